Context: an optimization exercise on an open-source flow, tuned for small area, a short achievable clock period and few clock cycles per item. The choices shown serve that exercise and are no tape-out recipe.
At most, simulation tests tie the RTL to the original design; equivalence was not proved.
The runs stand in the order in which they began. Some may have run side by side, so a run need not build on the results above it, and the first need not be the original design.
Not every run is shown, and edits may drop behaviour that the tests do not exercise.
Only the layout flow was run in runs 2 to 9, 12 to 14 and 25; the RTL was not checked for function there.
Power figures rest on the tool's default switching activity, not on a simulated workload.

===== design.v =====
`default_nettype none
module kalman_filter_mc #(
    parameter int DW    = 13,
    parameter int CH    = 3,
    parameter int CW    = 2,
    parameter int FRAC  = 12,
    parameter int Q_DEF = 1,
    parameter int R_DEF = 64
) (
    input  logic              clk,
    input  logic              rst_n,
    input  logic              cfg_we,
    input  logic [DW-2:0]     q_cfg,
    input  logic [DW-2:0]     r_cfg,
    input  logic              clr,
    input  logic              in_valid,
    output logic              in_ready,
    input  logic [CW-1:0]     in_ch,
    input  logic signed [DW-1:0] in_data,
    output logic              out_valid,
    output logic [CW-1:0]     out_ch,
    output logic signed [DW-1:0] out_data
);
    localparam int PW  = DW - 1;            
    localparam int NW  = DW + FRAC;         
    localparam int KW  = FRAC + 1;          
    localparam int MXW = KW + DW + 2;       
    localparam int MPW = KW + PW;           
    localparam logic [PW-1:0]         c_P_MAX = '1;
    localparam logic [KW-1:0]         c_K_ONE = {1'b1, {FRAC{1'b0}}};
    localparam logic signed [MXW-1:0] c_X_MAX = MXW'((1 << (DW-1)) - 1);
    localparam logic signed [MXW-1:0] c_X_MIN = ~c_X_MAX;
    typedef enum logic [2:0] {
        S_IDLE = 3'd0,
        S_PRED = 3'd1,
        S_GAIN = 3'd2,
        S_DIV  = 3'd3,
        S_MUL  = 3'd4,
        S_SUM  = 3'd5,
        S_WB   = 3'd6
    } state_t;
    state_t                r_state;
    logic signed [DW-1:0]  r_x [CH];
    logic [PW-1:0]         r_p [CH];
    logic [CH-1:0]         r_seeded;
    logic [PW-1:0]         r_q;
    logic [PW-1:0]         r_r;
    logic [PW-1:0]         r_q_s;
    logic [PW-1:0]         r_r_s;
    logic signed [DW-1:0]  r_z;
    logic [CW-1:0]         r_ch;
    logic                  r_seed;
    logic signed [DW-1:0]  r_xf;
    logic [PW-1:0]         r_pf;
    logic [NW-1:0]         r_num;
    logic [DW:0]           r_den;
    logic signed [DW:0]    r_innov;
    logic [KW-1:0]         r_k;
    logic signed [MXW-1:0] r_mx;
    logic [MPW-1:0]        r_mp;
    logic signed [DW-1:0]  r_xn;
    logic [PW-1:0]         r_pn;
    logic                  r_in_ready;
    logic                  r_out_valid;
    logic [CW-1:0]         r_out_ch;
    logic signed [DW-1:0]  r_out_data;
    logic                  w_ch_ok;
    logic [PW:0]           w_psum;
    logic [NW-1:0]         w_quot;
    logic [KW-1:0]         w_k;
    logic signed [MXW-1:0] w_xsum;
    logic signed [DW-1:0]  w_xn;
    logic [MPW-1:0]        w_mp_sh;
    logic [PW-1:0]         w_pn;
    always_comb begin
        w_ch_ok = (int'(in_ch) < CH);
        w_psum  = {1'b0, r_p[r_ch]} + {1'b0, r_q_s};
        w_quot = '0;
        w_k    = '0;
        if (r_den != '0) begin
            w_quot = r_num / NW'(r_den);
            w_k    = (w_quot > NW'(c_K_ONE)) ? c_K_ONE : w_quot[KW-1:0];
        end
        w_xsum = MXW'(r_xf) + (r_mx >>> FRAC);
        if (w_xsum > c_X_MAX)
            w_xn = c_X_MAX[DW-1:0];
        else if (w_xsum < c_X_MIN)
            w_xn = c_X_MIN[DW-1:0];
        else
            w_xn = w_xsum[DW-1:0];
        w_mp_sh = r_mp >> FRAC;
        if (w_mp_sh >= MPW'(r_pf))
            w_pn = '0;
        else
            w_pn = r_pf - w_mp_sh[PW-1:0];
    end
    always_ff @(posedge clk or negedge rst_n) begin
        if (!rst_n) begin
            r_state     <= S_IDLE;
            for (int i = 0; i < CH; i++) begin
                r_x[i] <= '0;
                r_p[i] <= '0;
            end
            r_seeded    <= '0;
            r_q         <= PW'(Q_DEF);
            r_r         <= PW'(R_DEF);
            r_q_s       <= PW'(Q_DEF);
            r_r_s       <= PW'(R_DEF);
            r_z         <= '0;
            r_ch        <= '0;
            r_seed      <= 1'b0;
            r_xf        <= '0;
            r_pf        <= '0;
            r_num       <= '0;
            r_den       <= '0;
            r_innov     <= '0;
            r_k         <= '0;
            r_mx        <= '0;
            r_mp        <= '0;
            r_xn        <= '0;
            r_pn        <= '0;
            r_in_ready  <= 1'b1;
            r_out_valid <= 1'b0;
            r_out_ch    <= '0;
            r_out_data  <= '0;
        end else begin
            r_out_valid <= 1'b0;
            if (cfg_we) begin
                r_q <= q_cfg;
                r_r <= r_cfg;
            end
            if (clr)
                r_seeded <= '0;
            case (r_state)
                S_IDLE: begin
                    r_in_ready <= 1'b1;
                    if (in_valid && r_in_ready && w_ch_ok) begin
                        r_z        <= in_data;
                        r_ch       <= in_ch;
                        r_q_s      <= r_q;
                        r_r_s      <= r_r;
                        r_in_ready <= 1'b0;
                        r_state    <= S_PRED;
                    end
                end
                S_PRED: begin
                    r_xf    <= r_x[r_ch];
                    r_pf    <= w_psum[PW] ? c_P_MAX : w_psum[PW-1:0];
                    r_seed  <= ~r_seeded[r_ch];
                    r_state <= S_GAIN;
                end
                S_GAIN: begin
                    r_num   <= NW'(r_pf) << FRAC;
                    r_den   <= (DW+1)'(r_pf) + (DW+1)'(r_r_s);
                    r_innov <= (DW+1)'(r_z) - (DW+1)'(r_xf);
                    r_state <= S_DIV;
                end
                S_DIV: begin
                    r_k     <= w_k;
                    r_state <= S_MUL;
                end
                S_MUL: begin
                    r_mx    <= MXW'($signed({1'b0, r_k})) * MXW'(r_innov);
                    r_mp    <= MPW'(r_k) * MPW'(r_pf);
                    r_state <= S_SUM;
                end
                S_SUM: begin
                    r_xn    <= r_seed ? r_z : w_xn;
                    r_pn    <= r_seed ? r_r_s : w_pn;
                    r_state <= S_WB;
                end
                S_WB: begin
                    r_x[r_ch]      <= r_xn;
                    r_p[r_ch]      <= r_pn;
                    r_seeded[r_ch] <= 1'b1;
                    r_out_data     <= r_xn;
                    r_out_ch       <= r_ch;
                    r_out_valid    <= 1'b1;
                    r_in_ready     <= 1'b1;
                    r_state        <= S_IDLE;
                end
                default: begin
                    r_in_ready <= 1'b1;
                    r_state    <= S_IDLE;
                end
            endcase
        end
    end
    assign in_ready  = r_in_ready;
    assign out_valid = r_out_valid;
    assign out_ch    = r_out_ch;
    assign out_data  = r_out_data;
endmodule
`default_nettype wire

===== run.sh =====
#!/bin/bash
# synth_recipe.tcl (not shown) runs the flow's synth.tcl, then flattens the netlist and writes it again
# the make line also repeats each setting of config.mk as NAME=value (left out here)
make -C /OpenROAD-flow-scripts/flow DESIGN_CONFIG=/design/flow/config.mk WORK_HOME=/design/flow/orfs CLKGATE_MAP_FILE= SYNTH_SCRIPT=/design/flow/synth_recipe.tcl finish

===== config.mk =====
export PLATFORM = sky130hd
export DESIGN_NAME = kalman_filter_mc
export DESIGN_NICKNAME = kalman_filter_mc
export VERILOG_FILES = /design/flow/design.v
export SDC_FILE = /design/flow/constraint.sdc
export NUM_CORES = 4
export LEC_CHECK = 0
export CAP_MARGIN = 20
export CORE_MARGIN = 2
export CORE_UTILIZATION = 40
export SLEW_MARGIN = 20

===== constraint.sdc =====
create_clock -name core_clock -period 50.0 [get_ports {clk}]
set_input_delay 10.0000 -clock core_clock [delete_from_list [all_inputs] [get_ports {clk}]]
set_output_delay 10.0000 -clock core_clock [all_outputs]
set_load 0.01 [all_outputs]

==> summary.md, run 1 <==
| Metric | Value |
|---|---|
| Outcome | timing/DRC/antenna clean |
| CTS tree | built |
| GR Util All Layers | 22.25% |
| Wirelength per Cell | 18.51 um |
| Worst setup EP type | flop |
| Number of global-route vias before repair | ~34000 |
| Antenna violations before repair | 0 |
| Hold Vio Cnt, Final | 0 |
| Num CTS Buffers | 36 |
| Min-Delay Endpoint | r_out_data[12] |
| Final period util | 97.46% |
| Area Overhead vs Synth | 19.50% |
| Synthesized flop and latch total | between 200 and 300 |
| Area of the multi-input gates | 0.03209 mm^2 |
| Worst path bufs/invs | 10 |
| CTS Sinks | roughly 290 |
| Final net count | roughly 5700 |
| Hold Crit Depth | 2 |
| YS warnings | 3 |
| Initial Util | 40.26% |
| Utilization after layout | 48.11% |
| RePlAce Congestion | 0.9808 |
| Fillers | about 9400 |
| Critical path type | reg2reg |
| Setup TNS | 0 ps |
| Critical path's most frequent cell | o21ai_2 |
| Clock skew | 27.08 ps |
| ANT cells | 0 |
| Register area share after synthesis | 18.57% |
| Worst slew pin tran | 1052 ps |
| Area of the core | slightly below 0.1 mm^2 |
| CP peak stage delay | between 500 and 600 ps |
| Finish-stage setup viols | 0 |
| First-pass GRT wire length | 184.0 mm |
| Router iterations before antenna repair | 5 |
| Via count | 34440 |
| Initial DRC Count | just over 2000 |
| I/O Pins | 61 |
| H-tree Lvls | 2 |
| Dpl hpwl | 86.02 mm |
| WP data arrival | ~50000 ps |
| Worst R2R Path Depth | 270 |
| Unrepaired setup endpoints after global routing | yes |
| Residual DRC | 0 |
| Hold slack | 475.9 ps |
| Area leader, netlist | dfrtp_1 |
| Num rows | 115 |
| Synth area leaders | dfrtp_1 18%, ha_1 15%, fa_1 12%, mux2_2 5.5%, nand2_1 5.2% |
| Netlist Area Pre-Place | 0.03951 mm^2 |
| Syn Nets | between 5000 and 6000 |
| Die Wd | 318.3 um |
| Hold Crit Start | r_out_data[12] |
| # hold bufs at CTS | 0 |
| Skew-Pair Late Insertion Delay | 570 ps |
| Max Freq | approximately 0.021 GHz |
| Port Buffers | 60 |
| Critical path's top delay family | compound AO/OA/AOI/OAI gates |
| Min cycle time layout | 48730 ps |
| Number of synthesized flops with an enable pin | 0 |
| Largest net degree at the start of global routing | 159 |
| Die area | 0.1013 mm^2 |
| Die Y | 318.3 um |
| Worst R2R Start | r_den[12] |
| Mapped Avg Cell Area | approximately 8.5 um^2 |
| Synth async-reset ratio | 100.0% |
| Grt ovf | 0 |
| FF-to-FF End | r_k[0] |
| Worst-path clk slew | 60 ps |
| Crit-path max FO | 13 |
| Vias per cell | about 5.5 |
| Storage cell area | 0.007338 mm^2 |
| Yosys top cell area share | 18.24% |
| Final Max Slew Viols | 0 |
| Final Cell Area | between 0.04 and 0.05 mm^2 |
| Reg2Reg Setup Slack | 1270 ps |
| Remaining antenna violation count | 0 |
| Rel. slew slack | 28.76% |
| Netlist cell types | 112 |
| Clk root buf | clkbuf_16 |
| Hold WC Path Type | reg2reg |
| Setup crit start kind | flop |
| Max Cap Viol | 0 |
| Clock Tree Buf Depth | 3 |
| Main synth FF type | dfrtp_1 |
| Placed cell area | 0.04353 mm^2 |
| Critical Path RT | between 50000 and 60000 ps |
| Share of cells above drive strength 1 | 19.96% |
| Mapped Cells | 4635 |
| Slowest cell on the critical path | or4_4 |
| WL final | roughly 120 mm |
-- layer usage --
metal / GRT usage, % / part of all wire (%) / up-vias
met4: 6.130 / 3.3 / 0
met5: 0 / 0 / -
li1: - / - / 16740
met3: 1.685 / 3.5 / 184
met1: 28.88 / 43 / 16810
met2: 39.68 / 50 / 708
-- what timing repair did --
action,in CTS,in global routing
gates cloned,2,3
hold endpoints to repair,0,0
resized for setup,30,256
pin swaps,25,237
endpoints found under the setup margin,1,2
setup buffers,27,110
-- synthesized netlist by cell type (92+ instances only) --
cell type / number
and2_1: 132
ha_1: 479
xnor2_1: 155
o21a_1: 92
nor2_1: 282
fa_1: 244
clkbuf_1: 155
a21o_1: 132
a21oi_1: 259
dfrtp_1: 288
mux2_2: 192
inv_1: 418
nand2_1: 547
o21ai_0: 261
-- final cells by class --
type | instances | share of cell area [%]
multi-input combinational | 3747 | 67.97
clock inverter | 10 | 0.2968
inverter | 420 | 3.347
tap | 1287 | 3.411
sequential | 293 | 15.54
timing repair buffer | 414 | 7.190
clock buffer | 56 | 2.237
-- state kept, by name, indices dropped and copies added, names as in the netlist, 2 cells and up --
name        count
r_ch            2
r_den          13
r_innov        14
r_k            13
r_mp           13
r_mx           16
r_num          12
r_out_ch        2
r_out_data     13
r_p            36
r_pf           12
r_pn           12
r_q            12
r_q_s          12
r_r            12
r_r_s          12
r_seeded        3
r_state         3
r_x            39
r_xf           13
r_xn           13
r_z            13
-- cell usage in the layout, fill, tap and decap left out, types with 39 or more instances in the layout --
cell type / count
dfrtp_1: 288
inv_1: 413
nor2b_1: 56
o21a_1: 83
o21ai_2: 39
and2_1: 126
xnor2_1: 155
buf_4: 330
ha_1: 427
a22oi_1: 40
nand2_1: 537
a21oi_1: 225
ha_4: 47
xor2_1: 75
mux2_2: 181
nand2b_1: 56
nor2_1: 256
o21ai_0: 203
o21bai_1: 40
fa_1: 244
nor3_1: 75
a21o_1: 131
nand3_1: 56
clkdlybuf4s50_1: 58
-- metrics by stage --
stage | worst slack (ps) | cells
finish | 1268 | 6227
global route | -1367 | 6227
CTS | 6.295 | 6114
detailed placement | -1362 | 6019
global placement | -534.0 | 6019
floorplan | 2.821 | 4635
-- worst register-to-register path: cells and delay by family (launching register included) --
kind | cells | cell delay (ps)
and+or+nand+nor | 74 | 12230
AOI/OAI and AO/OA | 157 | 26530
buffers and inverters | 10 | 1550
DFF | 1 | 380
muxes | 6 | 1580
adders and majority gates | 23 | 6340
-- worst max path at each step --
stage / cells after the start / end / slack [ps] / from
2_1_floorplan: 294 / r_k[0] / 3 / r_den[11]
3_3_place_gp: 268 / r_k[0] / -530 / r_den[5]
3_5_place_dp: 272 / r_k[0] / -1360 / r_den[5]
4_1_cts: 276 / r_k[0] / 6 / r_den[5]
5_1_grt: 279 / r_k[0] / -1370 / r_den[5]
6_report: 270 / r_k[0] / 1270 / r_den[12]
-- cell families (layout without fill, tap and decap cells) --
group | count (synthesis) | count (layout) | share of synthesized area (%)
AND/OR/NAND/NOR | 1409 | 1411 | 17.12
AO/OA/AOI/OAI | 1147 | 1148 | 19.32
adder cells (fa/ha/maj) | 723 | 723 | 27.53
buffers and inverters | 598 | 900 | 5.751
flip-flops | 293 | 293 | 18.57
multiplexers | 234 | 234 | 6.590
XOR/XNOR | 230 | 230 | 5.099
other | 1 | 1 | 0.009492
Testbench counts, summed over its fixed seeds: cycles 84,008, items 12,000.
Power of run 1 is not shown: default switching activity piles up to over one toggle a cycle in this logic, so the estimate is an artifact.
==> run 2, diff against run 1 <==
==> design.v (replaced) <==
`default_nettype none
module kalman_filter_mc #(
    parameter int DW    = 13,
    parameter int CH    = 3,
    parameter int CW    = 2,
    parameter int FRAC  = 12,
    parameter int Q_DEF = 1,
    parameter int R_DEF = 64,
    parameter int B     = 3           
) (
    input  logic              clk,
    input  logic              rst_n,
    input  logic              cfg_we,
    input  logic [DW-2:0]     q_cfg,
    input  logic [DW-2:0]     r_cfg,
    input  logic              clr,
    input  logic              in_valid,
    output logic              in_ready,
    input  logic [CW-1:0]     in_ch,
    input  logic signed [DW-1:0] in_data,
    output logic              out_valid,
    output logic [CW-1:0]     out_ch,
    output logic signed [DW-1:0] out_data
);
    localparam int PW  = DW - 1;            
    localparam int KW  = FRAC + 1;          
    localparam int DNW = PW + 2;            
    localparam int AW  = KW + PW - 1;       
    localparam int NIT = FRAC / B;          
    logic [PW-1:0] r_q, r_r;         
    logic [PW-1:0] r_qe, r_re;       
    logic          r_dirty;          
    logic signed [DW-1:0] r_x  [CH];
    logic [PW-1:0]        r_p  [CH];
    logic [KW-1:0]        r_k  [CH];    
    logic [PW-1:0]        r_pn [CH];    
    logic [CH-1:0]        r_seeded;
    logic [CH-1:0]        r_kv;         
    logic [CH-1:0]        r_fx;         
    logic                 r_s_valid;
    logic [CW-1:0]        r_s_ch;
    logic signed [DW-1:0] r_s_z;
    logic                 r_in_ready;
    logic                 r_out_valid;
    logic [CW-1:0]        r_out_ch;
    logic signed [DW-1:0] r_out_data;
    logic                 r_e_busy;
    logic [CW-1:0]        r_e_ch;
    logic [$clog2(NIT+1)-1:0] r_e_cnt;
    logic [PW-1:0]        r_e_pf;
    logic [DNW-1:0]       r_e_den;
    logic [DNW-1:0]       r_e_rem;
    logic                 r_e_q12;
    logic [FRAC-1:0]      r_e_q;
    logic [AW-1:0]        r_e_acc;
    logic                 r_e_dz;       
    logic                 w_s_seeded, w_s_kv, w_fire;
    logic signed [DW-1:0] w_x, w_xn;
    logic [KW-1:0]        w_k;
    logic signed [DW:0]   w_innov;
    logic signed [KW+DW:0] w_prod;
    always_comb begin
        w_s_seeded = r_seeded[r_s_ch];
        w_s_kv     = r_kv[r_s_ch];
        w_fire     = r_s_valid && (!w_s_seeded || w_s_kv);
        w_x        = r_x[r_s_ch];
        w_k        = r_k[r_s_ch];
        w_innov    = (DW+1)'(r_s_z) - (DW+1)'(w_x);
        w_prod     = $signed({1'b0, w_k}) * w_innov;
        w_xn       = w_s_seeded ? w_x + w_prod[FRAC+DW-1:FRAC] : r_s_z;
    end
    logic [DNW-1:0] w_rem [B+1];
    logic [AW-1:0]  w_acc [B+1];
    logic [B-1:0]   w_qb;
    logic [DNW:0]   w_t   [B];
    logic           w_e_last;
    logic [KW-1:0]  w_e_k;
    logic [PW-1:0]  w_e_m, w_e_pn;
    logic           w_e_fx;
    always_comb begin
        w_rem[0] = r_e_rem;
        w_acc[0] = r_e_acc;
        for (int i = 0; i < B; i++) begin
            w_t[i] = {w_rem[i], 1'b0} - {1'b0, r_e_den};
            w_qb[B-1-i] = !w_t[i][DNW] && !r_e_dz;
            w_rem[i+1]  = w_qb[B-1-i] ? w_t[i][DNW-1:0] : {w_rem[i][DNW-2:0], 1'b0};
            w_acc[i+1]  = {w_acc[i][AW-2:0], 1'b0} + (w_qb[B-1-i] ? AW'(r_e_pf) : AW'(0));
        end
        w_e_last = (r_e_cnt == 1);
        w_e_k    = {r_e_q12, r_e_q[FRAC-1-B:0], w_qb};
        w_e_m    = w_acc[B][AW-1:FRAC];
        w_e_pn   = r_e_pf - w_e_m;
        w_e_fx   = (w_e_pn == r_p[r_e_ch]);
    end
    logic           w_l_go;
    logic [CW-1:0]  w_l_ch;
    logic [PW:0]    w_l_psum;
    logic [PW-1:0]  w_l_pf;
    logic [DNW-1:0] w_l_den;
    logic           w_l_r0;
    logic           w_inval;
    logic           w_e_done;
    logic [CH-1:0]  w_cand;
    always_comb begin
        w_inval  = r_in_ready && r_dirty;
        w_e_done = r_e_busy && w_e_last;
        for (int c = 0; c < CH; c++)
            w_cand[c] = !r_kv[c] && r_seeded[c] && !(w_fire && r_s_ch == CW'(c))
                        && !(w_e_done && r_e_ch == CW'(c));
        w_l_go = 1'b0;
        w_l_ch = '0;
        for (int c = CH-1; c >= 0; c--)
            if (w_cand[c]) begin
                w_l_go = 1'b1;
                w_l_ch = CW'(c);
            end
        if (r_s_valid && w_cand[r_s_ch])
            w_l_ch = r_s_ch;
        w_l_go   = w_l_go && (!r_e_busy || w_e_last) && !w_inval;
        w_l_psum = {1'b0, r_p[w_l_ch]} + {1'b0, r_qe};
        w_l_pf   = w_l_psum[PW] ? '1 : w_l_psum[PW-1:0];
        w_l_den  = DNW'(w_l_pf) + DNW'(r_re);
        w_l_r0   = (r_re == '0);
    end
    logic [CH-1:0] w_seeded_n, w_kv_n, w_ok_n;
    logic          w_e_abort;
    always_comb begin
        w_e_abort = w_inval || (w_fire && !w_s_seeded && r_s_ch == r_e_ch);
        for (int c = 0; c < CH; c++) begin
            w_seeded_n[c] = r_seeded[c] && !clr;
            w_kv_n[c]     = r_kv[c];
            if (w_e_done && !w_e_abort && r_e_ch == CW'(c))
                w_kv_n[c] = 1'b1;
            if (w_fire && r_s_ch == CW'(c)) begin
                w_seeded_n[c] = 1'b1;
                w_kv_n[c]     = w_s_seeded && r_fx[c];
            end
            if (w_inval)
                w_kv_n[c] = 1'b0;
            w_ok_n[c] = !w_seeded_n[c] || w_kv_n[c];
        end
    end
    always_ff @(posedge clk or negedge rst_n) begin
        if (!rst_n) begin
            r_qe        <= PW'(Q_DEF);
            r_re        <= PW'(R_DEF);
            r_dirty     <= 1'b0;
            r_seeded    <= '0;
            r_kv        <= '0;
            r_s_valid   <= 1'b0;
            r_in_ready  <= 1'b1;
            r_out_valid <= 1'b0;
            r_e_busy    <= 1'b0;
        end else begin
            if (r_in_ready) begin
                if (r_dirty) begin
                    r_qe <= r_q;
                    r_re <= r_r;
                end
                r_dirty <= cfg_we;
            end else if (cfg_we) begin
                r_dirty <= 1'b1;
            end
            r_seeded    <= w_seeded_n;
            r_kv        <= w_kv_n;
            r_out_valid <= w_fire;
            if (r_in_ready) begin
                r_s_valid  <= in_valid && (in_ch != 2'd3);
                r_in_ready <= !(in_valid && (in_ch != 2'd3)) || w_ok_n[in_ch];
            end else begin
                r_s_valid  <= r_s_valid && !w_fire;
                r_in_ready <= w_ok_n[r_s_ch];
            end
            if (w_l_go)
                r_e_busy <= 1'b1;
            else if (w_e_done || w_e_abort)
                r_e_busy <= 1'b0;
        end
    end
    always_ff @(posedge clk) begin
        if (cfg_we) begin
            r_q <= q_cfg;
            r_r <= r_cfg;
        end
        if (r_in_ready) begin
            r_s_z  <= in_data;
            r_s_ch <= in_ch;
        end
        if (w_fire) begin
            r_x[r_s_ch]  <= w_xn;
            r_p[r_s_ch]  <= w_s_seeded ? r_pn[r_s_ch] : r_re;
            r_out_ch     <= r_s_ch;
            r_out_data   <= w_xn;
        end
        if (w_e_done) begin
            r_k[r_e_ch]  <= w_e_k;
            r_pn[r_e_ch] <= w_e_pn;
            r_fx[r_e_ch] <= w_e_fx;
        end
        if (w_l_go) begin
            r_e_ch  <= w_l_ch;
            r_e_cnt <= NIT[$bits(r_e_cnt)-1:0];
            r_e_pf  <= w_l_pf;
            r_e_den <= w_l_den;
            r_e_dz  <= (w_l_den == '0);
            r_e_rem <= w_l_r0 ? '0 : DNW'(w_l_pf);
            r_e_q12 <= w_l_r0 && w_l_pf != '0;
            r_e_acc <= (w_l_r0 && w_l_pf != '0) ? AW'(w_l_pf) : '0;
        end else if (r_e_busy) begin
            r_e_cnt <= r_e_cnt - 1'b1;
            r_e_rem <= w_rem[B];
            r_e_acc <= w_acc[B];
            r_e_q   <= w_e_k[FRAC-1:0];
        end
    end
    assign in_ready  = r_in_ready;
    assign out_valid = r_out_valid;
    assign out_ch    = r_out_ch;
    assign out_data  = r_out_data;
endmodule
`default_nettype wire
==> run 2 against run 1 <==
Critical path depth down 209. Setup slack improved by 33000 ps. Synthesized cell count decreased by 46%. Non-clock buffer count fell by 324. Via count is 46% lower. Final area down 40%. Sequential share of layout area up 18 points. Register-to-register slack better by 33000 ps. Maximum frequency grew to 3.1 times the previous value. Critical path type unchanged.
==> summary.md, run 2 <==
| Metric | Value |
|---|---|
| Netlist cell types | 108 (-3.6%) |
| Die Y | 257.0 um (-19%) |
| Post-synth top cells | 280 x edfxtp_1, 276 x inv_1, 238 x nand2_1, 215 x ha_1, 199 x nor2_1 |
| Max Cap Viol | 0 (unchanged) |
| Final Max Slew Viols | 0 (unchanged) |
| Most numerous cell in the Yosys netlist | edfxtp_1 |
| Final net count | 2970 (-48%) |
| First-pass GRT wire length | 104.0 mm (-43%) |
| Worst setup EP type | flop |
| Num rows | 92 (-20%) |
| Netlist Area Pre-Place | 0.02560 mm^2 (-35%) |
| Finish-stage setup viols | 0 (unchanged) |
| # hold bufs at CTS | 0 (unchanged) |
| Die area | 0.06605 mm^2 (-35%) |
| Residual DRC | 0 (unchanged) |
| Critical path type | reg2reg |
| Commonest non-fill, non-tap cell in the layout | edfxtp_1 |
| Number of global-route vias before repair | 19250 (-43%) |
| Dpl hpwl | 50.68 mm (-41%) |
| CP peak stage delay | 730 ps (+180 ps) |
| Mapped Avg Cell Area | 10.15 um^2 (+19%) |
| Worst slew pin tran | 1071 ps (+18.70 ps) |
| YS warnings | 4 (+1) |
| Worst path bufs/invs | 5 (-5) |
| RePlAce Congestion | 0.9527 (-2.9%) |
| Post-CTS resize count | 0 (-100%) |
| H-tree Lvls | 2 (unchanged) |
| Setup TNS | 0 ps (unchanged) |
| Antenna violations before repair | 1 (+1) |
| Utilization after layout | 44.91% (-3.2 points) |
| Unrepaired setup endpoints after global routing | no |
| Mapped Cells | 2523 (-46%) |
| Num CTS Buffers | 37 (+2.8%) |
| Final period util | 31.65% (-66 points) |
| Slowest cell on the critical path | and2_1 |
| Min cycle time layout | 15830 ps (-32900 ps) |
| Rel. slew slack | 28.62% (-0.14 points) |
| GR Util All Layers | 19.79% (-2.5 points) |
| Setup Slack @ Placement | 34190 ps (+35550 ps) |
| Vias per cell | 5.398 (-2.4%) |
| Register area share after synthesis | 36.82% (+18 points) |
| CTS tree | built |
| Initial Util | 40.52% (+0.26 points) |
| Setup bufs post-CTS | 0 (-100%) |
| Remaining antenna violation count | 0 (unchanged) |
| Number of synthesized flops with an enable pin | 280 (+280) |
| WP data arrival | 16260 ps (-32890 ps) |
| Share of cells above drive strength 1 | 6.767% (-13 points) |
| Largest net degree at the start of global routing | 70 (-56%) |
| Area leader, netlist | edfxtp_1 |
| Clock skew | 28.43 ps (+1.356 ps) |
| Yosys top cell area share | 32.84% (+15 points) |
| Worst-path clk slew | 60 ps (about the same) |
| Max Freq | 0.06318 GHz (+210%) |
| CTS Sinks | 322 (+9.9%) |
| Synthesized flop and latch total | 322 (+9.9%) |
| Placed cell area | 0.02720 mm^2 (-38%) |
| Setup crit start kind | flop |
| ANT cells | 0 (unchanged) |
| Wirelength per Cell | 18.97 um (+2.5%) |
| Critical path's most frequent cell | a21o_1 |
| Critical Path RT | 50440 ps (+20 ps) |
| Area Overhead vs Synth | 10.84% |
| WL final | 65.40 mm (-43%) |
| Hold WC Path Type | reg2reg |
| Final Cell Area | 0.02838 mm^2 (-40%) |
| Area of the core | 0.06320 mm^2 (-36%) |
| Die Wd | 257.0 um (-19%) |
| Clk root buf | clkbuf_16 |
| Initial DRC Count | 1230 (-40%) |
| Outcome | timing/DRC/antenna clean |
| Hold Vio Cnt, Final | 0 (unchanged) |
| Syn Nets | 2920 (-46%) |
| Setup ws final | 34170 ps (+32900 ps) |
| Main synth FF type | edfxtp_1 |
| Router iterations before antenna repair | 6 (+1) |
| Skew-Pair Late Insertion Delay | 560 ps (about the same) |
| Grt ovf | 0 (unchanged) |
| Port Buffers | 60 (unchanged) |
| I/O Pins | 61 (unchanged) |
| Clock Tree Buf Depth | 3 (unchanged) |
| Synth area leaders | edfxtp_1 33%, fa_1 11%, ha_1 11%, inv_1 4.0%, xnor2_1 3.6% |
| Crit-path max FO | 23 (+10) |
| Critical path's top delay family | compound AO/OA/AOI/OAI gates |
| Synth async-reset ratio | 10.87% (-89 points) |
| Via count | 18610 (-46%) |
| Registers with the most flip-flops | r_k x39, r_x x39 |
| Most frequent cells in the layout | 280 x edfxtp_1, 275 x inv_1, 238 x nand2_1, 215 x ha_1, 199 x nor2_1 |
[run 2: kinds of logic (layout without fill, tap and decap cells)]
group | after synthesis | in the layout | synth area share [%]
buffers and inverters | 356 | 434 | 5.278
AO/OA/AOI/OAI | 508 | 508 | 12.93
multiplexers | 121 | 121 | 4.926
XOR/XNOR | 155 | 155 | 5.390
flip-flops | 322 | 322 | 36.82
AND/OR/NAND/NOR | 706 | 706 | 13.29
adder cells (fa/ha/maj) | 355 | 355 | 21.37
[run 2: worst reg2reg max path, delay by kind of cell (launching register included)]
| family | cells | cell delay, ps |
|---|---|---|
| AO/OA/AOI/OAI | 28 | 6140 |
| XOR/XNOR | 2 | 420 |
| adder cells (fa/ha/maj) | 6 | 2020 |
| buffers and inverters | 5 | 1450 |
| flip-flops | 1 | 510 |
| multiplexers | 4 | 960 |
| AND/OR/NAND/NOR | 16 | 4210 |
[run 2: layout make-up]
class,instances,area (um^2)
clock buffers,52,1023
clock inverters,15,157.7
fillers,5893,34810
inverters,277,1040
multi-input cells,1845,14860
flip-flops and latches,322,9430
well taps,846,1059
repair buffers,90,815.8
[run 2: worst paths after layout]
kind,slack (ps),start,to,depth (start not counted)
min,470,r_e_q[7],r_k[0][10],0
max,34170,r_e_den[0],r_fx[1],61
min reg2reg,470,r_e_q[7],r_k[0][10],0
max in group asynchronous,39890,rst_n,r_re[7],1
max reg2reg,34170,r_e_den[0],r_fx[1],61
min in group asynchronous,9550,rst_n,r_e_busy,1
[run 2: metrics by stage]
| step | hold slack (ps) | std cells |
|---|---|---|
| global placement | 449.0 | 3380 |
| global route | 480.8 | 3447 |
| detailed placement | 463.3 | 3380 |
| finish | 471.9 | 3447 |
| CTS | 468.8 | 3447 |
| floorplan | 424.4 | 2523 |
[run 2: layer usage]
metal	wire length (um)	GRT usage [%]	vias to the layer above	part of all wire (%)
li1	-	-	8926	-
met1	29480	26.02	9190	45
met2	31870	34.43	390	49
met3	2479	2.216	100	3.8
met4	1574	5.556	0	2.4
met5	0	0	-	0
Power of run 2 is left out for the same reason.
==> run 3, diff against run 2 <==
--- a/design.v
+++ b/design.v
@@ -6,7 +6,7 @@
     parameter int FRAC  = 12,
     parameter int Q_DEF = 1,
     parameter int R_DEF = 64,
-    parameter int B     = 3           
+    parameter int B     = 2           
 ) (
     input  logic              clk,
     input  logic              rst_n,
--- a/config.mk
+++ b/config.mk
@@ -5,6 +5,7 @@
 export SDC_FILE = /design/flow/constraint.sdc
 export NUM_CORES = 4
 export LEC_CHECK = 0
+export ABC_CLOCK_PERIOD_IN_PS = 10000
 export CAP_MARGIN = 20
 export CORE_MARGIN = 2
 export CORE_UTILIZATION = 40
==> run 3 against run 2 <==
First-iteration DRC count fell by 20%. Global-route usage shrank 1.3 points. Register-to-register slack better by 3200 ps.
==> summary.md, run 3 <==
| Metric | Value |
|---|---|
| Netlist cell types | 93 (-14%) |
| Reg2Reg Setup Slack | 37350 ps (+3180 ps) |
| Netlist Area Pre-Place | 0.02417 mm^2 (-5.6%) |
| Slowest cell on the critical path | xnor2_1 |
| I/O Pins | 61 (unchanged) |
| Die Y | 249.8 um (-2.8%) |
| Number of synthesized flops with an enable pin | 282 (+0.71%) |
| Via count | 16970 (-8.8%) |
| # hold bufs at CTS | 0 (unchanged) |
| Synth area leaders | edfxtp_1 35%, fa_1 11%, ha_1 9.9%, inv_1 4.0%, nand2_1 4.0% |
| Initial DRC Count | 984 (-20%) |
| Register area share after synthesis | 39.26% (+2.4 points) |
| Number of global-route vias before repair | 17620 (-8.5%) |
| Final net count | 2738 (-7.8%) |
| Commonest non-fill, non-tap cell in the layout | edfxtp_1 |
| Die Wd | 249.8 um (-2.8%) |
| Max Freq | 0.07904 GHz (+25%) |
| Worst-path clk slew | 60 ps (about the same) |
| Router iterations before antenna repair | 5 (-1) |
| Final period util | 25.30% (-6.4 points) |
| Worst R2R Path Depth | 48 (-21%) |
| First-pass GRT wire length | 92.87 mm (-11%) |
| Setup bufs post-CTS | 0 (unchanged) |
| CTS Sinks | 324 (+0.62%) |
| CP startpoint | r_e_den[0] |
| Grt ovf | 0 (unchanged) |
| H-tree Lvls | 2 (unchanged) |
| Area leader, netlist | edfxtp_1 |
| Yosys top cell area share | 35.04% (+2.2 points) |
| CTS tree | built |
| Skew-Pair Late Insertion Delay | 570 ps (about the same) |
| Crit-path max FO | 28 (+22%) |
| Critical path's top delay family | compound AO/OA/AOI/OAI gates |
| Most frequent cells in the layout | 282 x edfxtp_1, 259 x inv_1, 255 x nand2_1, 192 x ha_1, 147 x nor2_1 |
| Num rows | 90 (-2.2%) |
| Most numerous cell in the Yosys netlist | edfxtp_1 |
| Synth async-reset ratio | 10.80% (-0.067 points) |
| Max Cap Viol | 0 (unchanged) |
| CP endpoint | r_fx[1] |
| WP data arrival | 13030 ps (-3230 ps) |
| Hold slack | 469.1 ps (-2.817 ps) |
| Min cycle time layout | 12650 ps (-3176 ps) |
| Mapped Avg Cell Area | 10.46 um^2 (+3.0%) |
| Worst path bufs/invs | 3 (-2) |
| Registers with the most flip-flops | r_k x39, r_x x39 |
| Synthesized flop and latch total | 324 (+0.62%) |
| Post-CTS resize count | 0 (unchanged) |
| GR Util All Layers | 18.52% (-1.3 points) |
| Die area | 0.06240 mm^2 (-5.5%) |
| YS warnings | 4 (unchanged) |
| Clock Tree Buf Depth | 3 (unchanged) |
| Clk root buf | clkbuf_16 |
| Outcome | timing/DRC/antenna clean |
| Final Max Slew Viols | 0 (unchanged) |
| Rel. slew slack | 31.81% (+3.2 points) |
| Critical path type | reg2reg |
| Mapped Cells | 2311 (-8.4%) |
| CP peak stage delay | 820 ps (+90 ps) |
| Vias per cell | 5.344 (-1.0%) |
| RePlAce Congestion | 0.8996 (-5.6%) |
| Worst R2R Start | r_e_den[0] |
| Hold Vio Cnt, Final | 0 (unchanged) |
| ANT cells | 0 (unchanged) |
| Clock skew | 42.39 ps (+13.96 ps) |
| Num CTS Buffers | 36 (-2.7%) |
| Critical Path RT | 50380 ps (-60 ps) |
| Unrepaired setup endpoints after global routing | no |
| Worst setup EP type | flop |
| Setup crit start kind | flop |
| Port Buffers | 60 (unchanged) |
| Post-synth top cells | 282 x edfxtp_1, 259 x inv_1, 255 x nand2_1, 192 x ha_1, 147 x nor2_1 |
| Setup Slack @ Placement | 37520 ps (+3334 ps) |
| Critical path's most frequent cell | a21o_1 |
| FF-to-FF End | r_fx[1] |
| Wirelength per Cell | 18.12 um (-4.5%) |
| Syn Nets | 2684 (-8.1%) |
| Residual DRC | 0 (unchanged) |
| Remaining antenna violation count | 0 (unchanged) |
| Initial Util | 40.27% (-0.25 points) |
| Area Overhead vs Synth | 11.35% |
| Worst slew pin tran | 1009 ps (-62.06 ps) |
| Dpl hpwl | 43.93 mm (-13%) |
| Hold WC Path Type | reg2reg |
| Antenna violations before repair | 0 (-1) |
| Worst path depth | 48 (-21%) |
| WL final | 57.54 mm (-12%) |
| Share of cells above drive strength 1 | 6.519% (-0.25 points) |
| Largest net degree at the start of global routing | 74 (+5.7%) |
| Setup ws final | 37350 ps (+3176 ps) |
| Setup TNS | 0 ps (unchanged) |
| Main synth FF type | edfxtp_1 |
| Finish-stage setup viols | 0 (unchanged) |
| Area of the core | 0.06002 mm^2 (-5.0%) |
[run 3: cell count changes in the layout (fill, tap and decap cells not counted), sizes merged, moves of 8 or more]
cell	change
o21ai	-15
mux2	-8
o21a	-11
a211oi	-12
nand2	+16
ha	-23
mux2i	-16
nor2	-54
inv	-18
xnor2	-12
nor2b	-10
a21oi	-21
[run 3: how the worst min path moves through the flow]
stage | start | slack, ps | end | cells after the start
5_1_grt | r_q[4] | 480 | r_qe[4] | 1
4_1_cts | r_r[2] | 480 | r_re[2] | 1
6_report | r_r[2] | 470 | r_re[2] | 1
3_3_place_gp | r_r[1] | 450 | r_re[1] | 2
3_5_place_dp | r_r[4] | 460 | r_re[4] | 1
2_1_floorplan | r_s_ch[0] | 420 | r_out_ch[0] | 0
[run 3: cell families after synthesis]
family	Yosys count	synth area share, %
adder cells (fa/ha/maj)	333	21.45
AO/OA/AOI/OAI	436	11.95
buffers and inverters	333	5.218
XOR/XNOR	138	5.198
flip-flops	324	39.26
AND/OR/NAND/NOR	650	12.76
multiplexers	97	4.168
[run 3: metal layers]
metal  share of wire (%)  GRT usage, %
met1                  44         23.94
met2                  49         31.89
met3                 4.0         2.461
met4                 3.3         6.386
met5                   0             0
[run 3: metrics by stage]
step                      instance area (um^2)  util [%]  std cells
after detailed placement                 25720     42.86       3109
after floorplan                          24170         -       2311
after global routing                     26910     44.84       3175
after global placement                   25720     42.85       3109
final                                    26910     44.84       3175
after CTS                                26910     44.83       3175
[run 3: area by class of cell]
class / instances / area [um^2]
Fill cell: 5644 / 33110
Multi-Input combinational cell: 1654 / 13470
Sequential cell: 324 / 9490
Tap cell: 782 / 978.4
Inverter: 260 / 975.9
Clock buffer: 45 / 944.7
Timing Repair Buffer: 89 / 808.3
Clock inverter: 21 / 241.5
[run 3: worst reg2reg max path, delay by kind of cell, from the launching register on]
family / cells / cell delay (ps)
adders and majority gates: 4 / 1410
AOI/OAI and AO/OA: 27 / 6150
and+or+nand+nor: 10 / 2100
muxes: 1 / 160
xor gates and xnor gates: 3 / 1560
DFF: 1 / 480
buffers and inverters: 3 / 610
Power of run 3 is left out for the same reason.
==> run 4, diff against run 3 <==
--- a/config.mk
+++ b/config.mk
@@ -5,7 +5,7 @@
 export SDC_FILE = /design/flow/constraint.sdc
 export NUM_CORES = 4
 export LEC_CHECK = 0
-export ABC_CLOCK_PERIOD_IN_PS = 10000
+export ABC_CLOCK_PERIOD_IN_PS = 6000
 export CAP_MARGIN = 20
 export CORE_MARGIN = 2
 export CORE_UTILIZATION = 40
==> run 4 against run 3 <==
Highest routed layer unchanged. Non-clock buffer count unchanged. Critical path type unchanged. Core utilization unchanged. Via count unchanged. Largest cell class unchanged. Still clean. Final area unchanged. Synthesized cell count unchanged. Register-to-register slack about the same. Wire length unchanged.
==> summary.md, run 4 <==
| Metric | Value |
|---|---|
| Outcome | timing/DRC/antenna clean |
| Most numerous cell in the Yosys netlist | edfxtp_1 |
| Commonest non-fill, non-tap cell in the layout | edfxtp_1 |
| Initial DRC Count | 984 (unchanged) |
| Critical Path RT | 50380 ps (about the same) |
| Dpl hpwl | 43.93 mm (unchanged) |
| Router iterations before antenna repair | 5 (unchanged) |
| Register area share after synthesis | 39.26% (unchanged) |
| Clock Tree Buf Depth | 3 (unchanged) |
| Netlist Area Pre-Place | 0.02417 mm^2 (unchanged) |
| Final Max Slew Viols | 0 (unchanged) |
| Clock skew | 42.39 ps (unchanged) |
| Wirelength per Cell | 18.12 um (unchanged) |
| Port Buffers | 60 (unchanged) |
| Die Wd | 249.8 um (unchanged) |
| Clk root buf | clkbuf_16 |
| Area Overhead vs Synth | 11.35% (unchanged) |
| Max Cap Viol | 0 (unchanged) |
| Max Freq | 0.07904 GHz (unchanged) |
| Critical path's top delay family | compound AO/OA/AOI/OAI gates |
| Area of the core | 0.06002 mm^2 (unchanged) |
| Skew-Pair Late Insertion Delay | 570 ps (about the same) |
| Most frequent cells in the layout | 282 x edfxtp_1, 259 x inv_1, 255 x nand2_1, 192 x ha_1, 147 x nor2_1 |
| Synth async-reset ratio | 10.80% (unchanged) |
| Number of global-route vias before repair | 17620 (unchanged) |
| Worst setup EP type | flop |
| Area leader, netlist | edfxtp_1 |
| Synth area leaders | edfxtp_1 35%, fa_1 11%, ha_1 9.9%, inv_1 4.0%, nand2_1 4.0% |
| Critical path type | reg2reg |
| Syn Nets | 2684 (unchanged) |
| Num CTS Buffers | 36 (unchanged) |
| Setup bufs post-CTS | 0 (unchanged) |
| Final period util | 25.30% (unchanged) |
| Share of cells above drive strength 1 | 6.519% (unchanged) |
| Setup ws final | 37350 ps (unchanged) |
| Worst R2R Start | r_e_den[0] |
| Setup Slack @ Placement | 37520 ps (unchanged) |
| Netlist cell types | 93 (unchanged) |
| RePlAce Congestion | 0.8996 (unchanged) |
| Via count | 16970 (unchanged) |
| Main synth FF type | edfxtp_1 |
| Mapped Cells | 2311 (unchanged) |
| Registers with the most flip-flops | r_k x39, r_x x39 |
| Synthesized flop and latch total | 324 (unchanged) |
| Min cycle time layout | 12650 ps (unchanged) |
| Mapped Avg Cell Area | 10.46 um^2 (unchanged) |
| WL final | 57.54 mm (unchanged) |
| Hold Crit Start | r_r[2] |
| Crit-path max FO | 28 (unchanged) |
| Slowest cell on the critical path | xnor2_1 |
| Post-synth top cells | 282 x edfxtp_1, 259 x inv_1, 255 x nand2_1, 192 x ha_1, 147 x nor2_1 |
| Die area | 0.06240 mm^2 (unchanged) |
| Grt ovf | 0 (unchanged) |
| CP peak stage delay | 820 ps (about the same) |
| # hold bufs at CTS | 0 (unchanged) |
| Remaining antenna violation count | 0 (unchanged) |
| Setup TNS | 0 ps (unchanged) |
| CTS Sinks | 324 (unchanged) |
| Final net count | 2738 (unchanged) |
| Worst-path clk slew | 60 ps (about the same) |
| WP data arrival | 13030 ps (about the same) |
| Setup crit start kind | flop |
| Largest net degree at the start of global routing | 74 (unchanged) |
| GR Util All Layers | 18.52% (unchanged) |
| Inst Count DP | 3109 (unchanged) |
| Hold slack | 469.1 ps (unchanged) |
| Initial Util | 40.27% (unchanged) |
| Number of synthesized flops with an enable pin | 282 (unchanged) |
| Num rows | 90 (unchanged) |
| I/O Pins | 61 (unchanged) |
| CP startpoint | r_e_den[0] |
| H-tree Lvls | 2 (unchanged) |
| Hold WC Path Type | reg2reg |
| Residual DRC | 0 (unchanged) |
| ANT cells | 0 (unchanged) |
| CTS tree | built |
| Die Y | 249.8 um (unchanged) |
| Post-CTS resize count | 0 (unchanged) |
| Antenna violations before repair | 0 (unchanged) |
| YS warnings | 4 (unchanged) |
| Yosys top cell area share | 35.04% (unchanged) |
| Unrepaired setup endpoints after global routing | no |
| Rel. slew slack | 31.81% (unchanged) |
| Vias per cell | 5.344 (unchanged) |
| First-pass GRT wire length | 92.87 mm (unchanged) |
| Post-route insts no fill | 3175 (unchanged) |
| Critical path's most frequent cell | a21o_1 |
| Finish-stage setup viols | 0 (unchanged) |
| Hold Vio Cnt, Final | 0 (unchanged) |
| Worst path bufs/invs | 3 (unchanged) |
| Worst slew pin tran | 1009 ps (unchanged) |
==> run 4: cell counts in the layout (fill, tap and decap cells not counted) <==
No cell type changed its count.
==> run 4: layout make-up <==
cell class | count | area (um^2)
fill | 5644 | 33110
multi-input combinational | 1654 | 13470
sequential | 324 | 9490
tap | 782 | 978.4
inverter | 260 | 975.9
clock buffer | 45 | 944.7
timing repair buffer | 89 | 808.3
clock inverter | 21 | 241.5
==> run 4: per-layer routing <==
metal,global-route usage [%],wire length (um),vias up,part of all wire [%]
met4,6.386,1905,0,3.3
met2,31.89,28000,393,49
met3,2.461,2320,105,4.0
met1,23.94,25310,8329,44
li1,-,-,8139,-
met5,0,0,-,0
==> run 4: worst paths after layout <==
kind                                   to  slack (ps)  cells after the start
worst max-delay path              r_fx[1]       37350                     48
max in group asynchronous       r_s_valid       39890                      1
worst min-delay path              r_re[2]         470                      1
worst min register to register    r_re[2]         470                      1
min in group asynchronous         r_re[9]        9540                      1
worst max register to register    r_fx[1]       37350                     48
==> run 4: logic make-up (layout without fill, tap and decap cells) <==
| group | after synthesis | count (layout) | share of synthesized area, % |
|---|---|---|---|
| compound gates | 436 | 436 | 11.95 |
| mux | 97 | 97 | 4.168 |
| simple gates | 650 | 650 | 12.76 |
| buf+inv | 333 | 415 | 5.218 |
| flops | 324 | 324 | 39.26 |
| xor+xnor | 138 | 138 | 5.198 |
| fa+ha+maj | 333 | 333 | 21.45 |
==> run 4: metrics by stage <==
step,util [%],instance area [um^2]
global route,44.84,26910
CTS,44.83,26910
detailed placement,42.86,25720
floorplan,-,24170
global placement,42.85,25720
finish,44.84,26910
Power of run 4 is left out for the same reason.
==> run 5, diff against run 4 <==
--- a/design.v
+++ b/design.v
@@ -25,7 +25,6 @@
     localparam int PW  = DW - 1;            
     localparam int KW  = FRAC + 1;          
     localparam int DNW = PW + 2;            
-    localparam int AW  = KW + PW - 1;       
     localparam int NIT = FRAC / B;          
     logic [PW-1:0] r_q, r_r;         
     logic [PW-1:0] r_qe, r_re;       
@@ -44,7 +43,8 @@
     logic                 r_out_valid;
     logic [CW-1:0]        r_out_ch;
     logic signed [DW-1:0] r_out_data;
-    logic                 r_e_busy;
+    logic                 r_e_busy;     
+    logic                 r_e_mul;      
     logic [CW-1:0]        r_e_ch;
     logic [$clog2(NIT+1)-1:0] r_e_cnt;
     logic [PW-1:0]        r_e_pf;
@@ -52,10 +52,10 @@
     logic [DNW-1:0]       r_e_rem;
     logic                 r_e_q12;
     logic [FRAC-1:0]      r_e_q;
-    logic [AW-1:0]        r_e_acc;
     logic                 r_e_dz;       
-    logic                 w_s_seeded, w_s_kv, w_fire;
-    logic signed [DW-1:0] w_x, w_xn;
+    logic                 w_s_seeded, w_s_kv, w_fire, w_fire_mul, w_e_use;
+    logic [CW-1:0]        w_mch;
+    logic signed [DW-1:0] w_ma, w_mb, w_msum, w_xn;
     logic [KW-1:0]        w_k;
     logic signed [DW:0]   w_innov;
     logic signed [KW+DW:0] w_prod;
@@ -63,33 +63,33 @@
         w_s_seeded = r_seeded[r_s_ch];
         w_s_kv     = r_kv[r_s_ch];
         w_fire     = r_s_valid && (!w_s_seeded || w_s_kv);
-        w_x        = r_x[r_s_ch];
-        w_k        = r_k[r_s_ch];
-        w_innov    = (DW+1)'(r_s_z) - (DW+1)'(w_x);
+        w_fire_mul = r_s_valid && w_s_seeded && w_s_kv;
+        w_e_use    = r_e_mul && !w_fire_mul;
+        w_k        = w_e_use ? {r_e_q12, r_e_q} : r_k[r_s_ch];
+        w_ma       = w_e_use ? DW'(r_e_pf) : r_s_z;
+        w_mb       = w_e_use ? '0 : r_x[r_s_ch];
+        w_innov    = (DW+1)'(w_ma) - (DW+1)'(w_mb);
         w_prod     = $signed({1'b0, w_k}) * w_innov;
-        w_xn       = w_s_seeded ? w_x + w_prod[FRAC+DW-1:FRAC] : r_s_z;
+        w_msum     = w_mb + w_prod[FRAC+DW-1:FRAC];
+        w_xn       = w_s_seeded ? w_msum : r_s_z;
     end
     logic [DNW-1:0] w_rem [B+1];
-    logic [AW-1:0]  w_acc [B+1];
     logic [B-1:0]   w_qb;
     logic [DNW:0]   w_t   [B];
     logic           w_e_last;
-    logic [KW-1:0]  w_e_k;
-    logic [PW-1:0]  w_e_m, w_e_pn;
+    logic [FRAC-1:0] w_e_q;
+    logic [PW-1:0]  w_e_pn;
     logic           w_e_fx;
     always_comb begin
         w_rem[0] = r_e_rem;
-        w_acc[0] = r_e_acc;
         for (int i = 0; i < B; i++) begin
             w_t[i] = {w_rem[i], 1'b0} - {1'b0, r_e_den};
             w_qb[B-1-i] = !w_t[i][DNW] && !r_e_dz;
             w_rem[i+1]  = w_qb[B-1-i] ? w_t[i][DNW-1:0] : {w_rem[i][DNW-2:0], 1'b0};
-            w_acc[i+1]  = {w_acc[i][AW-2:0], 1'b0} + (w_qb[B-1-i] ? AW'(r_e_pf) : AW'(0));
         end
         w_e_last = (r_e_cnt == 1);
-        w_e_k    = {r_e_q12, r_e_q[FRAC-1-B:0], w_qb};
-        w_e_m    = w_acc[B][AW-1:FRAC];
-        w_e_pn   = r_e_pf - w_e_m;
+        w_e_q    = {r_e_q[FRAC-1-B:0], w_qb};
+        w_e_pn   = r_e_pf - PW'(w_msum);
         w_e_fx   = (w_e_pn == r_p[r_e_ch]);
     end
     logic           w_l_go;
@@ -100,13 +100,15 @@
     logic           w_l_r0;
     logic           w_inval;
     logic           w_e_done;
+    logic           w_e_free;
     logic [CH-1:0]  w_cand;
     always_comb begin
         w_inval  = r_in_ready && r_dirty;
-        w_e_done = r_e_busy && w_e_last;
+        w_e_done = w_e_use;
+        w_e_free = !(r_e_busy || r_e_mul) || w_e_done;
         for (int c = 0; c < CH; c++)
             w_cand[c] = !r_kv[c] && r_seeded[c] && !(w_fire && r_s_ch == CW'(c))
-                        && !(w_e_done && r_e_ch == CW'(c));
+                        && !((r_e_busy || r_e_mul) && r_e_ch == CW'(c));
         w_l_go = 1'b0;
         w_l_ch = '0;
         for (int c = CH-1; c >= 0; c--)
@@ -116,7 +118,7 @@
             end
         if (r_s_valid && w_cand[r_s_ch])
             w_l_ch = r_s_ch;
-        w_l_go   = w_l_go && (!r_e_busy || w_e_last) && !w_inval;
+        w_l_go   = w_l_go && w_e_free && !w_inval;
         w_l_psum = {1'b0, r_p[w_l_ch]} + {1'b0, r_qe};
         w_l_pf   = w_l_psum[PW] ? '1 : w_l_psum[PW-1:0];
         w_l_den  = DNW'(w_l_pf) + DNW'(r_re);
@@ -151,6 +153,7 @@
             r_in_ready  <= 1'b1;
             r_out_valid <= 1'b0;
             r_e_busy    <= 1'b0;
+            r_e_mul     <= 1'b0;
         end else begin
             if (r_in_ready) begin
                 if (r_dirty) begin
@@ -171,10 +174,18 @@
                 r_s_valid  <= r_s_valid && !w_fire;
                 r_in_ready <= w_ok_n[r_s_ch];
             end
-            if (w_l_go)
+            if (w_l_go) begin
                 r_e_busy <= 1'b1;
-            else if (w_e_done || w_e_abort)
+                r_e_mul  <= 1'b0;
+            end else if (w_e_abort) begin
                 r_e_busy <= 1'b0;
+                r_e_mul  <= 1'b0;
+            end else if (r_e_busy && w_e_last) begin
+                r_e_busy <= 1'b0;
+                r_e_mul  <= 1'b1;
+            end else if (w_e_done) begin
+                r_e_mul  <= 1'b0;
+            end
         end
     end
     always_ff @(posedge clk) begin
@@ -193,7 +204,7 @@
             r_out_data   <= w_xn;
         end
         if (w_e_done) begin
-            r_k[r_e_ch]  <= w_e_k;
+            r_k[r_e_ch]  <= {r_e_q12, r_e_q};
             r_pn[r_e_ch] <= w_e_pn;
             r_fx[r_e_ch] <= w_e_fx;
         end
@@ -205,12 +216,10 @@
             r_e_dz  <= (w_l_den == '0);
             r_e_rem <= w_l_r0 ? '0 : DNW'(w_l_pf);
             r_e_q12 <= w_l_r0 && w_l_pf != '0;
-            r_e_acc <= (w_l_r0 && w_l_pf != '0) ? AW'(w_l_pf) : '0;
         end else if (r_e_busy) begin
             r_e_cnt <= r_e_cnt - 1'b1;
             r_e_rem <= w_rem[B];
-            r_e_acc <= w_acc[B];
-            r_e_q   <= w_e_k[FRAC-1:0];
+            r_e_q   <= w_e_q;
         end
     end
     assign in_ready  = r_in_ready;
--- a/config.mk
+++ b/config.mk
@@ -5,7 +5,6 @@
 export SDC_FILE = /design/flow/constraint.sdc
 export NUM_CORES = 4
 export LEC_CHECK = 0
-export ABC_CLOCK_PERIOD_IN_PS = 6000
 export CAP_MARGIN = 20
 export CORE_MARGIN = 2
 export CORE_UTILIZATION = 40
==> run 5 against run 4 <==
Still clean. Critical endpoint is now r_fx[2]. Critical path depth unchanged. Die area down 9.7%. Area after synthesis down 9.9%. Synthesized cell count down 10%. Highest routed layer unchanged.
==> summary.md, run 5 <==
| Metric | Value |
|---|---|
| Top Usage Layer GRT | met2 |
| Dpl hpwl | 42.38 mm (-3.5%) |
| Synth area leaders | edfxtp_1 36%, fa_1 12%, ha_1 9.9%, nand2_1 4.4%, inv_1 4.2% |
| Hold WC Path Type | reg2reg |
| Synth async-reset ratio | 11.80% (+1.0 points) |
| Synthesized flop and latch total | 305 (-5.9%) |
| Critical Path RT | 50380 ps (about the same) |
| Area Overhead vs Synth | 11.89% |
| Most numerous cell in the Yosys netlist | edfxtp_1 |
| Router iterations before antenna repair | 5 (unchanged) |
| Max Cap Viol | 0 (unchanged) |
| Residual DRC | 0 (unchanged) |
| YS warnings | 3 (-1) |
| Outcome | timing/DRC/antenna clean |
| Hold Crit Start | r_q[1] |
| Clk root buf | clkbuf_16 |
| Crit-path max FO | 44 (+57%) |
| Post-CTS resize count | 0 (unchanged) |
| Hold Crit Depth | 1 (unchanged) |
| WP data arrival | 14290 ps (+1260 ps) |
| Min cycle time layout | 13900 ps (+1253 ps) |
| Initial Util | 40.49% (+0.22 points) |
| Grt ovf | 0 (unchanged) |
| Yosys top cell area share | 36.11% (+1.1 points) |
| CTS Sinks | 305 (-5.9%) |
| Clock skew | 36.32 ps (-6.075 ps) |
| I/O Pins | 61 (unchanged) |
| Unrepaired setup endpoints after global routing | no |
| Num rows | 85 (-5.6%) |
| Final net count | 2482 (-9.3%) |
| Port Buffers | 60 (unchanged) |
| Antenna violations before repair | 0 (unchanged) |
| CP startpoint | r_s_ch[1] |
| GRT met1 Usage | 26.38% (+2.4 points) |
| Slowest cell on the critical path | xor2_1 |
| Area leader, netlist | edfxtp_1 |
| Post-synth top cells | 262 x edfxtp_1, 253 x nand2_1, 246 x inv_1, 187 x nor2_1, 173 x ha_1 |
| Mapped Avg Cell Area | 10.53 um^2 (+0.69%) |
| Initial DRC Count | 930 (-5.5%) |
| Mapped Cells | 2069 (-10%) |
| Die area | 0.05635 mm^2 (-9.7%) |
| ANT cells | 0 (unchanged) |
| CP peak stage delay | 800 ps (-20 ps) |
| RePlAce Congestion | 0.8902 (-1.0%) |
| Number of global-route vias before repair | 15780 (-10%) |
| Share of cells above drive strength 1 | 6.444% (-0.075 points) |
| Largest net degree at the start of global routing | 77 (+4.1%) |
| Commonest non-fill, non-tap cell in the layout | edfxtp_1 |
| Worst R2R Start | r_s_ch[1] |
| Placed cell area | 0.02322 mm^2 (-9.7%) |
| Area of the core | 0.05381 mm^2 (-10%) |
| Worst setup EP type | flop |
| Grt met2 use | 34.91% (+3.0 points) |
| # hold bufs at CTS | 0 (unchanged) |
| Max Freq | 0.07192 GHz (-9.0%) |
| Worst R2R Path Depth | 48 (unchanged) |
| Critical path's most frequent cell | fa_1 |
| Final period util | 27.81% (+2.5 points) |
| Skew-Pair Late Insertion Delay | 550 ps (-20 ps) |
| H-tree Lvls | 2 (unchanged) |
| Via count | 15110 (-11%) |
| WL final | 55.37 mm (-3.8%) |
| Clock Tree Buf Depth | 3 (unchanged) |
| Die Y | 237.4 um (-5.0%) |
| Final Max Slew Viols | 0 (unchanged) |
| Registers with the most flip-flops | r_k x39, r_x x39 |
| GR Util All Layers | 20.11% (+1.6 points) |
| Worst slew pin tran | 1138 ps (+129.4 ps) |
| Finish-stage setup viols | 0 (unchanged) |
| Die Wd | 237.4 um (-5.0%) |
| Remaining antenna violation count | 0 (unchanged) |
| Final Cell Area | 0.02438 mm^2 (-9.4%) |
| GR met3 Demand/Resource | 2.706% (+0.24 points) |
| Worst-path clk slew | 60 ps (about the same) |
| Main synth FF type | edfxtp_1 |
| Setup crit start kind | flop |
| Num CTS Buffers | 35 (-2.8%) |
| Wirelength per Cell | 19.41 um (+7.1%) |
| Vias per cell | 5.298 (-0.86%) |
| Most frequent cells in the layout | 262 x edfxtp_1, 253 x nand2_1, 246 x inv_1, 183 x nor2_1, 173 x ha_1 |
| Number of synthesized flops with an enable pin | 262 (-7.1%) |
| Netlist Area Pre-Place | 0.02179 mm^2 (-9.9%) |
| Critical path type | reg2reg |
| Netlist cell types | 80 (-14%) |
| Register area share after synthesis | 40.91% (+1.6 points) |
| Syn Nets | 2421 (-9.8%) |
| Setup bufs post-CTS | 0 (unchanged) |
| Setup TNS | 0 ps (unchanged) |
| First-pass GRT wire length | 87.78 mm (-5.5%) |
| Hold slack | 470.3 ps (+1.149 ps) |
| Rel. slew slack | 23.87% (-7.9 points) |
| Hold Vio Cnt, Final | 0 (unchanged) |
| CTS tree | built |
==> run 5: cell families after synthesis <==
kind of cell             count (synthesis)  synth area share, %
AND/OR/NAND/NOR                        599                12.15
AO/OA/AOI/OAI                          335                9.700
adder cells (fa/ha/maj)                310                22.43
buffers and inverters                  305                5.312
flip-flops                             305                40.91
XOR/XNOR                               109                4.479
multiplexers                           106                5.019
==> run 5: final timing paths <==
check	endpoint	slack, ps
worst max register to register	r_fx[2]	36100
max in group asynchronous	r_qe[2]	39830
worst min register to register	r_qe[1]	470
min in group asynchronous	r_dirty	9580
worst min-delay path	r_qe[1]	470
worst max-delay path	r_fx[2]	36100
==> run 5: final cells by class <==
type	count	area (um^2)
Clock buffer	50	1036
Timing Repair Buffer	82	755.7
Tap cell	696	870.8
Sequential cell	305	8915
Multi-Input combinational cell	1459	11750
Inverter	247	927.1
Clock inverter	14	122.6
Fill cell	5069	29440
==> run 5: metrics by stage <==
| step | worst slack [ps] | utilization, % | std cells |
|---|---|---|---|
| 2_1_floorplan | 37840 | - | 2069 |
| 3_3_place_gp | 36660 | 43.16 | 2789 |
| 3_5_place_dp | 36260 | 43.16 | 2789 |
| 4_1_cts | 36170 | 45.31 | 2853 |
| 5_1_grt | 35150 | 45.30 | 2853 |
| 6_report | 36100 | 45.30 | 2853 |
==> run 5: worst max-delay path: cells and delay by family (launching register included) <==
kind,cells,cell delay [ps]
multiplexers,2,400
AND/OR/NAND/NOR,11,2200
adder cells (fa/ha/maj),11,4610
buffers and inverters,7,1200
flip-flops,1,650
AO/OA/AOI/OAI,13,3250
XOR/XNOR,4,1370
==> run 5: layer usage <==
layer  up-vias  routed length, um
li1       7205                  -
met1      7491              24130
met2       351              27530
met3        67               2463
met4         0               1247
met5         -                  0
Power of run 5 is left out for the same reason.
==> run 6, diff against run 5 <==
--- a/design.v
+++ b/design.v
@@ -40,6 +40,7 @@
     logic [CW-1:0]        r_s_ch;
     logic signed [DW-1:0] r_s_z;
     logic                 r_in_ready;
+    logic                 r_in_ready_o;     
     logic                 r_out_valid;
     logic [CW-1:0]        r_out_ch;
     logic signed [DW-1:0] r_out_data;
@@ -89,8 +90,8 @@
         end
         w_e_last = (r_e_cnt == 1);
         w_e_q    = {r_e_q[FRAC-1-B:0], w_qb};
-        w_e_pn   = r_e_pf - PW'(w_msum);
-        w_e_fx   = (w_e_pn == r_p[r_e_ch]);
+        w_e_pn   = r_e_pf - w_prod[FRAC+PW-1:FRAC];
+        w_e_fx   = (w_prod[FRAC+PW-1:FRAC] == r_e_pf - r_p[r_e_ch]);
     end
     logic           w_l_go;
     logic [CW-1:0]  w_l_ch;
@@ -142,6 +143,12 @@
             w_ok_n[c] = !w_seeded_n[c] || w_kv_n[c];
         end
     end
+    logic w_rdy_o_n;
+    always_comb begin
+        w_rdy_o_n = w_ok_n[r_in_ready ? in_ch : r_s_ch];
+        if (r_in_ready && (!in_valid || in_ch == 2'd3))
+            w_rdy_o_n = 1'b1;
+    end
     always_ff @(posedge clk or negedge rst_n) begin
         if (!rst_n) begin
             r_qe        <= PW'(Q_DEF);
@@ -151,6 +158,7 @@
             r_kv        <= '0;
             r_s_valid   <= 1'b0;
             r_in_ready  <= 1'b1;
+            r_in_ready_o <= 1'b1;
             r_out_valid <= 1'b0;
             r_e_busy    <= 1'b0;
             r_e_mul     <= 1'b0;
@@ -174,6 +182,7 @@
                 r_s_valid  <= r_s_valid && !w_fire;
                 r_in_ready <= w_ok_n[r_s_ch];
             end
+            r_in_ready_o <= w_rdy_o_n;
             if (w_l_go) begin
                 r_e_busy <= 1'b1;
                 r_e_mul  <= 1'b0;
@@ -200,9 +209,9 @@
         if (w_fire) begin
             r_x[r_s_ch]  <= w_xn;
             r_p[r_s_ch]  <= w_s_seeded ? r_pn[r_s_ch] : r_re;
-            r_out_ch     <= r_s_ch;
-            r_out_data   <= w_xn;
-        end
+        end
+        r_out_ch   <= r_s_ch;
+        r_out_data <= w_xn;
         if (w_e_done) begin
             r_k[r_e_ch]  <= {r_e_q12, r_e_q};
             r_pn[r_e_ch] <= w_e_pn;
@@ -216,13 +225,14 @@
             r_e_dz  <= (w_l_den == '0);
             r_e_rem <= w_l_r0 ? '0 : DNW'(w_l_pf);
             r_e_q12 <= w_l_r0 && w_l_pf != '0;
-        end else if (r_e_busy) begin
+        end else begin
             r_e_cnt <= r_e_cnt - 1'b1;
             r_e_rem <= w_rem[B];
-            r_e_q   <= w_e_q;
-        end
-    end
-    assign in_ready  = r_in_ready;
+            if (r_e_busy)
+                r_e_q <= w_e_q;
+        end
+    end
+    assign in_ready  = r_in_ready_o;
     assign out_valid = r_out_valid;
     assign out_ch    = r_out_ch;
     assign out_data  = r_out_data;
==> run 6 against run 5 <==
Non-clock buffer count grew 6. Critical endpoint is now r_x[0][12]. Flip-flop and latch count shrank 1. Final area grew 2.1%. Count of clock-buffer cells in the layout shrank 6. Maximum frequency grew 8.1%. Critical path type unchanged. Register-to-register slack gained 1000 ps. Sequential share of layout area shrank 2.1 points. Highest routed layer unchanged. Wire length grew 4.3%.
==> summary.md, run 6 <==
| Metric | Value |
|---|---|
| I/O Pins | 61 (unchanged) |
| Hold WC Path Type | reg2reg |
| Xor/xnor share of the synthesized area | 4.981% (+0.50 points) |
| Remaining antenna violation count | 0 (unchanged) |
| Grt met2 use | 34.21% (-0.69 points) |
| Commonest non-fill, non-tap cell in the layout | inv_1 |
| Min-Delay Endpoint | r_e_cnt[0] |
| Max Cap Viol | 0 (unchanged) |
| Initial Util | 40.38% (-0.10 points) |
| Mapped Cells | 2170 (+4.9%) |
| Outcome | timing/DRC/antenna clean |
| CP peak stage delay | 790 ps (about the same) |
| CTS tree | built |
| Share of cells above drive strength 1 | 6.469% (+0.025 points) |
| Largest net degree at the start of global routing | 57 (-26%) |
| Number of global-route vias before repair | 16170 (+2.5%) |
| Number of synthesized flops with an enable pin | 231 (-12%) |
| Most numerous cell in the Yosys netlist | inv_1 |
| Hold Vio Cnt, Final | 0 (unchanged) |
| Residual DRC | 0 (unchanged) |
| Crit-path max FO | 47 (+6.8%) |
| Num CTS Buffers | 34 (-2.9%) |
| CTS Sinks | 304 (-0.33%) |
| Critical path type | reg2reg |
| Router iterations before antenna repair | 5 (unchanged) |
| Top Usage Layer GRT | met2 |
| Clock Tree Buf Depth | 3 (unchanged) |
| Hold Crit Depth | 1 (unchanged) |
| GR met3 Demand/Resource | 2.316% (-0.39 points) |
| Post-synth top cells | 269 x inv_1, 247 x nand2_1, 231 x edfxtp_1, 191 x nor2_1, 189 x ha_1 |
| Setup bufs post-CTS | 0 (unchanged) |
| Compound-Gate Fraction of Synth Area | 11.25% (+1.6 points) |
| Clk root buf | clkbuf_16 |
| Unrepaired setup endpoints after global routing | no |
| Final period util | 25.72% (-2.1 points) |
| Rel. slew slack | 27.41% (+3.5 points) |
| Max Freq | 0.07775 GHz (+8.1%) |
| Synthesized flop and latch total | 304 (-0.33%) |
| Wirelength per Cell | 19.21 um (-1.0%) |
| WL final | 57.73 mm (+4.3%) |
| Yosys top cell area share | 31.24% (-4.9 points) |
| ANT cells | 0 (unchanged) |
| Worst-path clk slew | 60 ps (about the same) |
| Synth async-reset ratio | 12.17% (+0.37 points) |
| Dpl hpwl | 44.73 mm (+5.5%) |
| YS warnings | 3 (unchanged) |
| Via count | 15890 (+5.1%) |
| Die Wd | 239.6 um (+0.94%) |
| First-pass GRT wire length | 90.32 mm (+2.9%) |
| Finish-stage setup viols | 0 (unchanged) |
| Initial DRC Count | 1031 (+11%) |
| Final Max Slew Viols | 0 (unchanged) |
| Die Y | 239.6 um (+0.94%) |
| Fillers | 5146 (+1.5%) |
| Hold Crit Start | r_e_cnt[0] |
| Syn Nets | 2539 (+4.9%) |
| H-tree Lvls | 2 (unchanged) |
| Antenna violations before repair | 1 (+1) |
| Most frequent cells in the layout | 269 x inv_1, 247 x nand2_1, 231 x edfxtp_1, 191 x nor2_1, 189 x ha_1 |
| RePlAce Congestion | 0.9283 (+4.3%) |
| Slowest cell on the critical path | dfxtp_2 |
| Synth area leaders | edfxtp_1 31%, fa_1 12%, ha_1 11%, inv_1 4.5%, nand2_1 4.2% |
| FF-to-FF End | r_x[0][12] |
| Area of the multi-input gates | 0.01241 mm^2 (+5.6%) |
| Adder-Cell Fraction of Synth Area | 22.91% (+0.48 points) |
| GRT met1 Usage | 27.62% (+1.2 points) |
| Area leader, netlist | edfxtp_1 |
| Critical Path RT | 50300 ps (-80 ps) |
| Storage cell area | 0.008591 mm^2 (-3.6%) |
| Worst R2R Start | r_s_ch[0] |
| # hold bufs at CTS | 0 (unchanged) |
| GR Util All Layers | 20.43% (+0.32 points) |
| Worst slew pin tran | 1089 ps (-49.26 ps) |
| Post-CTS resize count | 0 (unchanged) |
| Final net count | 2602 (+4.8%) |
| Main synth FF type | edfxtp_1 |
| Worst R2R Path Depth | 44 (-8.3%) |
| Register area share after synthesis | 38.68% (-2.2 points) |
| Netlist cell types | 71 (-11%) |
| WP data arrival | 13160 ps (-1130 ps) |
| Area of the core | 0.05499 mm^2 (+2.2%) |
| Simple-Gate Fraction of Synth Area | 11.42% (-0.74 points) |
| Reg2Reg Setup Slack | 37140 ps (+1040 ps) |
| Setup crit start kind | flop |
| Mapped Avg Cell Area | 10.23 um^2 (-2.8%) |
| Largest family of logic cells by synthesized area | adder cells |
| Die area | 0.05741 mm^2 (+1.9%) |
| Vias per cell | 5.287 (-0.20%) |
| Netlist Area Pre-Place | 0.02221 mm^2 (+1.9%) |
| Worst setup EP type | flop |
| Num rows | 86 (+1.2%) |
| Registers with the most flip-flops | r_k x39, r_x x39 |
| Clock skew | 16.87 ps (-19.45 ps) |
| Port Buffers | 60 (unchanged) |
| Skew-Pair Late Insertion Delay | 520 ps (-30 ps) |
| Area Overhead vs Synth | 12.13% |
| Min cycle time layout | 12860 ps (-1043 ps) |
| Setup TNS | 0 ps (unchanged) |
| Post-synthesis mux area share | 5.150% (+0.13 points) |
| Grt ovf | 0 (unchanged) |
| Critical path's most frequent cell | fa_1 |
[run 6: cell types whose count changed after synthesis, moves of 12 or more]
cell | previous run | this run
a21oi_1 | 91 | 142
edfxtp_1 | 262 | 231
dfxtp_1 | 7 | 36
inv_1 | 246 | 269
ha_1 | 173 | 189
o21bai_1 | 3 | 17
mux2_2 | 26 | 39
o211ai_1 | 8 | 20
[run 6: worst max-delay path by stage]
stage	start	slack (ps)	depth (start not counted)	end
finish	r_s_ch[0]	37140	44	r_x[0][12]
CTS	r_s_ch[0]	37220	44	r_x[1][12]
global route	r_s_ch[0]	36240	44	r_x[1][12]
floorplan	r_s_ch[0]	38410	47	r_x[0][12]
detailed placement	r_s_ch[0]	37290	44	r_x[0][12]
global placement	r_s_ch[0]	37580	44	r_x[0][12]
[run 6: metrics by stage]
step | utilization [%] | cells | instance area (um^2) | setup WS [ps] | hold WS, ps
2_1_floorplan | - | 2170 | 22210 | 38410 | 329.0
3_5_place_dp | 43.18 | 2945 | 23740 | 37290 | 436.3
5_1_grt | 45.28 | 3005 | 24900 | 36240 | 468.2
4_1_cts | 45.27 | 3005 | 24890 | 37220 | 449.5
3_3_place_gp | 43.19 | 2945 | 23750 | 37580 | 427.0
6_report | 45.28 | 3005 | 24900 | 37140 | 444.3
[run 6: cell families after synthesis]
logic type	after synthesis
buf+inv	331
simple gates	581
mux	109
flops	304
fa+ha+maj	325
xor+xnor	119
compound gates	401
[run 6: area by class of cell]
type	count	share of cell area, %
Clock buffer	44	3.729
Clock inverter	16	0.8894
Inverter	270	4.070
Multi-Input combinational cell	1535	49.83
Sequential cell	304	34.50
Tap cell	748	3.759
Timing Repair Buffer	88	3.216
[run 6: layer usage]
layer | part of all wire [%] | wire length (um) | up-vias
met5 | 0 | 0 | -
met3 | 4.5 | 2617 | 88
met2 | 47 | 27310 | 411
met4 | 3.0 | 1743 | 0
li1 | - | - | 7548
met1 | 45 | 26060 | 7841
[run 6: worst max-delay path, delay by kind of cell (launching register included)]
family	cells	cell delay, ps
adder cells (fa/ha/maj)	9	4160
AO/OA/AOI/OAI	14	3310
buffers and inverters	7	1560
XOR/XNOR	5	1400
AND/OR/NAND/NOR	9	1360
flip-flops	1	790
Power of run 6 is left out for the same reason.
==> run 7, diff against run 6 <==
--- a/design.v
+++ b/design.v
@@ -54,24 +54,30 @@
     logic                 r_e_q12;
     logic [FRAC-1:0]      r_e_q;
     logic                 r_e_dz;       
-    logic                 w_s_seeded, w_s_kv, w_fire, w_fire_mul, w_e_use;
-    logic [CW-1:0]        w_mch;
-    logic signed [DW-1:0] w_ma, w_mb, w_msum, w_xn;
-    logic [KW-1:0]        w_k;
+    logic [CH-1:0]        r_s_oh;       
+    logic                 w_s_seeded, w_s_kv, w_fire;
+    logic [CH-1:0]        w_xsel;
+    logic signed [DW-1:0] w_ma, w_mb, w_msum, w_xn, w_xsel_x;
+    logic [KW-1:0]        w_k, w_ksel_k;
     logic signed [DW:0]   w_innov;
-    logic signed [KW+DW:0] w_prod;
-    always_comb begin
-        w_s_seeded = r_seeded[r_s_ch];
-        w_s_kv     = r_kv[r_s_ch];
-        w_fire     = r_s_valid && (!w_s_seeded || w_s_kv);
-        w_fire_mul = r_s_valid && w_s_seeded && w_s_kv;
-        w_e_use    = r_e_mul && !w_fire_mul;
-        w_k        = w_e_use ? {r_e_q12, r_e_q} : r_k[r_s_ch];
-        w_ma       = w_e_use ? DW'(r_e_pf) : r_s_z;
-        w_mb       = w_e_use ? '0 : r_x[r_s_ch];
+    logic signed [KW+DW:0] w_acc;
+    always_comb begin
+        w_s_seeded = |(r_s_oh & r_seeded);
+        w_s_kv     = |(r_s_oh & r_kv);
+        w_fire     = r_s_valid && (!w_s_seeded || (w_s_kv && !r_e_mul));
+        w_xsel     = r_e_mul ? '0 : r_s_oh;
+        w_xsel_x   = '0;
+        w_ksel_k   = '0;
+        for (int c = 0; c < CH; c++) begin
+            w_xsel_x = w_xsel_x | (r_x[c] & {DW{w_xsel[c]}});
+            w_ksel_k = w_ksel_k | (r_k[c] & {KW{w_xsel[c]}});
+        end
+        w_k        = r_e_mul ? {r_e_q12, r_e_q} : w_ksel_k;
+        w_ma       = r_e_mul ? DW'(r_e_pf) : r_s_z;
+        w_mb       = w_xsel_x;
         w_innov    = (DW+1)'(w_ma) - (DW+1)'(w_mb);
-        w_prod     = $signed({1'b0, w_k}) * w_innov;
-        w_msum     = w_mb + w_prod[FRAC+DW-1:FRAC];
+        w_acc      = ((KW+DW+1)'(w_mb) <<< FRAC) + $signed({1'b0, w_k}) * w_innov;
+        w_msum     = w_acc[FRAC+DW-1:FRAC];
         w_xn       = w_s_seeded ? w_msum : r_s_z;
     end
     logic [DNW-1:0] w_rem [B+1];
@@ -90,8 +96,8 @@
         end
         w_e_last = (r_e_cnt == 1);
         w_e_q    = {r_e_q[FRAC-1-B:0], w_qb};
-        w_e_pn   = r_e_pf - w_prod[FRAC+PW-1:FRAC];
-        w_e_fx   = (w_prod[FRAC+PW-1:FRAC] == r_e_pf - r_p[r_e_ch]);
+        w_e_pn   = r_e_pf - w_msum[PW-1:0];
+        w_e_fx   = (w_msum[PW-1:0] == r_e_pf - r_p[r_e_ch]);
     end
     logic           w_l_go;
     logic [CW-1:0]  w_l_ch;
@@ -105,8 +111,8 @@
     logic [CH-1:0]  w_cand;
     always_comb begin
         w_inval  = r_in_ready && r_dirty;
-        w_e_done = w_e_use;
-        w_e_free = !(r_e_busy || r_e_mul) || w_e_done;
+        w_e_done = r_e_mul;
+        w_e_free = !r_e_busy;
         for (int c = 0; c < CH; c++)
             w_cand[c] = !r_kv[c] && r_seeded[c] && !(w_fire && r_s_ch == CW'(c))
                         && !((r_e_busy || r_e_mul) && r_e_ch == CW'(c));
@@ -126,9 +132,10 @@
         w_l_r0   = (r_re == '0);
     end
     logic [CH-1:0] w_seeded_n, w_kv_n, w_ok_n;
-    logic          w_e_abort;
+    logic          w_e_abort, w_e_mul_n;
     always_comb begin
         w_e_abort = w_inval || (w_fire && !w_s_seeded && r_s_ch == r_e_ch);
+        w_e_mul_n = r_e_busy && w_e_last && !w_e_abort;
         for (int c = 0; c < CH; c++) begin
             w_seeded_n[c] = r_seeded[c] && !clr;
             w_kv_n[c]     = r_kv[c];
@@ -140,7 +147,7 @@
             end
             if (w_inval)
                 w_kv_n[c] = 1'b0;
-            w_ok_n[c] = !w_seeded_n[c] || w_kv_n[c];
+            w_ok_n[c] = !w_seeded_n[c] || (w_kv_n[c] && !w_e_mul_n);
         end
     end
     logic w_rdy_o_n;
@@ -205,11 +212,14 @@
         if (r_in_ready) begin
             r_s_z  <= in_data;
             r_s_ch <= in_ch;
-        end
-        if (w_fire) begin
-            r_x[r_s_ch]  <= w_xn;
-            r_p[r_s_ch]  <= w_s_seeded ? r_pn[r_s_ch] : r_re;
-        end
+            for (int c = 0; c < CH; c++)
+                r_s_oh[c] <= (in_ch == CW'(c));
+        end
+        for (int c = 0; c < CH; c++)
+            if (w_fire && r_s_oh[c]) begin
+                r_x[c] <= w_xn;
+                r_p[c] <= w_s_seeded ? r_pn[c] : r_re;
+            end
         r_out_ch   <= r_s_ch;
         r_out_data <= w_xn;
         if (w_e_done) begin
==> run 7 against run 6 <==
First-iteration DRC count shrank 4.3%. Wire length is 5.7% lower. Sequential share of layout area up 0.53 points. Die area down 0.58%. Via count decreased by 3.3%. Worst hold slack improved by 3.4 ps. Count of clock-buffer cells in the layout grew 2. Area after synthesis decreased by 0.59%.
==> summary.md, run 7 <==
| Metric | Value |
|---|---|
| Final Max Slew Viols | 0 (unchanged) |
| Unrepaired setup endpoints after global routing | no |
| Max Cap Viol | 0 (unchanged) |
| Critical path type | reg2out |
| Commonest non-fill, non-tap cell in the layout | nand2_1 |
| WP data arrival | 1600 ps (-11560 ps) |
| Synth area leaders | edfxtp_1 32%, fa_1 13%, ha_1 10%, nand2_1 5.2%, inv_1 4.4% |
| Post-synth top cells | 304 x nand2_1, 261 x inv_1, 234 x edfxtp_1, 178 x ha_1, 148 x fa_1 |
| H-tree Lvls | 2 (unchanged) |
| Hold Vio Cnt, Final | 0 (unchanged) |
| Port Buffers | 60 (unchanged) |
| Inst Count DP | 2816 (-4.4%) |
| Top Usage Layer GRT | met2 |
| Final Cell Area | 0.02466 mm^2 (-0.95%) |
| Netlist cell types | 87 (+23%) |
| First-pass GRT wire length | 86.77 mm (-3.9%) |
| Die Wd | 238.9 um (-0.29%) |
| Worst slew pin tran | 1020 ps (-69.23 ps) |
| Remaining antenna violation count | 0 (unchanged) |
| Most numerous cell in the Yosys netlist | nand2_1 |
| Num CTS Buffers | 36 (+5.9%) |
| Antenna violations before repair | 1 (unchanged) |
| YS warnings | 5 (+2) |
| CP peak stage delay | 530 ps (-260 ps) |
| # hold bufs at CTS | 0 (unchanged) |
| Vias per cell | 5.331 (+0.82%) |
| GR Util All Layers | 19.62% (-0.80 points) |
| Mapped Cells | 2098 (-3.3%) |
| Clock skew | 20.83 ps (+3.964 ps) |
| CTS tree | built |
| Syn Nets | 2468 (-2.8%) |
| Hold WC Path Type | reg2reg |
| Post-synthesis mux area share | 3.214% (-1.9 points) |
| Worst setup EP type | output pin |
| Num rows | 86 (unchanged) |
| Residual DRC | 0 (unchanged) |
| GR met3 Demand/Resource | 2.529% (+0.21 points) |
| Largest net degree at the start of global routing | 49 (-14%) |
| Router iterations before antenna repair | 5 (unchanged) |
| Placed cell area | 0.02346 mm^2 (-1.2%) |
| GRT met1 Usage | 25.55% (-2.1 points) |
| Outcome | timing/DRC/antenna clean |
| Clock Tree Buf Depth | 3 (unchanged) |
| Final net count | 2520 (-3.2%) |
| WL final | 54.45 mm (-5.7%) |
| ANT cells | 0 (unchanged) |
| Via count | 15360 (-3.3%) |
| Mapped Avg Cell Area | 10.52 um^2 (+2.8%) |
| Grt ovf | 0 (unchanged) |
| Share of cells above drive strength 1 | 8.402% (+1.9 points) |
| Post-route insts no fill | 2882 (-4.1%) |
| Setup crit start kind | flop |
| Adder-Cell Fraction of Synth Area | 23.51% (+0.60 points) |
| Finish-stage setup viols | 0 (unchanged) |
| Worst-path clk slew | 60 ps (about the same) |
| Registers with the most flip-flops | r_k x39, r_x x39 |
| Initial DRC Count | 987 (-4.3%) |
| Xor/xnor share of the synthesized area | 4.336% (-0.65 points) |
| RePlAce Congestion | 0.8984 (-3.2%) |
| Critical path's top delay family | buffers and inverters |
| Crit path cell chain | clkdlybuf4s50_1 |
| Critical Path RT | 40000 ps (-10300 ps) |
| Synth async-reset ratio | 12.13% (-0.040 points) |
| Synthesized flop and latch total | 305 (+0.33%) |
| Setup bufs post-CTS | 0 (unchanged) |
| Simple-Gate Fraction of Synth Area | 12.80% (+1.4 points) |
| Grt met2 use | 34.12% (-0.094 points) |
| Min cycle time layout | 11600 ps (-1263 ps) |
| Clk root buf | clkbuf_16 |
| Max Freq | 0.08622 GHz (+11%) |
| Area leader, netlist | edfxtp_1 |
| Skew-Pair Late Insertion Delay | 560 ps (+40 ps) |
| Yosys top cell area share | 31.83% (+0.59 points) |
| Number of synthesized flops with an enable pin | 234 (+1.3%) |
| Register area share after synthesis | 39.13% (+0.45 points) |
| Post-CTS resize count | 0 (unchanged) |
| Dpl hpwl | 41.40 mm (-7.4%) |
| Crit-path max FO | 1 (-98%) |
| Die area | 0.05708 mm^2 (-0.58%) |
| Area of the core | 0.05488 mm^2 (-0.20%) |
| CTS Sinks | 305 (+0.33%) |
| Final period util | 23.20% (-2.5 points) |
| Netlist Area Pre-Place | 0.02207 mm^2 (-0.59%) |
| Compound-Gate Fraction of Synth Area | 11.27% (+0.015 points) |
| Slowest cell on the critical path | clkdlybuf4s50_1 |
| Initial Util | 40.23% (-0.16 points) |
| Number of global-route vias before repair | 15670 (-3.1%) |
| Setup TNS | 0 ps (unchanged) |
| Most frequent cells in the layout | 304 x nand2_1, 261 x inv_1, 234 x edfxtp_1, 178 x ha_1, 148 x fa_1 |
| Area Overhead vs Synth | 11.72% |
| Worst path bufs/invs | 1 (-6) |
| Main synth FF type | edfxtp_1 |
| Die Y | 238.9 um (-0.29%) |
| Largest family of logic cells by synthesized area | adder cells |
| I/O Pins | 61 (unchanged) |
| Wirelength per Cell | 18.89 um (-1.7%) |
| Rel. slew slack | 30.69% (+3.3 points) |
==> run 7: cell types whose count changed after synthesis, moves of 10 or more <==
cell / delta
a22oi_1: +38
ha_1: -11
o21ai_0: -23
a222oi_1: +10
fa_1: +12
nor2_1: -99
mux2i_1: -51
o21ai_1: +12
xnor2_1: -21
nand2_1: +57
a21oi_1: -63
and2_1: +33
nor2b_1: +15
==> run 7: logic make-up after synthesis <==
| family | after synthesis |
|---|---|
| muxes | 65 |
| DFF | 305 |
| xor gates and xnor gates | 98 |
| adders and majority gates | 326 |
| and+or+nand+nor | 608 |
| buffers and inverters | 332 |
| AOI/OAI and AO/OA | 364 |
==> run 7: worst paths after layout <==
check / startpoint / to / slack, ps / cells past startpoint
worst max-delay path: r_in_ready_o / in_ready / 38400 / 1
worst min-delay path: r_e_cnt[0] / r_e_cnt[0] / 450 / 1
worst max register to register: r_e_mul / r_pn[1][9] / 38850 / 41
worst min register to register: r_e_cnt[0] / r_e_cnt[0] / 450 / 1
max in group asynchronous: rst_n / r_e_mul / 39800 / 1
min in group asynchronous: rst_n / r_qe[11] / 9570 / 1
==> run 7: layout make-up <==
class	instances	area, um^2
clock buffer	46	1011
inverter	265	994.7
multi-input combinational	1461	12220
fill	5146	30220
timing repair buffer	81	753.2
sequential	305	8640
tap	704	880.8
clock inverter	20	165.2
==> run 7: layer usage <==
layer | wire (um) | up-vias | share of wire [%]
met2 | 26930 | 344 | 49
met5 | 13 | - | 0.024
met4 | 1311 | 2 | 2.4
met3 | 2288 | 67 | 4.2
li1 | - | 7323 | -
met1 | 23910 | 7627 | 44
==> run 7: per-stage QoR <==
step	hold slack, ps	worst slack, ps	utilization (%)
floorplan	329.0	39070	-
detailed placement	442.1	38370	42.75
finish	447.8	38400	44.94
CTS	448.7	38310	44.89
global placement	430.7	38480	42.74
global route	474.0	38060	44.94
Power of run 7 is left out for the same reason.
==> run 8, diff against run 7 <==
--- a/design.v
+++ b/design.v
@@ -55,30 +55,30 @@
     logic [FRAC-1:0]      r_e_q;
     logic                 r_e_dz;       
     logic [CH-1:0]        r_s_oh;       
-    logic                 w_s_seeded, w_s_kv, w_fire;
+    logic                 w_s_seeded, w_s_kv, w_s_k12, w_fire;
     logic [CH-1:0]        w_xsel;
-    logic signed [DW-1:0] w_ma, w_mb, w_msum, w_xn, w_xsel_x;
-    logic [KW-1:0]        w_k, w_ksel_k;
+    logic signed [DW-1:0] w_ma, w_mb, w_msum, w_xn;
+    logic [FRAC-1:0]      w_k;
     logic signed [DW:0]   w_innov;
-    logic signed [KW+DW:0] w_acc;
+    logic signed [FRAC+DW+1:0] w_acc;
     always_comb begin
         w_s_seeded = |(r_s_oh & r_seeded);
         w_s_kv     = |(r_s_oh & r_kv);
         w_fire     = r_s_valid && (!w_s_seeded || (w_s_kv && !r_e_mul));
         w_xsel     = r_e_mul ? '0 : r_s_oh;
-        w_xsel_x   = '0;
-        w_ksel_k   = '0;
+        w_mb       = r_e_mul ? DW'(r_e_pf) : '0;
+        w_k        = r_e_mul ? r_e_q : '0;
+        w_s_k12    = 1'b0;
         for (int c = 0; c < CH; c++) begin
-            w_xsel_x = w_xsel_x | (r_x[c] & {DW{w_xsel[c]}});
-            w_ksel_k = w_ksel_k | (r_k[c] & {KW{w_xsel[c]}});
-        end
-        w_k        = r_e_mul ? {r_e_q12, r_e_q} : w_ksel_k;
-        w_ma       = r_e_mul ? DW'(r_e_pf) : r_s_z;
-        w_mb       = w_xsel_x;
+            w_mb    = w_mb | (r_x[c] & {DW{w_xsel[c]}});
+            w_k     = w_k | (r_k[c][FRAC-1:0] & {FRAC{w_xsel[c]}});
+            w_s_k12 = w_s_k12 | (r_k[c][FRAC] & r_s_oh[c]);
+        end
+        w_ma       = r_e_mul ? '0 : r_s_z;
         w_innov    = (DW+1)'(w_ma) - (DW+1)'(w_mb);
-        w_acc      = ((KW+DW+1)'(w_mb) <<< FRAC) + $signed({1'b0, w_k}) * w_innov;
+        w_acc      = $signed({w_mb, {FRAC{r_e_mul}}}) + $signed({1'b0, w_k}) * w_innov;
         w_msum     = w_acc[FRAC+DW-1:FRAC];
-        w_xn       = w_s_seeded ? w_msum : r_s_z;
+        w_xn       = (w_s_seeded && !w_s_k12) ? w_msum : r_s_z;
     end
     logic [DNW-1:0] w_rem [B+1];
     logic [B-1:0]   w_qb;
@@ -96,8 +96,8 @@
         end
         w_e_last = (r_e_cnt == 1);
         w_e_q    = {r_e_q[FRAC-1-B:0], w_qb};
-        w_e_pn   = r_e_pf - w_msum[PW-1:0];
-        w_e_fx   = (w_msum[PW-1:0] == r_e_pf - r_p[r_e_ch]);
+        w_e_pn   = w_msum[PW-1:0] & {PW{!r_e_q12}};
+        w_e_fx   = (w_e_pn == r_p[r_e_ch]);
     end
     logic           w_l_go;
     logic [CW-1:0]  w_l_ch;
@@ -150,10 +150,14 @@
             w_ok_n[c] = !w_seeded_n[c] || (w_kv_n[c] && !w_e_mul_n);
         end
     end
-    logic w_rdy_o_n;
-    always_comb begin
+    logic w_rdy_n, w_rdy_o_n;
+    always_comb begin
+        if (r_in_ready)
+            w_rdy_n = !in_valid || in_ch == 2'd3 || w_ok_n[in_ch];
+        else
+            w_rdy_n = !r_s_valid || w_fire || w_ok_n[r_s_ch];
         w_rdy_o_n = w_ok_n[r_in_ready ? in_ch : r_s_ch];
-        if (r_in_ready && (!in_valid || in_ch == 2'd3))
+        if (r_in_ready ? (!in_valid || in_ch == 2'd3) : (!r_s_valid || w_fire))
             w_rdy_o_n = 1'b1;
     end
     always_ff @(posedge clk or negedge rst_n) begin
@@ -164,8 +168,8 @@
             r_seeded    <= '0;
             r_kv        <= '0;
             r_s_valid   <= 1'b0;
-            r_in_ready  <= 1'b1;
-            r_in_ready_o <= 1'b1;
+            r_in_ready  <= 1'b0;
+            r_in_ready_o <= 1'b0;
             r_out_valid <= 1'b0;
             r_e_busy    <= 1'b0;
             r_e_mul     <= 1'b0;
@@ -182,13 +186,11 @@
             r_seeded    <= w_seeded_n;
             r_kv        <= w_kv_n;
             r_out_valid <= w_fire;
-            if (r_in_ready) begin
-                r_s_valid  <= in_valid && (in_ch != 2'd3);
-                r_in_ready <= !(in_valid && (in_ch != 2'd3)) || w_ok_n[in_ch];
-            end else begin
-                r_s_valid  <= r_s_valid && !w_fire;
-                r_in_ready <= w_ok_n[r_s_ch];
-            end
+            if (r_in_ready)
+                r_s_valid <= in_valid && (in_ch != 2'd3);
+            else
+                r_s_valid <= r_s_valid && !w_fire;
+            r_in_ready <= w_rdy_n;
             r_in_ready_o <= w_rdy_o_n;
             if (w_l_go) begin
                 r_e_busy <= 1'b1;
==> run 8 against run 7 <==
Die area decreased by 2.0%. Via count rose by 1.7%. Critical path depth grew 32. Critical path type is now reg2reg.
==> summary.md, run 8 <==
| Metric | Value |
|---|---|
| Setup ws final | 38420 ps (+23.60 ps) |
| Post-synth top cells | 299 x nand2_1, 250 x inv_1, 234 x edfxtp_1, 173 x fa_1, 150 x nor2_1 |
| Remaining antenna violation count | 0 (unchanged) |
| Setup Slack @ Placement | 38310 ps (-65.50 ps) |
| Worst-path clk slew | 60 ps (about the same) |
| Mapped Avg Cell Area | 10.47 um^2 (-0.51%) |
| Synthesized flop and latch total | 305 (unchanged) |
| Final net count | 2471 (-1.9%) |
| Inst Count DP | 2777 (-1.4%) |
| Worst R2R Path Depth | 33 (-20%) |
| Clock Tree Buf Depth | 3 (unchanged) |
| Critical path's top delay family | compound AO/OA/AOI/OAI gates |
| Compound-Gate Fraction of Synth Area | 12.22% (+0.95 points) |
| Most frequent cells in the layout | 299 x nand2_1, 250 x inv_1, 234 x edfxtp_1, 173 x fa_1, 149 x nor2_1 |
| Yosys top cell area share | 32.51% (+0.67 points) |
| Hold WC Path Type | reg2reg |
| WP data arrival | 11810 ps (+10210 ps) |
| CTS tree | built |
| Largest family of logic cells by synthesized area | adder cells |
| Wirelength per Cell | 20.12 um (+6.5%) |
| GR Util All Layers | 20.54% (+0.92 points) |
| Die area | 0.05592 mm^2 (-2.0%) |
| Hold Vio Cnt, Final | 0 (unchanged) |
| RePlAce Congestion | 0.8902 (-0.91%) |
| Crit-path max FO | 63 (+62) |
| Max Cap Viol | 0 (unchanged) |
| Hold Crit Start | r_r[4] |
| Vias per cell | 5.489 (+3.0%) |
| Setup TNS | 0 ps (unchanged) |
| Post-route insts no fill | 2846 (-1.2%) |
| Synth async-reset ratio | 12.13% (unchanged) |
| Rel. slew slack | 20.71% (-10 points) |
| H-tree Lvls | 2 (unchanged) |
| Registers with the most flip-flops | r_k x39, r_x x39 |
| Area of the core | 0.05360 mm^2 (-2.3%) |
| Syn Nets | 2415 (-2.1%) |
| Final Max Slew Viols | 0 (unchanged) |
| Adder-Cell Fraction of Synth Area | 23.72% (+0.21 points) |
| Initial Util | 40.33% (+0.10 points) |
| Post-CTS resize count | 0 (unchanged) |
| Die Wd | 236.5 um (-1.0%) |
| Final period util | 23.15% (-0.047 points) |
| Num rows | 85 (-1.2%) |
| Antenna violations before repair | 0 (-1) |
| FF-to-FF End | r_x[0][12] |
| Register area share after synthesis | 39.95% (+0.82 points) |
| Clk root buf | clkbuf_16 |
| Utilization after layout | 45.29% (+0.35 points) |
| Number of synthesized flops with an enable pin | 234 (unchanged) |
| Netlist Area Pre-Place | 0.02162 mm^2 (-2.1%) |
| Most numerous cell in the Yosys netlist | nand2_1 |
| WL final | 57.27 mm (+5.2%) |
| Residual DRC | 0 (unchanged) |
| Critical path's most frequent cell | fa_1 |
| Grt ovf | 0 (unchanged) |
| Setup crit start kind | flop |
| Hold Crit Depth | 2 (+1) |
| Dpl hpwl | 43.17 mm (+4.3%) |
| Netlist cell types | 85 (-2.3%) |
| Worst R2R Start | r_e_mul |
| Min-Delay Endpoint | r_re[4] |
| Area Overhead vs Synth | 12.29% |
| Num CTS Buffers | 37 (+2.8%) |
| CP peak stage delay | 810 ps (+280 ps) |
| Clock skew | 26.65 ps (+5.820 ps) |
| YS warnings | 5 (unchanged) |
| Storage cell area | 0.008637 mm^2 (about the same) |
| Synth area leaders | edfxtp_1 33%, fa_1 16%, ha_1 7.7%, nand2_1 5.2%, inv_1 4.3% |
| Number of global-route vias before repair | 15640 (-0.13%) |
| Area leader, netlist | edfxtp_1 |
| Worst setup EP type | flop |
| Reg2Reg Setup Slack | 38420 ps (-430 ps) |
| Skew-Pair Late Insertion Delay | 570 ps (about the same) |
| Main synth FF type | edfxtp_1 |
| Fillers | 5037 (-2.1%) |
| ANT cells | 0 (unchanged) |
| Critical path type | reg2reg |
| Worst path depth | 33 (+32) |
| Share of cells above drive strength 1 | 7.023% (-1.4 points) |
| Area of the multi-input gates | 0.01175 mm^2 (-3.8%) |
| Finish-stage setup viols | 0 (unchanged) |
| Unrepaired setup endpoints after global routing | no |
| CTS Sinks | 305 (unchanged) |
| Die Y | 236.5 um (-1.0%) |
| # hold bufs at CTS | 0 (unchanged) |
| Setup bufs post-CTS | 0 (unchanged) |
| Port Buffers | 60 (unchanged) |
| Outcome | timing/DRC/antenna clean |
| Mapped Cells | 2065 (-1.6%) |
| Slowest cell on the critical path | fa_1 |
| I/O Pins | 61 (unchanged) |
| Commonest non-fill, non-tap cell in the layout | nand2_1 |
| Max Freq | 0.08639 GHz (+0.20%) |
| Xor/xnor share of the synthesized area | 3.282% (-1.1 points) |
| Via count | 15620 (+1.7%) |
| Post-synthesis mux area share | 1.679% (-1.5 points) |
| Critical Path RT | 50230 ps (+10230 ps) |
| Min cycle time layout | 11580 ps (-23.60 ps) |
| Router iterations before antenna repair | 6 (+1) |
| Largest net degree at the start of global routing | 64 (+31%) |
| First-pass GRT wire length | 88.81 mm (+2.3%) |
| Worst path bufs/invs | 4 (+3) |
| Initial DRC Count | 1129 (+14%) |
| Worst slew pin tran | 1178 ps (+158.9 ps) |
| Simple-Gate Fraction of Synth Area | 13.36% (+0.57 points) |
## run 8: cell types whose count changed in the layout (fill, tap and decap cells not counted), moves of 8 or more
cell,delta
nand4_1,-8
buf_4,+11
ha_1,-45
a22o_1,+17
a21oi_1,-15
a221oi_1,+18
fa_1,+25
nand3_1,+13
and2_1,-39
a221o_1,+9
o21ai_1,-11
nor2_1,+57
mux2_2,-30
inv_1,-11
## run 8: layer usage
layer	routed length [um]	GRT usage (%)
met5	0	0
met4	1794	6.578
met3	3660	2.775
met2	26290	32.88
met1	25520	28.97
## run 8: worst max-delay path by stage
stage / from / end / slack [ps]
floorplan: r_e_mul / r_fx[0] / 39350
global placement: r_e_mul / r_x[0][12] / 38200
detailed placement: cfg_we / r_q[3] / 38310
CTS: r_e_mul / r_x[0][12] / 38430
global route: r_e_mul / r_x[0][12] / 37680
finish: r_e_mul / r_x[0][12] / 38420
## run 8: area by class of cell
class | count | area share [%]
Sequential cell | 305 | 35.58
Timing Repair Buffer | 94 | 3.464
Multi-Input combinational cell | 1432 | 48.42
Inverter | 251 | 3.881
Clock inverter | 16 | 0.6855
Tap cell | 696 | 3.587
Clock buffer | 52 | 4.381
## run 8: worst register-to-register path: cells and delay by family (launching register included)
kind	cells	cell delay (ps)
AOI/OAI and AO/OA	16	4910
xor gates and xnor gates	1	230
adders and majority gates	8	4090
buffers and inverters	4	1100
DFF	1	330
and+or+nand+nor	4	620
## run 8: stage by stage
stage,instance area (um^2),hold slack (ps)
detailed placement,23040,427.4
finish,24270,437.3
global route,24270,458.6
CTS,24270,441.8
floorplan,21620,329.0
global placement,23030,419.3
## run 8: cell families after synthesis
family	count (synthesis)
AOI/OAI and AO/OA	369
xor gates and xnor gates	81
adders and majority gates	306
buffers and inverters	328
DFF	305
muxes	33
and+or+nand+nor	643
Power of run 8 is left out for the same reason.
==> run 9, diff against run 8 <==
--- a/design.v
+++ b/design.v
@@ -6,7 +6,7 @@
     parameter int FRAC  = 12,
     parameter int Q_DEF = 1,
     parameter int R_DEF = 64,
-    parameter int B     = 2           
+    parameter int B     = 3           
 ) (
     input  logic              clk,
     input  logic              rst_n,
==> run 9 against run 8 <==
Non-clock buffer count shrank 5. Critical path depth grew 3. Critical path type unchanged. First-iteration DRC count grew 20%. Highest routed layer unchanged. Synthesized cell count grew 2.8%. Worst hold slack gained 9.3 ps. Setup slack lost 520 ps. Maximum frequency shrank 4.3%. Register-to-register slack lost 520 ps. Still clean. Count of clock-buffer cells in the layout shrank 9.
==> summary.md, run 9 <==
| Metric | Value |
|---|---|
| Final Max Slew Viols | 0 (unchanged) |
| Synth area leaders | edfxtp_1 31%, fa_1 15%, ha_1 8.1%, inv_1 4.4%, nand2_1 4.2% |
| Skew-Pair Late Insertion Delay | 550 ps (-20 ps) |
| Grt ovf | 0 (unchanged) |
| Hold WC Path Type | reg2reg |
| Clock skew | 25.15 ps (-1.497 ps) |
| Max Cap Viol | 0 (unchanged) |
| Largest net degree at the start of global routing | 42 (-34%) |
| Main synth FF type | edfxtp_1 |
| Post-CTS resize count | 0 (unchanged) |
| YS warnings | 5 (unchanged) |
| Port Buffers | 60 (unchanged) |
| Final net count | 2541 (+2.8%) |
| Critical Path RT | 50330 ps (+100 ps) |
| Rel. slew slack | 23.87% (+3.2 points) |
| Initial DRC Count | 1357 (+20%) |
| Residual DRC | 0 (unchanged) |
| Min cycle time layout | 12100 ps (+522.7 ps) |
| Area leader, netlist | edfxtp_1 |
| Number of global-route vias before repair | 16180 (+3.4%) |
| Die Wd | 240.5 um (+1.7%) |
| Post-synth top cells | 263 x inv_1, 248 x nand2_1, 234 x edfxtp_1, 173 x fa_1, 145 x ha_1 |
| Commonest non-fill, non-tap cell in the layout | inv_1 |
| Wirelength per Cell | 20.05 um (-0.35%) |
| Synth async-reset ratio | 12.13% (unchanged) |
| Setup TNS | 0 ps (unchanged) |
| Most numerous cell in the Yosys netlist | inv_1 |
| Synthesized flop and latch total | 305 (unchanged) |
| Clock Tree Buf Depth | 3 (unchanged) |
| Finish-stage setup viols | 0 (unchanged) |
| Yosys top cell area share | 31.42% (-1.1 points) |
| RePlAce Congestion | 0.8963 (+0.69%) |
| Worst-path clk slew | 60 ps (about the same) |
| CTS Sinks | 305 (unchanged) |
| Hold Vio Cnt, Final | 0 (unchanged) |
| Netlist cell types | 90 (+5.9%) |
| Most frequent cells in the layout | 263 x inv_1, 248 x nand2_1, 234 x edfxtp_1, 173 x fa_1, 145 x ha_1 |
| Hold Crit Depth | 1 (-1) |
| Remaining antenna violation count | 0 (unchanged) |
| CTS tree | built |
| Num CTS Buffers | 36 (-2.7%) |
| Share of cells above drive strength 1 | 8.065% (+1.0 points) |
| Setup bufs post-CTS | 0 (unchanged) |
| Antenna violations before repair | 1 (+1) |
| Netlist Area Pre-Place | 0.02236 mm^2 (+3.5%) |
| Post-route insts no fill | 2956 (+3.9%) |
| Worst R2R Path Depth | 36 (+9.1%) |
| Slowest cell on the critical path | a211oi_1 |
| Unrepaired setup endpoints after global routing | no |
| Router iterations before antenna repair | 6 (unchanged) |
| Crit-path max FO | 34 (-46%) |
| H-tree Lvls | 2 (unchanged) |
| Final period util | 24.20% (+1.0 points) |
| Initial Util | 40.51% (+0.18 points) |
| Registers with the most flip-flops | r_k x39, r_x x39 |
| Worst slew pin tran | 1134 ps (-44.57 ps) |
| Die Y | 240.5 um (+1.7%) |
| Clk root buf | clkbuf_16 |
| WL final | 59.28 mm (+3.5%) |
| Critical path type | reg2reg |
| Die area | 0.05782 mm^2 (+3.4%) |
| CP peak stage delay | 910 ps (+100 ps) |
| Fillers | 5157 (+2.4%) |
| Worst setup EP type | flop |
| Register area share after synthesis | 38.61% (-1.3 points) |
| Area of the core | 0.05520 mm^2 (+3.0%) |
| Outcome | timing/DRC/antenna clean |
| Mapped Cells | 2122 (+2.8%) |
| Vias per cell | 5.457 (-0.58%) |
| Via count | 16130 (+3.3%) |
| First-pass GRT wire length | 92.66 mm (+4.3%) |
| Inst Count DP | 2889 (+4.0%) |
| Mapped Avg Cell Area | 10.54 um^2 (+0.68%) |
| Syn Nets | 2484 (+2.9%) |
| Max Freq | 0.08266 GHz (-4.3%) |
| GR Util All Layers | 20.95% (+0.40 points) |
| I/O Pins | 61 (unchanged) |
| Setup crit start kind | flop |
| WP data arrival | 12430 ps (+620 ps) |
| Area Overhead vs Synth | 12.19% (about the same) |
| # hold bufs at CTS | 0 (unchanged) |
| Dpl hpwl | 45.84 mm (+6.2%) |
| Number of synthesized flops with an enable pin | 234 (unchanged) |
| Num rows | 86 (+1.2%) |
## run 9: logic make-up (layout without fill, tap and decap cells)
logic type / count (synthesis) / count (layout) / share of synthesized area, %
muxes: 53 / 53 / 2.590
adders and majority gates: 318 / 318 / 23.60
DFF: 305 / 305 / 38.61
and+or+nand+nor: 611 / 611 / 12.81
AOI/OAI and AO/OA: 408 / 408 / 13.08
other: 0 / 1 / 0
xor gates and xnor gates: 93 / 93 / 3.642
buffers and inverters: 334 / 419 / 5.673
## run 9: layout make-up
cell class	instances	area (um^2)	area share, %
repair buffers	89	803.3	3.202
flip-flops and latches	305	8637	34.42
multi-input cells	1483	12480	49.73
diodes	1	2.502	0.009974
well taps	748	935.9	3.730
clock inverters	23	274.0	1.092
inverters	264	991.0	3.950
clock buffers	43	968.4	3.860
## run 9: worst max-delay path, delay by kind of cell, from the launching register on
family | cells | cell delay [ps]
adder cells (fa/ha/maj) | 8 | 3670
AND/OR/NAND/NOR | 6 | 940
flip-flops | 1 | 780
buffers and inverters | 4 | 820
AO/OA/AOI/OAI | 16 | 4560
XOR/XNOR | 2 | 1100
## run 9: per-stage QoR
| stage | hold slack (ps) | util [%] | worst slack [ps] | instance area [um^2] |
|---|---|---|---|---|
| after global placement | 426.2 | 43.18 | 38430 | 23840 |
| after detailed placement | 437.1 | 43.20 | 38090 | 23850 |
| after global routing | 471.1 | 45.45 | 37190 | 25090 |
| after floorplan | 393.6 | - | 39100 | 22360 |
| final | 446.7 | 45.45 | 37900 | 25090 |
| after CTS | 450.8 | 45.45 | 38070 | 25090 |
## run 9: path summary, 6_finish.rpt
path | startpoint | end | slack (ps)
worst min register to register | r_e_cnt[0] | r_e_cnt[0] | 450
worst max register to register | r_e_mul | r_fx[1] | 37900
max in group asynchronous | rst_n | r_e_mul | 39750
worst max-delay path | r_e_mul | r_fx[1] | 37900
worst min-delay path | r_e_cnt[0] | r_e_cnt[0] | 450
min in group asynchronous | rst_n | r_qe[8] | 9580
## run 9: per-layer routing
metal	part of all wire, %	GRT usage (%)	vias to the layer above
li1	-	-	7478
met3	6.4	3.571	93
met2	46	33.63	491
met5	0	0	-
met1	44	29.05	8070
met4	2.8	6.155	0
Power of run 9 is left out for the same reason.
==> run 10, diff against run 9 <==
--- a/design.v
+++ b/design.v
@@ -6,7 +6,7 @@
     parameter int FRAC  = 12,
     parameter int Q_DEF = 1,
     parameter int R_DEF = 64,
-    parameter int B     = 3           
+    parameter int B     = 2           
 ) (
     input  logic              clk,
     input  logic              rst_n,
@@ -47,7 +47,7 @@
     logic                 r_e_busy;     
     logic                 r_e_mul;      
     logic [CW-1:0]        r_e_ch;
-    logic [$clog2(NIT+1)-1:0] r_e_cnt;
+    logic [3:0]           r_e_cnt;
     logic [PW-1:0]        r_e_pf;
     logic [DNW-1:0]       r_e_den;
     logic [DNW-1:0]       r_e_rem;
@@ -55,30 +55,30 @@
     logic [FRAC-1:0]      r_e_q;
     logic                 r_e_dz;       
     logic [CH-1:0]        r_s_oh;       
-    logic                 w_s_seeded, w_s_kv, w_s_k12, w_fire;
+    logic                 w_s_seeded, w_s_kv, w_fire;
     logic [CH-1:0]        w_xsel;
-    logic signed [DW-1:0] w_ma, w_mb, w_msum, w_xn;
-    logic [FRAC-1:0]      w_k;
+    logic signed [DW-1:0] w_ma, w_mb, w_msum, w_xn, w_xsel_x;
+    logic [KW-1:0]        w_k, w_ksel_k;
     logic signed [DW:0]   w_innov;
-    logic signed [FRAC+DW+1:0] w_acc;
+    logic signed [KW+DW:0] w_acc;
     always_comb begin
         w_s_seeded = |(r_s_oh & r_seeded);
         w_s_kv     = |(r_s_oh & r_kv);
         w_fire     = r_s_valid && (!w_s_seeded || (w_s_kv && !r_e_mul));
         w_xsel     = r_e_mul ? '0 : r_s_oh;
-        w_mb       = r_e_mul ? DW'(r_e_pf) : '0;
-        w_k        = r_e_mul ? r_e_q : '0;
-        w_s_k12    = 1'b0;
+        w_xsel_x   = '0;
+        w_ksel_k   = '0;
         for (int c = 0; c < CH; c++) begin
-            w_mb    = w_mb | (r_x[c] & {DW{w_xsel[c]}});
-            w_k     = w_k | (r_k[c][FRAC-1:0] & {FRAC{w_xsel[c]}});
-            w_s_k12 = w_s_k12 | (r_k[c][FRAC] & r_s_oh[c]);
-        end
-        w_ma       = r_e_mul ? '0 : r_s_z;
+            w_xsel_x = w_xsel_x | (r_x[c] & {DW{w_xsel[c]}});
+            w_ksel_k = w_ksel_k | (r_k[c] & {KW{w_xsel[c]}});
+        end
+        w_k        = r_e_mul ? {r_e_q12, r_e_q} : w_ksel_k;
+        w_ma       = r_e_mul ? DW'(r_e_pf) : r_s_z;
+        w_mb       = w_xsel_x;
         w_innov    = (DW+1)'(w_ma) - (DW+1)'(w_mb);
-        w_acc      = $signed({w_mb, {FRAC{r_e_mul}}}) + $signed({1'b0, w_k}) * w_innov;
+        w_acc      = ((KW+DW+1)'(w_mb) <<< FRAC) + $signed({1'b0, w_k}) * w_innov;
         w_msum     = w_acc[FRAC+DW-1:FRAC];
-        w_xn       = (w_s_seeded && !w_s_k12) ? w_msum : r_s_z;
+        w_xn       = w_s_seeded ? w_msum : r_s_z;
     end
     logic [DNW-1:0] w_rem [B+1];
     logic [B-1:0]   w_qb;
@@ -96,8 +96,8 @@
         end
         w_e_last = (r_e_cnt == 1);
         w_e_q    = {r_e_q[FRAC-1-B:0], w_qb};
-        w_e_pn   = w_msum[PW-1:0] & {PW{!r_e_q12}};
-        w_e_fx   = (w_e_pn == r_p[r_e_ch]);
+        w_e_pn   = r_e_pf - w_msum[PW-1:0];
+        w_e_fx   = (w_msum[PW-1:0] == r_e_pf - r_p[r_e_ch]);
     end
     logic           w_l_go;
     logic [CW-1:0]  w_l_ch;
@@ -150,14 +150,10 @@
             w_ok_n[c] = !w_seeded_n[c] || (w_kv_n[c] && !w_e_mul_n);
         end
     end
-    logic w_rdy_n, w_rdy_o_n;
-    always_comb begin
-        if (r_in_ready)
-            w_rdy_n = !in_valid || in_ch == 2'd3 || w_ok_n[in_ch];
-        else
-            w_rdy_n = !r_s_valid || w_fire || w_ok_n[r_s_ch];
+    logic w_rdy_o_n;
+    always_comb begin
         w_rdy_o_n = w_ok_n[r_in_ready ? in_ch : r_s_ch];
-        if (r_in_ready ? (!in_valid || in_ch == 2'd3) : (!r_s_valid || w_fire))
+        if (r_in_ready && (!in_valid || in_ch == 2'd3))
             w_rdy_o_n = 1'b1;
     end
     always_ff @(posedge clk or negedge rst_n) begin
@@ -168,8 +164,8 @@
             r_seeded    <= '0;
             r_kv        <= '0;
             r_s_valid   <= 1'b0;
-            r_in_ready  <= 1'b0;
-            r_in_ready_o <= 1'b0;
+            r_in_ready  <= 1'b1;
+            r_in_ready_o <= 1'b1;
             r_out_valid <= 1'b0;
             r_e_busy    <= 1'b0;
             r_e_mul     <= 1'b0;
@@ -186,11 +182,13 @@
             r_seeded    <= w_seeded_n;
             r_kv        <= w_kv_n;
             r_out_valid <= w_fire;
-            if (r_in_ready)
-                r_s_valid <= in_valid && (in_ch != 2'd3);
-            else
-                r_s_valid <= r_s_valid && !w_fire;
-            r_in_ready <= w_rdy_n;
+            if (r_in_ready) begin
+                r_s_valid  <= in_valid && (in_ch != 2'd3);
+                r_in_ready <= !(in_valid && (in_ch != 2'd3)) || w_ok_n[in_ch];
+            end else begin
+                r_s_valid  <= r_s_valid && !w_fire;
+                r_in_ready <= w_ok_n[r_s_ch];
+            end
             r_in_ready_o <= w_rdy_o_n;
             if (w_l_go) begin
                 r_e_busy <= 1'b1;
@@ -231,7 +229,7 @@
         end
         if (w_l_go) begin
             r_e_ch  <= w_l_ch;
-            r_e_cnt <= NIT[$bits(r_e_cnt)-1:0];
+            r_e_cnt <= 4'(NIT);
             r_e_pf  <= w_l_pf;
             r_e_den <= w_l_den;
             r_e_dz  <= (w_l_den == '0);
==> run 10 against run 9 <==
Highest routed layer unchanged. Critical path type is now reg2out. Non-clock buffer count shrank 2. First-iteration DRC count shrank 25%. Clock skew shrank 6.9 ps. Final area shrank 1.7%.
==> summary.md, run 10 <==
| Metric | Value |
|---|---|
| Outcome | timing/DRC/antenna clean |
| Dpl hpwl | 41.58 mm (-9.3%) |
| Grt ovf | 0 (unchanged) |
| H-tree Lvls | 2 (unchanged) |
| Reg2Reg Setup Slack | 38700 ps (+800 ps) |
| Setup bufs post-CTS | 0 (unchanged) |
| RePlAce Congestion | 0.8765 (-2.2%) |
| Hold Vio Cnt, Final | 0 (unchanged) |
| Max Freq | 0.08640 GHz (+4.5%) |
| Min cycle time layout | 11570 ps (-523.8 ps) |
| Syn Nets | 2473 (-0.44%) |
| Clock Tree Buf Depth | 3 (unchanged) |
| Port Buffers | 60 (unchanged) |
| ANT cells | 0 (-1) |
| CP peak stage delay | 520 ps (-390 ps) |
| Skew-Pair Late Insertion Delay | 540 ps (about the same) |
| Critical Path RT | 40000 ps (-10330 ps) |
| YS warnings | 5 (unchanged) |
| Initial Util | 40.25% (-0.27 points) |
| Netlist cell types | 88 (-2.2%) |
| Rel. slew slack | 26.85% (+3.0 points) |
| WP data arrival | 1570 ps (-10860 ps) |
| Worst slew pin tran | 1095 ps (-38.92 ps) |
| Final period util | 23.15% (-1.0 points) |
| Die Y | 239.0 um (-0.61%) |
| Remaining antenna violation count | 0 (unchanged) |
| Post-CTS resize count | 0 (unchanged) |
| Initial DRC Count | 1011 (-25%) |
| Main synth FF type | edfxtp_1 |
| Mapped Cells | 2103 (-0.90%) |
| Area leader, netlist | edfxtp_1 |
| Area Overhead vs Synth | 11.70% |
| Post-synth top cells | 295 x nand2_1, 265 x inv_1, 234 x edfxtp_1, 178 x ha_1, 148 x fa_1 |
| Final Max Slew Viols | 0 (unchanged) |
| Unrepaired setup endpoints after global routing | no |
| Most frequent cells in the layout | 295 x nand2_1, 265 x inv_1, 234 x edfxtp_1, 178 x ha_1, 148 x fa_1 |
| Finish-stage setup viols | 0 (unchanged) |
| Slowest cell on the critical path | dfstp_2 |
| Number of global-route vias before repair | 15640 (-3.3%) |
| Wirelength per Cell | 18.86 um (-5.9%) |
| Mapped Avg Cell Area | 10.50 um^2 (-0.35%) |
| Number of synthesized flops with an enable pin | 234 (unchanged) |
| Synth async-reset ratio | 12.09% (-0.040 points) |
| Crit-path max FO | 1 (-97%) |
| Max Cap Viol | 0 (unchanged) |
| WL final | 54.46 mm (-8.1%) |
| # hold bufs at CTS | 0 (unchanged) |
| Area of the core | 0.05488 mm^2 (-0.58%) |
| Num CTS Buffers | 36 (unchanged) |
| Router iterations before antenna repair | 6 (unchanged) |
| Setup TNS | 0 ps (unchanged) |
| Critical path type | reg2out |
| Clk root buf | clkbuf_16 |
| I/O Pins | 61 (unchanged) |
| Via count | 15260 (-5.4%) |
| First-pass GRT wire length | 86.24 mm (-6.9%) |
| Netlist Area Pre-Place | 0.02209 mm^2 (-1.2%) |
| Worst setup EP type | output pin |
| CTS Sinks | 306 (+0.33%) |
| Yosys top cell area share | 31.82% (+0.40 points) |
| GR Util All Layers | 19.49% (-1.5 points) |
| CTS tree | built |
| Most numerous cell in the Yosys netlist | nand2_1 |
| Critical path's top delay family | flip-flops |
| Die area | 0.05711 mm^2 (-1.2%) |
| Worst-path clk slew | 60 ps (about the same) |
| Crit path cell chain | clkdlybuf4s50_1 |
| Registers with the most flip-flops | r_k x39, r_x x39 |
| Num rows | 86 (unchanged) |
| Antenna violations before repair | 0 (-1) |
| Residual DRC | 0 (unchanged) |
| Clock skew | 18.27 ps (-6.882 ps) |
| Largest net degree at the start of global routing | 48 (+14%) |
| Register area share after synthesis | 39.20% (+0.59 points) |
| Commonest non-fill, non-tap cell in the layout | nand2_1 |
| Die Wd | 239.0 um (-0.61%) |
| Share of cells above drive strength 1 | 7.742% (-0.32 points) |
| Final net count | 2525 (-0.63%) |
| Hold WC Path Type | reg2reg |
| Synth area leaders | edfxtp_1 32%, fa_1 13%, ha_1 10%, nand2_1 5.0%, inv_1 4.5% |
| Synthesized flop and latch total | 306 (+0.33%) |
| Vias per cell | 5.285 (-3.2%) |
| Setup crit start kind | flop |
| Worst path bufs/invs | 1 (-3) |
==> run 10: changes by cell type in the layout (fill, tap and decap cells not counted), sizes merged, moves of 16 or more <==
cell and change:
nor2 -46, a221oi -20, nand2 +47, and2 +30
a22o -16, nor2b -16, ha +33, fa -25
==> run 10: path summary, 6_finish.rpt <==
path | from | to | depth (start not counted)
max | r_in_ready_o | in_ready | 1
max in group asynchronous | rst_n | r_e_mul | 1
min reg2reg | r_e_cnt[0] | r_e_cnt[0] | 1
min | r_e_cnt[0] | r_e_cnt[0] | 1
min in group asynchronous | rst_n | r_qe[10] | 1
max reg2reg | r_s_oh[1] | r_pn[0][9] | 36
==> run 10: cell families after synthesis <==
kind of cell	count (synthesis)	share of synthesized area [%]
AO/OA/AOI/OAI	354	10.74
XOR/XNOR	103	4.436
adder cells (fa/ha/maj)	326	23.50
buffers and inverters	339	5.903
flip-flops	306	39.20
multiplexers	80	3.915
AND/OR/NAND/NOR	595	12.31
==> run 10: per-layer routing <==
| metal | part of all wire, % | global-route usage [%] |
|---|---|---|
| met4 | 2.1 | 5.076 |
| met3 | 5.0 | 2.656 |
| met5 | 0 | 0 |
| met2 | 50 | 34.21 |
| met1 | 43 | 25.27 |
==> run 10: cell type report <==
| type | count | area [um^2] |
|---|---|---|
| tap | 704 | 880.8 |
| clock buffer | 49 | 1033 |
| inverter | 266 | 998.5 |
| clock inverter | 17 | 128.9 |
| multi-input combinational | 1458 | 12170 |
| fill | 5167 | 30210 |
| sequential | 306 | 8660 |
| timing repair buffer | 87 | 798.3 |
==> run 10: metrics by stage <==
step	instances	utilization [%]	cell area (um^2)	worst slack, ps	hold WS [ps]
after floorplan	2103	-	22090	39050	329.0
after global placement	2821	42.80	23490	38460	440.7
after detailed placement	2821	42.80	23490	38420	459.4
after CTS	2887	44.91	24650	38390	474.2
after global routing	2887	44.95	24670	37890	482.8
final	2887	44.95	24670	38430	469.0
Testbench counts for the RTL of run 10, summed over its fixed seeds: cycles 13,793, items 12,000.
Power of run 10 is left out for the same reason.
==> run 11, diff against run 10 <==
==> flow/run.sh (new file) <==
#!/bin/bash
set -euo pipefail
bash standard.sh "BUFFER_PORTS_ARGS=-buffer_cell sky130_fd_sc_hd__buf_4" finish > flow_make.log 2>&1
==> standard.sh (new file) <==
#!/bin/bash
# synth_recipe.tcl (not shown) runs the flow's synth.tcl, then flattens the netlist and writes it again
# the make line also repeats each setting of config.mk as NAME=value (left out here)
make -C /OpenROAD-flow-scripts/flow DESIGN_CONFIG=/design/flow/config.mk WORK_HOME=/design/flow/orfs CLKGATE_MAP_FILE= SYNTH_SCRIPT=/design/flow/synth_recipe.tcl "${@:-finish}"
removed: run.sh
==> run 11 against run 10 <==
Wire length fell by 0.21%. Critical path depth grew 38. Synthesized cell count is the same. Core utilization is 0.67 points lower. First-iteration DRC count up 7.2%. Flip-flop and latch count unchanged. Final area fell by 1.5%. Register-to-register slack got worse by 250 ps. Maximum frequency is 0.24% higher. Critical endpoint is now r_pn[0][9]. Largest cell class unchanged.
==> summary.md, run 11 <==
| Metric | Value |
|---|---|
| Outcome | timing/DRC/antenna clean |
| Hold Crit Depth | 1 (unchanged) |
| Mapped Avg Cell Area | 10.50 um^2 (unchanged) |
| YS warnings | 5 (unchanged) |
| Die Wd | 239.0 um (unchanged) |
| Final net count | 2513 (-0.48%) |
| Rel. slew slack | 22.75% (-4.1 points) |
| Residual DRC | 0 (unchanged) |
| Largest net degree at the start of global routing | 48 (unchanged) |
| CTS tree | built |
| Number of synthesized flops with an enable pin | 234 (unchanged) |
| Most frequent cells in the layout | 295 x nand2_1, 265 x inv_1, 234 x edfxtp_1, 178 x ha_1, 148 x fa_1 |
| Registers with the most flip-flops | r_k x39, r_x x39 |
| Max Freq | 0.08661 GHz (+0.24%) |
| Worst R2R Path Depth | 39 (+8.3%) |
| Most numerous cell in the Yosys netlist | nand2_1 |
| Remaining antenna violation count | 0 (unchanged) |
| WL final | 54.35 mm (-0.21%) |
| Finish-stage setup viols | 0 (unchanged) |
| CP peak stage delay | 920 ps (+400 ps) |
| Initial DRC Count | 1084 (+7.2%) |
| Reg2Reg Setup Slack | 38450 ps (-250 ps) |
| # hold bufs at CTS | 0 (unchanged) |
| Hold Vio Cnt, Final | 0 (unchanged) |
| Setup crit start kind | flop |
| Unrepaired setup endpoints after global routing | no |
| Area of the core | 0.05488 mm^2 (unchanged) |
| Worst R2R Start | r_s_oh[0] |
| Port Buffers | 60 (unchanged) |
| First-pass GRT wire length | 85.75 mm (-0.57%) |
| Via count | 15410 (+1.0%) |
| Max Cap Viol | 0 (unchanged) |
| RePlAce Congestion | 0.8920 (+1.8%) |
| Inst Count DP | 2815 (-0.21%) |
| Post-CTS resize count | 0 (unchanged) |
| Number of global-route vias before repair | 15630 (-0.096%) |
| Router iterations before antenna repair | 5 (-1) |
| Min cycle time layout | 11550 ps (-28.20 ps) |
| Num CTS Buffers | 30 (-17%) |
| Clock skew | 12.82 ps (-5.448 ps) |
| Final period util | 23.09% (-0.056 points) |
| Clock Tree Buf Depth | 3 (unchanged) |
| Final Cell Area | 0.02430 mm^2 (-1.5%) |
| Final Max Slew Viols | 0 (unchanged) |
| H-tree Lvls | 1 (-1) |
| Synthesized flop and latch total | 306 (unchanged) |
| CTS Sinks | 306 (unchanged) |
| Critical Path RT | 50310 ps (+10310 ps) |
| Mapped Cells | 2103 (unchanged) |
| ANT cells | 0 (unchanged) |
| Placed cell area | 0.02330 mm^2 (-0.77%) |
| Min-Delay Endpoint | r_e_cnt[0] |
| Post-synth top cells | 295 x nand2_1, 265 x inv_1, 234 x edfxtp_1, 178 x ha_1, 148 x fa_1 |
| Main synth FF type | edfxtp_1 |
| I/O Pins | 61 (unchanged) |
| Yosys top cell area share | 31.82% (unchanged) |
| Area leader, netlist | edfxtp_1 |
| Setup Slack @ Placement | 38500 ps (+79.70 ps) |
| Grt ovf | 0 (unchanged) |
| Skew-Pair Late Insertion Delay | 570 ps (+30 ps) |
| Share of cells above drive strength 1 | 10.06% (+2.3 points) |
| Hold Crit Start | r_e_cnt[0] |
| Clk root buf | clkbuf_16 |
| Critical path type | reg2reg |
| Die Y | 239.0 um (unchanged) |
| Netlist cell types | 88 (unchanged) |
| WP data arrival | 11860 ps (+10290 ps) |
| Post-route insts no fill | 2871 (-0.55%) |
| Vias per cell | 5.368 (+1.6%) |
| GR Util All Layers | 19.24% (-0.24 points) |
| Fillers | 5179 (+0.23%) |
| Worst slew pin tran | 1136 ps (+41.29 ps) |
| Synth area leaders | edfxtp_1 32%, fa_1 13%, ha_1 10%, nand2_1 5.0%, inv_1 4.5% |
| FF-to-FF End | r_pn[0][9] |
| Initial Util | 40.25% (unchanged) |
| Antenna violations before repair | 0 (unchanged) |
| Dpl hpwl | 41.90 mm (+0.76%) |
| Hold WC Path Type | reg2reg |
| Register area share after synthesis | 39.20% (unchanged) |
| Synth async-reset ratio | 12.09% (unchanged) |
| Commonest non-fill, non-tap cell in the layout | nand2_1 |
| Setup bufs post-CTS | 0 (unchanged) |
| Syn Nets | 2473 (unchanged) |
| Setup TNS | 0 ps (unchanged) |
| Die area | 0.05711 mm^2 (unchanged) |
| Slowest cell on the critical path | nor2b_1 |
| Worst-path clk slew | 60 ps (about the same) |
| Setup ws final | 38450 ps (+28.20 ps) |
| Wirelength per Cell | 18.93 um (+0.35%) |
| Netlist Area Pre-Place | 0.02209 mm^2 (unchanged) |
| Worst setup EP type | flop |
| Crit-path max FO | 18 (+17) |
| Num rows | 86 (unchanged) |
| Area Overhead vs Synth | 10.04% |
run 11: cell counts after synthesis:
Identical to the previous run, type by type.
run 11: area by class of cell:
type | count | area, um^2 | share of cell area, %
clock buffers | 43 | 850.8 | 3.501
multi-input cells | 1458 | 12170 | 50.09
repair buffers | 81 | 608.1 | 2.502
clock inverters | 13 | 132.6 | 0.5457
inverters | 266 | 998.5 | 4.108
well taps | 704 | 880.8 | 3.624
flip-flops and latches | 306 | 8660 | 35.63
run 11: worst max-delay path: cells and delay by family, from the launching register on:
kind	cells	cell delay, ps
fa+ha+maj	9	4030
compound gates	15	2870
simple gates	7	2150
xor+xnor	3	1210
flops	1	800
buf+inv	5	230
run 11: per-layer routing:
layer / GRT usage, % / vias to the layer above / part of all wire, %
li1: - / 7255 / -
met4: 5.682 / 0 / 2.9
met3: 2.356 / 86 / 5.7
met2: 33.13 / 445 / 49
met1: 25.41 / 7625 / 43
met5: 0 / - / 0
run 11: cells by family after synthesis:
family	after synthesis	synth area share [%]
buffers and inverters	339	5.903
multiplexers	80	3.915
adder cells (fa/ha/maj)	326	23.50
XOR/XNOR	103	4.436
flip-flops	306	39.20
AO/OA/AOI/OAI	354	10.74
AND/OR/NAND/NOR	595	12.31
run 11: how the worst max path moves through the flow:
stage / from / to / slack (ps) / depth (start not counted)
2_1_floorplan: clr / r_in_ready / 39050 / 6
3_3_place_gp: r_s_oh[2] / r_pn[0][9] / 38670 / 37
3_5_place_dp: r_s_oh[2] / r_pn[0][9] / 38500 / 39
4_1_cts: r_s_oh[2] / r_pn[1][9] / 38420 / 37
5_1_grt: r_s_oh[0] / r_pn[0][9] / 37630 / 37
6_report: r_s_oh[0] / r_pn[0][9] / 38450 / 39
run 11: metrics by stage:
step | hold slack (ps) | utilization, %
3_5_place_dp | 455.1 | 42.46
3_3_place_gp | 446.2 | 42.45
5_1_grt | 491.1 | 44.29
6_report | 468.1 | 44.29
4_1_cts | 471.5 | 44.26
2_1_floorplan | 329.0 | -
Power of run 11 is left out for the same reason.
==> run 12, diff against run 11 <==
--- a/design.v
+++ b/design.v
@@ -6,7 +6,7 @@
     parameter int FRAC  = 12,
     parameter int Q_DEF = 1,
     parameter int R_DEF = 64,
-    parameter int B     = 2           
+    parameter int B     = 3           
 ) (
     input  logic              clk,
     input  logic              rst_n,
@@ -35,7 +35,7 @@
     logic [PW-1:0]        r_pn [CH];    
     logic [CH-1:0]        r_seeded;
     logic [CH-1:0]        r_kv;         
-    logic [CH-1:0]        r_fx;         
+    logic [CH-1:0]        w_fx;         
     logic                 r_s_valid;
     logic [CW-1:0]        r_s_ch;
     logic signed [DW-1:0] r_s_z;
@@ -55,30 +55,30 @@
     logic [FRAC-1:0]      r_e_q;
     logic                 r_e_dz;       
     logic [CH-1:0]        r_s_oh;       
-    logic                 w_s_seeded, w_s_kv, w_fire;
+    logic                 w_s_seeded, w_s_kv, w_s_k12, w_fire;
     logic [CH-1:0]        w_xsel;
-    logic signed [DW-1:0] w_ma, w_mb, w_msum, w_xn, w_xsel_x;
-    logic [KW-1:0]        w_k, w_ksel_k;
+    logic signed [DW-1:0] w_ma, w_mb, w_msum, w_xn;
+    logic [FRAC-1:0]      w_k;
     logic signed [DW:0]   w_innov;
-    logic signed [KW+DW:0] w_acc;
+    logic signed [FRAC+DW+1:0] w_acc;
     always_comb begin
         w_s_seeded = |(r_s_oh & r_seeded);
         w_s_kv     = |(r_s_oh & r_kv);
         w_fire     = r_s_valid && (!w_s_seeded || (w_s_kv && !r_e_mul));
         w_xsel     = r_e_mul ? '0 : r_s_oh;
-        w_xsel_x   = '0;
-        w_ksel_k   = '0;
+        w_mb       = r_e_mul ? DW'(r_e_pf) : '0;
+        w_k        = r_e_mul ? r_e_q : '0;
+        w_s_k12    = 1'b0;
         for (int c = 0; c < CH; c++) begin
-            w_xsel_x = w_xsel_x | (r_x[c] & {DW{w_xsel[c]}});
-            w_ksel_k = w_ksel_k | (r_k[c] & {KW{w_xsel[c]}});
-        end
-        w_k        = r_e_mul ? {r_e_q12, r_e_q} : w_ksel_k;
-        w_ma       = r_e_mul ? DW'(r_e_pf) : r_s_z;
-        w_mb       = w_xsel_x;
+            w_mb    = w_mb | (r_x[c] & {DW{w_xsel[c]}});
+            w_k     = w_k | (r_k[c][FRAC-1:0] & {FRAC{w_xsel[c]}});
+            w_s_k12 = w_s_k12 | (r_k[c][FRAC] & r_s_oh[c]);
+        end
+        w_ma       = r_e_mul ? '0 : r_s_z;
         w_innov    = (DW+1)'(w_ma) - (DW+1)'(w_mb);
-        w_acc      = ((KW+DW+1)'(w_mb) <<< FRAC) + $signed({1'b0, w_k}) * w_innov;
+        w_acc      = $signed({w_mb, {FRAC{r_e_mul}}}) + $signed({1'b0, w_k}) * w_innov;
         w_msum     = w_acc[FRAC+DW-1:FRAC];
-        w_xn       = w_s_seeded ? w_msum : r_s_z;
+        w_xn       = (w_s_seeded && !w_s_k12) ? w_msum : r_s_z;
     end
     logic [DNW-1:0] w_rem [B+1];
     logic [B-1:0]   w_qb;
@@ -86,7 +86,6 @@
     logic           w_e_last;
     logic [FRAC-1:0] w_e_q;
     logic [PW-1:0]  w_e_pn;
-    logic           w_e_fx;
     always_comb begin
         w_rem[0] = r_e_rem;
         for (int i = 0; i < B; i++) begin
@@ -96,10 +95,12 @@
         end
         w_e_last = (r_e_cnt == 1);
         w_e_q    = {r_e_q[FRAC-1-B:0], w_qb};
-        w_e_pn   = r_e_pf - w_msum[PW-1:0];
-        w_e_fx   = (w_msum[PW-1:0] == r_e_pf - r_p[r_e_ch]);
-    end
-    logic           w_l_go;
+        w_e_pn   = w_msum[PW-1:0] & {PW{!r_e_q12}};
+        for (int c = 0; c < CH; c++)
+            w_fx[c] = (r_pn[c] == r_p[c]);
+    end
+    logic           w_l_go, w_l_byp;
+    logic [PW-1:0]  w_l_p;
     logic [CW-1:0]  w_l_ch;
     logic [PW:0]    w_l_psum;
     logic [PW-1:0]  w_l_pf;
@@ -125,8 +126,12 @@
             end
         if (r_s_valid && w_cand[r_s_ch])
             w_l_ch = r_s_ch;
-        w_l_go   = w_l_go && w_e_free && !w_inval;
-        w_l_psum = {1'b0, r_p[w_l_ch]} + {1'b0, r_qe};
+        w_l_byp  = w_fire && w_s_seeded && !(|(r_s_oh & w_fx));
+        if (w_l_byp)
+            w_l_ch = r_s_ch;
+        w_l_go   = (w_l_go || w_l_byp) && w_e_free && !w_inval;
+        w_l_p    = w_l_byp ? r_pn[r_s_ch] : r_p[w_l_ch];
+        w_l_psum = {1'b0, w_l_p} + {1'b0, r_qe};
         w_l_pf   = w_l_psum[PW] ? '1 : w_l_psum[PW-1:0];
         w_l_den  = DNW'(w_l_pf) + DNW'(r_re);
         w_l_r0   = (r_re == '0);
@@ -143,17 +148,21 @@
                 w_kv_n[c] = 1'b1;
             if (w_fire && r_s_ch == CW'(c)) begin
                 w_seeded_n[c] = 1'b1;
-                w_kv_n[c]     = w_s_seeded && r_fx[c];
+                w_kv_n[c]     = w_s_seeded && w_fx[c];
             end
             if (w_inval)
                 w_kv_n[c] = 1'b0;
             w_ok_n[c] = !w_seeded_n[c] || (w_kv_n[c] && !w_e_mul_n);
         end
     end
-    logic w_rdy_o_n;
-    always_comb begin
+    logic w_rdy_n, w_rdy_o_n;
+    always_comb begin
+        if (r_in_ready)
+            w_rdy_n = !in_valid || in_ch == 2'd3 || w_ok_n[in_ch];
+        else
+            w_rdy_n = !r_s_valid || w_fire || w_ok_n[r_s_ch];
         w_rdy_o_n = w_ok_n[r_in_ready ? in_ch : r_s_ch];
-        if (r_in_ready && (!in_valid || in_ch == 2'd3))
+        if (r_in_ready ? (!in_valid || in_ch == 2'd3) : (!r_s_valid || w_fire))
             w_rdy_o_n = 1'b1;
     end
     always_ff @(posedge clk or negedge rst_n) begin
@@ -164,8 +173,8 @@
             r_seeded    <= '0;
             r_kv        <= '0;
             r_s_valid   <= 1'b0;
-            r_in_ready  <= 1'b1;
-            r_in_ready_o <= 1'b1;
+            r_in_ready  <= 1'b0;
+            r_in_ready_o <= 1'b0;
             r_out_valid <= 1'b0;
             r_e_busy    <= 1'b0;
             r_e_mul     <= 1'b0;
@@ -182,13 +191,11 @@
             r_seeded    <= w_seeded_n;
             r_kv        <= w_kv_n;
             r_out_valid <= w_fire;
-            if (r_in_ready) begin
-                r_s_valid  <= in_valid && (in_ch != 2'd3);
-                r_in_ready <= !(in_valid && (in_ch != 2'd3)) || w_ok_n[in_ch];
-            end else begin
-                r_s_valid  <= r_s_valid && !w_fire;
-                r_in_ready <= w_ok_n[r_s_ch];
-            end
+            if (r_in_ready)
+                r_s_valid <= in_valid && (in_ch != 2'd3);
+            else
+                r_s_valid <= r_s_valid && !w_fire;
+            r_in_ready <= w_rdy_n;
             r_in_ready_o <= w_rdy_o_n;
             if (w_l_go) begin
                 r_e_busy <= 1'b1;
@@ -225,7 +232,6 @@
         if (w_e_done) begin
             r_k[r_e_ch]  <= {r_e_q12, r_e_q};
             r_pn[r_e_ch] <= w_e_pn;
-            r_fx[r_e_ch] <= w_e_fx;
         end
         if (w_l_go) begin
             r_e_ch  <= w_l_ch;
==> run.sh (new file) <==
#!/bin/bash
# synth_recipe.tcl (not shown) runs the flow's synth.tcl, then flattens the netlist and writes it again
# the make line also repeats each setting of config.mk as NAME=value (left out here)
make -C /OpenROAD-flow-scripts/flow DESIGN_CONFIG=/design/flow/config.mk WORK_HOME=/design/flow/orfs CLKGATE_MAP_FILE= SYNTH_SCRIPT=/design/flow/synth_recipe.tcl finish
removed: flow/run.sh
removed: standard.sh
==> run 12 against run 11 <==
Largest cell class unchanged. Global-route usage up 1.8 points. Highest routed layer unchanged. Final area up 2.6%. Critical path type unchanged. Register-to-register slack about the same.
==> summary.md, run 12 <==
| Metric | Value |
|---|---|
| Max Cap Viol | 0 (unchanged) |
| Yosys top cell area share | 32.75% (+0.93 points) |
| Final period util | 23.08% (about the same) |
| Critical Path RT | 50230 ps (-80 ps) |
| Area Overhead vs Synth | 11.93% |
| Share of cells above drive strength 1 | 6.906% (-3.2 points) |
| Registers with the most flip-flops | r_pn x48, r_k x39, r_x x39 |
| Synthesized flop and latch total | 315 (+2.9%) |
| Top Usage Layer GRT | met2 |
| Num CTS Buffers | 37 (+23%) |
| Hold Crit Start | r_s_ch[1] |
| Number of flip-flops in the largest register | 48 |
| Skew-Pair Late Insertion Delay | 560 ps (about the same) |
| Via count | 15770 (+2.3%) |
| Number of synthesized flops with an enable pin | 243 (+3.8%) |
| Most numerous cell in the Yosys netlist | nand2_1 |
| Most frequent cells in the layout | 281 x nand2_1, 247 x inv_1, 243 x edfxtp_1, 173 x fa_1, 151 x nor2_1 |
| Outcome | timing/DRC/antenna clean |
| Post-synth top cells | 281 x nand2_1, 247 x inv_1, 243 x edfxtp_1, 173 x fa_1, 155 x nor2_1 |
| Wirelength per Cell | 20.11 um (+6.2%) |
| Router iterations before antenna repair | 6 (+1) |
| Largest reg by FF count | r_pn |
| Setup TNS | 0 ps (unchanged) |
| RePlAce Congestion | 0.9036 (+1.3%) |
| # hold bufs at CTS | 0 (unchanged) |
| WP data arrival | 11770 ps (-90 ps) |
| Unrepaired setup endpoints after global routing | no |
| Hold WC Path Type | reg2reg |
| Vias per cell | 5.397 (+0.55%) |
| WL final | 58.75 mm (+8.1%) |
| Port Buffers | 60 (unchanged) |
| Hold Vio Cnt, Final | 0 (unchanged) |
| Critical path type | reg2reg |
| Reg2Reg Setup Slack | 38460 ps (about the same) |
| Syn Nets | 2438 (-1.4%) |
| Clock Tree Buf Depth | 3 (unchanged) |
| Die area | 0.05761 mm^2 (+0.87%) |
| Slowest cell on the critical path | dfrtp_2 |
| Critical path's most frequent cell | fa_1 |
| Residual DRC | 0 (unchanged) |
| Register area share after synthesis | 40.06% (+0.86 points) |
| Number of global-route vias before repair | 16020 (+2.5%) |
| Grt ovf | 0 (unchanged) |
| Worst R2R Start | r_e_mul |
| Initial Util | 40.44% (+0.20 points) |
| Worst slew pin tran | 1187 ps (+50.43 ps) |
| CP peak stage delay | 760 ps (-160 ps) |
| I/O Pins | 61 (unchanged) |
| Num rows | 86 (unchanged) |
| Crit-path max FO | 28 (+10) |
| Setup crit start kind | flop |
| Dpl hpwl | 43.89 mm (+4.8%) |
| Max Freq | 0.08665 GHz (about the same) |
| Hold Crit Depth | 0 (-1) |
| Clk root buf | clkbuf_16 |
| Worst R2R Path Depth | 38 (-2.6%) |
| Antenna violations before repair | 3 (+3) |
| Die Y | 240.0 um (+0.43%) |
| Netlist Area Pre-Place | 0.02228 mm^2 (+0.88%) |
| Remaining antenna violation count | 0 (unchanged) |
| FF-to-FF End | r_x[2][7] |
| Die Wd | 240.0 um (+0.43%) |
| Post-CTS resize count | 0 (unchanged) |
| Finish-stage setup viols | 0 (unchanged) |
| Synth area leaders | edfxtp_1 33%, fa_1 16%, ha_1 7.6%, nand2_1 4.7%, xnor2_1 4.2% |
| H-tree Lvls | 2 (+1) |
| Worst setup EP type | flop |
| Clock skew | 16.65 ps (+3.832 ps) |
| GR Util All Layers | 21.01% (+1.8 points) |
| GRT met1 Usage | 28.96% (+3.5 points) |
| Initial DRC Count | 1180 (+8.9%) |
| Fillers | 5231 (+1.0%) |
| CTS tree | built |
| Area of the core | 0.05509 mm^2 (+0.39%) |
| Min cycle time layout | 11540 ps (-4.900 ps) |
| Rel. slew slack | 20.05% (-2.7 points) |
| Setup bufs post-CTS | 0 (unchanged) |
| CTS Sinks | 315 (+2.9%) |
| Netlist cell types | 80 (-9.1%) |
| Worst-path clk slew | 60 ps (about the same) |
| Area leader, netlist | edfxtp_1 |
| Mapped Avg Cell Area | 10.69 um^2 (+1.8%) |
| Final Max Slew Viols | 0 (unchanged) |
| Mapped Cells | 2085 (-0.86%) |
| Commonest non-fill, non-tap cell in the layout | nand2_1 |
| First-pass GRT wire length | 91.95 mm (+7.2%) |
| Largest net degree at the start of global routing | 41 (-15%) |
| Min-Delay Endpoint | r_out_ch[1] |
| GR met3 Demand/Resource | 3.594% (+1.2 points) |
| Grt met2 use | 33.91% (+0.78 points) |
| Utilization after layout | 45.27% (+0.98 points) |
| YS warnings | 5 (unchanged) |
| Synth async-reset ratio | 11.75% (-0.35 points) |
| Main synth FF type | edfxtp_1 |
| Final net count | 2498 (-0.60%) |
run 12: through the flow:
| step | cell area [um^2] | cells | worst slack [ps] | hold WS (ps) |
|---|---|---|---|---|
| after floorplan | 22280 | 2085 | 39190 | 358.2 |
| after global placement | 23810 | 2854 | 38380 | 363.9 |
| after detailed placement | 23810 | 2854 | 38340 | 364.7 |
| after CTS | 24940 | 2920 | 38500 | 395.0 |
| after global routing | 24940 | 2920 | 37650 | 403.4 |
| final | 24940 | 2921 | 38460 | 382.4 |
run 12: per-layer routing:
| metal | vias to the layer above | wire [um] |
|---|---|---|
| met4 | 0 | 1710 |
| li1 | 7255 | - |
| met5 | - | 0 |
| met1 | 7890 | 25910 |
| met2 | 514 | 27120 |
| met3 | 106 | 4013 |
run 12: final cells by class:
type / instances / area, um^2 / share of cell area [%]
Antenna cell: 1 / 2.502 / 0.01003
Clock buffer: 50 / 994.7 / 3.989
Clock inverter: 16 / 138.9 / 0.5569
Inverter: 251 / 942.2 / 3.778
Multi-Input combinational cell: 1454 / 12210 / 48.97
Sequential cell: 315 / 8927 / 35.80
Tap cell: 748 / 935.9 / 3.753
Timing Repair Buffer: 86 / 785.8 / 3.151
run 12: critical path, delay by kind of cell, from the launching register on:
| kind | cells | cell delay (ps) |
|---|---|---|
| xor gates and xnor gates | 2 | 710 |
| adders and majority gates | 8 | 3630 |
| AOI/OAI and AO/OA | 15 | 4450 |
| buffers and inverters | 5 | 430 |
| DFF | 1 | 760 |
| and+or+nand+nor | 8 | 1250 |
run 12: worst max path at each step:
| stage | startpoint | to | slack, ps | depth (start not counted) |
|---|---|---|---|---|
| after global placement | cfg_we | r_q[2] | 38380 | 1 |
| after CTS | r_out_data[12] | out_data[12] | 38500 | 1 |
| final | r_e_mul | r_x[2][7] | 38460 | 38 |
| after detailed placement | cfg_we | r_q[3] | 38340 | 1 |
| after floorplan | in_ch[0] | r_in_ready | 39190 | 4 |
| after global routing | r_e_mul | r_x[2][7] | 37650 | 38 |
run 12: cell families (layout without fill, tap and decap cells):
group,Yosys count,count (layout),synth area share (%)
multiplexers,50,50,3.088
other,0,1,0
AO/OA/AOI/OAI,358,358,10.85
buffers and inverters,316,403,5.352
flip-flops,315,315,40.06
AND/OR/NAND/NOR,595,595,11.79
XOR/XNOR,142,142,5.677
adder cells (fa/ha/maj),309,309,23.18
Power of run 12 is left out for the same reason.
==> run 13, diff against run 12 <==
--- a/design.v
+++ b/design.v
@@ -55,30 +55,29 @@
     logic [FRAC-1:0]      r_e_q;
     logic                 r_e_dz;       
     logic [CH-1:0]        r_s_oh;       
-    logic                 w_s_seeded, w_s_kv, w_s_k12, w_fire;
-    logic [CH-1:0]        w_xsel;
-    logic signed [DW-1:0] w_ma, w_mb, w_msum, w_xn;
+    logic [CH-1:0]        r_xsel;       
+    logic [CH-1:0]        r_ksel;       
+    logic                 r_zsel;       
+    logic                 r_csel;       
+    logic                 w_s_seeded, w_s_kv, w_fire;
+    logic signed [DW-1:0] w_ma, w_mb, w_msum;
     logic [FRAC-1:0]      w_k;
     logic signed [DW:0]   w_innov;
     logic signed [FRAC+DW+1:0] w_acc;
     always_comb begin
         w_s_seeded = |(r_s_oh & r_seeded);
         w_s_kv     = |(r_s_oh & r_kv);
-        w_fire     = r_s_valid && (!w_s_seeded || (w_s_kv && !r_e_mul));
-        w_xsel     = r_e_mul ? '0 : r_s_oh;
-        w_mb       = r_e_mul ? DW'(r_e_pf) : '0;
-        w_k        = r_e_mul ? r_e_q : '0;
-        w_s_k12    = 1'b0;
+        w_fire     = r_s_valid && !r_e_mul && (!w_s_seeded || w_s_kv);
+        w_mb       = (DW'(r_e_pf) & {DW{r_e_mul}}) | (r_s_z & {DW{r_zsel}});
+        w_k        = r_e_q & {FRAC{r_e_mul}};
         for (int c = 0; c < CH; c++) begin
-            w_mb    = w_mb | (r_x[c] & {DW{w_xsel[c]}});
-            w_k     = w_k | (r_k[c][FRAC-1:0] & {FRAC{w_xsel[c]}});
-            w_s_k12 = w_s_k12 | (r_k[c][FRAC] & r_s_oh[c]);
-        end
-        w_ma       = r_e_mul ? '0 : r_s_z;
+            w_mb    = w_mb | (r_x[c] & {DW{r_xsel[c]}});
+            w_k     = w_k | (r_k[c][FRAC-1:0] & {FRAC{r_ksel[c]}});
+        end
+        w_ma       = r_s_z & {DW{!r_e_mul}};
         w_innov    = (DW+1)'(w_ma) - (DW+1)'(w_mb);
-        w_acc      = $signed({w_mb, {FRAC{r_e_mul}}}) + $signed({1'b0, w_k}) * w_innov;
+        w_acc      = $signed({w_mb, {FRAC{r_csel}}}) + $signed({1'b0, w_k}) * w_innov;
         w_msum     = w_acc[FRAC+DW-1:FRAC];
-        w_xn       = (w_s_seeded && !w_s_k12) ? w_msum : r_s_z;
     end
     logic [DNW-1:0] w_rem [B+1];
     logic [B-1:0]   w_qb;
@@ -152,7 +151,7 @@
             end
             if (w_inval)
                 w_kv_n[c] = 1'b0;
-            w_ok_n[c] = !w_seeded_n[c] || (w_kv_n[c] && !w_e_mul_n);
+            w_ok_n[c] = !w_e_mul_n && (!w_seeded_n[c] || w_kv_n[c]);
         end
     end
     logic w_rdy_n, w_rdy_o_n;
@@ -164,6 +163,15 @@
         w_rdy_o_n = w_ok_n[r_in_ready ? in_ch : r_s_ch];
         if (r_in_ready ? (!in_valid || in_ch == 2'd3) : (!r_s_valid || w_fire))
             w_rdy_o_n = 1'b1;
+    end
+    logic [CH-1:0] w_oh_n, w_k12_n, w_xsel_n, w_ksel_n;
+    always_comb begin
+        for (int c = 0; c < CH; c++) begin
+            w_oh_n[c]   = r_in_ready ? (in_ch == CW'(c)) : r_s_oh[c];
+            w_k12_n[c]  = (r_e_mul && r_e_ch == CW'(c)) ? r_e_q12 : r_k[c][FRAC];
+            w_ksel_n[c] = w_oh_n[c] && w_seeded_n[c] && !w_e_mul_n;
+            w_xsel_n[c] = w_ksel_n[c] && !w_k12_n[c];
+        end
     end
     always_ff @(posedge clk or negedge rst_n) begin
         if (!rst_n) begin
@@ -219,16 +227,19 @@
         if (r_in_ready) begin
             r_s_z  <= in_data;
             r_s_ch <= in_ch;
-            for (int c = 0; c < CH; c++)
-                r_s_oh[c] <= (in_ch == CW'(c));
         end
         for (int c = 0; c < CH; c++)
             if (w_fire && r_s_oh[c]) begin
-                r_x[c] <= w_xn;
+                r_x[c] <= w_msum;
                 r_p[c] <= w_s_seeded ? r_pn[c] : r_re;
             end
         r_out_ch   <= r_s_ch;
-        r_out_data <= w_xn;
+        r_out_data <= w_msum;
+        r_s_oh     <= w_oh_n;
+        r_xsel     <= w_xsel_n;
+        r_ksel     <= w_ksel_n;
+        r_zsel     <= !w_e_mul_n && !(|w_xsel_n);
+        r_csel     <= !(|w_xsel_n);
         if (w_e_done) begin
             r_k[r_e_ch]  <= {r_e_q12, r_e_q};
             r_pn[r_e_ch] <= w_e_pn;
==> run 13 against run 12 <==
Critical path depth decreased by 37. Maximum frequency increased by 0.43%. Still clean. Largest cell class unchanged. Wire length decreased by 0.89%. Worst hold slack improved by 57 ps. Critical endpoint is now in_ready. Flip-flop and latch count is 8 higher. Highest routed layer unchanged.
==> summary.md, run 13 <==
| Metric | Value |
|---|---|
| Outcome | timing/DRC/antenna clean |
| Max Cap Viol | 0 (unchanged) |
| Critical path's top delay family | buffers and inverters |
| Xor/xnor share of the synthesized area | 5.163% (-0.51 points) |
| Final net count | 2537 (+1.6%) |
| Synthesized flop and latch total | 323 (+2.5%) |
| Final Max Slew Viols | 0 (unchanged) |
| Synth async-reset ratio | 11.46% (-0.29 points) |
| # hold bufs at CTS | 0 (unchanged) |
| Netlist cell types | 74 (-7.5%) |
| Via count | 15670 (-0.62%) |
| Inst Count DP | 2889 (+1.2%) |
| Num CTS Buffers | 37 (unchanged) |
| Hold slack | 439.9 ps (+57.43 ps) |
| Remaining antenna violation count | 0 (unchanged) |
| Grt ovf | 0 (unchanged) |
| CP peak stage delay | 590 ps (-170 ps) |
| Setup TNS | 0 ps (unchanged) |
| Worst R2R Path Depth | 36 (-5.3%) |
| Dpl hpwl | 44.50 mm (+1.4%) |
| Netlist Area Pre-Place | 0.02249 mm^2 (+0.93%) |
| Post-synth top cells | 348 x nand2_1, 267 x inv_1, 240 x edfxtp_1, 173 x fa_1, 140 x ha_1 |
| Hold WC Path Type | reg2reg |
| Initial DRC Count | 1062 (-10%) |
| Register area share after synthesis | 40.27% (+0.21 points) |
| Initial Util | 40.66% (+0.22 points) |
| Critical Path RT | 40000 ps (-10230 ps) |
| Router iterations before antenna repair | 5 (-1) |
| Setup crit start kind | flop |
| Die Wd | 241.1 um (+0.45%) |
| Worst slew pin tran | 1173 ps (-13.85 ps) |
| Commonest non-fill, non-tap cell in the layout | nand2_1 |
| Worst setup EP type | output pin |
| CTS tree | built |
| Number of synthesized flops with an enable pin | 240 (-1.2%) |
| Post-CTS resize count | 0 (unchanged) |
| Largest reg by FF count | r_pn |
| Yosys top cell area share | 32.05% (-0.70 points) |
| Most frequent cells in the layout | 348 x nand2_1, 267 x inv_1, 240 x edfxtp_1, 173 x fa_1, 140 x ha_1 |
| Residual DRC | 0 (unchanged) |
| Setup bufs post-CTS | 0 (unchanged) |
| Number of global-route vias before repair | 16180 (+1.0%) |
| Max Freq | 0.08702 GHz (+0.43%) |
| Clk root buf | clkbuf_16 |
| Crit path cell chain | clkdlybuf4s50_1 |
| Largest net degree at the start of global routing | 51 (+24%) |
| Worst-path clk slew | 60 ps (about the same) |
| Synth area leaders | edfxtp_1 32%, fa_1 15%, ha_1 7.8%, nand2_1 5.8%, inv_1 4.5% |
| I/O Pins | 61 (unchanged) |
| Largest family of logic cells by synthesized area | adder cells |
| Hold Vio Cnt, Final | 0 (unchanged) |
| Share of cells above drive strength 1 | 6.519% (-0.39 points) |
| Unrepaired setup endpoints after global routing | no |
| Compound-Gate Fraction of Synth Area | 9.370% (-1.5 points) |
| Clock Tree Buf Depth | 3 (unchanged) |
| Number of flip-flops in the largest register | 48 (unchanged) |
| Port Buffers | 60 (unchanged) |
| YS warnings | 5 (unchanged) |
| ANT cells | 0 (-1) |
| H-tree Lvls | 2 (unchanged) |
| CTS Sinks | 323 (+2.5%) |
| Clock skew | 27.42 ps (+10.76 ps) |
| WP data arrival | 1490 ps (-10280 ps) |
| Area leader, netlist | edfxtp_1 |
| Min cycle time layout | 11490 ps (-49.70 ps) |
| Die Y | 241.1 um (+0.45%) |
| Crit-path max FO | 1 (-96%) |
| Mapped Cells | 2124 (+1.9%) |
| Hold Crit Depth | 2 (+2) |
| Num rows | 86 (unchanged) |
| Post-route insts no fill | 2957 (+1.2%) |
| Mapped Avg Cell Area | 10.59 um^2 (-0.93%) |
| WL final | 58.23 mm (-0.89%) |
| RePlAce Congestion | 0.9058 (+0.24%) |
| Syn Nets | 2481 (+1.8%) |
| Registers with the most flip-flops | r_pn x48, r_k x39, r_x x39 |
| Rel. slew slack | 21.25% (+1.2 points) |
| Wirelength per Cell | 19.69 um (-2.1%) |
| Area of the core | 0.05531 mm^2 (+0.39%) |
| Finish-stage setup viols | 0 (unchanged) |
| Most numerous cell in the Yosys netlist | nand2_1 |
| Worst path depth | 1 (-97%) |
| Worst path bufs/invs | 1 (-4) |
| Vias per cell | 5.299 (-1.8%) |
| Slowest cell on the critical path | clkdlybuf4s50_1 |
| Antenna violations before repair | 0 (-3) |
| First-pass GRT wire length | 92.21 mm (+0.28%) |
| Critical path type | reg2out |
| Post-synthesis mux area share | 3.216% (+0.13 points) |
| Final period util | 22.98% (-0.099 points) |
| Area Overhead vs Synth | 12.02% (about the same) |
| Main synth FF type | edfxtp_1 |
| Simple-Gate Fraction of Synth Area | 13.25% (+1.5 points) |
| GR Util All Layers | 20.73% (-0.28 points) |
| Adder-Cell Fraction of Synth Area | 23.19% (about the same) |
| Skew-Pair Late Insertion Delay | 550 ps (about the same) |
| Die area | 0.05813 mm^2 (+0.91%) |
==> run 13: cell type report <==
type / count / area (um^2)
clock buffer: 54 / 1115
clock inverter: 14 / 115.1
fill: 5220 / 30120
inverter: 267 / 1002
multi-input combinational: 1473 / 12240
sequential: 323 / 9056
tap: 748 / 935.9
timing repair buffer: 78 / 730.7
==> run 13: logic make-up (layout without fill, tap and decap cells) <==
| group | after synthesis | in the layout |
|---|---|---|
| AND/OR/NAND/NOR | 662 | 662 |
| AO/OA/AOI/OAI | 313 | 313 |
| multiplexers | 54 | 54 |
| adder cells (fa/ha/maj) | 313 | 313 |
| buffers and inverters | 328 | 413 |
| XOR/XNOR | 131 | 131 |
| flip-flops | 323 | 323 |
==> run 13: final timing paths <==
kind	slack (ps)	to	from
max	38510	in_ready	r_in_ready_o
min	440	r_re[10]	r_r[10]
max reg2reg	39380	r_pn[1][11]	r_e_mul
min reg2reg	440	r_re[10]	r_r[10]
max in group asynchronous	39900	r_re[2]	rst_n
min in group asynchronous	9550	r_re[10]	rst_n
==> run 13: through the flow <==
stage          setup WS [ps]  utilization [%]  cell area (um^2)
6_report               38510            45.55             25190
5_1_grt                38450            45.55             25190
4_1_cts                38470            45.52             25180
3_5_place_dp           38420            43.30             23950
3_3_place_gp           38500            43.30             23950
2_1_floorplan          39140                -             22490
==> run 13: layer usage <==
| layer | part of all wire, % | global-route usage (%) | wire length [um] |
|---|---|---|---|
| met3 | 5.0 | 2.379 | 2901 |
| met2 | 49 | 35.30 | 28450 |
| met1 | 44 | 28.08 | 25630 |
| met4 | 2.1 | 5.537 | 1251 |
| met5 | 0 | 0 | 0 |
Power of run 13 is left out for the same reason.
==> run 14, diff against run 13 <==
==> flow/run.sh (new file) <==
#!/bin/bash
set -euo pipefail
bash standard.sh "BUFFER_PORTS_ARGS=-buffer_cell sky130_fd_sc_hd__buf_4" finish > flow_make.log 2>&1
==> standard.sh (new file) <==
#!/bin/bash
# synth_recipe.tcl (not shown) runs the flow's synth.tcl, then flattens the netlist and writes it again
# the make line also repeats each setting of config.mk as NAME=value (left out here)
make -C /OpenROAD-flow-scripts/flow DESIGN_CONFIG=/design/flow/config.mk WORK_HOME=/design/flow/orfs CLKGATE_MAP_FILE= SYNTH_SCRIPT=/design/flow/synth_recipe.tcl "${@:-finish}"
removed: run.sh
==> run 14 against run 13 <==
Count of clock-buffer cells in the layout is 6 lower. Worst hold slack hardly changed. Critical path type unchanged. Wire length is 0.66% lower. Critical endpoint unchanged. Critical path depth stayed put. First-iteration DRC count is 3.1% lower.
==> summary.md, run 14 <==
| Metric | Value |
|---|---|
| # hold bufs at CTS | 0 (unchanged) |
| Most frequent cells in the layout | 347 x nand2_1, 267 x inv_1, 240 x edfxtp_1, 173 x fa_1, 140 x ha_1 |
| Crit-path max FO | 1 (unchanged) |
| Die Wd | 241.1 um (unchanged) |
| Share of cells above drive strength 1 | 9.206% (+2.7 points) |
| Worst path bufs/invs | 1 (unchanged) |
| Syn Nets | 2481 (unchanged) |
| Num rows | 86 (unchanged) |
| Area of the core | 0.05531 mm^2 (unchanged) |
| Final Max Slew Viols | 0 (unchanged) |
| Mapped Avg Cell Area | 10.59 um^2 (unchanged) |
| Hold Vio Cnt, Final | 0 (unchanged) |
| Post-synth top cells | 348 x nand2_1, 267 x inv_1, 240 x edfxtp_1, 173 x fa_1, 140 x ha_1 |
| Netlist Area Pre-Place | 0.02249 mm^2 (unchanged) |
| Clk root buf | clkbuf_16 |
| Netlist cell types | 74 (unchanged) |
| Yosys top cell area share | 32.05% (unchanged) |
| Post-route insts no fill | 2954 (-0.10%) |
| Clock Tree Buf Depth | 3 (unchanged) |
| Largest reg by FF count | r_pn |
| Residual DRC | 0 (unchanged) |
| Registers with the most flip-flops | r_pn x48, r_k x39, r_x x39 |
| CP peak stage delay | 400 ps (-190 ps) |
| WP data arrival | 1110 ps (-380 ps) |
| Most numerous cell in the Yosys netlist | nand2_1 |
| Critical path's top delay family | flip-flops |
| Worst slew pin tran | 1127 ps (-45.64 ps) |
| Final Cell Area | 0.02504 mm^2 (-0.61%) |
| Placed cell area | 0.02381 mm^2 (-0.60%) |
| Number of global-route vias before repair | 16040 (-0.85%) |
| Mapped Cells | 2124 (unchanged) |
| Antenna violations before repair | 2 (+2) |
| Rel. slew slack | 24.32% (+3.1 points) |
| Register area share after synthesis | 40.27% (unchanged) |
| Num CTS Buffers | 36 (-2.7%) |
| Critical Path RT | 40000 ps (about the same) |
| Skew-Pair Late Insertion Delay | 560 ps (about the same) |
| Die Y | 241.1 um (unchanged) |
| Wirelength per Cell | 19.58 um (-0.56%) |
| Slowest cell on the critical path | dfrtp_1 |
| Max Cap Viol | 0 (unchanged) |
| YS warnings | 5 (unchanged) |
| Outcome | timing/DRC/antenna clean |
| Finish-stage setup viols | 0 (unchanged) |
| WL final | 57.84 mm (-0.66%) |
| Area leader, netlist | edfxtp_1 |
| Final period util | 22.22% (-0.77 points) |
| CTS tree | built |
| Main synth FF type | edfxtp_1 |
| Number of synthesized flops with an enable pin | 240 (unchanged) |
| H-tree Lvls | 2 (unchanged) |
| First-pass GRT wire length | 91.60 mm (-0.67%) |
| Synthesized flop and latch total | 323 (unchanged) |
| Initial DRC Count | 1029 (-3.1%) |
| Initial Util | 40.66% (unchanged) |
| Crit path cell chain | buf_4 |
| Area Overhead vs Synth | 11.33% |
| Port Buffers | 60 (unchanged) |
| Via count | 15650 (-0.10%) |
| Setup bufs post-CTS | 0 (unchanged) |
| Min cycle time layout | 11110 ps (-382.8 ps) |
| Setup TNS | 0 ps (unchanged) |
| Commonest non-fill, non-tap cell in the layout | nand2_1 |
| Inst Count DP | 2888 (-0.035%) |
| Clock skew | 32.57 ps (+5.155 ps) |
| GR Util All Layers | 20.57% (-0.15 points) |
| Grt ovf | 0 (unchanged) |
| Router iterations before antenna repair | 5 (unchanged) |
| Max Freq | 0.09002 GHz (+3.4%) |
| Die area | 0.05813 mm^2 (unchanged) |
| Worst setup EP type | output pin |
| Setup crit start kind | flop |
| Remaining antenna violation count | 0 (unchanged) |
| Dpl hpwl | 44.15 mm (-0.80%) |
| Vias per cell | 5.299 (about the same) |
| CTS Sinks | 323 (unchanged) |
| Synth area leaders | edfxtp_1 32%, fa_1 15%, ha_1 7.8%, nand2_1 5.8%, inv_1 4.5% |
| Hold WC Path Type | reg2reg |
| Worst-path clk slew | 60 ps (about the same) |
| RePlAce Congestion | 0.9186 (+1.4%) |
| Post-CTS resize count | 0 (unchanged) |
| Critical path type | reg2out |
| Synth async-reset ratio | 11.46% (unchanged) |
| Final net count | 2535 (-0.079%) |
| Largest net degree at the start of global routing | 49 (-3.9%) |
| Number of flip-flops in the largest register | 48 (unchanged) |
| Unrepaired setup endpoints after global routing | no |
| I/O Pins | 61 (unchanged) |
-- run 14: cell count changes in the layout (fill, tap and decap cells not counted), sizes merged --
cell,previous run,this run
clkinvlp,3,1
diode,0,1
clkbuf,54,48
inv,271,270
clkinv,6,10
bufinv,1,3
clkdlybuf4s50,59,0
buf,19,77
-- run 14: kinds of logic (layout without fill, tap and decap cells) --
| family | after synthesis | in the layout | synth area share, % |
|---|---|---|---|
| buffers and inverters | 328 | 409 | 5.536 |
| AO/OA/AOI/OAI | 313 | 313 | 9.370 |
| XOR/XNOR | 131 | 131 | 5.163 |
| other | 0 | 1 | 0 |
| AND/OR/NAND/NOR | 662 | 662 | 13.25 |
| multiplexers | 54 | 54 | 3.216 |
| flip-flops | 323 | 323 | 40.27 |
| adder cells (fa/ha/maj) | 313 | 313 | 23.19 |
-- run 14: final cells by class --
| cell class | count | area, um^2 |
|---|---|---|
| Sequential cell | 323 | 9056 |
| Tap cell | 748 | 935.9 |
| Clock buffer | 48 | 1027 |
| Antenna cell | 1 | 2.502 |
| Inverter | 267 | 1002 |
| Multi-Input combinational cell | 1473 | 12240 |
| Timing Repair Buffer | 77 | 578.1 |
| Fill cell | 5225 | 30270 |
| Clock inverter | 17 | 196.4 |
-- run 14: stage by stage --
stage / hold WS [ps] / util (%) / worst slack [ps]
after floorplan: 329.0 / - / 39140
after detailed placement: 427.7 / 43.04 / 38790
final: 440.1 / 45.27 / 38890
after global routing: 470.8 / 45.26 / 38650
after global placement: 424.9 / 43.03 / 38770
after CTS: 442.3 / 45.25 / 38870
-- run 14: path summary, 6_finish.rpt --
kind                              start     endpoint  slack [ps]  cells after the start
max                        r_in_ready_o     in_ready       38890                      1
min                              r_r[9]      r_re[9]         440                      2
max reg2reg                     r_e_mul  r_pn[1][11]       39520                     36
min reg2reg                      r_r[9]      r_re[9]         440                      2
max in group asynchronous         rst_n      r_qe[0]       40230                      1
min in group asynchronous         rst_n      r_re[5]        9400                      1
-- run 14: routing by layer --
metal	global-route usage, %	wire [um]	share of wire, %
met1	28.09	25930	45
met4	4.994	979	1.7
met3	2.802	3011	5.2
met2	34.67	27910	48
met5	0	13	0.022
Power of run 14 is left out for the same reason.
==> run 15, diff against run 14 <==
--- a/design.v
+++ b/design.v
@@ -129,7 +129,10 @@
         if (w_l_byp)
             w_l_ch = r_s_ch;
         w_l_go   = (w_l_go || w_l_byp) && w_e_free && !w_inval;
-        w_l_p    = w_l_byp ? r_pn[r_s_ch] : r_p[w_l_ch];
+        w_l_p    = '0;
+        for (int c = 0; c < CH; c++)
+            if (w_l_byp ? r_s_oh[c] : (w_l_ch == CW'(c)))
+                w_l_p = w_l_p | (w_l_byp ? r_pn[c] : r_p[c]);
         w_l_psum = {1'b0, w_l_p} + {1'b0, r_qe};
         w_l_pf   = w_l_psum[PW] ? '1 : w_l_psum[PW-1:0];
         w_l_den  = DNW'(w_l_pf) + DNW'(r_re);
@@ -241,8 +244,11 @@
         r_zsel     <= !w_e_mul_n && !(|w_xsel_n);
         r_csel     <= !(|w_xsel_n);
         if (w_e_done) begin
-            r_k[r_e_ch]  <= {r_e_q12, r_e_q};
-            r_pn[r_e_ch] <= w_e_pn;
+            for (int c = 0; c < CH; c++)
+                if (r_e_ch == CW'(c)) begin
+                    r_k[c]  <= {r_e_q12, r_e_q};
+                    r_pn[c] <= w_e_pn;
+                end
         end
         if (w_l_go) begin
             r_e_ch  <= w_l_ch;
==> run 15 against run 14 <==
Critical endpoint is now out_valid. Clock skew is 0.67 ps lower. Setup slack better by 68 ps. Maximum frequency is 0.62% higher. Wire length down 3.2%. Critical path depth stayed put. Still clean on timing, DRC and antenna. Register-to-register slack got worse by 120 ps.
==> summary.md, run 15 <==
| Metric | Value |
|---|---|
| CTS tree | built |
| Final period util | 22.08% (-0.14 points) |
| Worst R2R Start | r_zsel |
| Post-synth top cells | 287 x inv_1, 278 x nand2_1, 228 x edfxtp_1, 173 x fa_1, 140 x nor2_1 |
| Largest net degree at the start of global routing | 44 (-10%) |
| YS warnings | 7 (+2) |
| Num CTS Buffers | 37 (+2.8%) |
| Number of synthesized flops with an enable pin | 228 (-5.0%) |
| Registers with the most flip-flops | r_k x39, r_x x39 |
| CTS Sinks | 311 (-3.7%) |
| Worst path depth | 1 (unchanged) |
| Critical path type | reg2out |
| Worst setup EP type | output pin |
| Reg2Reg Setup Slack | 39400 ps (-120 ps) |
| Worst path bufs/invs | 1 (unchanged) |
| H-tree Lvls | 2 (unchanged) |
| Clock skew | 31.90 ps (-0.6747 ps) |
| Remaining antenna violation count | 0 (unchanged) |
| Unrepaired setup endpoints after global routing | no |
| Final Max Slew Viols | 0 (unchanged) |
| Antenna violations before repair | 4 (+2) |
| Yosys top cell area share | 31.03% (-1.0 points) |
| Vias per cell | 5.330 (+0.59%) |
| Post-CTS resize count | 0 (unchanged) |
| GR Util All Layers | 20.23% (-0.34 points) |
| Wirelength per Cell | 19.39 um (-0.96%) |
| Fillers | 5058 (-3.2%) |
| Rel. slew slack | 31.91% (+7.6 points) |
| Worst R2R Path Depth | 35 (-2.8%) |
| CP startpoint | r_out_valid |
| Outcome | timing/DRC/antenna clean |
| Worst slew pin tran | 1021 ps (-105.9 ps) |
| Critical path's top delay family | flip-flops |
| Main synth FF type | edfxtp_1 |
| Mapped Avg Cell Area | 10.57 um^2 (-0.16%) |
| FF-to-FF End | r_pn[0][11] |
| Share of cells above drive strength 1 | 9.482% (+0.28 points) |
| Utilization after layout | 44.92% (-0.35 points) |
| Most numerous cell in the Yosys netlist | inv_1 |
| Inst Count DP | 2820 (-2.4%) |
| Max Freq | 0.09058 GHz (+0.62%) |
| Clk root buf | clkbuf_16 |
| First-pass GRT wire length | 88.84 mm (-3.0%) |
| Finish-stage setup viols | 0 (unchanged) |
| Slowest cell on the critical path | dfrtp_1 |
| Crit path cell chain | buf_4 |
| Final net count | 2510 (-0.99%) |
| Netlist Area Pre-Place | 0.02206 mm^2 (-1.9%) |
| Syn Nets | 2442 (-1.6%) |
| Register area share after synthesis | 39.42% (-0.85 points) |
| CP endpoint | out_valid |
| Die area | 0.05705 mm^2 (-1.9%) |
| Skew-Pair Late Insertion Delay | 570 ps (about the same) |
| WP data arrival | 1040 ps (-70 ps) |
| Area of the core | 0.05477 mm^2 (-0.97%) |
| Setup crit start kind | flop |
| WL final | 55.99 mm (-3.2%) |
| Residual DRC | 0 (unchanged) |
| Synthesized flop and latch total | 311 (-3.7%) |
| Post-route insts no fill | 2887 (-2.3%) |
| Hold WC Path Type | reg2reg |
| Min cycle time layout | 11040 ps (-68.40 ps) |
| I/O Pins | 61 (unchanged) |
| CP peak stage delay | 360 ps (-40 ps) |
| Setup bufs post-CTS | 0 (unchanged) |
| Num rows | 86 (unchanged) |
| Area leader, netlist | edfxtp_1 |
| Area Overhead vs Synth | 11.51% |
| Router iterations before antenna repair | 5 (unchanged) |
| Most frequent cells in the layout | 287 x inv_1, 278 x nand2_1, 228 x edfxtp_1, 173 x fa_1, 138 x ha_1 |
| Hold Crit Depth | 2 (unchanged) |
| Via count | 15390 (-1.7%) |
| Clock Tree Buf Depth | 3 (unchanged) |
| Hold Vio Cnt, Final | 0 (unchanged) |
| Crit-path max FO | 1 (unchanged) |
| ANT cells | 0 (-1) |
| # hold bufs at CTS | 0 (unchanged) |
| Synth async-reset ratio | 11.90% (+0.44 points) |
| Port Buffers | 60 (unchanged) |
| Die Y | 238.8 um (-0.94%) |
| Initial DRC Count | 1031 (+0.19%) |
| Max Cap Viol | 0 (unchanged) |
| Critical Path RT | 40000 ps (about the same) |
| Commonest non-fill, non-tap cell in the layout | inv_1 |
| Initial Util | 40.28% (-0.38 points) |
| Dpl hpwl | 43.10 mm (-2.4%) |
| Number of global-route vias before repair | 15840 (-1.3%) |
| Worst-path clk slew | 60 ps (about the same) |
| Die Wd | 238.8 um (-0.94%) |
| Netlist cell types | 81 (+9.5%) |
| Setup TNS | 0 ps (unchanged) |
| Mapped Cells | 2087 (-1.7%) |
| RePlAce Congestion | 0.8726 (-5.0%) |
| Grt ovf | 0 (unchanged) |
| Synth area leaders | edfxtp_1 31%, fa_1 16%, ha_1 7.8%, inv_1 4.9%, nand2_1 4.7% |
run 15: cell count changes in the layout (fill, tap and decap cells not counted), moves of 10 or more:
cell and delta:
a21oi_1 -16, a22oi_1 -10, and3_1 -14, edfxtp_1 -12, inv_1 +20, mux2i_1 +40
mux4_2 -12, nand2_1 -69, nor2_1 +22, o22a_1 +12, xnor2_1 -18
run 15: kinds of logic (layout without fill, tap and decap cells):
| logic type | count (synthesis) | after routing | share of synthesized area (%) |
|---|---|---|---|
| compound gates | 310 | 310 | 9.783 |
| flops | 311 | 311 | 39.42 |
| simple gates | 603 | 603 | 12.31 |
| xor+xnor | 120 | 120 | 4.861 |
| buf+inv | 343 | 439 | 5.876 |
| mux | 89 | 89 | 4.231 |
| fa+ha+maj | 311 | 311 | 23.53 |
run 15: final cells by class:
type / count / area, um^2 / area share [%]
clock inverters: 19 / 166.4 / 0.6764
flip-flops and latches: 311 / 8696 / 35.35
multi-input cells: 1433 / 12100 / 49.20
inverters: 287 / 1077 / 4.379
clock buffers: 48 / 1039 / 4.221
well taps: 704 / 880.8 / 3.581
repair buffers: 85 / 638.1 / 2.594
run 15: worst min-delay path by stage:
| stage | from | end | slack [ps] |
|---|---|---|---|
| after floorplan | r_s_ch[0] | r_out_ch[0] | 330 |
| after global placement | r_q[1] | r_qe[1] | 440 |
| after detailed placement | r_r[1] | r_re[1] | 440 |
| after CTS | r_r[1] | r_re[1] | 450 |
| after global routing | r_r[1] | r_re[1] | 470 |
| final | r_r[1] | r_re[1] | 450 |
run 15: worst reg2reg max path, delay by kind of cell, from the launching register on:
kind / cells / cell delay, ps
compound gates: 15 / 4310
xor+xnor: 2 / 900
fa+ha+maj: 8 / 3590
buf+inv: 5 / 270
flops: 1 / 490
simple gates: 5 / 880
run 15: routing by layer:
layer	part of all wire, %	global-route usage (%)
met5	0	0
met4	3.7	7.595
met3	5.5	3.303
met2	48	33.61
met1	43	26.60
run 15: metrics by stage:
step	hold slack, ps	cell area [um^2]	worst slack (ps)
after global routing	473.4	24600	38520
after CTS	450.6	24600	38910
after detailed placement	444.5	23390	38850
final	449.8	24600	38960
after floorplan	329.0	22060	39140
after global placement	438.6	23390	38860
Testbench counts for the RTL of run 15, summed over its fixed seeds: cycles 13,158, items 12,000.
Power of run 15 is left out for the same reason.
==> run 16, diff against run 15 <==
--- a/config.mk
+++ b/config.mk
@@ -7,5 +7,5 @@
 export LEC_CHECK = 0
 export CAP_MARGIN = 20
 export CORE_MARGIN = 2
-export CORE_UTILIZATION = 40
+export CORE_UTILIZATION = 65
 export SLEW_MARGIN = 20
==> run 16 against run 15 <==
Die area decreased by 38%. Register-to-register slack got worse by 400 ps. Sequential share of layout area increased by 0.70 points. Area after synthesis unchanged. Final area decreased by 1.9%. Setup slack got worse by 1.9 ps. Global-route usage increased by 11 points. Maximum frequency about the same. Core utilization increased by 27 points. Critical path depth unchanged. First-iteration DRC count increased by 4.8%.
==> summary.md, run 16 <==
| Metric | Value |
|---|---|
| Min cycle time layout | 11040 ps (+1.900 ps) |
| Commonest non-fill, non-tap cell in the layout | inv_1 |
| H-tree Lvls | 2 (unchanged) |
| Area Overhead vs Synth | 9.352% |
| Via count | 15540 (+0.96%) |
| Antenna violations before repair | 0 (-4) |
| Final Max Slew Viols | 0 (unchanged) |
| Slowest cell on the critical path | dfrtp_1 |
| Number of synthesized flops with an enable pin | 228 (unchanged) |
| Rel. slew slack | 28.95% (-3.0 points) |
| GR Util All Layers | 31.58% (+11 points) |
| Yosys top cell area share | 31.03% (unchanged) |
| Remaining antenna violation count | 0 (unchanged) |
| Reg2Reg Setup Slack | 39000 ps (-400 ps) |
| # hold bufs at CTS | 0 (unchanged) |
| Die area | 0.03543 mm^2 (-38%) |
| Hold WC Path Type | reg2reg |
| CP endpoint | out_valid |
| Initial Util | 65.96% (+26 points) |
| WP data arrival | 1040 ps (about the same) |
| YS warnings | 7 (unchanged) |
| Hold Vio Cnt, Final | 0 (unchanged) |
| Area leader, netlist | edfxtp_1 |
| Die Wd | 188.2 um (-21%) |
| Worst setup EP type | output pin |
| Setup crit start kind | flop |
| WL final | 54.23 mm (-3.1%) |
| CP startpoint | r_out_valid |
| Area of the core | 0.03345 mm^2 (-39%) |
| Critical path type | reg2out |
| Post-CTS resize count | 0 (unchanged) |
| CTS tree | built |
| Netlist cell types | 81 (unchanged) |
| Residual DRC | 0 (unchanged) |
| ANT cells | 0 (unchanged) |
| Grt ovf | 0 (unchanged) |
| Outcome | timing/DRC/antenna clean |
| Final period util | 22.08% (about the same) |
| FF-to-FF End | r_pn[1][11] |
| Worst R2R Start | r_zsel |
| First-pass GRT wire length | 86.15 mm (-3.0%) |
| Worst-path clk slew | 60 ps (about the same) |
| Critical Path RT | 40000 ps (about the same) |
| I/O Pins | 61 (unchanged) |
| Mapped Avg Cell Area | 10.57 um^2 (unchanged) |
| Initial DRC Count | 1081 (+4.8%) |
| CTS Sinks | 311 (unchanged) |
| Netlist Area Pre-Place | 0.02206 mm^2 (unchanged) |
| Most frequent cells in the layout | 287 x inv_1, 278 x nand2_1, 228 x edfxtp_1, 173 x fa_1, 138 x ha_1 |
| Register area share after synthesis | 39.42% (unchanged) |
| Clk root buf | clkbuf_16 |
| Clock Tree Buf Depth | 3 (unchanged) |
| Registers with the most flip-flops | r_k x39, r_x x39 |
| Crit-path max FO | 1 (unchanged) |
| Worst slew pin tran | 1055 ps (+33.31 ps) |
| Post-synth top cells | 287 x inv_1, 278 x nand2_1, 228 x edfxtp_1, 173 x fa_1, 140 x nor2_1 |
| CP peak stage delay | 360 ps (about the same) |
| Dpl hpwl | 41.39 mm (-4.0%) |
| Setup bufs post-CTS | 0 (unchanged) |
| Mapped Cells | 2087 (unchanged) |
| Wirelength per Cell | 20.68 um (+6.7%) |
| Unrepaired setup endpoints after global routing | no |
| Worst R2R Path Depth | 35 (unchanged) |
| Setup TNS | 0 ps (unchanged) |
| Fillers | 2401 (-53%) |
| Num CTS Buffers | 34 (-8.1%) |
| Share of cells above drive strength 1 | 9.154% (-0.33 points) |
| Most numerous cell in the Yosys netlist | inv_1 |
| Synthesized flop and latch total | 311 (unchanged) |
| Hold Crit Start | r_e_cnt[0] |
| Max Freq | 0.09056 GHz (about the same) |
| Synth area leaders | edfxtp_1 31%, fa_1 16%, ha_1 7.8%, inv_1 4.9%, nand2_1 4.7% |
| Vias per cell | 5.925 (+11%) |
| Die Y | 188.2 um (-21%) |
| Largest net degree at the start of global routing | 43 (-2.3%) |
| Final net count | 2504 (-0.24%) |
| Worst path depth | 1 (unchanged) |
| Num rows | 67 (-22%) |
| Number of global-route vias before repair | 16140 (+1.9%) |
| Router iterations before antenna repair | 6 (+1) |
| RePlAce Congestion | 0.9456 (+8.4%) |
| Max Cap Viol | 0 (unchanged) |
| Worst path bufs/invs | 1 (unchanged) |
| Main synth FF type | edfxtp_1 |
| Synth async-reset ratio | 11.90% (unchanged) |
| Critical path's top delay family | flip-flops |
| Finish-stage setup viols | 0 (unchanged) |
| Syn Nets | 2442 (unchanged) |
| Skew-Pair Late Insertion Delay | 550 ps (-20 ps) |
| Clock skew | 43.48 ps (+11.58 ps) |
| Port Buffers | 60 (unchanged) |
| Crit path cell chain | buf_4 |
| Hold Crit Depth | 1 (-1) |
run 16: how the worst min path moves through the flow:
| stage | end |
|---|---|
| 6_report | r_e_cnt[0] |
| 5_1_grt | r_re[5] |
| 4_1_cts | r_e_cnt[0] |
| 3_5_place_dp | r_qe[1] |
| 3_3_place_gp | r_qe[1] |
| 2_1_floorplan | r_out_ch[0] |
run 16: worst register-to-register path, delay by kind of cell (launching register included):
| kind | cells | cell delay (ps) |
|---|---|---|
| AO/OA/AOI/OAI | 15 | 4480 |
| buffers and inverters | 5 | 250 |
| flip-flops | 1 | 490 |
| XOR/XNOR | 2 | 1010 |
| AND/OR/NAND/NOR | 5 | 890 |
| adder cells (fa/ha/maj) | 8 | 3650 |
run 16: through the flow:
step / cell area [um^2] / hold WS (ps) / cells / setup slack (ps) / utilization [%]
finish: 24120 / 468.9 / 2622 / 38960 / 72.12
global route: 24120 / 482.5 / 2622 / 38410 / 72.12
CTS: 24120 / 476.4 / 2622 / 38930 / 72.12
detailed placement: 23050 / 445.1 / 2561 / 38880 / 68.91
global placement: 23050 / 443.6 / 2561 / 38920 / 68.91
floorplan: 22060 / 329.0 / 2087 / 39140 / -
run 16: cell type report:
cell class	count	area, um^2	area share [%]
multi-input cells	1433	12100	50.15
flip-flops and latches	311	8696	36.05
inverters	287	1077	4.466
clock buffers	42	910.9	3.776
repair buffers	82	615.6	2.552
well taps	448	560.5	2.324
clock inverters	19	165.2	0.6846
run 16: cells by family (layout without fill, tap and decap cells):
kind of cell / Yosys count / count (layout) / share of synthesized area [%]
xor gates and xnor gates: 120 / 120 / 4.861
muxes: 89 / 89 / 4.231
and+or+nand+nor: 603 / 603 / 12.31
DFF: 311 / 311 / 39.42
AOI/OAI and AO/OA: 310 / 310 / 9.783
adders and majority gates: 311 / 311 / 23.53
buffers and inverters: 343 / 430 / 5.876
run 16: per-layer routing:
metal  global-route usage [%]  wire length, um  vias to the layer above
li1                         -                -                     7200
met1                    40.63            21780                     7628
met2                    53.52            26570                      583
met3                    5.252             3692                      124
met4                    13.05             2192                        0
met5                        0                0                        -
Power of run 16 is left out for the same reason.
==> run 17, diff against run 16 <==
--- a/config.mk
+++ b/config.mk
@@ -7,5 +7,7 @@
 export LEC_CHECK = 0
 export CAP_MARGIN = 20
 export CORE_MARGIN = 2
-export CORE_UTILIZATION = 65
+export CORE_UTILIZATION = 40
+export CTS_BUF_LIST = sky130_fd_sc_hd__clkbuf_8
+export CTS_CLUSTER_SIZE = 30
 export SLEW_MARGIN = 20
==> run 17 against run 16 <==
Still clean on timing, DRC and antenna. Flip-flop and latch count did not move. Global-route usage fell by 11 points. Synthesized cell count did not move. Sequential share of layout area fell by 0.61 points. Critical path depth did not move. Via count fell by 0.51%. Count of clock-buffer cells in the layout rose by 18. Area after synthesis did not move. Final area rose by 1.7%. Critical endpoint unchanged.
==> summary.md, run 17 <==
| Metric | Value |
|---|---|
| Mapped Cells | 2087 (unchanged) |
| GR Util All Layers | 20.32% (-11 points) |
| Max Cap Viol | 0 (unchanged) |
| Unrepaired setup endpoints after global routing | no |
| Worst R2R Start | r_xsel[2] |
| Num CTS Buffers | 54 (+59%) |
| Share of cells above drive strength 1 | 9.973% (+0.82 points) |
| Clock skew | 49.30 ps (+5.820 ps) |
| Hold Crit Start | r_r[1] |
| Via count | 15460 (-0.51%) |
| Most frequent cells in the layout | 306 x inv_1, 278 x nand2_1, 228 x edfxtp_1, 173 x fa_1, 138 x ha_1 |
| WL final | 56.47 mm (+4.1%) |
| CP peak stage delay | 360 ps (about the same) |
| Remaining antenna violation count | 0 (unchanged) |
| Die Y | 238.8 um (+27%) |
| Slowest cell on the critical path | dfrtp_1 |
| Rel. slew slack | 31.81% (+2.9 points) |
| Worst-path clk slew | 70 ps (about the same) |
| Vias per cell | 5.291 (-11%) |
| Critical Path RT | 40000 ps (about the same) |
| Num rows | 86 (+28%) |
| # hold bufs at CTS | 0 (unchanged) |
| Grt ovf | 0 (unchanged) |
| Netlist cell types | 81 (unchanged) |
| Final Max Slew Viols | 0 (unchanged) |
| Critical path's top delay family | flip-flops |
| Hold Crit Depth | 2 (+1) |
| Final period util | 22.23% (+0.15 points) |
| CTS Sinks | 311 (unchanged) |
| Router iterations before antenna repair | 5 (-1) |
| Area of the multi-input gates | 0.01210 mm^2 (about the same) |
| Skew-Pair Late Insertion Delay | 660 ps (+110 ps) |
| Synth area leaders | edfxtp_1 31%, fa_1 16%, ha_1 7.8%, inv_1 4.9%, nand2_1 4.7% |
| Number of synthesized flops with an enable pin | 228 (unchanged) |
| Worst path bufs/invs | 1 (unchanged) |
| I/O Pins | 61 (unchanged) |
| Hold WC Path Type | reg2reg |
| WP data arrival | 1120 ps (+80 ps) |
| Area leader, netlist | edfxtp_1 |
| Die area | 0.05705 mm^2 (+61%) |
| Crit path cell chain | buf_4 |
| Post-synth top cells | 287 x inv_1, 278 x nand2_1, 228 x edfxtp_1, 173 x fa_1, 140 x nor2_1 |
| Initial DRC Count | 941 (-13%) |
| Register area share after synthesis | 39.42% (unchanged) |
| Yosys top cell area share | 31.03% (unchanged) |
| Worst R2R Path Depth | 35 (unchanged) |
| Hold Vio Cnt, Final | 0 (unchanged) |
| Storage cell area | 0.008696 mm^2 (unchanged) |
| Finish-stage setup viols | 0 (unchanged) |
| Mapped Avg Cell Area | 10.57 um^2 (unchanged) |
| Wirelength per Cell | 19.33 um (-6.5%) |
| Reg2Reg Setup Slack | 39220 ps (+220 ps) |
| Worst slew pin tran | 1023 ps (-31.69 ps) |
| Main synth FF type | edfxtp_1 |
| Critical path type | reg2out |
| Registers with the most flip-flops | r_k x39, r_x x39 |
| Largest net degree at the start of global routing | 44 (+2.3%) |
| RePlAce Congestion | 0.8726 (-7.7%) |
| Setup crit start kind | flop |
| Min cycle time layout | 11120 ps (+73.80 ps) |
| Outcome | timing/DRC/antenna clean |
| Worst path depth | 1 (unchanged) |
| Setup bufs post-CTS | 0 (unchanged) |
| Post-CTS resize count | 0 (unchanged) |
| Dpl hpwl | 43.10 mm (+4.1%) |
| FF-to-FF End | r_pn[2][11] |
| Number of global-route vias before repair | 16050 (-0.59%) |
| H-tree Lvls | 2 (unchanged) |
| Worst setup EP type | output pin |
| Clk root buf | clkbuf_8 |
| Area Overhead vs Synth | 11.22% |
| Min-Delay Endpoint | r_re[1] |
| Max Freq | 0.08996 GHz (-0.66%) |
| YS warnings | 7 (unchanged) |
| Final net count | 2527 (+0.92%) |
| Crit-path max FO | 1 (unchanged) |
| Fillers | 5075 (+110%) |
| Residual DRC | 0 (unchanged) |
| Synthesized flop and latch total | 311 (unchanged) |
| Area of the core | 0.05477 mm^2 (+64%) |
| Netlist Area Pre-Place | 0.02206 mm^2 (unchanged) |
| Syn Nets | 2442 (unchanged) |
| Port Buffers | 60 (unchanged) |
| Commonest non-fill, non-tap cell in the layout | inv_1 |
| Setup TNS | 0 ps (unchanged) |
| Most numerous cell in the Yosys netlist | inv_1 |
| Initial Util | 40.28% (-26 points) |
| Antenna violations before repair | 3 (+3) |
| First-pass GRT wire length | 89.32 mm (+3.7%) |
| Die Wd | 238.8 um (+27%) |
| Clock Tree Buf Depth | 3 (unchanged) |
| Synth async-reset ratio | 11.90% (unchanged) |
| CTS tree | built |
## run 17: cell count changes in the layout (fill, tap and decap cells not counted), sizes merged
cell and delta:
inv +16, clkinvlp -1, diode +1, clkinv +2, bufinv +4, buf +3
clkbuf +18
## run 17: metal layers
metal / global-route usage [%] / share of wire (%)
met2: 34.00 / 48
met1: 26.31 / 43
met5: 0 / 0
met3: 3.095 / 5.5
met4: 8.504 / 4.2
## run 17: logic make-up after synthesis
kind of cell	share of synthesized area, %
simple gates	12.31
mux	4.231
buf+inv	5.876
flops	39.42
compound gates	9.783
fa+ha+maj	23.53
xor+xnor	4.861
## run 17: worst max path at each step
stage	slack, ps	endpoint	start
floorplan	39140	r_in_ready	in_ch[0]
global placement	38860	r_zsel	clr
detailed placement	38850	r_zsel	in_ch[1]
CTS	38800	out_data[8]	r_out_data[8]
global route	38560	r_pn[0][11]	r_zsel
finish	38880	out_valid	r_out_valid
## run 17: area by class of cell
type	count	area share, %
clock buffers	60	3.365
diodes	1	0.01020
flip-flops and latches	311	35.44
clock inverters	40	1.275
well taps	704	3.590
repair buffers	85	2.601
multi-input cells	1433	49.33
inverters	287	4.390
## run 17: stage by stage
step | area (um^2) | hold WS (ps) | setup slack (ps) | instances | util [%]
finish | 24540 | 452.3 | 38880 | 2921 | 44.80
global route | 24530 | 485.3 | 38560 | 2920 | 44.80
CTS | 24530 | 455.4 | 38800 | 2920 | 44.79
detailed placement | 23390 | 444.5 | 38850 | 2820 | 42.71
global placement | 23390 | 438.6 | 38860 | 2820 | 42.71
floorplan | 22060 | 329.0 | 39140 | 2087 | -
Power of run 17 is left out for the same reason.
==> run 18, diff against run 17 <==
--- a/config.mk
+++ b/config.mk
@@ -8,6 +8,5 @@
 export CAP_MARGIN = 20
 export CORE_MARGIN = 2
 export CORE_UTILIZATION = 40
-export CTS_BUF_LIST = sky130_fd_sc_hd__clkbuf_8
-export CTS_CLUSTER_SIZE = 30
+export CTS_BUF_LIST = sky130_fd_sc_hd__clkbuf_4
 export SLEW_MARGIN = 20
==> run 18 against run 17 <==
Flip-flop and latch count unchanged. Core utilization about the same. Die area unchanged. Count of clock-buffer cells in the layout up 74. Critical path depth unchanged. Via count up 1.1%. Wire length down 0.15%. Global-route usage up 0.062 points. Sequential share of layout area about the same. Worst hold slack worse by 24 ps. Setup slack worse by 170 ps. Final cell count up 2.0%. Critical path type unchanged. Largest cell class unchanged. Highest routed layer unchanged.
==> summary.md, run 18 <==
| Metric | Value |
|---|---|
| Inst Count DP | 2820 (unchanged) |
| Via count | 15630 (+1.1%) |
| RePlAce Congestion | 0.8726 (unchanged) |
| GR Util All Layers | 20.38% (+0.062 points) |
| Simple-Gate Fraction of Synth Area | 12.31% (unchanged) |
| Worst setup EP type | output pin |
| Compound-Gate Fraction of Synth Area | 9.783% (unchanged) |
| Synthesized flop and latch total | 311 (unchanged) |
| Worst slew pin tran | 1023 ps (-0.05552 ps) |
| Main synth FF type | edfxtp_1 |
| Crit path cell chain | buf_4 |
| Post-synthesis mux area share | 4.231% (unchanged) |
| Residual DRC | 0 (unchanged) |
| Worst R2R Start | r_xsel[2] |
| Antenna violations before repair | 5 (+2) |
| Rel. slew slack | 31.81% (about the same) |
| Final Max Slew Viols | 0 (unchanged) |
| Crit-path max FO | 1 (unchanged) |
| Router iterations before antenna repair | 5 (unchanged) |
| Mapped Avg Cell Area | 10.57 um^2 (unchanged) |
| Clock skew | 89.98 ps (+40.68 ps) |
| Register area share after synthesis | 39.42% (unchanged) |
| Skew-Pair Late Insertion Delay | 830 ps (+170 ps) |
| Area of the core | 0.05477 mm^2 (unchanged) |
| First-pass GRT wire length | 89.35 mm (about the same) |
| CTS tree | built |
| Final period util | 22.57% (+0.34 points) |
| Setup bufs post-CTS | 0 (unchanged) |
| Post-route insts no fill | 2978 (+2.0%) |
| WL final | 56.39 mm (-0.15%) |
| Area Overhead vs Synth | 11.27% (about the same) |
| Netlist cell types | 81 (unchanged) |
| Outcome | timing/DRC/antenna clean |
| Wirelength per Cell | 18.93 um (-2.1%) |
| Num rows | 86 (unchanged) |
| Final net count | 2557 (+1.2%) |
| Hold Crit Depth | 2 (unchanged) |
| Worst R2R Path Depth | 35 (unchanged) |
| Registers with the most flip-flops | r_k x39, r_x x39 |
| Worst path bufs/invs | 1 (unchanged) |
| WP data arrival | 1290 ps (+170 ps) |
| Hold Vio Cnt, Final | 0 (unchanged) |
| Num CTS Buffers | 84 (+56%) |
| Setup TNS | 0 ps (unchanged) |
| Post-synth top cells | 287 x inv_1, 278 x nand2_1, 228 x edfxtp_1, 173 x fa_1, 140 x nor2_1 |
| Unrepaired setup endpoints after global routing | no |
| Hold slack | 427.9 ps (-24.44 ps) |
| Most frequent cells in the layout | 287 x inv_1, 278 x nand2_1, 228 x edfxtp_1, 173 x fa_1, 138 x ha_1 |
| Share of cells above drive strength 1 | 12.80% (+2.8 points) |
| Syn Nets | 2442 (unchanged) |
| Max Freq | 0.08860 GHz (-1.5%) |
| CTS Sinks | 311 (unchanged) |
| Synth async-reset ratio | 11.90% (unchanged) |
| Max Cap Viol | 0 (unchanged) |
| Vias per cell | 5.248 (-0.82%) |
| Clk root buf | clkbuf_4 |
| YS warnings | 7 (unchanged) |
| Die Y | 238.8 um (unchanged) |
| Initial DRC Count | 977 (+3.8%) |
| Worst-path clk slew | 60 ps (about the same) |
| Critical path type | reg2out |
| Number of global-route vias before repair | 16190 (+0.89%) |
| Die area | 0.05705 mm^2 (unchanged) |
| Largest family of logic cells by synthesized area | adder cells |
| Die Wd | 238.8 um (unchanged) |
| # hold bufs at CTS | 0 (unchanged) |
| Most numerous cell in the Yosys netlist | inv_1 |
| Critical path's top delay family | flip-flops |
| FF-to-FF End | r_pn[2][11] |
| H-tree Lvls | 3 (+1) |
| CP peak stage delay | 360 ps (about the same) |
| Min cycle time layout | 11290 ps (+171.3 ps) |
| Placed cell area | 0.02339 mm^2 (unchanged) |
| I/O Pins | 61 (unchanged) |
| Area leader, netlist | edfxtp_1 |
| Mapped Cells | 2087 (unchanged) |
| Initial Util | 40.28% (unchanged) |
| Port Buffers | 60 (unchanged) |
| Yosys top cell area share | 31.03% (unchanged) |
| Reg2Reg Setup Slack | 39360 ps (+140 ps) |
| Commonest non-fill, non-tap cell in the layout | inv_1 |
| Critical Path RT | 40000 ps (about the same) |
| Number of synthesized flops with an enable pin | 228 (unchanged) |
| Finish-stage setup viols | 0 (unchanged) |
| Remaining antenna violation count | 0 (unchanged) |
| Xor/xnor share of the synthesized area | 4.860% (unchanged) |
| Dpl hpwl | 43.10 mm (unchanged) |
| Largest net degree at the start of global routing | 44 (unchanged) |
| Hold Crit Start | r_q[1] |
| Slowest cell on the critical path | dfrtp_1 |
| Min-Delay Endpoint | r_qe[1] |
| Final Cell Area | 0.02455 mm^2 (about the same) |
| Adder-Cell Fraction of Synth Area | 23.53% (unchanged) |
| Post-CTS resize count | 0 (unchanged) |
| Hold WC Path Type | reg2reg |
| Clock Tree Buf Depth | 3 (unchanged) |
| Setup crit start kind | flop |
| Synth area leaders | edfxtp_1 31%, fa_1 16%, ha_1 7.8%, inv_1 4.9%, nand2_1 4.7% |
| Grt ovf | 0 (unchanged) |
| Netlist Area Pre-Place | 0.02206 mm^2 (unchanged) |
==> run 18: cell counts after synthesis <==
No cell type changed its count.
==> run 18: how the worst max path moves through the flow <==
stage             startpoint     endpoint  cells past startpoint  slack (ps)
2_1_floorplan       in_ch[0]   r_in_ready                      5       39140
3_3_place_gp             clr       r_zsel                      8       38860
3_5_place_dp        in_ch[1]       r_zsel                      7       38850
4_1_cts        r_out_data[8]  out_data[8]                      1       38600
5_1_grt               r_zsel  r_pn[0][11]                     35       38520
6_report         r_out_valid    out_valid                      1       38710
==> run 18: kinds of logic after synthesis <==
kind of cell	Yosys count
buf+inv	343
fa+ha+maj	311
xor+xnor	120
flops	311
compound gates	310
simple gates	603
mux	89
==> run 18: final cells by class <==
class	count	area (um^2)
repair buffers	85	638.1
clock inverters	23	143.9
clock buffers	134	1006
inverters	287	1077
flip-flops and latches	311	8696
diodes	1	2.502
well taps	704	880.8
fillers	5117	30220
multi-input cells	1433	12100
==> run 18: per-layer routing <==
metal | vias up | global-route usage, % | part of all wire (%)
li1 | 7363 | - | -
met1 | 7661 | 26.31 | 42
met2 | 482 | 33.83 | 48
met3 | 123 | 3.799 | 5.9
met4 | 0 | 8.201 | 3.6
met5 | - | 0 | 0
==> run 18: stage by stage <==
step	setup WS [ps]	util, %
2_1_floorplan	39140	-
3_3_place_gp	38860	42.71
3_5_place_dp	38850	42.71
4_1_cts	38600	44.81
5_1_grt	38520	44.82
6_report	38710	44.82
Power of run 18 is left out for the same reason.
==> run 19, diff against run 18 <==
==> flow/run.sh (replaced) <==
#!/bin/bash
set -euo pipefail
bash standard.sh "BUFFER_PORTS_ARGS=-buffer_cell sky130_fd_sc_hd__buf_2" finish > flow_make.log 2>&1
--- a/config.mk
+++ b/config.mk
@@ -8,5 +8,4 @@
 export CAP_MARGIN = 20
 export CORE_MARGIN = 2
 export CORE_UTILIZATION = 40
-export CTS_BUF_LIST = sky130_fd_sc_hd__clkbuf_4
 export SLEW_MARGIN = 20
==> run 19 against run 18 <==
Wire length rose by 0.66%. Die area did not move. Synthesized cell count did not move. Final area fell by 0.22%. Register-to-register slack got worse by 110 ps. Via count fell by 1.7%. Clock skew fell by 46 ps. Final cell count fell by 3.1%. Core utilization fell by 0.098 points. Worst hold slack improved by 39 ps. Count of clock-buffer cells in the layout fell by 89. Flip-flop and latch count did not move. Critical endpoint is now out_data[8].
==> summary.md, run 19 <==
| Metric | Value |
|---|---|
| Die Y | 238.8 um (unchanged) |
| WP data arrival | 1040 ps (-250 ps) |
| Hold Crit Start | r_e_cnt[0] |
| Outcome | timing/DRC/antenna clean |
| GR met3 Demand/Resource | 3.176% (-0.62 points) |
| FF-to-FF End | r_pn[0][11] |
| Vias per cell | 5.324 (+1.4%) |
| Grt ovf | 0 (unchanged) |
| Post-CTS resize count | 0 (unchanged) |
| Worst path bufs/invs | 1 (unchanged) |
| H-tree Lvls | 2 (-1) |
| Clock skew | 44.10 ps (-45.88 ps) |
| WL final | 56.76 mm (+0.66%) |
| Min-Delay Endpoint | r_e_cnt[0] |
| Worst-path clk slew | 60 ps (about the same) |
| Critical Path RT | 40000 ps (about the same) |
| Dpl hpwl | 43.65 mm (+1.3%) |
| Area of the core | 0.05477 mm^2 (unchanged) |
| I/O Pins | 61 (unchanged) |
| Worst setup EP type | output pin |
| Setup Slack @ Placement | 38870 ps (+19.20 ps) |
| Final Max Slew Viols | 0 (unchanged) |
| Area leader, netlist | edfxtp_1 |
| Most numerous cell in the Yosys netlist | inv_1 |
| Worst path depth | 1 (unchanged) |
| Max Cap Viol | 0 (unchanged) |
| # hold bufs at CTS | 0 (unchanged) |
| Synth async-reset ratio | 11.90% (unchanged) |
| Commonest non-fill, non-tap cell in the layout | inv_1 |
| Setup bufs post-CTS | 0 (unchanged) |
| Wirelength per Cell | 19.66 um (+3.8%) |
| Worst slew pin tran | 1069 ps (+45.91 ps) |
| ANT cells | 0 (-1) |
| Skew-Pair Late Insertion Delay | 570 ps (-260 ps) |
| CTS tree | built |
| Worst R2R Path Depth | 35 (unchanged) |
| Mapped Cells | 2087 (unchanged) |
| Netlist Area Pre-Place | 0.02206 mm^2 (unchanged) |
| Critical path type | reg2out |
| GR Util All Layers | 20.54% (+0.16 points) |
| Clk root buf | clkbuf_16 |
| Share of cells above drive strength 1 | 9.345% (-3.5 points) |
| Setup crit start kind | flop |
| Hold Crit Depth | 1 (-1) |
| Fillers | 5127 (+0.20%) |
| Netlist cell types | 81 (unchanged) |
| Post-synth top cells | 287 x inv_1, 278 x nand2_1, 228 x edfxtp_1, 173 x fa_1, 140 x nor2_1 |
| Rel. slew slack | 28.75% (-3.1 points) |
| Storage cell area | 0.008696 mm^2 (unchanged) |
| Worst R2R Start | r_xsel[2] |
| Registers with the most flip-flops | r_k x39, r_x x39 |
| Register area share after synthesis | 39.42% (unchanged) |
| Antenna violations before repair | 4 (-1) |
| Via count | 15370 (-1.7%) |
| Hold WC Path Type | reg2reg |
| Clock Tree Buf Depth | 3 (unchanged) |
| Residual DRC | 0 (unchanged) |
| Mapped Avg Cell Area | 10.57 um^2 (unchanged) |
| Router iterations before antenna repair | 7 (+2) |
| Synth area leaders | edfxtp_1 31%, fa_1 16%, ha_1 7.8%, inv_1 4.9%, nand2_1 4.7% |
| Yosys top cell area share | 31.03% (unchanged) |
| Num CTS Buffers | 38 (-55%) |
| Grt met2 use | 34.98% (+1.2 points) |
| Area of the multi-input gates | 0.01211 mm^2 (about the same) |
| Number of synthesized flops with an enable pin | 228 (unchanged) |
| Port Buffers | 60 (unchanged) |
| Number of global-route vias before repair | 16120 (-0.44%) |
| Num rows | 86 (unchanged) |
| Remaining antenna violation count | 0 (unchanged) |
| Reg2Reg Setup Slack | 39250 ps (-110 ps) |
| CTS Sinks | 311 (unchanged) |
| Initial Util | 40.28% (unchanged) |
| Final net count | 2510 (-1.8%) |
| Area Overhead vs Synth | 11.03% |
| Final period util | 22.08% (-0.49 points) |
| Finish-stage setup viols | 0 (unchanged) |
| YS warnings | 7 (unchanged) |
| Min cycle time layout | 11040 ps (-245.6 ps) |
| Hold Vio Cnt, Final | 0 (unchanged) |
| Syn Nets | 2442 (unchanged) |
| Die Wd | 238.8 um (unchanged) |
| Crit-path max FO | 1 (unchanged) |
| Top Usage Layer GRT | met2 |
| Crit path cell chain | buf_2 |
| Setup ws final | 38960 ps (+245.6 ps) |
| Largest net degree at the start of global routing | 42 (-4.5%) |
| Most frequent cells in the layout | 287 x inv_1, 278 x nand2_1, 228 x edfxtp_1, 173 x fa_1, 138 x ha_1 |
| RePlAce Congestion | 0.8721 (about the same) |
| Main synth FF type | edfxtp_1 |
| Synthesized flop and latch total | 311 (unchanged) |
| Max Freq | 0.09057 GHz (+2.2%) |
| CP peak stage delay | 350 ps (about the same) |
| Slowest cell on the critical path | dfxtp_1 |
| Initial DRC Count | 1021 (+4.5%) |
| Setup TNS | 0 ps (unchanged) |
| Unrepaired setup endpoints after global routing | no |
| Critical path's top delay family | flip-flops |
| Die area | 0.05705 mm^2 (unchanged) |
| GRT met1 Usage | 27.12% (+0.81 points) |
| First-pass GRT wire length | 90.22 mm (+0.97%) |
| Utilization after layout | 44.72% (-0.098 points) |
[run 19: cell counts after synthesis]
Identical to the previous run, type by type.
[run 19: stage by stage]
step / cell area (um^2) / cells / hold slack, ps
2_1_floorplan: 22060 / 2087 / 329.0
3_3_place_gp: 23240 / 2819 / 437.6
3_5_place_dp: 23240 / 2819 / 459.5
4_1_cts: 24490 / 2887 / 472.9
5_1_grt: 24490 / 2887 / 499.5
6_report: 24490 / 2887 / 466.5
[run 19: how the worst max path moves through the flow]
| stage | start | end | slack [ps] |
|---|---|---|---|
| floorplan | in_ch[0] | r_in_ready | 39140 |
| global placement | clr | r_zsel | 38850 |
| detailed placement | clr | r_zsel | 38870 |
| CTS | r_out_data[8] | out_data[8] | 38900 |
| global route | r_zsel | r_pn[1][11] | 38580 |
| finish | r_out_data[8] | out_data[8] | 38960 |
[run 19: kinds of logic after synthesis]
kind of cell    Yosys count  synth area share [%]
flops                   311                 39.42
buf+inv                 343                 5.876
simple gates            603                 12.31
fa+ha+maj               311                 23.53
compound gates          310                 9.783
mux                      89                 4.231
xor+xnor                120                 4.861
[run 19: layout make-up]
| cell class | instances | area share [%] |
|---|---|---|
| multi-input cells | 1433 | 49.45 |
| flip-flops and latches | 311 | 35.50 |
| inverters | 287 | 4.398 |
| clock buffers | 45 | 4.071 |
| well taps | 704 | 3.596 |
| repair buffers | 84 | 1.961 |
| clock inverters | 23 | 1.022 |
[run 19: metal layers]
metal	up-vias	part of all wire, %
met5	-	0
met4	0	2.6
met3	89	5.3
met2	416	49
met1	7633	43
li1	7231	-
Power of run 19 is left out for the same reason.
==> run 20, diff against run 19 <==
--- a/design.v
+++ b/design.v
@@ -31,11 +31,12 @@
     logic          r_dirty;          
     logic signed [DW-1:0] r_x  [CH];
     logic [PW-1:0]        r_p  [CH];
-    logic [KW-1:0]        r_k  [CH];    
-    logic [PW-1:0]        r_pn [CH];    
     logic [CH-1:0]        r_seeded;
     logic [CH-1:0]        r_kv;         
-    logic [CH-1:0]        w_fx;         
+    logic [KW-1:0]        r_m_k;        
+    logic [PW-1:0]        r_m_pn;       
+    logic [PW-1:0]        r_m_p;
+    logic                 w_m_fx;       
     logic                 r_s_valid;
     logic [CW-1:0]        r_s_ch;
     logic signed [DW-1:0] r_s_z;
@@ -56,7 +57,7 @@
     logic                 r_e_dz;       
     logic [CH-1:0]        r_s_oh;       
     logic [CH-1:0]        r_xsel;       
-    logic [CH-1:0]        r_ksel;       
+    logic                 r_ksel;       
     logic                 r_zsel;       
     logic                 r_csel;       
     logic                 w_s_seeded, w_s_kv, w_fire;
@@ -69,10 +70,9 @@
         w_s_kv     = |(r_s_oh & r_kv);
         w_fire     = r_s_valid && !r_e_mul && (!w_s_seeded || w_s_kv);
         w_mb       = (DW'(r_e_pf) & {DW{r_e_mul}}) | (r_s_z & {DW{r_zsel}});
-        w_k        = r_e_q & {FRAC{r_e_mul}};
+        w_k        = (r_e_q & {FRAC{r_e_mul}}) | (r_m_k[FRAC-1:0] & {FRAC{r_ksel}});
         for (int c = 0; c < CH; c++) begin
             w_mb    = w_mb | (r_x[c] & {DW{r_xsel[c]}});
-            w_k     = w_k | (r_k[c][FRAC-1:0] & {FRAC{r_ksel[c]}});
         end
         w_ma       = r_s_z & {DW{!r_e_mul}};
         w_innov    = (DW+1)'(w_ma) - (DW+1)'(w_mb);
@@ -95,44 +95,31 @@
         w_e_last = (r_e_cnt == 1);
         w_e_q    = {r_e_q[FRAC-1-B:0], w_qb};
         w_e_pn   = w_msum[PW-1:0] & {PW{!r_e_q12}};
-        for (int c = 0; c < CH; c++)
-            w_fx[c] = (r_pn[c] == r_p[c]);
-    end
-    logic           w_l_go, w_l_byp;
+        w_m_fx   = (r_m_pn == r_m_p);
+    end
+    logic           w_l_go;
     logic [PW-1:0]  w_l_p;
-    logic [CW-1:0]  w_l_ch;
     logic [PW:0]    w_l_psum;
     logic [PW-1:0]  w_l_pf;
     logic [DNW-1:0] w_l_den;
     logic           w_l_r0;
     logic           w_inval;
     logic           w_e_done;
-    logic           w_e_free;
-    logic [CH-1:0]  w_cand;
+    logic [PW-1:0]  w_e_p;
+    logic [CH-1:0]  w_e_oh, w_peq;
     always_comb begin
         w_inval  = r_in_ready && r_dirty;
         w_e_done = r_e_mul;
-        w_e_free = !r_e_busy;
+        w_l_go   = r_s_valid && w_s_seeded && !w_s_kv && !r_e_busy && !r_e_mul && !w_inval;
+        w_l_p    = '0;
+        w_e_p    = '0;
+        for (int c = 0; c < CH; c++) begin
+            w_e_oh[c] = (r_e_ch == CW'(c));
+            w_l_p = w_l_p | (r_p[c] & {PW{r_s_oh[c]}});
+            w_e_p = w_e_p | (r_p[c] & {PW{w_e_oh[c]}});
+        end
         for (int c = 0; c < CH; c++)
-            w_cand[c] = !r_kv[c] && r_seeded[c] && !(w_fire && r_s_ch == CW'(c))
-                        && !((r_e_busy || r_e_mul) && r_e_ch == CW'(c));
-        w_l_go = 1'b0;
-        w_l_ch = '0;
-        for (int c = CH-1; c >= 0; c--)
-            if (w_cand[c]) begin
-                w_l_go = 1'b1;
-                w_l_ch = CW'(c);
-            end
-        if (r_s_valid && w_cand[r_s_ch])
-            w_l_ch = r_s_ch;
-        w_l_byp  = w_fire && w_s_seeded && !(|(r_s_oh & w_fx));
-        if (w_l_byp)
-            w_l_ch = r_s_ch;
-        w_l_go   = (w_l_go || w_l_byp) && w_e_free && !w_inval;
-        w_l_p    = '0;
-        for (int c = 0; c < CH; c++)
-            if (w_l_byp ? r_s_oh[c] : (w_l_ch == CW'(c)))
-                w_l_p = w_l_p | (w_l_byp ? r_pn[c] : r_p[c]);
+            w_peq[c] = (r_p[c] == w_e_p);
         w_l_psum = {1'b0, w_l_p} + {1'b0, r_qe};
         w_l_pf   = w_l_psum[PW] ? '1 : w_l_psum[PW-1:0];
         w_l_den  = DNW'(w_l_pf) + DNW'(r_re);
@@ -146,11 +133,11 @@
         for (int c = 0; c < CH; c++) begin
             w_seeded_n[c] = r_seeded[c] && !clr;
             w_kv_n[c]     = r_kv[c];
-            if (w_e_done && !w_e_abort && r_e_ch == CW'(c))
-                w_kv_n[c] = 1'b1;
+            if (w_e_done)
+                w_kv_n[c] = !w_e_abort && w_peq[c];
             if (w_fire && r_s_ch == CW'(c)) begin
                 w_seeded_n[c] = 1'b1;
-                w_kv_n[c]     = w_s_seeded && w_fx[c];
+                w_kv_n[c]     = w_s_seeded && w_m_fx;
             end
             if (w_inval)
                 w_kv_n[c] = 1'b0;
@@ -167,13 +154,14 @@
         if (r_in_ready ? (!in_valid || in_ch == 2'd3) : (!r_s_valid || w_fire))
             w_rdy_o_n = 1'b1;
     end
-    logic [CH-1:0] w_oh_n, w_k12_n, w_xsel_n, w_ksel_n;
-    always_comb begin
+    logic [CH-1:0] w_oh_n, w_xsel_n;
+    logic          w_k12_n, w_ksel_n;
+    always_comb begin
+        w_k12_n  = r_e_mul ? r_e_q12 : r_m_k[FRAC];
+        w_ksel_n = |(w_oh_n & w_seeded_n) && !w_e_mul_n;
         for (int c = 0; c < CH; c++) begin
             w_oh_n[c]   = r_in_ready ? (in_ch == CW'(c)) : r_s_oh[c];
-            w_k12_n[c]  = (r_e_mul && r_e_ch == CW'(c)) ? r_e_q12 : r_k[c][FRAC];
-            w_ksel_n[c] = w_oh_n[c] && w_seeded_n[c] && !w_e_mul_n;
-            w_xsel_n[c] = w_ksel_n[c] && !w_k12_n[c];
+            w_xsel_n[c] = w_oh_n[c] && w_seeded_n[c] && !w_e_mul_n && !w_k12_n;
         end
     end
     always_ff @(posedge clk or negedge rst_n) begin
@@ -234,7 +222,7 @@
         for (int c = 0; c < CH; c++)
             if (w_fire && r_s_oh[c]) begin
                 r_x[c] <= w_msum;
-                r_p[c] <= w_s_seeded ? r_pn[c] : r_re;
+                r_p[c] <= w_s_seeded ? r_m_pn : r_re;
             end
         r_out_ch   <= r_s_ch;
         r_out_data <= w_msum;
@@ -244,14 +232,12 @@
         r_zsel     <= !w_e_mul_n && !(|w_xsel_n);
         r_csel     <= !(|w_xsel_n);
         if (w_e_done) begin
-            for (int c = 0; c < CH; c++)
-                if (r_e_ch == CW'(c)) begin
-                    r_k[c]  <= {r_e_q12, r_e_q};
-                    r_pn[c] <= w_e_pn;
-                end
+            r_m_k  <= {r_e_q12, r_e_q};
+            r_m_pn <= w_e_pn;
+            r_m_p  <= w_e_p;
         end
         if (w_l_go) begin
-            r_e_ch  <= w_l_ch;
+            r_e_ch  <= r_s_ch;
             r_e_cnt <= 4'(NIT);
             r_e_pf  <= w_l_pf;
             r_e_den <= w_l_den;
==> flow/run.sh (replaced) <==
#!/bin/bash
set -euo pipefail
bash standard.sh "BUFFER_PORTS_ARGS=-buffer_cell sky130_fd_sc_hd__buf_4" finish > flow_make.log 2>&1
==> run 20 against run 19 <==
Critical path type is now reg2reg. Via count is 4.5% lower. Worst hold slack lost 4.8 ps. Global-route usage decreased by 0.85 points. Setup slack worse by 300 ps.
==> summary.md, run 20 <==
| Metric | Value |
|---|---|
| Setup TNS | 0 ps (unchanged) |
| Share of cells above drive strength 1 | 10.21% (+0.86 points) |
| Dpl hpwl | 40.82 mm (-6.5%) |
| GR Util All Layers | 19.69% (-0.85 points) |
| CTS Sinks | 271 (-13%) |
| Worst R2R Path Depth | 35 (unchanged) |
| Fillers | 4760 (-7.2%) |
| Syn Nets | 2296 (-6.0%) |
| Die Wd | 231.0 um (-3.3%) |
| Num CTS Buffers | 29 (-24%) |
| Antenna violations before repair | 0 (-4) |
| Critical Path RT | 50360 ps (+10360 ps) |
| Worst setup EP type | flop |
| Hold Crit Depth | 0 (-1) |
| Final period util | 22.68% (+0.60 points) |
| Clock Tree Buf Depth | 3 (unchanged) |
| # hold bufs at CTS | 0 (unchanged) |
| RePlAce Congestion | 0.9383 (+7.6%) |
| Clk root buf | clkbuf_16 |
| Initial DRC Count | 1168 (+14%) |
| Die Y | 231.0 um (-3.3%) |
| WP data arrival | 11700 ps (+10660 ps) |
| Area leader, netlist | edfxtp_1 |
| Critical path's top delay family | adder cells |
| Storage cell area | 0.007516 mm^2 (-14%) |
| Wirelength per Cell | 19.29 um (-1.9%) |
| Hold Crit Start | r_e_q[10] |
| Synth async-reset ratio | 13.65% (+1.8 points) |
| Area Overhead vs Synth | 10.77% |
| ANT cells | 0 (unchanged) |
| Mapped Avg Cell Area | 10.59 um^2 (+0.22%) |
| Number of global-route vias before repair | 14790 (-8.2%) |
| Slowest cell on the critical path | dfrtp_2 |
| Critical path type | reg2reg |
| Area of the core | 0.05109 mm^2 (-6.7%) |
| Outcome | timing/DRC/antenna clean |
| Die area | 0.05334 mm^2 (-6.5%) |
| Finish-stage setup viols | 0 (unchanged) |
| Most numerous cell in the Yosys netlist | inv_1 |
| Rel. slew slack | 33.00% (+4.3 points) |
| CTS tree | built |
| Most frequent cells in the layout | 273 x inv_1, 190 x edfxtp_1, 173 x fa_1, 170 x nand2_1, 134 x ha_1 |
| Max Cap Viol | 0 (unchanged) |
| Synth area leaders | edfxtp_1 28%, fa_1 17%, ha_1 8.1%, inv_1 5.0%, dfxtp_1 4.3% |
| Worst-path clk slew | 70 ps (about the same) |
| Worst slew pin tran | 1005 ps (-63.80 ps) |
| Grt ovf | 0 (unchanged) |
| Post-synth top cells | 273 x inv_1, 190 x edfxtp_1, 173 x fa_1, 170 x nand2_1, 134 x ha_1 |
| Port Buffers | 60 (unchanged) |
| YS warnings | 5 (-2) |
| Main synth FF type | edfxtp_1 |
| Mapped Cells | 1945 (-6.8%) |
| Setup bufs post-CTS | 0 (unchanged) |
| FF-to-FF End | r_x[0][12] |
| Remaining antenna violation count | 0 (unchanged) |
| I/O Pins | 61 (unchanged) |
| Initial Util | 40.33% (+0.048 points) |
| Netlist Area Pre-Place | 0.02060 mm^2 (-6.6%) |
| Largest net degree at the start of global routing | 52 (+24%) |
| Final net count | 2346 (-6.5%) |
| Min-Delay Endpoint | r_m_k[10] |
| Critical path's most frequent cell | fa_1 |
| Crit-path max FO | 51 (+50) |
| Skew-Pair Late Insertion Delay | 570 ps (about the same) |
| Router iterations before antenna repair | 8 (+1) |
| Via count | 14680 (-4.5%) |
| Commonest non-fill, non-tap cell in the layout | inv_1 |
| Yosys top cell area share | 27.69% (-3.3 points) |
| Num rows | 83 (-3.5%) |
| First-pass GRT wire length | 82.45 mm (-8.6%) |
| Post-CTS resize count | 0 (unchanged) |
| Largest reg by FF count | r_x |
| Hold slack | 461.7 ps (-4.793 ps) |
| Number of synthesized flops with an enable pin | 190 (-17%) |
| Clock skew | 17.60 ps (-26.50 ps) |
| Worst path bufs/invs | 5 (+4) |
| Reg2Reg Setup Slack | 38660 ps (-590 ps) |
| Unrepaired setup endpoints after global routing | no |
| Netlist cell types | 86 (+6.2%) |
| Hold Vio Cnt, Final | 0 (unchanged) |
| Max Freq | 0.08818 GHz (-2.6%) |
| Hold WC Path Type | reg2reg |
| Synthesized flop and latch total | 271 (-13%) |
| WL final | 52.04 mm (-8.3%) |
| Area of the multi-input gates | 0.01183 mm^2 (-2.3%) |
| Setup crit start kind | flop |
| Worst R2R Start | r_e_mul |
| Residual DRC | 0 (unchanged) |
| Vias per cell | 5.441 (+2.2%) |
| Register area share after synthesis | 36.47% (-2.9 points) |
| Utilization after layout | 44.67% (-0.051 points) |
| Number of flip-flops in the largest register | 39 |
| H-tree Lvls | 1 (-1) |
| Registers with the most flip-flops | r_x x39, r_p x36, r_e_rem x14 |
| Min cycle time layout | 11340 ps (+299.5 ps) |
| CP peak stage delay | 960 ps (+610 ps) |
| Final Max Slew Viols | 0 (unchanged) |
-- run 20: cell count changes after synthesis, moves of 11 or more --
| cell | before | now |
|---|---|---|
| mux2i_1 | 57 | 16 |
| nand2b_1 | 16 | 28 |
| nand2_1 | 278 | 170 |
| mux2_2 | 31 | 44 |
| inv_1 | 287 | 273 |
| xnor2_1 | 84 | 95 |
| edfxtp_1 | 228 | 190 |
| nor2_1 | 140 | 126 |
| a222oi_1 | 4 | 20 |
| a21oi_1 | 55 | 66 |
-- run 20: worst max path at each step --
| stage | start | end | slack (ps) | depth (start not counted) |
|---|---|---|---|---|
| final | r_e_mul | r_x[0][12] | 38660 | 35 |
| after global routing | r_e_mul | r_x[0][12] | 37720 | 35 |
| after CTS | r_e_mul | r_x[0][12] | 38660 | 32 |
| after detailed placement | r_e_mul | r_x[0][12] | 38720 | 32 |
| after global placement | clr | r_zsel | 38740 | 7 |
| after floorplan | r_e_mul | r_x[0][12] | 38820 | 41 |
-- run 20: final cells by class --
cell class                      instances  share of cell area [%]
Timing Repair Buffer                   76                   2.500
Inverter                              274                   4.506
Tap cell                              680                   3.728
Clock buffer                           36                   3.432
Sequential cell                       271                   32.93
Multi-Input combinational cell       1343                   51.83
Clock inverter                         18                   1.080
-- run 20: worst register-to-register path: cells and delay by family (launching register included) --
kind,cells,cell delay (ps)
xor+xnor,3,1120
fa+ha+maj,11,4790
simple gates,3,450
compound gates,13,3570
flops,1,960
buf+inv,5,280
-- run 20: routing by layer --
| layer | track usage (%) | up-vias | routed length, um |
|---|---|---|---|
| met5 | 0 | - | 0 |
| li1 | - | 6806 | - |
| met3 | 2.495 | 77 | 2993 |
| met1 | 26.65 | 7308 | 22770 |
| met2 | 32.26 | 488 | 24290 |
| met4 | 7.540 | 0 | 1982 |
-- run 20: cells by family (layout without fill, tap and decap cells) --
family,Yosys count,after routing,share of synthesized area [%]
AO/OA/AOI/OAI,336,336,11.67
XOR/XNOR,135,135,5.811
adder cells (fa/ha/maj),309,309,25.04
buffers and inverters,331,404,6.145
flip-flops,271,271,36.47
multiplexers,62,62,3.358
AND/OR/NAND/NOR,501,501,11.51
-- run 20: per-stage QoR --
stage / instance area, um^2 / worst slack [ps] / instances
after CTS: 22820 / 38660 / 2698
after detailed placement: 21790 / 38720 / 2644
after global routing: 22820 / 37720 / 2698
after floorplan: 20600 / 38820 / 1945
final: 22820 / 38660 / 2698
after global placement: 21790 / 38740 / 2644
Testbench counts for the RTL of run 20, summed over its fixed seeds: cycles 13,630, items 12,000.
Power of run 20 is not shown: the default activity estimate is doubtful for this run.
==> run 21, diff against run 20 <==
--- a/config.mk
+++ b/config.mk
@@ -8,4 +8,6 @@
 export CAP_MARGIN = 20
 export CORE_MARGIN = 2
 export CORE_UTILIZATION = 40
+export CTS_CLUSTER_DIAMETER = 300
+export CTS_CLUSTER_SIZE = 20
 export SLEW_MARGIN = 20
==> run 21 against run 20 <==
Count of clock-buffer cells in the layout decreased by 8. Highest routed layer unchanged. Still clean. Setup slack about the same. First-iteration DRC count down 1.3%. Maximum frequency about the same. Final cell count decreased by 0.89%. Core utilization shrank 1.1 points. Critical path depth decreased by 3. Wire length down 0.60%. Die area unchanged. Clock skew rose by 4.5 ps. Sequential share of layout area rose by 0.80 points.
==> summary.md, run 21 <==
| Metric | Value |
|---|---|
| Outcome | timing/DRC/antenna clean |
| Number of synthesized flops with an enable pin | 190 (unchanged) |
| Num CTS Buffers | 17 (-41%) |
| Area Overhead vs Synth | 8.137% |
| Hold Crit Depth | 0 (unchanged) |
| Antenna violations before repair | 0 (unchanged) |
| Router iterations before antenna repair | 5 (-3) |
| # hold bufs at CTS | 0 (unchanged) |
| WP data arrival | 11660 ps (-40 ps) |
| Post-route insts no fill | 2674 (-0.89%) |
| Synth area leaders | edfxtp_1 28%, fa_1 17%, ha_1 8.1%, inv_1 5.0%, dfxtp_1 4.3% |
| Die area | 0.05334 mm^2 (unchanged) |
| Num rows | 83 (unchanged) |
| H-tree Lvls | 1 (unchanged) |
| Hold slack | 468.3 ps (+6.556 ps) |
| Crit-path max FO | 51 (unchanged) |
| Mapped Cells | 1945 (unchanged) |
| ANT cells | 0 (unchanged) |
| Worst R2R Path Depth | 32 (-8.6%) |
| Grt ovf | 0 (unchanged) |
| Registers with the most flip-flops | r_x x39, r_p x36, r_e_rem x14 |
| Final net count | 2334 (-0.51%) |
| Worst-path clk slew | 100 ps (+30 ps) |
| Largest reg by FF count | r_x |
| Slowest cell on the critical path | o41ai_1 |
| Skew-Pair Late Insertion Delay | 520 ps (-50 ps) |
| Setup bufs post-CTS | 0 (unchanged) |
| Initial Util | 40.33% (unchanged) |
| Yosys top cell area share | 27.69% (unchanged) |
| Worst setup EP type | flop |
| Number of flip-flops in the largest register | 39 (unchanged) |
| Area of the core | 0.05109 mm^2 (unchanged) |
| Max Freq | 0.08818 GHz (about the same) |
| Netlist cell types | 86 (unchanged) |
| Via count | 14550 (-0.89%) |
| Clk root buf | clkbuf_16 |
| Syn Nets | 2296 (unchanged) |
| Setup crit start kind | flop |
| Die Y | 231.0 um (unchanged) |
| Clock Tree Buf Depth | 3 (unchanged) |
| Largest net degree at the start of global routing | 52 (unchanged) |
| Dpl hpwl | 40.82 mm (unchanged) |
| Critical Path RT | 50320 ps (-40 ps) |
| Final period util | 22.68% (about the same) |
| Mapped Avg Cell Area | 10.59 um^2 (unchanged) |
| Main synth FF type | edfxtp_1 |
| Residual DRC | 0 (unchanged) |
| Wirelength per Cell | 19.34 um (+0.29%) |
| Register area share after synthesis | 36.47% (unchanged) |
| Synth async-reset ratio | 13.65% (unchanged) |
| Critical path's most frequent cell | fa_1 |
| GR Util All Layers | 19.56% (-0.13 points) |
| Setup TNS | 0 ps (unchanged) |
| Area leader, netlist | edfxtp_1 |
| Reg2Reg Setup Slack | 38660 ps (about the same) |
| Post-synth top cells | 273 x inv_1, 190 x edfxtp_1, 173 x fa_1, 170 x nand2_1, 134 x ha_1 |
| Inst Count DP | 2644 (unchanged) |
| Remaining antenna violation count | 0 (unchanged) |
| Clock skew | 22.09 ps (+4.490 ps) |
| Die Wd | 231.0 um (unchanged) |
| Vias per cell | 5.441 (about the same) |
| Worst R2R Start | r_e_mul |
| Most frequent cells in the layout | 273 x inv_1, 190 x edfxtp_1, 173 x fa_1, 170 x nand2_1, 134 x ha_1 |
| Critical path type | reg2reg |
| Post-CTS resize count | 0 (unchanged) |
| Final Max Slew Viols | 0 (unchanged) |
| WL final | 51.72 mm (-0.60%) |
| CTS Sinks | 271 (unchanged) |
| Initial DRC Count | 1153 (-1.3%) |
| Commonest non-fill, non-tap cell in the layout | inv_1 |
| Most numerous cell in the Yosys netlist | inv_1 |
| CP peak stage delay | 860 ps (-100 ps) |
| Hold Vio Cnt, Final | 0 (unchanged) |
| CTS tree | built |
| Max Cap Viol | 0 (unchanged) |
| Number of global-route vias before repair | 14700 (-0.59%) |
| YS warnings | 5 (unchanged) |
| Share of cells above drive strength 1 | 8.877% (-1.3 points) |
| Hold WC Path Type | reg2reg |
| Unrepaired setup endpoints after global routing | no |
| Finish-stage setup viols | 0 (unchanged) |
| First-pass GRT wire length | 81.91 mm (-0.65%) |
| Worst slew pin tran | 1002 ps (-3.349 ps) |
| Netlist Area Pre-Place | 0.02060 mm^2 (unchanged) |
| FF-to-FF End | r_x[0][12] |
| I/O Pins | 61 (unchanged) |
| Min cycle time layout | 11340 ps (-0.4000 ps) |
| Synthesized flop and latch total | 271 (unchanged) |
| Rel. slew slack | 33.23% (+0.22 points) |
| RePlAce Congestion | 0.9383 (unchanged) |
| Hold Crit Start | r_e_q[10] |
| Port Buffers | 60 (unchanged) |
| Min-Delay Endpoint | r_m_k[10] |
-- run 21: cell counts after synthesis --
Identical to the previous run, type by type.
-- run 21: worst max path at each step --
stage                 start          to  slack [ps]  cells after the start
floorplan           r_e_mul  r_x[0][12]       38820                     41
global placement        clr      r_zsel       38740                      7
detailed placement  r_e_mul  r_x[0][12]       38720                     32
CTS                 r_e_mul  r_x[1][12]       38680                     32
global route        r_e_mul  r_x[1][12]       37740                     35
finish              r_e_mul  r_x[0][12]       38660                     32
-- run 21: area by class of cell --
| type | instances | area (um^2) |
|---|---|---|
| inverter | 274 | 1028 |
| fill | 4811 | 28810 |
| sequential | 271 | 7516 |
| timing repair buffer | 76 | 570.5 |
| multi-input combinational | 1343 | 11830 |
| tap | 680 | 850.8 |
| clock inverter | 2 | 20.02 |
| clock buffer | 28 | 466.7 |
-- run 21: metrics by stage --
stage / utilization [%] / setup WS, ps / cell area (um^2)
floorplan: - / 38820 / 20600
global placement: 42.66 / 38740 / 21790
detailed placement: 42.66 / 38720 / 21790
CTS: 43.61 / 38680 / 22280
global route: 43.61 / 37740 / 22280
finish: 43.61 / 38660 / 22280
-- run 21: cell families after synthesis --
group | after synthesis | share of synthesized area [%]
AND/OR/NAND/NOR | 501 | 11.51
AO/OA/AOI/OAI | 336 | 11.67
buffers and inverters | 331 | 6.145
adder cells (fa/ha/maj) | 309 | 25.04
flip-flops | 271 | 36.47
XOR/XNOR | 135 | 5.811
multiplexers | 62 | 3.358
-- run 21: per-layer routing --
layer | global-route usage [%] | up-vias | part of all wire, %
met1 | 26.57 | 7256 | 44
li1 | - | 6762 | -
met3 | 2.310 | 79 | 5.6
met2 | 32.15 | 452 | 47
met5 | 0 | - | 0
met4 | 7.319 | 0 | 3.8
-- run 21: critical path, delay by kind of cell, from the launching register on --
family / cells / cell delay (ps)
compound gates: 13 / 4310
xor+xnor: 3 / 990
fa+ha+maj: 8 / 3740
buf+inv: 4 / 250
flops: 1 / 740
simple gates: 4 / 1120
Power of run 21 is not shown: the default activity estimate is doubtful for this run.
==> run 22, diff against run 21 <==
--- a/design.v
+++ b/design.v
@@ -74,7 +74,7 @@
         for (int c = 0; c < CH; c++) begin
             w_mb    = w_mb | (r_x[c] & {DW{r_xsel[c]}});
         end
-        w_ma       = r_s_z & {DW{!r_e_mul}};
+        w_ma       = r_s_z & {DW{!r_csel}};
         w_innov    = (DW+1)'(w_ma) - (DW+1)'(w_mb);
         w_acc      = $signed({w_mb, {FRAC{r_csel}}}) + $signed({1'b0, w_k}) * w_innov;
         w_msum     = w_acc[FRAC+DW-1:FRAC];
==> run 22 against run 21 <==
Via count up 0.50%. Area after synthesis up 0.26%. Still clean on timing, DRC and antenna. Synthesized cell count up 1.2%. Final area up 0.24%. Register-to-register slack better by 480 ps. Die area up 0.26%.
==> summary.md, run 22 <==
| Metric | Value |
|---|---|
| Hold WC Path Type | reg2reg |
| I/O Pins | 61 (unchanged) |
| Most frequent cells in the layout | 279 x inv_1, 190 x edfxtp_1, 177 x nand2_1, 173 x fa_1, 134 x ha_1 |
| Area Overhead vs Synth | 8.116% (about the same) |
| Finish-stage setup viols | 0 (unchanged) |
| GR met3 Demand/Resource | 1.759% (-0.55 points) |
| Largest reg by FF count | r_x |
| GRT met1 Usage | 26.72% (+0.15 points) |
| Registers with the most flip-flops | r_x x39, r_p x36, r_e_rem x14 |
| Crit-path max FO | 1 (-98%) |
| CP peak stage delay | 380 ps (-480 ps) |
| Area leader, netlist | edfxtp_1 |
| Rel. slew slack | 24.11% (-9.1 points) |
| Port Buffers | 60 (unchanged) |
| Final net count | 2359 (+1.1%) |
| Share of cells above drive strength 1 | 8.325% (-0.55 points) |
| Synth area leaders | edfxtp_1 28%, fa_1 17%, ha_1 8.1%, inv_1 5.1%, dfxtp_1 4.3% |
| Worst-path clk slew | 90 ps (about the same) |
| P_leak | 9.610 nW |
| Worst vdd ir | 0.00003694 V |
| Crit path cell chain | buf_4 |
| Grt met2 use | 32.30% (+0.15 points) |
| Grt ovf | 0 (unchanged) |
| Critical Path RT | 40000 ps (-10320 ps) |
| WL final | 51.88 mm (+0.31%) |
| Main synth FF type | edfxtp_1 |
| PnR Total Power | approximately 1.4 mW |
| Remaining antenna violation count | 0 (unchanged) |
| Final Cell Area | 0.02234 mm^2 (+0.24%) |
| Clk pwr share | 9.8% |
| YS warnings | 5 (unchanged) |
| Commonest non-fill, non-tap cell in the layout | inv_1 |
| Slowest cell on the critical path | dfrtp_1 |
| Number of global-route vias before repair | 14580 (-0.86%) |
| Vias per cell | 5.420 (-0.39%) |
| Die Wd | 231.3 um (+0.13%) |
| Outcome | timing/DRC/antenna clean |
| Clock skew | 22.92 ps (+0.8275 ps) |
| ANT cells | 0 (unchanged) |
| Final Max Slew Viols | 0 (unchanged) |
| Hold Crit Start | r_s_ch[1] |
| Most numerous cell in the Yosys netlist | inv_1 |
| First-pass GRT wire length | 81.80 mm (-0.13%) |
| Max Cap Viol | 0 (unchanged) |
| Clock Tree Buf Depth | 3 (unchanged) |
| Switching part of the total | a little under half |
| Post-CTS resize count | 0 (unchanged) |
| Wirelength per Cell | 19.23 um (-0.58%) |
| Mapped Cells | 1969 (+1.2%) |
| Via count | 14620 (+0.50%) |
| Die Y | 231.3 um (+0.13%) |
| CP startpoint | r_in_ready_o |
| Max Freq | 0.09062 GHz (+2.8%) |
| Number of synthesized flops with an enable pin | 190 (unchanged) |
| Netlist cell types | 81 (-5.8%) |
| Placed cell area | 0.02186 mm^2 (+0.29%) |
| Skew-Pair Late Insertion Delay | 510 ps (about the same) |
| Residual DRC | 0 (unchanged) |
| Post-synth top cells | 279 x inv_1, 190 x edfxtp_1, 177 x nand2_1, 173 x fa_1, 134 x ha_1 |
| Setup TNS | 0 ps (unchanged) |
| Antenna violations before repair | 1 (+1) |
| Sw power | 654.9 uW |
| Num rows | 83 (unchanged) |
| Unrepaired setup endpoints after global routing | no |
| Setup crit start kind | flop |
| Worst path bufs/invs | 1 (-3) |
| Pwr dens | 63.90 mW/mm^2 |
| Netlist Area Pre-Place | 0.02066 mm^2 (+0.26%) |
| RePlAce Congestion | 0.9144 (-2.5%) |
| Worst R2R Start | r_e_mul |
| Syn Nets | 2320 (+1.0%) |
| Setup bufs post-CTS | 0 (unchanged) |
| Final period util | 22.07% (-0.61 points) |
| WP data arrival | 1040 ps (-10620 ps) |
| Mapped Avg Cell Area | 10.49 um^2 (-0.96%) |
| Die area | 0.05348 mm^2 (+0.26%) |
| Comb pwr share | 63.7% |
| Initial DRC Count | 1248 (+8.2%) |
| Hold Vio Cnt, Final | 0 (unchanged) |
| GR Util All Layers | 19.47% (-0.090 points) |
| Critical path's top delay family | flip-flops |
| Initial Util | 40.35% (about the same) |
| Min cycle time layout | 11040 ps (-305.2 ps) |
| CTS tree | built |
| Clk root buf | clkbuf_16 |
| Top Usage Layer GRT | met2 |
| Synth async-reset ratio | 13.65% (unchanged) |
| H-tree Lvls | 1 (unchanged) |
| Synthesized flop and latch total | 271 (unchanged) |
| Pint | 772.4 uW |
| Num CTS Buffers | 17 (unchanged) |
| Router iterations before antenna repair | 5 (unchanged) |
| Yosys top cell area share | 27.62% (-0.072 points) |
| Area of the core | 0.05120 mm^2 (+0.20%) |
| # hold bufs at CTS | 0 (unchanged) |
| Critical path type | reg2out |
| Largest net degree at the start of global routing | 42 (-19%) |
| Register area share after synthesis | 36.38% (-0.095 points) |
| Sequential Power Share | 26.5% |
| Worst setup EP type | output pin |
| Worst slew pin tran | 1136 ps (+134.4 ps) |
| Number of flip-flops in the largest register | 39 (unchanged) |
| CTS Sinks | 271 (unchanged) |
| Dpl hpwl | 40.54 mm (-0.68%) |
## run 22: changes by cell type after synthesis, sizes merged, moves of 8 or more
cell,before,now
a21oi,68,78
buf,16,7
clkbuf,41,51
mux2i,18,26
o21ai,72,63
## run 22: final timing paths
kind | to | slack, ps | cells past startpoint
max in group asynchronous | r_re[6] | 40190 | 1
hold reg to reg | r_out_ch[1] | 460 | 0
min in group asynchronous | r_in_ready | 9440 | 1
setup reg to reg | r_m_pn[11] | 39140 | 36
setup / recovery | in_ready | 38960 | 1
hold / removal | r_out_ch[1] | 460 | 0
## run 22: layer usage
metal  vias to the layer above  wire length, um
met5                         -                0
met4                         0             1857
met3                        82             2665
met2                       439            24580
met1                      7294            22780
li1                       6807                -
## run 22: area by class of cell
type	instances	area [um^2]
Multi-Input combinational cell	1360	11850
Tap cell	680	850.8
Sequential cell	271	7516
Fill cell	4793	28860
Clock buffer	28	466.7
Clock inverter	1	11.26
Timing Repair Buffer	78	585.6
Inverter	280	1051
## run 22: through the flow
step / utilization [%] / std cells / hold slack, ps / worst slack (ps)
after global placement: 42.69 / 2669 / 442.5 / 38750
after floorplan: - / 1969 / 384.8 / 39020
after CTS: 43.63 / 2698 / 454.2 / 38940
final: 43.63 / 2698 / 462.1 / 38960
after detailed placement: 42.69 / 2669 / 437.0 / 38720
after global routing: 43.63 / 2698 / 480.5 / 38290
## run 22: cell families (layout without fill, tap and decap cells)
group / after synthesis / count (layout) / synth area share (%)
adders and majority gates: 307 / 307 / 24.88
muxes: 71 / 71 / 3.713
AOI/OAI and AO/OA: 352 / 352 / 11.80
DFF: 271 / 271 / 36.38
buffers and inverters: 338 / 387 / 6.274
and+or+nand+nor: 496 / 496 / 11.27
xor gates and xnor gates: 134 / 134 / 5.681
## run 22: power by group through the flow
| stage | clock [mW] | sequential (mW) | combinational [mW] |
|---|---|---|---|
| floorplan | 0 | 0.369 | 0.664 |
| global placement | 0 | 0.382 | 0.875 |
| detailed placement | 0 | 0.383 | 0.899 |
| CTS | 0.143 | 0.378 | 0.908 |
| global route | 0.151 | 0.382 | 1.01 |
| finish | 0.140 | 0.378 | 0.909 |
Testbench counts for the RTL of run 22, summed over its fixed seeds: cycles 13,630, items 12,000.
==> run 23, diff against run 22 <==
==> flow/run.sh (replaced) <==
#!/bin/bash
set -euo pipefail
bash standard.sh "BUFFER_PORTS_ARGS=-buffer_cell sky130_fd_sc_hd__buf_2" finish > flow_make.log 2>&1
--- a/config.mk
+++ b/config.mk
@@ -9,5 +9,5 @@
 export CORE_MARGIN = 2
 export CORE_UTILIZATION = 40
 export CTS_CLUSTER_DIAMETER = 300
-export CTS_CLUSTER_SIZE = 20
+export CTS_CLUSTER_SIZE = 26
 export SLEW_MARGIN = 20
==> run 23 against run 22 <==
Synthesized cell count unchanged. Sequential share of layout area increased by 0.29 points. Wire length about the same. Flip-flop and latch count unchanged. Clock skew increased by 7.9 ps. Area after synthesis unchanged. Critical path depth unchanged. Worst hold slack improved by 5.6 ps. Die area unchanged. Final area decreased by 0.86%. Setup slack got worse by 6.4 ps. Largest cell class unchanged.
==> summary.md, run 23 <==
| Metric | Value |
|---|---|
| ANT cells | 0 (unchanged) |
| Clk root buf | clkbuf_16 |
| Mapped Avg Cell Area | 10.49 um^2 (unchanged) |
| Die Y | 231.3 um (unchanged) |
| Grt ovf | 0 (unchanged) |
| Register area share after synthesis | 36.38% (unchanged) |
| Hold slack | 467.7 ps (+5.563 ps) |
| Setup Slack @ Placement | 38800 ps (+77.30 ps) |
| Post-CTS resize count | 0 (unchanged) |
| Critical Path RT | 40000 ps (about the same) |
| WL final | 51.86 mm (about the same) |
| CP peak stage delay | 400 ps (+20 ps) |
| GR met3 Demand/Resource | 1.882% (+0.12 points) |
| GRT met1 Usage | 26.76% (+0.038 points) |
| First-pass GRT wire length | 82.59 mm (+0.96%) |
| Max Freq | 0.09057 GHz (about the same) |
| Setup ws final | 38960 ps (-6.400 ps) |
| Final Max Slew Viols | 0 (unchanged) |
| Critical path type | reg2out |
| Synthesized flop and latch total | 271 (unchanged) |
| Synth area leaders | edfxtp_1 28%, fa_1 17%, ha_1 8.1%, inv_1 5.1%, dfxtp_1 4.3% |
| Die area | 0.05348 mm^2 (unchanged) |
| Setup crit start kind | flop |
| Clock Tree Buf Depth | 3 (unchanged) |
| CTS Sinks | 271 (unchanged) |
| Netlist cell types | 81 (unchanged) |
| Setup bufs post-CTS | 0 (unchanged) |
| Share of cells above drive strength 1 | 8.288% (-0.037 points) |
| Worst slew pin tran | 984.6 ps (-151.4 ps) |
| Utilization after layout | 43.25% (-0.38 points) |
| Unrepaired setup endpoints after global routing | no |
| RePlAce Congestion | 0.9438 (+3.2%) |
| Finish-stage setup viols | 0 (unchanged) |
| # hold bufs at CTS | 0 (unchanged) |
| Min cycle time layout | 11040 ps (+6.400 ps) |
| Num rows | 83 (unchanged) |
| Die Wd | 231.3 um (unchanged) |
| Mapped Cells | 1969 (unchanged) |
| Syn Nets | 2320 (unchanged) |
| Dpl hpwl | 40.78 mm (+0.58%) |
| Critical path's top delay family | flip-flops |
| Crit-path max FO | 1 (unchanged) |
| Post-synth top cells | 279 x inv_1, 190 x edfxtp_1, 177 x nand2_1, 173 x fa_1, 134 x ha_1 |
| Via count | 14420 (-1.4%) |
| Most numerous cell in the Yosys netlist | inv_1 |
| Main synth FF type | edfxtp_1 |
| Initial DRC Count | 1221 (-2.2%) |
| Hold WC Path Type | reg2reg |
| Rel. slew slack | 33.89% (+9.8 points) |
| I/O Pins | 61 (unchanged) |
| Router iterations before antenna repair | 6 (+1) |
| Final net count | 2358 (-0.042%) |
| YS warnings | 5 (unchanged) |
| Grt met2 use | 32.88% (+0.58 points) |
| Wirelength per Cell | 19.24 um (about the same) |
| Residual DRC | 0 (unchanged) |
| Initial Util | 40.35% (unchanged) |
| H-tree Lvls | 1 (unchanged) |
| Port Buffers | 60 (unchanged) |
| Hold Vio Cnt, Final | 0 (unchanged) |
| Area Overhead vs Synth | 7.183% |
| Num CTS Buffers | 14 (-3) |
| Worst setup EP type | output pin |
| WP data arrival | 1040 ps (about the same) |
| Yosys top cell area share | 27.62% (unchanged) |
| Number of flip-flops in the largest register | 39 (unchanged) |
| Fillers | 4801 (+0.17%) |
| Largest reg by FF count | r_x |
| CTS tree | built |
| Top Usage Layer GRT | met2 |
| Antenna violations before repair | 1 (unchanged) |
| Area leader, netlist | edfxtp_1 |
| Largest net degree at the start of global routing | 47 (+12%) |
| Worst-path clk slew | 100 ps (about the same) |
| Number of synthesized flops with an enable pin | 190 (unchanged) |
| Crit path cell chain | buf_2 |
| GR Util All Layers | 19.66% (+0.18 points) |
| Max Cap Viol | 0 (unchanged) |
| Remaining antenna violation count | 0 (unchanged) |
| Registers with the most flip-flops | r_x x39, r_p x36, r_e_rem x14 |
| Most frequent cells in the layout | 279 x inv_1, 190 x edfxtp_1, 177 x nand2_1, 173 x fa_1, 134 x ha_1 |
| Synth async-reset ratio | 13.65% (unchanged) |
| Clock skew | 30.79 ps (+7.868 ps) |
| Number of global-route vias before repair | 14750 (+1.2%) |
| Vias per cell | 5.350 (-1.3%) |
| Commonest non-fill, non-tap cell in the layout | inv_1 |
| Skew-Pair Late Insertion Delay | 530 ps (+20 ps) |
| Worst path bufs/invs | 1 (unchanged) |
| Final period util | 22.08% (about the same) |
| Area of the core | 0.05120 mm^2 (unchanged) |
| Netlist Area Pre-Place | 0.02066 mm^2 (unchanged) |
| Slowest cell on the critical path | dfrtp_1 |
| Setup TNS | 0 ps (unchanged) |
| Outcome | timing/DRC/antenna clean |
-- run 23: cell count changes in the layout (fill, tap and decap cells not counted) --
cell       delta
and3_1        +1
and3_2        -1
buf_2        +60
buf_4        -58
clkbuf_1      -3
clkbuf_16     -2
inv_12        +1
inv_8         -1
-- run 23: path summary, 6_finish.rpt --
| path | startpoint | to | slack (ps) | cells after the start |
|---|---|---|---|---|
| setup / recovery | r_in_ready_o | in_ready | 38960 | 1 |
| hold reg to reg | r_e_q[10] | r_m_k[10] | 470 | 0 |
| max in group asynchronous | rst_n | r_e_mul | 39820 | 1 |
| min in group asynchronous | rst_n | r_out_valid | 9590 | 1 |
| hold / removal | r_e_q[10] | r_m_k[10] | 470 | 0 |
| setup reg to reg | r_e_mul | r_m_pn[11] | 39460 | 30 |
-- run 23: cell families (layout without fill, tap and decap cells) --
group	count (synthesis)	after routing	share of synthesized area, %
AO/OA/AOI/OAI	352	352	11.80
XOR/XNOR	134	134	5.681
adder cells (fa/ha/maj)	307	307	24.88
buffers and inverters	338	384	6.274
flip-flops	271	271	36.38
multiplexers	71	71	3.713
AND/OR/NAND/NOR	496	496	11.27
-- run 23: worst reg2reg max path: cells and delay by family, from the launching register on --
family / cells / cell delay, ps
and+or+nand+nor: 2 / 410
DFF: 1 / 680
AOI/OAI and AO/OA: 16 / 4340
xor gates and xnor gates: 2 / 980
buffers and inverters: 2 / 120
adders and majority gates: 8 / 3810
-- run 23: layer usage --
metal	share of wire, %	wire (um)
met1	45	23160
met2	48	24670
met3	4.3	2221
met4	3.5	1803
met5	0	0
-- run 23: metrics by stage --
| stage | instance area, um^2 | std cells |
|---|---|---|
| finish | 22140 | 2695 |
| global route | 22140 | 2695 |
| CTS | 22140 | 2695 |
| detailed placement | 21720 | 2671 |
| global placement | 21720 | 2671 |
| floorplan | 20660 | 1969 |
-- run 23: cell type report --
type	count	area [um^2]	area share [%]
multi-input combinational	1360	11850	53.53
timing repair buffer	80	450.4	2.034
tap	680	850.8	3.842
clock inverter	1	16.27	0.07346
sequential	271	7516	33.94
clock buffer	23	405.4	1.831
inverter	280	1051	4.747
Power of run 23 is not shown: the default activity estimate is doubtful for this run.
==> run 24, diff against run 23 <==
--- a/config.mk
+++ b/config.mk
@@ -9,5 +9,5 @@
 export CORE_MARGIN = 2
 export CORE_UTILIZATION = 40
 export CTS_CLUSTER_DIAMETER = 300
-export CTS_CLUSTER_SIZE = 26
+export CTS_CLUSTER_SIZE = 20
 export SLEW_MARGIN = 20
==> run 24 against run 23 <==
Still clean on timing, DRC and antenna. Worst hold slack got worse by 1.8 ps. Synthesized cell count unchanged. Global-route usage about the same. Die area unchanged. Final area increased by 0.25%. Final cell count increased by 0.19%. Critical endpoint unchanged. Non-clock buffer count unchanged. Area after synthesis unchanged. Setup slack got worse by 7.7 ps. Count of clock-buffer cells in the layout increased by 5. Critical path type unchanged.
==> summary.md, run 24 <==
| Metric | Value |
|---|---|
| Slowest cell on the critical path | dfrtp_1 |
| Commonest non-fill, non-tap cell in the layout | inv_1 |
| Clk root buf | clkbuf_16 |
| Initial Util | 40.35% (unchanged) |
| Hold Crit Start | r_q[3] |
| Number of global-route vias before repair | 14780 (+0.20%) |
| Setup ws final | 38950 ps (-7.700 ps) |
| WL final | 51.69 mm (-0.32%) |
| Wirelength per Cell | 19.15 um (-0.50%) |
| Setup TNS | 0 ps (unchanged) |
| Worst-path clk slew | 90 ps (about the same) |
| Inst Count DP | 2671 (unchanged) |
| Synthesized flop and latch total | 271 (unchanged) |
| Largest net degree at the start of global routing | 47 (unchanged) |
| Number of synthesized flops with an enable pin | 190 (unchanged) |
| Via count | 14410 (-0.076%) |
| Router iterations before antenna repair | 6 (unchanged) |
| Worst path bufs/invs | 1 (unchanged) |
| Most frequent cells in the layout | 279 x inv_1, 190 x edfxtp_1, 177 x nand2_1, 173 x fa_1, 134 x ha_1 |
| Antenna violations before repair | 1 (unchanged) |
| Post-route insts no fill | 2700 (+0.19%) |
| Synth async-reset ratio | 13.65% (unchanged) |
| YS warnings | 5 (unchanged) |
| Most numerous cell in the Yosys netlist | inv_1 |
| # hold bufs at CTS | 0 (unchanged) |
| Dpl hpwl | 40.78 mm (unchanged) |
| Vias per cell | 5.336 (-0.26%) |
| Post-CTS resize count | 0 (unchanged) |
| Die Y | 231.3 um (unchanged) |
| Worst setup EP type | output pin |
| Crit-path max FO | 1 (unchanged) |
| Mapped Avg Cell Area | 10.49 um^2 (unchanged) |
| ANT cells | 0 (unchanged) |
| Critical Path RT | 40000 ps (about the same) |
| Setup Slack @ Placement | 38800 ps (unchanged) |
| Area Overhead vs Synth | 7.456% |
| Share of cells above drive strength 1 | 8.366% (+0.078 points) |
| Max Cap Viol | 0 (unchanged) |
| I/O Pins | 61 (unchanged) |
| Registers with the most flip-flops | r_x x39, r_p x36, r_e_rem x14 |
| Fillers | 4805 (+0.083%) |
| Crit path cell chain | buf_2 |
| H-tree Lvls | 1 (unchanged) |
| Grt ovf | 0 (unchanged) |
| Final Max Slew Viols | 0 (unchanged) |
| Die Wd | 231.3 um (unchanged) |
| Mapped Cells | 1969 (unchanged) |
| WP data arrival | 1050 ps (about the same) |
| Main synth FF type | edfxtp_1 |
| Area leader, netlist | edfxtp_1 |
| Die area | 0.05348 mm^2 (unchanged) |
| RePlAce Congestion | 0.9438 (unchanged) |
| Unrepaired setup endpoints after global routing | no |
| Number of flip-flops in the largest register | 39 (unchanged) |
| Final net count | 2361 (+0.13%) |
| Num rows | 83 (unchanged) |
| Outcome | timing/DRC/antenna clean |
| Clock Tree Buf Depth | 3 (unchanged) |
| CTS Sinks | 271 (unchanged) |
| CP startpoint | r_in_ready_o |
| Port Buffers | 60 (unchanged) |
| Utilization after layout | 43.36% (+0.11 points) |
| Clock skew | 32.75 ps (+1.959 ps) |
| Post-synth top cells | 279 x inv_1, 190 x edfxtp_1, 177 x nand2_1, 173 x fa_1, 134 x ha_1 |
| Finish-stage setup viols | 0 (unchanged) |
| Rel. slew slack | 33.15% (-0.73 points) |
| Worst R2R Start | r_e_mul |
| Min cycle time layout | 11050 ps (+7.700 ps) |
| Remaining antenna violation count | 0 (unchanged) |
| Setup bufs post-CTS | 0 (unchanged) |
| Register area share after synthesis | 36.38% (unchanged) |
| Initial DRC Count | 1129 (-7.5%) |
| CTS tree | built |
| Hold Vio Cnt, Final | 0 (unchanged) |
| Setup crit start kind | flop |
| Num CTS Buffers | 17 (+3) |
| GR Util All Layers | 19.67% (about the same) |
| CP peak stage delay | 390 ps (about the same) |
| Critical path's top delay family | flip-flops |
| Synth area leaders | edfxtp_1 28%, fa_1 17%, ha_1 8.1%, inv_1 5.1%, dfxtp_1 4.3% |
| Netlist cell types | 81 (unchanged) |
| Area of the core | 0.05120 mm^2 (unchanged) |
| Final period util | 22.10% (about the same) |
| Hold WC Path Type | reg2reg |
| Max Freq | 0.09050 GHz (about the same) |
| Netlist Area Pre-Place | 0.02066 mm^2 (unchanged) |
| Worst slew pin tran | 995.6 ps (+10.94 ps) |
| Syn Nets | 2320 (unchanged) |
| First-pass GRT wire length | 82.61 mm (about the same) |
| Skew-Pair Late Insertion Delay | 530 ps (about the same) |
| Residual DRC | 0 (unchanged) |
| Yosys top cell area share | 27.62% (unchanged) |
| Largest reg by FF count | r_x |
| Critical path type | reg2out |
[run 24: cell count changes in the layout (fill, tap and decap cells not counted)]
cell	delta
inv_12	-1
clkbuf_16	+2
inv_8	+1
clkbuf_1	+3
[run 24: worst paths after layout]
check | depth (start not counted) | end | slack, ps
max in group asynchronous | 1 | r_e_mul | 39840
max reg2reg | 30 | r_m_pn[11] | 39400
min in group asynchronous | 1 | r_out_valid | 9580
max | 1 | in_ready | 38950
min | 1 | r_qe[3] | 470
min reg2reg | 1 | r_qe[3] | 470
[run 24: metrics by stage]
step                      instance area (um^2)  hold WS [ps]
after global placement                   21720         441.9
after detailed placement                 21720         451.8
final                                    22200         465.9
after CTS                                22200         467.0
after global routing                     22200         467.4
after floorplan                          20660         384.8
[run 24: routing by layer]
metal  share of wire, %  vias to the layer above  GRT usage [%]
li1                   -                     6813              -
met1                 45                     7142          26.58
met2                 47                      377          33.13
met3                4.2                       74          1.686
met4                3.6                        0          7.036
met5                  0                        -              0
[run 24: cells by family after synthesis]
| logic type | synth area share (%) |
|---|---|
| AOI/OAI and AO/OA | 11.80 |
| xor gates and xnor gates | 5.681 |
| adders and majority gates | 24.88 |
| buffers and inverters | 6.274 |
| DFF | 36.38 |
| muxes | 3.713 |
| and+or+nand+nor | 11.27 |
[run 24: final cells by class]
cell class / instances / area (um^2) / area share, %
inverter: 280 / 1051 / 4.735
tap: 680 / 850.8 / 3.833
clock inverter: 1 / 11.26 / 0.05073
timing repair buffer: 80 / 450.4 / 2.029
clock buffer: 28 / 466.7 / 2.102
multi-input combinational: 1360 / 11850 / 53.39
sequential: 271 / 7516 / 33.86
Power of run 24 is not shown: the default activity estimate is doubtful for this run.
==> run 25, diff against run 24 <==
--- a/design.v
+++ b/design.v
@@ -97,7 +97,7 @@
         w_e_pn   = w_msum[PW-1:0] & {PW{!r_e_q12}};
         w_m_fx   = (r_m_pn == r_m_p);
     end
-    logic           w_l_go;
+    logic           w_l_go, w_l_spec, w_l_pre;
     logic [PW-1:0]  w_l_p;
     logic [PW:0]    w_l_psum;
     logic [PW-1:0]  w_l_pf;
@@ -110,16 +110,20 @@
     always_comb begin
         w_inval  = r_in_ready && r_dirty;
         w_e_done = r_e_mul;
-        w_l_go   = r_s_valid && w_s_seeded && !w_s_kv && !r_e_busy && !r_e_mul && !w_inval;
+        w_l_pre  = r_s_valid && w_s_seeded && !w_s_kv && r_e_busy && r_e_ch != r_s_ch && !w_inval;
+        w_l_spec = w_fire && w_s_seeded && !w_m_fx && !r_e_busy && !w_inval;
+        w_l_go   = (r_s_valid && w_s_seeded && !w_s_kv && !r_e_busy && !r_e_mul && !w_inval)
+                   || w_l_pre || w_l_spec;
         w_l_p    = '0;
         w_e_p    = '0;
         for (int c = 0; c < CH; c++) begin
             w_e_oh[c] = (r_e_ch == CW'(c));
-            w_l_p = w_l_p | (r_p[c] & {PW{r_s_oh[c]}});
+            w_l_p = w_l_p | (r_p[c] & {PW{r_s_oh[c] && !w_l_spec}});
             w_e_p = w_e_p | (r_p[c] & {PW{w_e_oh[c]}});
         end
         for (int c = 0; c < CH; c++)
             w_peq[c] = (r_p[c] == w_e_p);
+        w_l_p    = w_l_p | (r_m_pn & {PW{w_l_spec}});
         w_l_psum = {1'b0, w_l_p} + {1'b0, r_qe};
         w_l_pf   = w_l_psum[PW] ? '1 : w_l_psum[PW-1:0];
         w_l_den  = DNW'(w_l_pf) + DNW'(r_re);
@@ -128,7 +132,7 @@
     logic [CH-1:0] w_seeded_n, w_kv_n, w_ok_n;
     logic          w_e_abort, w_e_mul_n;
     always_comb begin
-        w_e_abort = w_inval || (w_fire && !w_s_seeded && r_s_ch == r_e_ch);
+        w_e_abort = w_inval || w_l_pre || (w_fire && !w_s_seeded && r_s_ch == r_e_ch);
         w_e_mul_n = r_e_busy && w_e_last && !w_e_abort;
         for (int c = 0; c < CH; c++) begin
             w_seeded_n[c] = r_seeded[c] && !clr;
==> run 25 against run 24 <==
Clock skew is 2.5 ps lower. Sequential share of layout area decreased by 0.19 points. Still clean. First-iteration DRC count shrank 1.9%. Final cell count up 1.1%. Largest cell class unchanged. Wire length grew 2.8%. Non-clock buffer count is 3 higher. Flip-flop and latch count unchanged.
==> summary.md, run 25 <==
| Metric | Value |
|---|---|
| Main synth FF type | edfxtp_1 |
| Mapped Cells | 1998 (+1.5%) |
| Synthesized flop and latch total | 271 (unchanged) |
| # hold bufs at CTS | 0 (unchanged) |
| Clock skew | 30.22 ps (-2.524 ps) |
| RePlAce Congestion | 0.8930 (-5.4%) |
| Clk root buf | clkbuf_16 |
| GR Util All Layers | 20.11% (+0.43 points) |
| WL final | 53.15 mm (+2.8%) |
| Die Y | 231.7 um (+0.20%) |
| Vias per cell | 5.389 (+0.99%) |
| Final Max Slew Viols | 0 (unchanged) |
| Setup TNS | 0 ps (unchanged) |
| Sequential Power Share | 28.9% |
| Netlist Area Pre-Place | 0.02074 mm^2 (+0.42%) |
| Crit-path max FO | 19 (+18) |
| Hold WC Path Type | reg2reg |
| Pwr dens | 60.68 mW/mm^2 |
| Remaining antenna violation count | 0 (unchanged) |
| CTS Sinks | 271 (unchanged) |
| Number of global-route vias before repair | 14960 (+1.2%) |
| Critical path type | reg2reg |
| Worst vdd ir | 0.00003211 V |
| CTS tree | built |
| Hold slack | 458.6 ps (-7.242 ps) |
| Clk pwr share | 10.3% |
| Most frequent cells in the layout | 255 x inv_1, 197 x nand2_1, 190 x edfxtp_1, 173 x fa_1, 145 x nor2_1 |
| Unrepaired setup endpoints after global routing | no |
| Register area share after synthesis | 36.22% (-0.15 points) |
| Area leader, netlist | edfxtp_1 |
| ANT cells | 0 (unchanged) |
| Rel. slew slack | 26.22% (-6.9 points) |
| Area of the core | 0.05130 mm^2 (+0.20%) |
| Largest reg by FF count | r_x |
| Most numerous cell in the Yosys netlist | inv_1 |
| Initial Util | 40.44% (+0.087 points) |
| Die area | 0.05370 mm^2 (+0.41%) |
| Setup crit start kind | flop |
| Area Overhead vs Synth | 7.606% |
| Outcome | timing/DRC/antenna clean |
| Max Freq | 0.08927 GHz (-1.4%) |
| Post-synth top cells | 255 x inv_1, 198 x nand2_1, 190 x edfxtp_1, 173 x fa_1, 147 x nor2_1 |
| Setup bufs post-CTS | 0 (unchanged) |
| Hold Vio Cnt, Final | 0 (unchanged) |
| Largest net degree at the start of global routing | 47 (unchanged) |
| Registers with the most flip-flops | r_x x39, r_p x36, r_e_rem x14 |
| Antenna violations before repair | 3 (+2) |
| Wirelength per Cell | 19.46 um (+1.6%) |
| Port Buffers | 60 (unchanged) |
| P_leak | 9.419 nW |
| Num CTS Buffers | 17 (unchanged) |
| Pint | 742.9 uW |
| Min cycle time layout | 11200 ps (+153.2 ps) |
| Router iterations before antenna repair | 6 (unchanged) |
| Final net count | 2392 (+1.3%) |
| Critical Path RT | 50350 ps (+10350 ps) |
| Clock Tree Buf Depth | 3 (unchanged) |
| Grt ovf | 0 (unchanged) |
| Syn Nets | 2349 (+1.3%) |
| First-pass GRT wire length | 84.08 mm (+1.8%) |
| Netlist cell types | 86 (+6.2%) |
| PnR Total Power | between 1 and 1.5 mW |
| Critical path's most frequent cell | fa_1 |
| Worst R2R Start | r_csel |
| Initial DRC Count | 1108 (-1.9%) |
| CP peak stage delay | 880 ps (+490 ps) |
| Worst-path clk slew | 100 ps (about the same) |
| Number of synthesized flops with an enable pin | 190 (unchanged) |
| Via count | 14720 (+2.2%) |
| Die Wd | 231.7 um (+0.20%) |
| Residual DRC | 0 (unchanged) |
| Switching part of the total | 45.15% |
| Skew-Pair Late Insertion Delay | 520 ps (about the same) |
| Number of flip-flops in the largest register | 39 (unchanged) |
| I/O Pins | 61 (unchanged) |
| Sw power | 611.5 uW |
| Max Cap Viol | 0 (unchanged) |
| Dpl hpwl | 41.83 mm (+2.6%) |
| Synth async-reset ratio | 13.65% (unchanged) |
| Slowest cell on the critical path | dfxtp_1 |
| Share of cells above drive strength 1 | 8.581% (+0.21 points) |
| H-tree Lvls | 1 (unchanged) |
| Commonest non-fill, non-tap cell in the layout | inv_1 |
| Num rows | 83 (unchanged) |
| Comb pwr share | 60.8% |
| Worst setup EP type | flop |
| Finish-stage setup viols | 0 (unchanged) |
| Worst slew pin tran | 1104 ps (+108.8 ps) |
| Mapped Avg Cell Area | 10.38 um^2 (-1.0%) |
| Post-CTS resize count | 0 (unchanged) |
| Yosys top cell area share | 27.50% (-0.11 points) |
| Synth area leaders | edfxtp_1 28%, fa_1 17%, ha_1 8.1%, inv_1 4.6%, dfxtp_1 4.2% |
| Final period util | 22.41% (+0.31 points) |
| YS warnings | 5 (unchanged) |
| WP data arrival | 11560 ps (+10510 ps) |
| CP startpoint | r_csel |
| Hold Crit Start | r_e_q[10] |
-- run 25: kinds of logic (layout without fill, tap and decap cells) --
logic type / after synthesis / count (layout) / share of synthesized area, %
multiplexers: 64 / 64 / 3.317
adder cells (fa/ha/maj): 309 / 309 / 24.87
flip-flops: 271 / 271 / 36.22
XOR/XNOR: 132 / 132 / 5.573
AO/OA/AOI/OAI: 345 / 345 / 11.39
buffers and inverters: 317 / 370 / 5.826
AND/OR/NAND/NOR: 560 / 560 / 12.80
-- run 25: routing by layer --
layer  routed length, um  part of all wire [%]  global-route usage, %  vias to the layer above
met5                   0                     0                      0                        -
li1                    -                     -                      -                     6944
met3                2736                   5.1                  1.916                       90
met2               24950                    47                  33.60                      451
met4                1901                   3.6                  6.791                        0
met1               23560                    44                  27.42                     7231
-- run 25: worst max-delay path, delay by kind of cell, from the launching register on --
kind | cells | cell delay [ps]
XOR/XNOR | 1 | 410
adder cells (fa/ha/maj) | 11 | 4720
AND/OR/NAND/NOR | 5 | 1100
flip-flops | 1 | 880
buffers and inverters | 6 | 1120
AO/OA/AOI/OAI | 12 | 2770
-- run 25: layout make-up --
cell class	instances	area, um^2
inverters	258	968.4
multi-input cells	1410	12040
well taps	680	850.8
clock inverters	1	11.26
clock buffers	28	466.7
fillers	4916	28980
repair buffers	83	473.0
flip-flops and latches	271	7516
-- run 25: worst paths after layout --
check / end / slack (ps) / cells after the start
worst max-delay path: r_m_pn[11] / 38800 / 35
worst min-delay path: r_m_k[10] / 460 / 0
max in group asynchronous: r_e_mul / 39860 / 1
worst min register to register: r_m_k[10] / 460 / 0
min in group asynchronous: r_s_valid / 9590 / 1
worst max register to register: r_m_pn[11] / 38800 / 35
-- run 25: through the flow --
| step | utilization [%] | area, um^2 | worst slack, ps | cells |
|---|---|---|---|---|
| after floorplan | - | 20740 | 38980 | 1998 |
| after global routing | 43.51 | 22320 | 37950 | 2731 |
| after CTS | 43.51 | 22320 | 38720 | 2731 |
| after detailed placement | 42.58 | 21840 | 38530 | 2702 |
| final | 43.51 | 22320 | 38800 | 2731 |
| after global placement | 42.58 | 21840 | 38520 | 2702 |
-- run 25: power by group through the flow --
stage               clock network (mW)  logic, mW  registers [mW]
finish                           0.139      0.824           0.391
global route                     0.152      0.925           0.396
CTS                              0.144      0.826           0.392
detailed placement                   0      0.818           0.397
global placement                     0      0.801           0.396
floorplan                            0      0.595           0.380

==> port drivers added, routing unchanged <==
How much do the figures lean on ideal ports? The routed layouts below were timed once more, with nothing changed but the port constraints.
Step 1 sets driving cells, clkbuf_16 on the clock port and buf_2 on the other inputs (assumed; they add their load-dependent delay and slew).
Step 2 also shifts input and output timing later by t, the mid clock arrival at the registers, as if the neighbouring blocks saw the same clock.
a / b / c = ideal / step 1 / step 2; a / b = the first two.
| run | t, ns | slack for setup (ns) | worst data-port slew with drivers (ns) |
|---|---|---|---|
| run 1 | 0.625 | 1.268 / 1.268 / 1.268 | 0.06 |
| run 2 | 0.612 | 34.173 / 34.173 / 34.173 | 0.04 |
| run 3 | 0.600 | 37.349 / 37.349 / 37.349 | 0.04 |
| run 4 | 0.600 | 37.349 / 37.349 / 37.349 | 0.04 |
| run 5 | 0.587 | 36.095 / 36.095 / 36.095 | 0.07 |
| run 6 | 0.565 | 37.139 / 37.139 / 37.139 | 0.05 |
| run 7 | 0.603 | 38.401 / 38.349 / 38.384 | 0.05 |
| run 8 | 0.601 | 38.425 / 38.425 / 38.425 | 0.07 |
| run 9 | 0.585 | 37.902 / 37.902 / 37.902 | 0.07 |
| run 10 | 0.593 | 38.426 / 38.367 / 38.429 | 0.04 |
| run 11 | 0.613 | 38.454 / 38.454 / 38.454 | 0.04 |
| run 12 | 0.607 | 38.459 / 38.459 / 38.459 | 0.05 |
| run 13 | 0.597 | 38.509 / 38.452 / 38.350 | 0.08 |
| run 14 | 0.602 | 38.892 / 38.835 / 38.739 | 0.11 |
| run 15 | 0.607 | 38.960 / 38.904 / 38.865 | 0.04 |
| run 16 | 0.581 | 38.958 / 38.903 / 38.877 | 0.04 |
| run 17 | 0.689 | 38.884 / 38.831 / 38.790 | 0.04 |
| run 18 | 0.835 | 38.713 / 38.663 / 38.860 | 0.04 |
| run 19 | 0.606 | 38.959 / 38.903 / 38.812 | 0.04 |
| run 20 | 0.606 | 38.659 / 38.659 / 38.649 | 0.06 |
| run 21 | 0.558 | 38.659 / 38.659 / 38.659 | 0.06 |
| run 22 | 0.551 | 38.965 / 38.915 / 38.720 | 0.05 |
| run 23 | 0.553 | 38.958 / 38.911 / 38.786 | 0.04 |
| run 24 | 0.562 | 38.951 / 38.899 / 38.781 | 0.05 |
| run 25 | 0.556 | 38.797 / 38.797 / 38.429 | 0.05 |
After both steps every run listed still meets setup and hold. The setup slack of run 25, which loses most, moves by 0.000 ns with the drivers and by -0.368 ns with both steps.
